This is an optimization exercise on Yosys and OpenROAD, whose aim is small area, not a production implementation.
RTL that was checked went through simulation tests only; none was proved equivalent to the original.
Runs are listed by start time; runs that overlapped did not see each other's results, and the first one shown may already differ from the original design.
The series may have gaps, and a smaller design here may also do less where the tests do not look.
Only the layout flow was run in runs 3, 4, 7 and 20; the RTL was not checked for function there.

File: design/flow/run.sh
#!/bin/bash
# synth_recipe.tcl (not shown) runs the flow's synth.tcl, then flattens the netlist and writes it again
# the make line also repeats each setting of config.mk as NAME=value (left out here)
make -C /OpenROAD-flow-scripts/flow DESIGN_CONFIG=/design/flow/config.mk WORK_HOME=/design/flow/orfs CLKGATE_MAP_FILE= SYNTH_SCRIPT=/design/flow/synth_recipe.tcl finish
File: design/flow/config.mk
export PLATFORM = sky130hd
export DESIGN_NAME = fano_decoder_top
export DESIGN_NICKNAME = fano_decoder_top
export VERILOG_FILES = /design/flow/design.v
export SDC_FILE = /design/flow/constraint.sdc
export NUM_CORES = 4
export LEC_CHECK = 0
export CAP_MARGIN = 20
export CORE_MARGIN = 2
export CORE_UTILIZATION = 40
export SLEW_MARGIN = 20
File: design/flow/constraint.sdc
create_clock -name core_clock -period 8.0 [get_ports {clk}]
set_input_delay 1.6000 -clock core_clock [delete_from_list [all_inputs] [get_ports {clk}]]
set_output_delay 1.6000 -clock core_clock [all_outputs]
set_load 0.01 [all_outputs]
File: design/flow/design.v
package fano_pkg;
    localparam int WINDOW_DEPTH = 64;
    localparam int CODE_LEN = 12;
    localparam logic [CODE_LEN-1:0] PARITY_POLY = 12'hB2D;
    localparam int PTR_W = $clog2(WINDOW_DEPTH);
    localparam int PTR_MAX = WINDOW_DEPTH - CODE_LEN;
    localparam int FWD_CNT_W = 12;
    localparam int METRIC_W = 16;
    localparam int BM_W = 6;
    localparam logic signed [BM_W-1:0] METRIC_MATCH = 6'sd1;
    localparam logic signed [BM_W-1:0] METRIC_MISS = -6'sd5;
    localparam logic signed [METRIC_W-1:0] DELTA_T = 16'sd4;
    localparam logic signed [METRIC_W-1:0] NORM_STEP = 16'sd256;
    localparam logic signed [METRIC_W-1:0] METRIC_MIN = {1'b1, {(METRIC_W-1){1'b0}}};
    typedef logic [PTR_W-1:0] ptr_t;
    typedef struct packed {
        logic d;
        logic p;
    } branch_t;
    typedef struct packed {
        logic                   vld;
        logic signed [BM_W-1:0] metric;
        logic                   dec;
    } bm_result_t;
    typedef struct packed {
        logic init;
        logic start_fwd_calc;
        logic start_back_calc;
        logic fwd_move;
        logic back_move;
        logic t_up;
        logic t_down;
        logic norm;
        logic mark_worst;
    } ctrl_cmd_t;
    typedef struct packed {
        logic ms_ge_t;
        logic mp_ge_t;
        logic mp_below_next;
        logic at_norm;
    } metric_flags_t;
endpackage
`timescale 1ns/1ps
import fano_pkg::*;
module fano_ctrl (
    input  logic                            clk,
    input  logic                            nlocal_rst,
    input  logic                            i_vld,
    input  fano_pkg::metric_flags_t         i_flags,
    input  logic                            i_worst_here,
    input  logic                            i_fwd_done,
    input  logic                            i_back_done,
    output fano_pkg::ctrl_cmd_t             o_cmd,
    output fano_pkg::ptr_t                  o_ptr,
    output logic [fano_pkg::FWD_CNT_W-1:0]  o_fwd_cnt
);
    typedef enum logic [2:0] {
        INIT,
        IDLE,
        METRIC_CALC,
        FORWARD_MOVE,
        BACKWARD_MOVE
    } state_t;
    state_t         state_q;
    state_t         state_d;
    logic           norm_en_q;
    logic           fwd_done_q;
    logic           back_done_q;
    logic           start_back_q;
    logic [PTR_W:0] ptr_sum;
    always_comb begin
        o_cmd = '0;
        o_cmd.start_back_calc = start_back_q;
        state_d = state_q;
        case (state_q)
            INIT: begin
                o_cmd.init = 1'b1;
                state_d = IDLE;
            end
            IDLE: begin
                if (i_flags.at_norm && norm_en_q) begin
                    o_cmd.norm = 1'b1;
                end
                if (o_ptr != '0) begin
                    o_cmd.start_fwd_calc = 1'b1;
                    state_d = METRIC_CALC;
                end
            end
            METRIC_CALC: begin
                if (fwd_done_q) begin
                    if (i_flags.ms_ge_t) begin
                        o_cmd.fwd_move = 1'b1;
                        state_d = FORWARD_MOVE;
                    end else if (i_flags.mp_ge_t) begin
                        o_cmd.back_move = 1'b1;
                        state_d = BACKWARD_MOVE;
                    end else begin
                        o_cmd.t_down = 1'b1;
                        state_d = IDLE;
                    end
                end
            end
            FORWARD_MOVE: begin
                o_cmd.t_up = i_flags.mp_below_next;
                state_d = IDLE;
            end
            BACKWARD_MOVE: begin
                if (back_done_q) begin
                    if (i_worst_here) begin
                        if (i_flags.mp_ge_t) begin
                            o_cmd.back_move = 1'b1;
                        end else begin
                            o_cmd.t_down = 1'b1;
                            state_d = IDLE;
                        end
                    end else begin
                        o_cmd.mark_worst = 1'b1;
                        o_cmd.start_fwd_calc = 1'b1;
                        state_d = METRIC_CALC;
                    end
                end
            end
            default: state_d = INIT;
        endcase
    end
    always_ff @(posedge clk) begin
        if (!nlocal_rst) begin
            state_q <= INIT;
            norm_en_q <= 1'b0;
            fwd_done_q <= 1'b0;
            back_done_q <= 1'b0;
            start_back_q <= 1'b0;
        end else begin
            state_q <= state_d;
            fwd_done_q <= i_fwd_done;
            back_done_q <= i_back_done;
            start_back_q <= o_cmd.back_move;
            if (o_cmd.init || state_q == METRIC_CALC) begin
                norm_en_q <= 1'b1;
            end else if (o_cmd.norm) begin
                norm_en_q <= 1'b0;
            end
        end
    end
    assign ptr_sum = {1'b0, o_ptr} + {{PTR_W{1'b0}}, i_vld} + {{PTR_W{1'b0}}, o_cmd.back_move}
                     - {{PTR_W{1'b0}}, o_cmd.fwd_move};
    always_ff @(posedge clk) begin
        if (!nlocal_rst || o_cmd.init) begin
            o_ptr <= '0;
        end else if (ptr_sum > PTR_MAX) begin
            o_ptr <= PTR_MAX[PTR_W-1:0];
        end else begin
            o_ptr <= ptr_sum[PTR_W-1:0];
        end
    end
    always_ff @(posedge clk) begin
        if (!nlocal_rst || o_cmd.init) begin
            o_fwd_cnt <= '0;
        end else if (o_cmd.fwd_move && o_fwd_cnt != '1) begin
            o_fwd_cnt <= o_fwd_cnt + 1'b1;
        end else if (o_cmd.back_move && o_fwd_cnt != '0) begin
            o_fwd_cnt <= o_fwd_cnt - 1'b1;
        end
    end
endmodule
`timescale 1ns/1ps
import fano_pkg::*;
module path_memory (
    input  logic                          clk,
    input  logic                          nlocal_rst,
    input  logic                          i_vld,
    input  fano_pkg::branch_t             i_branch,
    input  fano_pkg::ctrl_cmd_t           i_cmd,
    input  fano_pkg::ptr_t                i_ptr,
    input  logic                          i_fwd_bit,
    output logic [fano_pkg::CODE_LEN-1:0] o_fwd_hist,
    output logic [fano_pkg::CODE_LEN-1:0] o_back_hist,
    output fano_pkg::branch_t             o_fwd_branch,
    output fano_pkg::branch_t             o_back_branch,
    output logic                          o_fwd_worst,
    output logic                          o_back_worst,
    output logic                          o_worst_here,
    output logic                          o_vld,
    output logic                          o_dec_sym
);
    logic [WINDOW_DEPTH-1:0][1:0]     rx_win;
    logic [WINDOW_DEPTH-1:0]          dec_win;
    logic [WINDOW_DEPTH-1:0]          worst_win;
    logic [WINDOW_DEPTH-1:0]          dec_nxt;
    logic [WINDOW_DEPTH-1:0]          worst_nxt;
    logic [WINDOW_DEPTH+CODE_LEN-1:0] dec_ext;
    fano_pkg::ptr_t                             fwd_idx;
    fano_pkg::ptr_t                             wr_idx;
    assign fwd_idx = i_ptr - 1'b1;
    assign wr_idx = fwd_idx + {{(PTR_W-1){1'b0}}, i_vld};
    assign dec_ext = {{CODE_LEN{1'b0}}, dec_win};
    assign o_fwd_hist = dec_ext[i_ptr +: CODE_LEN];
    assign o_back_hist = dec_ext[i_ptr + 1 +: CODE_LEN];
    assign o_fwd_branch = rx_win[fwd_idx];
    assign o_back_branch = rx_win[i_ptr];
    assign o_back_worst = worst_win[i_ptr];
    assign o_worst_here = worst_win[fwd_idx];
    assign o_fwd_worst = i_cmd.mark_worst;
    always_comb begin
        dec_nxt = i_vld ? {dec_win[WINDOW_DEPTH-2:0], 1'b0} : dec_win;
        worst_nxt = i_vld ? {worst_win[WINDOW_DEPTH-2:0], 1'b0} : worst_win;
        if (i_cmd.fwd_move) begin
            dec_nxt[wr_idx] = i_fwd_bit;
        end
        if (i_cmd.mark_worst) begin
            worst_nxt[wr_idx] = 1'b1;
        end else if (i_cmd.start_fwd_calc) begin
            worst_nxt[wr_idx] = 1'b0;
        end
    end
    always_ff @(posedge clk) begin
        if (!nlocal_rst || i_cmd.init) begin
            dec_win <= '0;
            worst_win <= '0;
        end else begin
            dec_win <= dec_nxt;
            worst_win <= worst_nxt;
        end
    end
    always_ff @(posedge clk) begin
        if (i_vld) begin
            rx_win <= {rx_win[WINDOW_DEPTH-2:0], i_branch};
        end
    end
    always_ff @(posedge clk) begin
        if (!nlocal_rst) begin
            o_vld <= 1'b0;
            o_dec_sym <= 1'b0;
        end else begin
            o_vld <= i_vld;
            if (i_vld) begin
                o_dec_sym <= dec_win[WINDOW_DEPTH-1];
            end
        end
    end
endmodule
`timescale 1ns/1ps
import fano_pkg::*;
module branch_metric (
    input  logic                          clk,
    input  logic                          nlocal_rst,
    input  logic                          i_start,
    input  logic [fano_pkg::CODE_LEN-1:0] i_hist,
    input  fano_pkg::branch_t             i_rx,
    input  logic                          i_take_worst,
    output fano_pkg::bm_result_t          o_res
);
    fano_pkg::branch_t                hyp0;
    fano_pkg::branch_t                hyp1;
    logic                   s1_vld;
    logic signed [BM_W-1:0] s1_m0;
    logic signed [BM_W-1:0] s1_m1;
    logic                   s1_worst;
    logic                   pick;
    function automatic logic signed [BM_W-1:0] score(input logic [1:0] hyp, input logic [1:0] rx);
        logic signed [BM_W-1:0] sd;
        logic signed [BM_W-1:0] sp;
        sd = (hyp[1] == rx[1]) ? METRIC_MATCH : METRIC_MISS;
        sp = (hyp[0] == rx[0]) ? METRIC_MATCH : METRIC_MISS;
        score = sd + sp;
    endfunction
    assign hyp0.d = 1'b0;
    assign hyp0.p = ^({i_hist[CODE_LEN-2:0], 1'b0} & PARITY_POLY);
    assign hyp1.d = 1'b1;
    assign hyp1.p = ^({i_hist[CODE_LEN-2:0], 1'b1} & PARITY_POLY);
    always_ff @(posedge clk) begin
        if (!nlocal_rst) begin
            s1_vld <= 1'b0;
        end else begin
            s1_vld <= i_start;
        end
    end
    always_ff @(posedge clk) begin
        if (i_start) begin
            s1_m0 <= score(hyp0, i_rx);
            s1_m1 <= score(hyp1, i_rx);
            s1_worst <= i_take_worst;
        end
    end
    assign pick = (s1_m1 > s1_m0) ^ s1_worst;
    always_ff @(posedge clk) begin
        if (!nlocal_rst) begin
            o_res.vld <= 1'b0;
        end else begin
            o_res.vld <= s1_vld;
        end
    end
    always_ff @(posedge clk) begin
        if (s1_vld) begin
            o_res.metric <= pick ? s1_m1 : s1_m0;
            o_res.dec <= pick;
        end
    end
endmodule
`timescale 1ns/1ps
import fano_pkg::*;
module path_metric_regs (
    input  logic                            clk,
    input  logic                            nlocal_rst,
    input  fano_pkg::ctrl_cmd_t             i_cmd,
    input  logic [fano_pkg::FWD_CNT_W-1:0]  i_fwd_cnt,
    input  fano_pkg::bm_result_t            i_fwd_res,
    input  fano_pkg::bm_result_t            i_back_res,
    output fano_pkg::metric_flags_t         o_flags
);
    logic signed [METRIC_W-1:0] t_q;
    logic signed [METRIC_W-1:0] mc_q;
    logic signed [METRIC_W-1:0] mp_q;
    logic signed [METRIC_W-1:0] ms_q;
    logic signed [METRIC_W-1:0] fwd_bm;
    logic signed [METRIC_W-1:0] back_bm;
    assign fwd_bm = {{(METRIC_W-BM_W){i_fwd_res.metric[BM_W-1]}}, i_fwd_res.metric};
    assign back_bm = {{(METRIC_W-BM_W){i_back_res.metric[BM_W-1]}}, i_back_res.metric};
    always_ff @(posedge clk) begin
        if (!nlocal_rst) begin
            t_q <= '0;
            mc_q <= '0;
            mp_q <= '0;
            ms_q <= '0;
        end else if (i_cmd.init) begin
            t_q <= '0;
            mc_q <= '0;
            ms_q <= '0;
            mp_q <= METRIC_MIN;
        end else begin
            if (i_cmd.t_down) begin
                t_q <= t_q - DELTA_T;
            end else if (i_cmd.t_up) begin
                t_q <= t_q + DELTA_T;
            end else if (i_cmd.norm) begin
                t_q <= t_q >>> 1;
            end
            if (i_cmd.fwd_move) begin
                mp_q <= mc_q;
                mc_q <= ms_q;
            end else if (i_cmd.back_move) begin
                mc_q <= mp_q;
            end else if (i_cmd.norm) begin
                mp_q <= mp_q >>> 1;
                mc_q <= mc_q >>> 1;
            end else if (i_back_res.vld) begin
                if (i_fwd_cnt == '0) begin
                    mp_q <= METRIC_MIN;
                end else if (i_fwd_cnt == FWD_CNT_W'(1)) begin
                    mp_q <= '0;
                end else begin
                    mp_q <= mp_q - back_bm;
                end
            end
            if (i_fwd_res.vld) begin
                ms_q <= mc_q + fwd_bm;
            end else if (i_cmd.norm) begin
                ms_q <= ms_q >>> 1;
            end
        end
    end
    assign o_flags.ms_ge_t = ms_q >= t_q;
    assign o_flags.mp_ge_t = mp_q >= t_q;
    assign o_flags.mp_below_next = mp_q < t_q + DELTA_T;
    assign o_flags.at_norm = t_q == NORM_STEP;
endmodule
`timescale 1ns/1ps
import fano_pkg::*;
module fano_decoder_top (
    input  logic              clk,
    input  logic              nlocal_rst,
    input  logic              i_vld,
    input  logic [1:0]        i_branch,
    output logic              o_vld,
    output logic              o_dec_sym
);
    fano_pkg::ctrl_cmd_t              cmd;
    fano_pkg::ptr_t                   ptr;
    logic [FWD_CNT_W-1:0]   fwd_cnt;
    fano_pkg::metric_flags_t          flags;
    logic                   worst_here;
    logic [CODE_LEN-1:0]    fwd_hist;
    fano_pkg::branch_t                fwd_branch;
    logic                   fwd_worst;
    fano_pkg::bm_result_t             fwd_res;
    logic [CODE_LEN-1:0]    back_hist;
    fano_pkg::branch_t                back_branch;
    logic                   back_worst;
    fano_pkg::bm_result_t             back_res;
    fano_ctrl u_ctrl (
        .clk          (clk),
        .nlocal_rst   (nlocal_rst),
        .i_vld        (i_vld),
        .i_flags      (flags),
        .i_worst_here (worst_here),
        .i_fwd_done   (fwd_res.vld),
        .i_back_done  (back_res.vld),
        .o_cmd        (cmd),
        .o_ptr        (ptr),
        .o_fwd_cnt    (fwd_cnt)
    );
    path_memory u_path_memory (
        .clk           (clk),
        .nlocal_rst    (nlocal_rst),
        .i_vld         (i_vld),
        .i_branch      (i_branch),
        .i_cmd         (cmd),
        .i_ptr         (ptr),
        .i_fwd_bit     (fwd_res.dec),
        .o_fwd_hist    (fwd_hist),
        .o_back_hist   (back_hist),
        .o_fwd_branch  (fwd_branch),
        .o_back_branch (back_branch),
        .o_fwd_worst   (fwd_worst),
        .o_back_worst  (back_worst),
        .o_worst_here  (worst_here),
        .o_vld         (o_vld),
        .o_dec_sym     (o_dec_sym)
    );
    branch_metric fwd_bm (
        .clk          (clk),
        .nlocal_rst   (nlocal_rst),
        .i_start      (cmd.start_fwd_calc),
        .i_hist       (fwd_hist),
        .i_rx         (fwd_branch),
        .i_take_worst (fwd_worst),
        .o_res        (fwd_res)
    );
    branch_metric back_bm (
        .clk          (clk),
        .nlocal_rst   (nlocal_rst),
        .i_start      (cmd.start_back_calc),
        .i_hist       (back_hist),
        .i_rx         (back_branch),
        .i_take_worst (back_worst),
        .o_res        (back_res)
    );
    path_metric_regs u_metric_regs (
        .clk        (clk),
        .nlocal_rst (nlocal_rst),
        .i_cmd      (cmd),
        .i_fwd_cnt  (fwd_cnt),
        .i_fwd_res  (fwd_res),
        .i_back_res (back_res),
        .o_flags    (flags)
    );
endmodule
==> reports/qor.csv, run 1 <==
stage;metric;value;unit
sta;layout_min_cycle_time;5750;ps
floorplanning;die_x;251;um
sta;slew_violations;0;
layout;syn_to_final_growth;8.72;%
global_route;antenna_found_initial;0;
critical_path;worst_ep_required_time;8510;ps
floorplanning;core-area;60500;um^2
clocking;clk_path_buf_depth;3;
route;via_per_inst;6.31;
global_route;grt_pass1_vias;19800;
floorplanning;ioPinCount;7;
sta;fmaxAchievable;0.174;GHz
sta;period_share;71.9;%
clocking;cts_tree;done;
sta;rsz0062_at_grt;false;
floorplanning;die_height;251;um
floorplanning;rows;90;
synthesis;syn-instance-count;2466;
synthesis;synth_edf_count;145;
floorplanning;dieArea;63200;um^2
floorplanning;start_util;40.5;%
synthesis;synthDistinctLibCells;74;
route;drt_pre_antenna_iters;7;
clocking;cts_hold_buffers;0;
clocking;cts_resized;0;
sta;tns;0;ps
synthesis;syn_avg_cell_area;9.93;um^2
synthesis;ys_ff_latch;368;
route;routed_wl;72.1;mm
route;vias;20100;
global_route;busiest_layer;met2;
hold_path;hold_class;reg2reg;
global_route;use_met1;30.9;%
clocking;htreeDepth;2;
sta;finalHoldViolCount;0;
global_route;grt_pass1_wl;114;mm
placed_design;place_congestion;0.930;
critical_path;arrival;6260;ps
route;drc;0;
clocking;cts.clk_slew.worst_paths;60;ps
critical_path;ff2ff_path_depth;18;
clocking;cts_setup_buffers;0;
placed_design;numPortBuffers;6;
layout;drive_gt1_share;12.7;%
route;drt-initial-drc-count;2071;
clocking;numClockSinks;368;
sta;slew_headroom;18.5;%
critical_path;setup.worst_path.start_class;flop;
hold_path;min_delay_path_depth;0;
synthesis;syn-cell-area;24500;um^2
critical_path;critPathMaxFanout;35;
clocking;cts_buffers;43;
route;avgRoutedWirePerCell;22.6;um
route;drtAntennaViolNets;0;
placed_design;place_hpwl;50.0;mm
sta;clock_skew;39.3;ps
global_route;grt_max_degree;85;
global_route;grtUsageMet3;3.47;%
synthesis;synth-async-reset-ratio;0;%
synthesis;syn_nets;2580;
layout;layout.nets;2493;
synthesis;ys.flop_type;dfxtp_1;
synthesis;seq_area_frac_synth;36.0;%
synthesis;yosysWarnings;4;
sta;finalSetupViolCount;0;
layout;n_antenna_cell;0;
clocking;cts_root_buffer;clkbuf_16;
global_route;use_met2;36.3;%
global_route;grt_usage;22.6;%
global_route;gr-total-overflow;0;
critical_path;worstSetupPathType;reg2reg;
sta;worstMarginPinSlew;1210;ps
critical_path;worstSetupEndpointType;flop;
clocking;clk_latency;590;ps
job;drv_cap;0;
outcome;status;complete, no violations;
-- through the flow --
step / worst slack, ps / hold WS [ps] / util, % / instance area [um^2] / cells
after floorplan: 2290 / 400 / - / 24500 / 2466
after global placement: 2350 / 406 / 41.6 / 25100 / 3115
after detailed placement: 1960 / 412 / 41.6 / 25100 / 3115
after CTS: 2050 / 424 / 44.0 / 26600 / 3192
after global routing: 1830 / 432 / 44.0 / 26600 / 3193
final: 2250 / 426 / 44.0 / 26600 / 3193
-- layout make-up --
cell class | instances | area (um^2)
Clock buffer | 61 | 1260
Clock inverter | 16 | 201
Fill cell | 5635 | 33900
Inverter | 76 | 285
Multi-Input combinational cell | 1844 | 14700
Sequential cell | 368 | 8830
Tap cell | 782 | 978
Timing Repair Buffer | 46 | 365
-- final timing paths --
path / startpoint / to / slack [ps]
hold reg to reg: fwd_bm.s1_m0[1] / fwd_bm.o_res[2] / 430
setup / recovery: u_ctrl.o_ptr[0] / u_ctrl.o_ptr[1] / 2250
setup reg to reg: u_ctrl.o_ptr[0] / u_ctrl.o_ptr[1] / 2250
hold / removal: fwd_bm.s1_m0[1] / fwd_bm.o_res[2] / 430
-- registers in the layout, indices dropped and copies added, names as in the netlist, 4 cells and up --
name and flops:
u_metric_regs.mp_q 16, u_ctrl.o_fwd_cnt 12, u_metric_regs.mc_q 16, u_ctrl.o_ptr 6, u_metric_regs.ms_q 16, back_bm.o_res 4, u_path_memory.rx_win 128, u_path_memory.dec_win 64
u_metric_regs.t_q 16, fwd_bm.o_res 5, u_path_memory.worst_win 64
-- routing by layer --
layer  part of all wire [%]  wire (um)  vias up
met5                      0          0        -
met4                    3.5       2490        0
met3                    7.0       5060      144
met2                     46      33200      837
met1                     43      31300     9957
li1                       -          -     9195
-- worst max-delay path: stages (launching register included) --
cell	delay, ps
dfxtp_4	750
buf_4	530
a21boi_1	240
xnor2_1	560
mux4_2	440
nor2b_1	170
a211oi_2	330
a2111oi_1	160
o21a_1	350
fa_1	470
fa_1	430
a21oi_1	160
nor2_1	50
nor2_1	150
o21bai_1	80
a21oi_1	180
xnor2_1	180
o31a_1	240
and3_1	170
-- placed cells by master, fill, tap and decap left out, drive strengths merged, types with 40 or more instances in the layout --
| cell type | n |
|---|---|
| nor2 | 234 |
| a21oi | 228 |
| dfxtp | 223 |
| nand2 | 179 |
| mux2i | 171 |
| mux4 | 150 |
| edfxtp | 145 |
| ha | 106 |
| o21ai | 100 |
| inv | 78 |
| xnor2 | 63 |
| clkbuf | 62 |
| a211oi | 60 |
| nor3 | 58 |
| nand3 | 55 |
| buf | 40 |
-- synthesized netlist by cell type (63+ instances only) --
cell      instances  area (um^2)
inv_1            71          267
nor2_1          230          863
ha_1            106         1330
a21oi_1         228         1140
dfxtp_1         223         4460
edfxtp_1        145         4350
o21ai_0         100          500
mux4_2          150         3380
clkbuf_1        115          432
xnor2_1          63          552
mux2i_1         171         1710
nand2_1         179          672
-- cells by family (layout without fill, tap and decap cells) --
family                   Yosys count  in the layout  synth area share (%)
AO/OA/AOI/OAI                    610            610                  16.1
flip-flops                       368            368                  36.0
buffers and inverters            254            199                  4.23
adder cells (fa/ha/maj)          109            109                  5.66
AND/OR/NAND/NOR                  697            697                  13.2
XOR/XNOR                          89             89                  3.24
multiplexers                     339            339                  21.6
Power of run 1 is not shown: the default activity estimate is doubtful for this run.
==> run 2, diff against run 1 <==
==> design/flow/design.v (replaced) <==
`timescale 1ns/1ps
module fano_decoder_top (
    input  logic       clk,
    input  logic       nlocal_rst,
    input  logic       i_vld,
    input  logic [1:0] i_branch,
    output logic       o_vld,
    output logic       o_dec_sym
);
    localparam int WIN   = 64;            
    localparam int NSRCH = 53;            
    localparam logic [5:0] PTR_MAX = 6'd52;
    localparam logic [10:0] HIST_TAPS = 11'h596;
    localparam logic [3:0] S_INIT = 4'b0000;
    localparam logic [3:0] S_IDLE = 4'b0001;
    localparam logic [3:0] S_FM   = 4'b0010;
    localparam logic [3:0] S_MC1  = 4'b0101;
    localparam logic [3:0] S_MC2  = 4'b0110;
    localparam logic [3:0] S_MC3  = 4'b0111;
    localparam logic [3:0] S_BM0  = 4'b1000;
    localparam logic [3:0] S_BM1  = 4'b1001;
    localparam logic [3:0] S_BM2  = 4'b1010;
    localparam logic [3:0] S_BM3  = 4'b1011;
    logic [3:0]  state_q;
    logic [3:0]  state_d;
    logic        norm_en_q;
    logic [5:0]  ptr_q;
    logic [11:0] fwd_cnt_q;
    logic [NSRCH-1:0][1:0] rx_q;
    logic [WIN-1:0]        dec_q;
    logic [NSRCH-1:0]      worst_q;
    logic [11:0]           hist_q;
    logic        bm_ed_q;
    logic        bm_ep_q;
    logic        bm_w_q;
    logic signed [13:0] t_q;
    logic signed [15:0] mc_q;
    logic signed [15:0] mp_q;
    logic signed [15:0] ms_q;
    logic clr;
    logic s_idle, s_mc2, s_mc3, s_fm, s_bm0, s_bm2, s_bm3;
    logic ms_ge_t, mp_ge_t, mp_below_next, at_norm;
    logic fwd_move, back_move, start_fwd, mark_worst, t_up, t_down, norm;
    logic worst_here;
    logic [5:0]  rd_idx;
    logic [1:0]  rd_rx;
    logic        rd_worst;
    logic [5:0]  wr_idx;
    logic [6:0]  ptr_sum;
    logic        p_at_max;
    logic        h_down;
    logic        h_up;
    assign clr    = !nlocal_rst || (state_q == S_INIT);
    assign s_idle = state_q == S_IDLE;
    assign s_mc2  = state_q == S_MC2;
    assign s_mc3  = state_q == S_MC3;
    assign s_fm   = state_q == S_FM;
    assign s_bm0  = state_q == S_BM0;
    assign s_bm2  = state_q == S_BM2;
    assign s_bm3  = state_q == S_BM3;
    assign rd_idx   = s_bm0 ? ptr_q : ptr_q - 6'd1;
    assign rd_rx    = rx_q[rd_idx];
    assign rd_worst = worst_q[rd_idx];
    assign worst_here = rd_worst;
    logic [10:0] bm_hist;
    logic        bm_start;
    logic        pick;
    logic        mis_d, mis_p;
    logic signed [15:0] bm_val;
    assign bm_start = start_fwd || s_bm0;
    assign bm_hist  = s_bm0 ? hist_q[11:1] : hist_q[10:0];
    always_ff @(posedge clk) begin
        if (bm_start) begin
            bm_ed_q <= rd_rx[1];
            bm_ep_q <= rd_rx[0] ^ (^(bm_hist & HIST_TAPS));
            bm_w_q  <= s_bm0 ? rd_worst : mark_worst;
        end
    end
    assign pick  = (bm_ed_q & bm_ep_q) ^ bm_w_q;
    assign mis_d = bm_ed_q ^ pick;
    assign mis_p = bm_ep_q ^ pick;
    always_comb begin
        case ({mis_d, mis_p})
            2'b00:   bm_val = 16'sd2;
            2'b11:   bm_val = -16'sd10;
            default: bm_val = -16'sd4;
        endcase
    end
    logic signed [13:0] t_next;
    logic signed [13:0] ms_hi;
    logic signed [13:0] mp_hi;
    assign ms_hi = ms_q[15:2];
    assign mp_hi = mp_q[15:2];
    assign t_next        = t_q + 14'sd1;
    assign ms_ge_t       = ms_hi >= t_q;
    assign mp_ge_t       = mp_hi >= t_q;
    assign mp_below_next = mp_hi < t_next;
    assign at_norm       = t_q == 14'sd64;
    assign fwd_move   = s_mc3 && ms_ge_t;
    assign back_move  = (s_mc3 && !ms_ge_t && mp_ge_t) || (s_bm3 && worst_here && mp_ge_t);
    assign t_down     = (s_mc3 && !ms_ge_t && !mp_ge_t) || (s_bm3 && worst_here && !mp_ge_t);
    assign t_up       = s_fm && mp_below_next;
    assign norm       = s_idle && at_norm && norm_en_q;
    assign mark_worst = s_bm3 && !worst_here;
    assign start_fwd  = (s_idle && ptr_q != 6'd0) || mark_worst;
    always_comb begin
        state_d = state_q;
        case (state_q)
            S_INIT: state_d = S_IDLE;
            S_IDLE: if (ptr_q != 6'd0) state_d = S_MC1;
            S_MC1:  state_d = S_MC2;
            S_MC2:  state_d = S_MC3;
            S_MC3:  state_d = ms_ge_t ? S_FM : (mp_ge_t ? S_BM0 : S_IDLE);
            S_FM:   state_d = S_IDLE;
            S_BM0:  state_d = S_BM1;
            S_BM1:  state_d = S_BM2;
            S_BM2:  state_d = S_BM3;
            S_BM3:  state_d = worst_here ? (mp_ge_t ? S_BM0 : S_IDLE) : S_MC1;
            default: state_d = S_INIT;
        endcase
    end
    always_ff @(posedge clk) begin
        if (!nlocal_rst) begin
            state_q <= S_INIT;
        end else begin
            state_q <= state_d;
        end
    end
    always_ff @(posedge clk) begin
        if (clr || state_q[3:2] == 2'b01) begin
            norm_en_q <= 1'b1;
        end else if (norm) begin
            norm_en_q <= 1'b0;
        end
    end
    assign ptr_sum = {1'b0, ptr_q} + {6'd0, i_vld} + {6'd0, back_move} - {6'd0, fwd_move};
    always_ff @(posedge clk) begin
        if (clr) begin
            ptr_q <= '0;
        end else if (ptr_sum > {1'b0, PTR_MAX}) begin
            ptr_q <= PTR_MAX;
        end else begin
            ptr_q <= ptr_sum[5:0];
        end
    end
    always_ff @(posedge clk) begin
        if (clr) begin
            fwd_cnt_q <= '0;
        end else if (fwd_move && fwd_cnt_q != '1) begin
            fwd_cnt_q <= fwd_cnt_q + 12'd1;
        end else if (back_move && fwd_cnt_q != '0) begin
            fwd_cnt_q <= fwd_cnt_q - 12'd1;
        end
    end
    assign wr_idx = ptr_q - 6'd1 + {5'd0, i_vld};
    always_ff @(posedge clk) begin
        if (i_vld) begin
            rx_q <= {rx_q[NSRCH-2:0], i_branch};
        end
    end
    always_ff @(posedge clk) begin
        for (int s = 0; s < WIN; s++) begin
            if (clr) begin
                dec_q[s] <= 1'b0;
            end else if (s < NSRCH && fwd_move && wr_idx == 6'(s)) begin
                dec_q[s] <= pick;
            end else if (i_vld) begin
                dec_q[s] <= (s == 0) ? 1'b0 : dec_q[(s == 0) ? 0 : s - 1];
            end
        end
    end
    always_ff @(posedge clk) begin
        for (int s = 0; s < NSRCH; s++) begin
            if (clr) begin
                worst_q[s] <= 1'b0;
            end else if ((mark_worst || start_fwd) && wr_idx == 6'(s)) begin
                worst_q[s] <= mark_worst;
            end else if (i_vld) begin
                worst_q[s] <= (s == 0) ? 1'b0 : worst_q[(s == 0) ? 0 : s - 1];
            end
        end
    end
    assign p_at_max = ptr_q == PTR_MAX;
    assign h_down   = fwd_move || (p_at_max && i_vld);
    assign h_up     = back_move && !p_at_max && !(ptr_q == PTR_MAX - 6'd1 && i_vld);
    logic [WIN-13:0] dec_above;
    assign dec_above = dec_q[WIN-1:12];
    always_ff @(posedge clk) begin
        if (clr) begin
            hist_q <= '0;
        end else if (h_down) begin
            hist_q <= {hist_q[10:0], fwd_move ? pick : dec_q[PTR_MAX-1]};
        end else if (h_up) begin
            hist_q <= {dec_above[ptr_q], hist_q[11:1]};
        end
    end
    always_ff @(posedge clk) begin
        if (clr) begin
            t_q  <= '0;
            mc_q <= '0;
            ms_q <= '0;
            mp_q <= 16'sh8000;
        end else begin
            if (t_down) begin
                t_q <= t_q - 14'sd1;
            end else if (t_up) begin
                t_q <= t_next;
            end else if (norm) begin
                t_q <= 14'sd32;
            end
            if (fwd_move) begin
                mp_q <= mc_q;
                mc_q <= ms_q;
            end else if (back_move) begin
                mc_q <= mp_q;
            end else if (norm) begin
                mp_q <= mp_q >>> 1;
                mc_q <= mc_q >>> 1;
            end else if (s_bm2) begin
                if (fwd_cnt_q == 12'd0) begin
                    mp_q <= 16'sh8000;
                end else if (fwd_cnt_q == 12'd1) begin
                    mp_q <= '0;
                end else begin
                    mp_q <= mp_q - bm_val;
                end
            end
            if (s_mc2) begin
                ms_q <= mc_q + bm_val;
            end else if (norm) begin
                ms_q <= ms_q >>> 1;
            end
        end
    end
    always_ff @(posedge clk) begin
        if (!nlocal_rst) begin
            o_vld <= 1'b0;
        end else begin
            o_vld <= i_vld;
        end
    end
    always_ff @(posedge clk) begin
        o_dec_sym <= dec_q[WIN-1];
    end
endmodule
==> run 2 against run 1 <==
Still clean. Sequential share of layout area rose by 3.2 points. Maximum frequency down 13%. Die area decreased by 22%. Core utilization rose by 0.37 points. Register-to-register slack lost 840 ps.
==> reports/qor.csv, run 2 <==
stage;metric;value;unit
outcome;status;complete, no violations;
critical_path;critPathMaxFanout;33;
floorplanning;die_x;222;um
global_route;busiest_layer;met2;
global_route;gr-total-overflow;0;
clocking;cts_tree;done;
layout;drive_gt1_share;10.4;%
global_route;grt_max_degree;75;
floorplanning;rows;79;
layout;top_register;rx_q;
sta;period_share;82.4;%
clocking;cts_setup_buffers;0;
critical_path;r2r_start;ptr_q[0];
route;avgRoutedWirePerCell;19.9;um
synthesis;synth.most_common_cell;dfxtp_1;
sta;layout_min_cycle_time;6590;ps
layout;layout.nets;1971;
synthesis;synthDistinctLibCells;79;
critical_path;worstPathCellList;inv_1 > ha_1 > nand2b_1 > mux2i_1 > a222oi_1 > nand3_1 > a21o_1 > and4_4 > o31a_1 > nor2_4 > fa_1 > fa_1 > a21oi_1 > nor2_1 > nor2_1 > o21bai_1 > a21oi_1 > xnor2_1 > o31a_1 > nand2_1 > nor2_1;
floorplanning;dieArea;49200;um^2
global_route;grt_pass1_wl;79.0;mm
floorplanning;core-area;46700;um^2
clocking;cts.clk_slew.worst_paths;60;ps
synthesis;synthTopCellsByCount;213 x dfxtp_1, 187 x nor2_1, 133 x mux2i_1;
placed_design;place_congestion;0.891;
global_route;use_met1;27.1;%
synthesis;yosysTopAreaCell;dfxtp_1;
synthesis;ys_ff_latch;322;
clocking;cts_resized;0;
synthesis;synth_area_leaders;dfxtp_1 22%, edfxtp_1 17%, mux2i_1 7.0%;
clocking;clk_path_buf_depth;3;
layout;syn_to_final_growth;9.19;%
route;vias;15100;
sta;finalHoldViolCount;0;
synthesis;synth_edf_count;109;
synthesis;syn_avg_cell_area;9.82;um^2
layout;n_antenna_cell;0;
floorplanning;start_util;40.7;%
layout;final_common_cell;dfxtp_1;
floorplanning;ioPinCount;7;
critical_path;critPathMaxStageDelay;890;ps
synthesis;ys.flop_type;dfxtp_1;
critical_path;arrival;7080;ps
route;drtAntennaViolNets;0;
sta;finalSetupViolCount;0;
synthesis;syn_nets;2035;
critical_path;startpoint;ptr_q[0];
global_route;antenna_found_initial;0;
clocking;clk_latency;570;ps
route;drt-initial-drc-count;1191;
critical_path;worst_ep_required_time;8490;ps
floorplanning;die_height;222;um
global_route;grtUsageMet3;3.15;%
sta;tns;0;ps
route;drt_pre_antenna_iters;6;
layout;largest_register_ffs;106;
layout;reg_top3;rx_q (106), dec_q (64), worst_q (53);
critical_path;setup.worst_path.start_class;flop;
sta;fin_ws;1410;ps
route;drc;0;
global_route;grt_usage;19.7;%
clocking;cts_root_buffer;clkbuf_16;
route;via_per_inst;6.03;
synthesis;yosysWarnings;1;
clocking;cts_hold_buffers;0;
sta;worstMarginPinSlew;1090;ps
sta;rsz0062_at_grt;false;
sta;clock_skew;35.4;ps
clocking;numClockSinks;322;
placed_design;numPortBuffers;6;
critical_path;cp_common_cell;nor2_1;
layout;fin_util;44.4;%
clocking;htreeDepth;2;
hold_path;hold_start;dec_q[63];
critical_path;worstSetupEndpointType;flop;
sta;slew_headroom;27.5;%
synthesis;synth-async-reset-ratio;0;%
synthesis;syn-instance-count;1931;
placed_design;dp_slack;1330;ps
global_route;grt_pass1_vias;14100;
critical_path;worstSetupPathType;reg2reg;
global_route;use_met2;31.4;%
critical_path;cp_slowest_cell;dfxtp_2;
placed_design;place_hpwl;33.5;mm
route;routed_wl;49.9;mm
hold_path;hold_class;reg2reg;
layout;final_cell_mix;212 x dfxtp_1, 187 x nor2_1, 132 x mux2i_1, 119 x o21ai_0, 109 x edfxtp_1;
sta;timing.hold.ws;426;ps
sta;slew_violations;0;
synthesis;syn-cell-area;19000;um^2
synthesis;synth_top_cell_area_share;22.5;%
clocking;cts_buffers;38;
job;drv_cap;0;
synthesis;seq_area_frac_synth;39.7;%
sta;fmaxAchievable;0.152;GHz
## run 2: changes by cell type after synthesis, moves of 36 or more
cell / delta
a211oi_1: -36
edfxtp_1: -36
mux2i_1: -38
a22oi_1: +45
nor2_1: -43
mux4_2: -105
nand2_1: -85
a21oi_1: -140
## run 2: worst max-delay path: cells and delay by family, from the launching register on
| family | cells | cell delay (ps) |
|---|---|---|
| AO/OA/AOI/OAI | 7 | 1670 |
| multiplexers | 1 | 790 |
| AND/OR/NAND/NOR | 8 | 1230 |
| buffers and inverters | 1 | 330 |
| adder cells (fa/ha/maj) | 3 | 1420 |
| XOR/XNOR | 1 | 190 |
| flip-flops | 1 | 890 |
## run 2: final cells by class
| type | instances | area [um^2] |
|---|---|---|
| fillers | 4420 | 25900 |
| multi-input cells | 1418 | 10800 |
| flip-flops and latches | 322 | 7540 |
| clock buffers | 54 | 1080 |
| well taps | 607 | 759 |
| inverters | 60 | 225 |
| repair buffers | 27 | 223 |
| clock inverters | 11 | 106 |
## run 2: cells by family after synthesis
family / count (synthesis) / share of synthesized area [%]
xor gates and xnor gates: 67 / 3.09
buffers and inverters: 191 / 3.89
adders and majority gates: 99 / 6.69
and+or+nand+nor: 535 / 13.5
muxes: 222 / 15.0
DFF: 322 / 39.7
AOI/OAI and AO/OA: 495 / 18.1
## run 2: path summary, 6_finish.rpt
check	endpoint	depth (start not counted)	slack (ps)
setup reg to reg	ptr_q[3]	21	1410
hold / removal	o_dec_sym	0	430
hold reg to reg	o_dec_sym	0	430
setup / recovery	ptr_q[3]	21	1410
## run 2: through the flow
stage          cell area, um^2  instances
5_1_grt                  20700       2499
3_3_place_gp             19500       2434
4_1_cts                  20700       2499
6_report                 20700       2499
2_1_floorplan            19000       1931
3_5_place_dp             19500       2434
## run 2: metal layers
| layer | wire length, um | up-vias |
|---|---|---|
| met1 | 23000 | 7350 |
| li1 | - | 7205 |
| met5 | 0 | - |
| met3 | 2620 | 98 |
| met2 | 22700 | 417 |
| met4 | 1550 | 0 |
Power of run 2 is not shown: the default activity estimate is doubtful for this run.
==> run 3, diff against run 2 <==
--- a/design/flow/design.v
+++ b/design/flow/design.v
@@ -36,7 +36,7 @@
     logic signed [13:0] t_q;
     logic signed [15:0] mc_q;
     logic signed [15:0] mp_q;
-    logic signed [15:0] ms_q;
+    logic signed [15:0] ms_c;
     logic clr;
     logic s_idle, s_mc2, s_mc3, s_fm, s_bm0, s_bm2, s_bm3;
     logic ms_ge_t, mp_ge_t, mp_below_next, at_norm;
@@ -80,16 +80,23 @@
     assign mis_d = bm_ed_q ^ pick;
     assign mis_p = bm_ep_q ^ pick;
     always_comb begin
-        case ({mis_d, mis_p})
-            2'b00:   bm_val = 16'sd2;
-            2'b11:   bm_val = -16'sd10;
-            default: bm_val = -16'sd4;
+        case ({state_q[3], mis_d, mis_p})
+            3'b000:  bm_val = 16'sd2;
+            3'b011:  bm_val = -16'sd10;
+            3'b001:  bm_val = -16'sd4;
+            3'b010:  bm_val = -16'sd4;
+            3'b100:  bm_val = -16'sd2;
+            3'b111:  bm_val = 16'sd10;
+            default: bm_val = 16'sd4;
         endcase
     end
+    logic signed [15:0] m_sum;
+    assign m_sum = (state_q[3] ? mp_q : mc_q) + bm_val;
     logic signed [13:0] t_next;
     logic signed [13:0] ms_hi;
     logic signed [13:0] mp_hi;
-    assign ms_hi = ms_q[15:2];
+    assign ms_c  = m_sum;
+    assign ms_hi = ms_c[15:2];
     assign mp_hi = mp_q[15:2];
     assign t_next        = t_q + 14'sd1;
     assign ms_ge_t       = ms_hi >= t_q;
@@ -143,13 +150,20 @@
             ptr_q <= ptr_sum[5:0];
         end
     end
+    logic [11:0] cnt_run;    
+    logic        cnt_en;
+    always_comb begin
+        cnt_run[0] = 1'b1;
+        for (int i = 1; i < 12; i++) begin
+            cnt_run[i] = cnt_run[i-1] & (fwd_cnt_q[i-1] ^ back_move);
+        end
+    end
+    assign cnt_en = (fwd_move || back_move) && !(cnt_run[11] && (fwd_cnt_q[11] ^ back_move));
     always_ff @(posedge clk) begin
         if (clr) begin
             fwd_cnt_q <= '0;
-        end else if (fwd_move && fwd_cnt_q != '1) begin
-            fwd_cnt_q <= fwd_cnt_q + 12'd1;
-        end else if (back_move && fwd_cnt_q != '0) begin
-            fwd_cnt_q <= fwd_cnt_q - 12'd1;
+        end else if (cnt_en) begin
+            fwd_cnt_q <= fwd_cnt_q ^ cnt_run;
         end
     end
     assign wr_idx = ptr_q - 6'd1 + {5'd0, i_vld};
@@ -194,23 +208,27 @@
             hist_q <= {dec_above[ptr_q], hist_q[11:1]};
         end
     end
+    logic [13:0] t_run;
+    always_comb begin
+        t_run[0] = 1'b1;
+        for (int i = 1; i < 14; i++) begin
+            t_run[i] = t_run[i-1] & (t_q[i-1] ^ t_down);
+        end
+    end
     always_ff @(posedge clk) begin
         if (clr) begin
             t_q  <= '0;
             mc_q <= '0;
-            ms_q <= '0;
             mp_q <= 16'sh8000;
         end else begin
-            if (t_down) begin
-                t_q <= t_q - 14'sd1;
-            end else if (t_up) begin
-                t_q <= t_next;
+            if (t_down || t_up) begin
+                t_q <= t_q ^ t_run;
             end else if (norm) begin
                 t_q <= 14'sd32;
             end
             if (fwd_move) begin
                 mp_q <= mc_q;
-                mc_q <= ms_q;
+                mc_q <= ms_c;
             end else if (back_move) begin
                 mc_q <= mp_q;
             end else if (norm) begin
@@ -222,13 +240,8 @@
                 end else if (fwd_cnt_q == 12'd1) begin
                     mp_q <= '0;
                 end else begin
-                    mp_q <= mp_q - bm_val;
+                    mp_q <= m_sum;
                 end
-            end
-            if (s_mc2) begin
-                ms_q <= mc_q + bm_val;
-            end else if (norm) begin
-                ms_q <= ms_q >>> 1;
             end
         end
     end
--- a/design/flow/config.mk
+++ b/design/flow/config.mk
@@ -8,4 +8,7 @@
 export CAP_MARGIN = 20
 export CORE_MARGIN = 2
 export CORE_UTILIZATION = 40
+export CTS_BUF_LIST = sky130_fd_sc_hd__clkbuf_4 sky130_fd_sc_hd__clkbuf_8
+export CTS_CLUSTER_DIAMETER = 60
+export CTS_CLUSTER_SIZE = 12
 export SLEW_MARGIN = 20
==> run 3 against run 2 <==
Still clean on timing, DRC and antenna. Cell count fell by 6.2%. Via count fell by 8.3%. Core utilization fell by 0.67 points. Maximum frequency fell by 11%. Critical path type unchanged. Clock-buffer cell count fell by 7. Global-route usage rose by 0.53 points. Non-clock buffer count rose by 3. Synthesized cell count fell by 7.1%. Largest cell class unchanged. First-iteration DRC count fell by 7.0%.
==> reports/qor.csv, run 3 <==
stage;metric;value;unit
sta;layout_min_cycle_time;7380;ps
floorplanning;rows;76;
layout;final_cells;2344;
sta;clock_skew;32.9;ps
synthesis;ys.flop_type;dfxtp_1;
synthesis;syn-cell-area;17600;um^2
clocking;numClockSinks;307;
synthesis;syn_avg_cell_area;9.79;um^2
critical_path;arrival;7830;ps
sta;finalHoldViolCount;0;
synthesis;syn_nets;1878;
clocking;cts_resized;0;
sta;fmaxAchievable;0.135;GHz
global_route;antenna_found_initial;0;
layout;regArea;7240;um^2
critical_path;critPathMaxFanout;10;
synthesis;synthDistinctLibCells;80;
layout;reg_top3;rx_q (106), dec_q (64), worst_q (53);
synthesis;ys_ff_latch;307;
global_route;grt_max_degree;88;
clocking;cts.clk_slew.worst_paths;80;ps
floorplanning;die_x;213;um
route;drt-initial-drc-count;1108;
layout;drive_gt1_share;10.2;%
critical_path;setup.worst_path.start_class;flop;
route;drtAntennaViolNets;0;
placed_design;numPortBuffers;6;
layout;final_common_cell;dfxtp_1;
critical_path;startpoint;state_q[3];
route;avgRoutedWirePerCell;19.5;um
placed_design;dp_cells;2282;
critical_path;worstSetupEndpointType;flop;
outcome;status;complete, no violations;
clocking;htreeDepth;2;
synthesis;synth_top_cell_area_share;22.6;%
route;vias;13800;
synthesis;synth_edf_count;109;
layout;largest_register_ffs;106;
layout;multi_input_area;9710;um^2
global_route;grt_usage;20.3;%
route;routed_wl;45.6;mm
sta;tns;0;ps
global_route;gr-total-overflow;0;
sta;rsz0062_at_grt;false;
critical_path;critPathMaxStageDelay;620;ps
placed_design;place_hpwl;28.9;mm
route;drt_pre_antenna_iters;5;
synthesis;yosysTopAreaCell;dfxtp_1;
global_route;grt_pass1_vias;13100;
clocking;cts_tree;done;
sta;finalSetupViolCount;0;
floorplanning;start_util;40.7;%
layout;top_register;rx_q;
critical_path;crit_end;ptr_q[2];
synthesis;syn-instance-count;1793;
synthesis;seq_area_frac_synth;41.2;%
clocking;clk_path_buf_depth;3;
floorplanning;core-area;43200;um^2
critical_path;regToRegSetupSlack;620;ps
floorplanning;die_height;213;um
critical_path;cp_common_cell;nor2_1;
route;via_per_inst;5.90;
clocking;clk_latency;620;ps
layout;fillers;4176;
route;drc;0;
hold_path;hold_class;reg2reg;
synthesis;synth-async-reset-ratio;0;%
critical_path;worstSetupPathType;reg2reg;
clocking;cts_buffers;35;
clocking;cts_hold_buffers;0;
job;drv_cap;0;
sta;slew_violations;0;
layout;syn_to_final_growth;7.52;%
clocking;cts_root_buffer;clkbuf_8;
critical_path;reg2reg_to;ptr_q[2];
placed_design;place_congestion;0.880;
synthesis;synth.most_common_cell;dfxtp_1;
critical_path;ff2ff_path_depth;30;
synthesis;yosysWarnings;1;
sta;period_share;92.3;%
floorplanning;dieArea;45600;um^2
sta;slew_headroom;28.8;%
critical_path;cp_slowest_cell;dfxtp_1;
synthesis;synthTopCellsByCount;198 x dfxtp_1, 145 x nor2_1, 128 x nand2_1;
sta;worstMarginPinSlew;1050;ps
layout;final_cell_mix;198 x dfxtp_1, 143 x nor2_1, 127 x nand2_1, 109 x edfxtp_1, 103 x mux2i_1;
floorplanning;ioPinCount;7;
critical_path;r2r_start;state_q[3];
global_route;grt_pass1_wl;73.4;mm
layout;layout.nets;1819;
clocking;cts_setup_buffers;0;
synthesis;synth_area_leaders;dfxtp_1 23%, edfxtp_1 19%, mux2i_1 5.9%;
layout;n_antenna_cell;0;
critical_path;worst_ep_required_time;8440;ps
run 3: cell count changes in the layout (fill, tap and decap cells not counted), sizes merged, moves of 31 or more:
cell    previous run  this run
nand2             94       129
a31oi             14        51
nor3              70        35
o221ai             3        36
o32ai             32         0
nor2             188       146
nand3             48        79
run 3: worst min path at each step:
stage                          from        end  slack [ps]  cells after the start
after global placement    dec_q[63]  o_dec_sym         380                      0
final                     dec_q[63]  o_dec_sym         370                      0
after CTS                 dec_q[63]  o_dec_sym         390                      0
after detailed placement  dec_q[63]  o_dec_sym         380                      0
after floorplan           dec_q[63]  o_dec_sym         350                      0
after global routing      dec_q[63]  o_dec_sym         400                      0
run 3: cells by family after synthesis:
family / after synthesis / share of synthesized area, %
mux: 166 / 12.8
compound gates: 470 / 17.9
simple gates: 522 / 14.4
xor+xnor: 75 / 3.83
buf+inv: 173 / 4.05
fa+ha+maj: 80 / 5.83
flops: 307 / 41.2
run 3: per-stage QoR:
| step | worst slack (ps) | util (%) | hold slack [ps] | instance area [um^2] |
|---|---|---|---|---|
| floorplan | 603 | - | 346 | 17600 |
| global placement | 1040 | 41.9 | 377 | 18100 |
| detailed placement | 759 | 41.9 | 379 | 18100 |
| CTS | 700 | 43.7 | 385 | 18900 |
| global route | 50.4 | 43.7 | 396 | 18900 |
| finish | 615 | 43.7 | 372 | 18900 |
run 3: layer usage:
layer | global-route usage (%) | up-vias | part of all wire (%)
li1 | - | 6615 | -
met1 | 28.2 | 6753 | 46
met2 | 32.0 | 375 | 45
met3 | 3.09 | 82 | 5.6
met4 | 7.33 | 0 | 2.7
met5 | 0 | - | 0
run 3: cell type report:
class	instances	area share [%]
clock buffers	47	3.06
well taps	585	3.88
inverters	47	0.935
clock inverters	15	1.06
multi-input cells	1313	51.4
flip-flops and latches	307	38.3
repair buffers	30	1.30
run 3: critical path, delay by kind of cell, from the launching register on:
| kind | cells | cell delay (ps) |
|---|---|---|
| buffers and inverters | 1 | 90 |
| muxes | 1 | 390 |
| DFF | 1 | 620 |
| xor gates and xnor gates | 2 | 420 |
| adders and majority gates | 5 | 1740 |
| AOI/OAI and AO/OA | 13 | 3100 |
| and+or+nand+nor | 8 | 830 |
Power of run 3 is not shown: the default activity estimate is doubtful for this run.
==> run 4, diff against run 3 <==
--- a/design/flow/design.v
+++ b/design/flow/design.v
@@ -39,7 +39,7 @@
     logic signed [15:0] ms_c;
     logic clr;
     logic s_idle, s_mc2, s_mc3, s_fm, s_bm0, s_bm2, s_bm3;
-    logic ms_ge_t, mp_ge_t, mp_below_next, at_norm;
+    logic ms_ge_t, mp_below_next, at_norm;
     logic fwd_move, back_move, start_fwd, mark_worst, t_up, t_down, norm;
     logic worst_here;
     logic [5:0]  rd_idx;
@@ -99,13 +99,20 @@
     assign ms_hi = ms_c[15:2];
     assign mp_hi = mp_q[15:2];
     assign t_next        = t_q + 14'sd1;
-    assign ms_ge_t       = ms_hi >= t_q;
-    assign mp_ge_t       = mp_hi >= t_q;
+    logic ms_ge_c, mp_ge_c;
+    logic ms_ge_q, mp_ge_q;
+    assign ms_ge_c       = ms_hi >= t_q;
+    assign mp_ge_c       = mp_hi >= t_q;
+    always_ff @(posedge clk) begin
+        ms_ge_q <= ms_ge_c;
+        mp_ge_q <= mp_ge_c;
+    end
+    assign ms_ge_t       = ms_ge_q;
     assign mp_below_next = mp_hi < t_next;
     assign at_norm       = t_q == 14'sd64;
     assign fwd_move   = s_mc3 && ms_ge_t;
-    assign back_move  = (s_mc3 && !ms_ge_t && mp_ge_t) || (s_bm3 && worst_here && mp_ge_t);
-    assign t_down     = (s_mc3 && !ms_ge_t && !mp_ge_t) || (s_bm3 && worst_here && !mp_ge_t);
+    assign back_move  = (s_mc3 && !ms_ge_q && mp_ge_q) || (s_bm3 && worst_here && mp_ge_c);
+    assign t_down     = (s_mc3 && !ms_ge_q && !mp_ge_q) || (s_bm3 && worst_here && !mp_ge_c);
     assign t_up       = s_fm && mp_below_next;
     assign norm       = s_idle && at_norm && norm_en_q;
     assign mark_worst = s_bm3 && !worst_here;
@@ -117,12 +124,12 @@
             S_IDLE: if (ptr_q != 6'd0) state_d = S_MC1;
             S_MC1:  state_d = S_MC2;
             S_MC2:  state_d = S_MC3;
-            S_MC3:  state_d = ms_ge_t ? S_FM : (mp_ge_t ? S_BM0 : S_IDLE);
+            S_MC3:  state_d = ms_ge_q ? S_FM : (mp_ge_q ? S_BM0 : S_IDLE);
             S_FM:   state_d = S_IDLE;
             S_BM0:  state_d = S_BM1;
             S_BM1:  state_d = S_BM2;
             S_BM2:  state_d = S_BM3;
-            S_BM3:  state_d = worst_here ? (mp_ge_t ? S_BM0 : S_IDLE) : S_MC1;
+            S_BM3:  state_d = worst_here ? (mp_ge_c ? S_BM0 : S_IDLE) : S_MC1;
             default: state_d = S_INIT;
         endcase
     end
==> run 4 against run 3 <==
Core utilization shrank 0.24 points. Non-clock buffer count grew 6. Register-to-register slack gained 880 ps.
==> reports/qor.csv, run 4 <==
stage;metric;value;unit
sta;slew_violations;0;
synthesis;synth_edf_count;109;
sta;tns;0;ps
route;drtAntennaViolNets;0;
clocking;cts.clk_slew.worst_paths;90;ps
synthesis;yosysWarnings;1;
synthesis;syn_nets;2027;
synthesis;ys.flop_type;dfxtp_1;
clocking;cts_hold_buffers;0;
job;drv_cap;0;
critical_path;worstSetupPathType;reg2reg;
synthesis;syn_avg_cell_area;9.44;um^2
layout;top_register;rx_q;
route;wl_met1;22.8;mm
layout;syn_to_final_growth;7.37;%
sta;layout_min_cycle_time;6500;ps
route;dr_wl_met3;2.62;mm
hold_path;min_delay_path_depth;0;
synthesis;synth.most_common_cell;dfxtp_1;
route;drc;0;
critical_path;setup.worst_path.start_class;flop;
synthesis;syn-instance-count;1943;
clocking;clk_latency;620;ps
hold_path;whs_endpoint;o_dec_sym;
route;drt_pre_antenna_iters;6;
placed_design;numPortBuffers;6;
layout;regArea;7280;um^2
layout;final_cell_mix;200 x dfxtp_1, 189 x nand2_1, 142 x nor2_1, 120 x nand3_1, 116 x a21oi_1;
layout;final_common_cell;dfxtp_1;
global_route;grt_max_degree;88;
critical_path;critPathMaxFanout;22;
clocking;cts_setup_buffers;0;
placed_design;place_congestion;0.919;
layout;drive_gt1_share;11.8;%
global_route;antenna_found_initial;0;
layout;multi_input_area;10300;um^2
synthesis;seq_area_frac_synth;39.7;%
global_route;grt_usage;20.9;%
route;highest_layer;met4;
floorplanning;ioPinCount;7;
synthesis;ys_ff_latch;309;
critical_path;r2r_start;ptr_q[0];
critical_path;reg2reg_to;ptr_q[2];
route;vias;15100;
floorplanning;core-area;45300;um^2
layout;n_antenna_cell;0;
clocking;htreeDepth;2;
sta;slew_headroom;25.0;%
sta;fmaxAchievable;0.154;GHz
clocking;cts_resized;0;
synthesis;synthTopCellsByCount;200 x dfxtp_1, 190 x nand2_1, 147 x nor2_1;
clocking;cts_tree;done;
sta;finalSetupViolCount;0;
global_route;gr-total-overflow;0;
layout;reg_top3;rx_q (106), dec_q (64), worst_q (53);
floorplanning;start_util;40.5;%
synthesis;synth-async-reset-ratio;0;%
synthesis;syn-cell-area;18300;um^2
layout;fillers;4488;
sta;worstMarginPinSlew;1100;ps
route;via_per_inst;6.00;
synthesis;synth_area_leaders;dfxtp_1 22%, edfxtp_1 18%, mux4_2 5.4%;
layout;layout.nets;1969;
sta;clock_skew;37.4;ps
critical_path;worstSetupEndpointType;flop;
synthesis;synth_top_cell_area_share;21.8;%
hold_path;hold_class;reg2reg;
outcome;status;complete, no violations;
sta;finalHoldViolCount;0;
clocking;cts_buffers;37;
synthesis;yosysTopAreaCell;dfxtp_1;
clocking;numClockSinks;309;
sta;period_share;81.3;%
floorplanning;rows;78;
route;met2WireLength;23.6;mm
route;drt-initial-drc-count;1431;
layout;largest_register_ffs;106;
floorplanning;die_height;218;um
sta;rsz0062_at_grt;false;
placed_design;place_hpwl;33.8;mm
critical_path;regToRegSetupSlack;1500;ps
critical_path;ff2ff_path_depth;21;
global_route;grt_pass1_wl;79.4;mm
critical_path;arrival;6940;ps
hold_path;hold_start;dec_q[63];
clocking;cts_root_buffer;clkbuf_8;
route;routed_wl;50.4;mm
sta;timing.hold.ws;407;ps
route;avgRoutedWirePerCell;20.1;um
critical_path;worst_ep_required_time;8440;ps
synthesis;synthDistinctLibCells;92;
clocking;clk_path_buf_depth;3;
floorplanning;die_x;218;um
global_route;grt_pass1_vias;14100;
floorplanning;dieArea;47600;um^2
## run 4: cell types whose count changed after synthesis, sizes merged, moves of 12 or more
cell and change:
nand2 +62, nand3 +43, mux2i -29, a31oi -27, o21ai +24, a21oi +19, o22ai -16, mux2 +14
o31ai +12
## run 4: metrics by stage
stage | instances | cell area [um^2] | util, % | worst slack [ps]
global route | 2511 | 19700 | 43.5 | 1020
finish | 2511 | 19700 | 43.5 | 1500
floorplan | 1943 | 18300 | - | 2520
global placement | 2445 | 18900 | 41.6 | 1900
CTS | 2510 | 19700 | 43.5 | 1570
detailed placement | 2445 | 18900 | 41.6 | 1660
## run 4: final cells by class
class / count / area share (%)
tap: 600 / 3.81
clock inverter: 13 / 1.02
inverter: 53 / 1.01
clock buffer: 52 / 3.19
sequential: 309 / 37.0
multi-input combinational: 1448 / 52.5
timing repair buffer: 36 / 1.47
## run 4: routing by layer
metal / up-vias / global-route usage (%)
met1: 7395 / 28.6
met4: 0 / 6.15
met5: - / 0
met2: 402 / 34.1
met3: 82 / 2.99
li1: 7176 / -
## run 4: cells by family after synthesis
| kind of cell | count (synthesis) | synth area share, % |
|---|---|---|
| AOI/OAI and AO/OA | 508 | 19.0 |
| buffers and inverters | 186 | 4.30 |
| xor gates and xnor gates | 66 | 3.15 |
| DFF | 309 | 39.7 |
| muxes | 153 | 11.7 |
| adders and majority gates | 79 | 5.51 |
| and+or+nand+nor | 642 | 16.7 |
## run 4: worst max-delay path by stage
stage / startpoint / to / slack (ps) / cells past startpoint
3_5_place_dp: ptr_q[0] / ptr_q[2] / 1660 / 21
6_report: ptr_q[0] / ptr_q[2] / 1500 / 21
5_1_grt: ptr_q[0] / ptr_q[2] / 1020 / 21
3_3_place_gp: ptr_q[0] / ptr_q[3] / 1900 / 22
2_1_floorplan: ptr_q[1] / ptr_q[0] / 2520 / 25
4_1_cts: ptr_q[0] / ptr_q[2] / 1570 / 21
## run 4: worst max-delay path: stages, from the launching register on
cell and delay (ps):
dfxtp_1 870, inv_1 280, ha_1 480, nand2b_1 180, mux2i_1 820, a22oi_1 220
a32oi_1 280, o211ai_2 230, and4b_1 240, buf_4 210, nor2_4 180, inv_2 240
fa_1 480, fa_1 420, a21oi_1 190, nor2_1 60, nor2_1 140, o21bai_1 80
a21oi_1 170, xnor2_1 180, o31a_1 240, a21oi_1 80
Power of run 4 is not shown: the default activity estimate is doubtful for this run.
==> run 5, diff against run 4 <==
--- a/design/flow/design.v
+++ b/design/flow/design.v
@@ -34,12 +34,13 @@
     logic        bm_ep_q;
     logic        bm_w_q;
     logic signed [13:0] t_q;
+    logic [13:0]        t_run;
     logic signed [15:0] mc_q;
     logic signed [15:0] mp_q;
     logic signed [15:0] ms_c;
     logic clr;
     logic s_idle, s_mc2, s_mc3, s_fm, s_bm0, s_bm2, s_bm3;
-    logic ms_ge_t, mp_below_next, at_norm;
+    logic ms_ge_t, mp_ge_t, mp_below_next, at_norm;
     logic fwd_move, back_move, start_fwd, mark_worst, t_up, t_down, norm;
     logic worst_here;
     logic [5:0]  rd_idx;
@@ -92,27 +93,31 @@
     end
     logic signed [15:0] m_sum;
     assign m_sum = (state_q[3] ? mp_q : mc_q) + bm_val;
-    logic signed [13:0] t_next;
     logic signed [13:0] ms_hi;
     logic signed [13:0] mp_hi;
     assign ms_c  = m_sum;
     assign ms_hi = ms_c[15:2];
     assign mp_hi = mp_q[15:2];
-    assign t_next        = t_q + 14'sd1;
-    logic ms_ge_c, mp_ge_c;
-    logic ms_ge_q, mp_ge_q;
-    assign ms_ge_c       = ms_hi >= t_q;
-    assign mp_ge_c       = mp_hi >= t_q;
-    always_ff @(posedge clk) begin
-        ms_ge_q <= ms_ge_c;
-        mp_ge_q <= mp_ge_c;
-    end
-    assign ms_ge_t       = ms_ge_q;
-    assign mp_below_next = mp_hi < t_next;
+    function automatic logic cmp_ge(input logic [13:0] x, input logic [13:0] y, input logic ge_in);
+        logic c;
+        logic xi, yi;
+        c = ge_in;
+        for (int i = 0; i < 14; i++) begin
+            xi = (i == 13) ? !x[i] : x[i];
+            yi = (i == 13) ? y[i] : !y[i];
+            c = (xi & yi) | ((xi | yi) & c);
+        end
+        cmp_ge = c;
+    endfunction
+    logic mp_cmp;
+    assign ms_ge_t       = cmp_ge(ms_hi, t_q, 1'b1);
+    assign mp_cmp        = cmp_ge(mp_hi, t_q, !s_fm);
+    assign mp_ge_t       = mp_cmp;
+    assign mp_below_next = !mp_cmp && !(!t_q[13] && t_run[13]);
     assign at_norm       = t_q == 14'sd64;
     assign fwd_move   = s_mc3 && ms_ge_t;
-    assign back_move  = (s_mc3 && !ms_ge_q && mp_ge_q) || (s_bm3 && worst_here && mp_ge_c);
-    assign t_down     = (s_mc3 && !ms_ge_q && !mp_ge_q) || (s_bm3 && worst_here && !mp_ge_c);
+    assign back_move  = (s_mc3 && !ms_ge_t && mp_ge_t) || (s_bm3 && worst_here && mp_ge_t);
+    assign t_down     = (s_mc3 && !ms_ge_t && !mp_ge_t) || (s_bm3 && worst_here && !mp_ge_t);
     assign t_up       = s_fm && mp_below_next;
     assign norm       = s_idle && at_norm && norm_en_q;
     assign mark_worst = s_bm3 && !worst_here;
@@ -124,12 +129,12 @@
             S_IDLE: if (ptr_q != 6'd0) state_d = S_MC1;
             S_MC1:  state_d = S_MC2;
             S_MC2:  state_d = S_MC3;
-            S_MC3:  state_d = ms_ge_q ? S_FM : (mp_ge_q ? S_BM0 : S_IDLE);
+            S_MC3:  state_d = ms_ge_t ? S_FM : (mp_ge_t ? S_BM0 : S_IDLE);
             S_FM:   state_d = S_IDLE;
             S_BM0:  state_d = S_BM1;
             S_BM1:  state_d = S_BM2;
             S_BM2:  state_d = S_BM3;
-            S_BM3:  state_d = worst_here ? (mp_ge_c ? S_BM0 : S_IDLE) : S_MC1;
+            S_BM3:  state_d = worst_here ? (mp_ge_t ? S_BM0 : S_IDLE) : S_MC1;
             default: state_d = S_INIT;
         endcase
     end
@@ -215,7 +220,6 @@
             hist_q <= {dec_above[ptr_q], hist_q[11:1]};
         end
     end
-    logic [13:0] t_run;
     always_comb begin
         t_run[0] = 1'b1;
         for (int i = 1; i < 14; i++) begin
==> run 5 against run 4 <==
Global-route usage fell by 0.71 points. Critical path depth rose by 7. Sequential share of layout area rose by 1.7 points. Area after synthesis fell by 5.6%. Critical path type unchanged. Critical endpoint unchanged.
==> reports/qor.csv, run 5 <==
stage;metric;value;unit
outcome;status;complete, no violations;
synthesis;yosysTopAreaCell;dfxtp_1;
clocking;cts.clk_slew.worst_paths;80;ps
synthesis;yosysWarnings;1;
critical_path;cp_slowest_cell;dfxtp_1;
critical_path;arrival;7480;ps
floorplanning;die_x;212;um
hold_path;min_delay_path_depth;0;
critical_path;reg2reg_to;ptr_q[2];
clocking;htreeDepth;2;
sta;fmaxAchievable;0.142;GHz
clocking;clk_latency;630;ps
layout;largest_register_ffs;106;
sta;fin_ws;949;ps
sta;tns;0;ps
layout;layout.nets;1749;
route;avgRoutedWirePerCell;19.6;um
synthesis;ys.flop_type;dfxtp_1;
floorplanning;die_height;212;um
floorplanning;start_util;40.4;%
critical_path;r2r_start;state_q[3];
synthesis;synth_edf_count;109;
synthesis;syn-instance-count;1758;
global_route;gr-total-overflow;0;
synthesis;synth_top_cell_area_share;22.9;%
clocking;clk_path_buf_depth;3;
synthesis;seq_area_frac_synth;41.8;%
route;drtAntennaViolNets;0;
sta;finalSetupViolCount;0;
layout;final_common_cell;dfxtp_1;
global_route;grt_pass1_vias;12900;
route;vias;13800;
route;drc;0;
hold_path;hold_start;dec_q[63];
synthesis;synthDistinctLibCells;92;
route;drt_pre_antenna_iters;6;
synthesis;synth-async-reset-ratio;0;%
sta;rsz0062_at_grt;false;
placed_design;numPortBuffers;6;
sta;slew_headroom;30.1;%
placed_design;dp_slack;714;ps
synthesis;syn_avg_cell_area;9.85;um^2
sta;clock_skew;68.6;ps
global_route;grt_pass1_wl;72.1;mm
global_route;grt_usage;20.1;%
critical_path;worst_ep_required_time;8430;ps
clocking;cts_hold_buffers;0;
placed_design;place_congestion;0.862;
clocking;cts_buffers;36;
sta;slew_violations;0;
layout;n_antenna_cell;0;
sta;finalHoldViolCount;0;
job;drv_cap;0;
global_route;antenna_found_initial;0;
sta;worstMarginPinSlew;1050;ps
placed_design;place_hpwl;29.1;mm
route;routed_wl;45.4;mm
clocking;cts_resized;0;
sta;layout_min_cycle_time;7050;ps
floorplanning;rows;76;
route;via_per_inst;5.96;
layout;final_cell_mix;198 x dfxtp_1, 134 x a21oi_1, 132 x o21ai_0, 126 x nand2_1, 109 x edfxtp_1;
clocking;cts_setup_buffers;0;
global_route;grt_max_degree;173;
clocking;cts_tree;done;
critical_path;ff2ff_path_depth;28;
layout;reg_top3;rx_q (106), dec_q (64), worst_q (53);
critical_path;critPathMaxStageDelay;650;ps
clocking;cts_root_buffer;clkbuf_8;
synthesis;ys_ff_latch;307;
critical_path;critPathMaxFanout;15;
floorplanning;ioPinCount;7;
synthesis;synth.most_common_cell;dfxtp_1;
route;drt-initial-drc-count;1232;
floorplanning;dieArea;45000;um^2
synthesis;synth_area_leaders;dfxtp_1 23%, edfxtp_1 19%, mux4_2 6.8%;
layout;final_cells;2318;
synthesis;synthTopCellsByCount;198 x dfxtp_1, 135 x a21oi_1, 132 x o21ai_0;
layout;fillers;4128;
layout;drive_gt1_share;11.9;%
critical_path;setup.worst_path.start_class;flop;
hold_path;whs_endpoint;o_dec_sym;
clocking;numClockSinks;307;
placed_design;dp_cells;2253;
synthesis;syn-cell-area;17300;um^2
critical_path;cp_common_cell;nor2_1;
floorplanning;core-area;42900;um^2
critical_path;regToRegSetupSlack;950;ps
layout;top_register;rx_q;
layout;syn_to_final_growth;8.18;%
critical_path;worstSetupPathType;reg2reg;
sta;period_share;88.1;%
critical_path;worstSetupEndpointType;flop;
synthesis;syn_nets;1800;
hold_path;hold_class;reg2reg;
run 5: cell type report:
cell class	instances	area (um^2)	share of cell area [%]
tap	585	732	3.91
multi-input combinational	1282	9500	50.7
clock buffer	52	647	3.45
clock inverter	12	145	0.775
sequential	307	7240	38.7
timing repair buffer	35	295	1.58
inverter	45	169	0.902
run 5: metal layers:
metal / GRT usage, % / part of all wire [%]
met5: 0 / 0
met4: 7.65 / 3.0
met3: 2.97 / 4.9
met2: 32.2 / 47
met1: 27.6 / 45
run 5: through the flow:
stage               area [um^2]  hold WS [ps]  util [%]
finish                    18700           369      43.7
global route              18700           377      43.7
floorplan                 17300           346         -
global placement          17900           362      41.8
CTS                       18700           373      43.6
detailed placement        17900           360      41.8
run 5: cell families after synthesis:
| family | count (synthesis) | synth area share, % |
|---|---|---|
| DFF | 307 | 41.8 |
| xor gates and xnor gates | 59 | 3.07 |
| AOI/OAI and AO/OA | 508 | 19.7 |
| adders and majority gates | 44 | 3.22 |
| buffers and inverters | 169 | 3.90 |
| muxes | 169 | 13.8 |
| and+or+nand+nor | 502 | 14.5 |
run 5: worst max-delay path by stage:
stage / startpoint / endpoint
2_1_floorplan: state_q[3] / ptr_q[0]
3_3_place_gp: bm_ep_q / ptr_q[3]
3_5_place_dp: bm_ep_q / ptr_q[3]
4_1_cts: bm_ep_q / ptr_q[2]
5_1_grt: bm_ep_q / ptr_q[3]
6_report: state_q[3] / ptr_q[2]
run 5: worst max-delay path: cells and delay by family, from the launching register on:
family | cells | cell delay, ps
adders and majority gates | 5 | 1590
and+or+nand+nor | 8 | 1010
DFF | 1 | 650
muxes | 2 | 780
buffers and inverters | 3 | 440
AOI/OAI and AO/OA | 9 | 2250
xor gates and xnor gates | 1 | 170
Power of run 5 is not shown: the default activity estimate is doubtful for this run.
==> run 6, diff against run 5 <==
==> design/flow/flow/run.sh (new file) <==
#!/bin/bash
# Own layout flow: the standard layout (standard.sh) with one change, the ABC
# script that maps the synthesised logic to cells (flow/abc_speed.script: the
# ORFS speed script without its final buffering and sizing passes, which the
# placement's repair redoes anyway). Registers come out of synthesis as before.
# Output of each step goes to its own log in this folder (and ORFS's own logs
# under orfs/logs).
set -euo pipefail
here=$(pwd)
rm -rf "$here/scripts"
cp -r "$FLOW_HOME/scripts" "$here/scripts"
cp "$here/flow/abc_speed.script" "$here/scripts/abc_speed.script"
bash "$here/standard.sh" SCRIPTS_DIR="$here/scripts" finish > "$here/standard_flow.log" 2>&1
==> design/flow/flow/abc_speed.script (new file) <==
&get -n
&st
&dch
&nf
&st
&syn2
&if -g -K 6
&synch2
&nf
&st
&syn2
&if -g -K 6
&synch2
&nf
&st
&syn2
&if -g -K 6
&synch2
&nf
&st
&syn2
&if -g -K 6
&synch2
&nf
&st
&syn2
&if -g -K 6
&synch2
&nf
&put
topo
==> design/flow/standard.sh (new file) <==
#!/bin/bash
# synth_recipe.tcl (not shown) runs the flow's synth.tcl, then flattens the netlist and writes it again
# the make line also repeats each setting of config.mk as NAME=value (left out here)
make -C /OpenROAD-flow-scripts/flow DESIGN_CONFIG=/design/flow/config.mk WORK_HOME=/design/flow/orfs CLKGATE_MAP_FILE= SYNTH_SCRIPT=/design/flow/synth_recipe.tcl "${@:-finish}"
removed: design/flow/run.sh
==> run 6 against run 5 <==
Still clean on timing, DRC and antenna. Synthesized cell count down 7.1%. Core utilization up 1.4 points. Via count up 0.51%. Global-route usage up 0.85 points. Register-to-register slack worse by 230 ps. Clock skew down 9.8 ps. Non-clock buffer count up 6. Hold slack about the same. Largest cell class unchanged.
==> reports/qor.csv, run 6 <==
stage;metric;value;unit
clocking;cts_buffers;34;
synthesis;synth_top_cell_area_share;23.8;%
route;vias;13900;
clocking;cts_tree;done;
synthesis;synth_edf_count;109;
global_route;grt_usage;21.0;%
route;drt-initial-drc-count;1197;
synthesis;syn-instance-count;1634;
placed_design;numPortBuffers;6;
synthesis;synthTopCellsByCount;198 x dfxtp_1, 135 x a21oi_1, 134 x o21ai_0;
critical_path;worst_ep_required_time;8420;ps
synthesis;synth_area_leaders;dfxtp_1 24%, edfxtp_1 20%, mux4_2 7.2%;
sta;slew_violations;0;
floorplanning;die_x;208;um
clocking;cts_root_buffer;clkbuf_8;
synthesis;yosysWarnings;1;
layout;reg_top3;rx_q (106), dec_q (64), worst_q (53);
floorplanning;core-area;41000;um^2
global_route;grt_pass1_vias;13300;
synthesis;syn_avg_cell_area;10.2;um^2
synthesis;syn_nets;1676;
critical_path;critPathMaxFanout;18;
critical_path;cp_slowest_cell;dfxtp_1;
sta;slew_headroom;28.3;%
global_route;grt_max_degree;110;
route;drt_pre_antenna_iters;5;
synthesis;ys_ff_latch;307;
job;drv_cap;0;
hold_path;hold_class;reg2reg;
critical_path;setup.worst_path.start_class;flop;
synthesis;yosysTopAreaCell;dfxtp_1;
clocking;cts_setup_buffers;0;
clocking;cts.clk_slew.worst_paths;90;ps
clocking;cts_resized;0;
layout;drive_gt1_share;9.42;%
floorplanning;die_height;208;um
sta;finalSetupViolCount;0;
layout;largest_register_ffs;106;
clocking;clk_latency;600;ps
sta;fmaxAchievable;0.137;GHz
layout;top_register;rx_q;
sta;clock_skew;58.8;ps
outcome;status;complete, no violations;
layout;syn_to_final_growth;10.9;%
floorplanning;dieArea;43300;um^2
floorplanning;ioPinCount;7;
synthesis;synthDistinctLibCells;65;
synthesis;syn-cell-area;16700;um^2
synthesis;ys.flop_type;dfxtp_1;
global_route;grt_pass1_wl;74.2;mm
layout;final_common_cell;dfxtp_1;
critical_path;worstSetupPathType;reg2reg;
synthesis;synth-async-reset-ratio;0;%
synthesis;synth.most_common_cell;dfxtp_1;
critical_path;critPathMaxStageDelay;940;ps
route;via_per_inst;6.14;
critical_path;cp_common_cell;nor2_1;
clocking;htreeDepth;2;
sta;tns;0;ps
placed_design;place_congestion;0.881;
clocking;clk_path_buf_depth;3;
synthesis;seq_area_frac_synth;43.4;%
layout;n_antenna_cell;0;
global_route;gr-total-overflow;0;
route;drtAntennaViolNets;0;
route;drc;0;
critical_path;arrival;7710;ps
clocking;numClockSinks;307;
critical_path;worstSetupEndpointType;flop;
placed_design;place_hpwl;29.8;mm
layout;final_cell_mix;198 x dfxtp_1, 134 x o21ai_0, 133 x a21oi_1, 128 x nand2_1, 110 x nor2_1;
sta;period_share;91.1;%
sta;rsz0062_at_grt;false;
sta;finalHoldViolCount;0;
clocking;cts_hold_buffers;0;
global_route;antenna_found_initial;0;
route;routed_wl;45.9;mm
sta;worstMarginPinSlew;1080;ps
layout;layout.nets;1753;
floorplanning;rows;74;
sta;layout_min_cycle_time;7280;ps
floorplanning;start_util;40.6;%
route;avgRoutedWirePerCell;20.3;um
-- run 6: path summary, 6_finish.rpt --
| path | startpoint | cells past startpoint | to | slack [ps] |
|---|---|---|---|---|
| hold reg to reg | dec_q[63] | 0 | o_dec_sym | 370 |
| setup / recovery | state_q[3] | 29 | ptr_q[2] | 720 |
| setup reg to reg | state_q[3] | 29 | ptr_q[2] | 720 |
| hold / removal | dec_q[63] | 0 | o_dec_sym | 370 |
-- run 6: worst max-delay path: cells and delay by family (launching register included) --
family	cells	cell delay (ps)
XOR/XNOR	2	300
multiplexers	1	400
AND/OR/NAND/NOR	8	730
AO/OA/AOI/OAI	10	2690
flip-flops	1	940
adder cells (fa/ha/maj)	5	1620
buffers and inverters	3	450
-- run 6: area by class of cell --
class	count	area (um^2)
Fill cell	3924	22500
Multi-Input combinational cell	1282	9370
Sequential cell	307	7240
Tap cell	532	666
Clock buffer	48	592
Timing Repair Buffer	41	368
Inverter	45	170
Clock inverter	8	76.3
-- run 6: kinds of logic (layout without fill, tap and decap cells) --
family,count (synthesis),in the layout,share of synthesized area [%]
and+or+nand+nor,502,502,14.6
DFF,307,307,43.4
buffers and inverters,45,142,1.01
adders and majority gates,44,44,3.33
muxes,169,169,14.3
xor gates and xnor gates,59,59,3.10
AOI/OAI and AO/OA,508,508,20.3
-- run 6: per-layer routing --
metal | track usage (%) | part of all wire, % | routed length [um]
met2 | 32.7 | 45 | 20400
met1 | 30.0 | 47 | 21500
met3 | 3.14 | 5.8 | 2660
met4 | 6.77 | 2.7 | 1250
met5 | 0 | 0 | 0
-- run 6: metrics by stage --
step	instances	area (um^2)	util [%]	hold WS, ps	worst slack [ps]
final	2263	18500	45.1	369	715
after global routing	2263	18500	45.1	394	93.3
after CTS	2262	18500	45.0	373	736
after detailed placement	2206	17800	43.4	362	808
after global placement	2205	17800	43.3	358	981
after floorplan	1634	16700	-	346	139
Power of run 6 is not shown: the default activity estimate is doubtful for this run.
==> run 7, diff against run 6 <==
--- a/design/flow/design.v
+++ b/design/flow/design.v
@@ -34,7 +34,6 @@
     logic        bm_ep_q;
     logic        bm_w_q;
     logic signed [13:0] t_q;
-    logic [13:0]        t_run;
     logic signed [15:0] mc_q;
     logic signed [15:0] mp_q;
     logic signed [15:0] ms_c;
@@ -93,27 +92,16 @@
     end
     logic signed [15:0] m_sum;
     assign m_sum = (state_q[3] ? mp_q : mc_q) + bm_val;
+    logic signed [13:0] t_next;
     logic signed [13:0] ms_hi;
     logic signed [13:0] mp_hi;
     assign ms_c  = m_sum;
     assign ms_hi = ms_c[15:2];
     assign mp_hi = mp_q[15:2];
-    function automatic logic cmp_ge(input logic [13:0] x, input logic [13:0] y, input logic ge_in);
-        logic c;
-        logic xi, yi;
-        c = ge_in;
-        for (int i = 0; i < 14; i++) begin
-            xi = (i == 13) ? !x[i] : x[i];
-            yi = (i == 13) ? y[i] : !y[i];
-            c = (xi & yi) | ((xi | yi) & c);
-        end
-        cmp_ge = c;
-    endfunction
-    logic mp_cmp;
-    assign ms_ge_t       = cmp_ge(ms_hi, t_q, 1'b1);
-    assign mp_cmp        = cmp_ge(mp_hi, t_q, !s_fm);
-    assign mp_ge_t       = mp_cmp;
-    assign mp_below_next = !mp_cmp && !(!t_q[13] && t_run[13]);
+    assign t_next        = t_q + 14'sd1;
+    assign ms_ge_t       = ms_hi >= t_q;
+    assign mp_ge_t       = mp_hi >= t_q;
+    assign mp_below_next = mp_hi < t_next;
     assign at_norm       = t_q == 14'sd64;
     assign fwd_move   = s_mc3 && ms_ge_t;
     assign back_move  = (s_mc3 && !ms_ge_t && mp_ge_t) || (s_bm3 && worst_here && mp_ge_t);
@@ -220,6 +208,7 @@
             hist_q <= {dec_above[ptr_q], hist_q[11:1]};
         end
     end
+    logic [13:0] t_run;
     always_comb begin
         t_run[0] = 1'b1;
         for (int i = 1; i < 14; i++) begin
==> run 7 against run 6 <==
First-iteration DRC count down 0.58%. Via count about the same. Cell count up 1.6%. Non-clock buffer count down 7. Die area up 1.2%. Hold slack better by 39 ps. Register-to-register slack better by 370 ps. Critical path depth up 3. Sequential share of layout area down 0.68 points. Core utilization about the same. Clock skew down 13 ps.
==> reports/qor.csv, run 7 <==
stage;metric;value;unit
synthesis;synthDistinctLibCells;58;
critical_path;worstSetupEndpointType;flop;
synthesis;synth_area_leaders;dfxtp_1 23%, edfxtp_1 19%, mux2i_1 6.3%;
layout;fillers;3888;
clocking;cts_hold_buffers;0;
sta;fmaxAchievable;0.145;GHz
route;routed_wl;45.7;mm
sta;finalSetupViolCount;0;
synthesis;syn_nets;1752;
sta;worstMarginPinSlew;1130;ps
layout;fin_util;45.1;%
critical_path;worstSetupPathType;reg2reg;
global_route;grt_pass1_wl;74.1;mm
clocking;cts_root_buffer;clkbuf_8;
placed_design;numPortBuffers;6;
clocking;cts.clk_slew.worst_paths;80;ps
synthesis;syn-instance-count;1667;
critical_path;setup.worst_path.start_class;flop;
critical_path;startpoint;state_q[3];
critical_path;r2r_start;state_q[3];
hold_path;min_delay_path_depth;0;
route;drtAntennaViolNets;0;
sta;layout_min_cycle_time;6920;ps
placed_design;place_hpwl;29.0;mm
route;drt_pre_antenna_iters;5;
floorplanning;die_x;209;um
synthesis;seq_area_frac_synth;42.9;%
sta;rsz0062_at_grt;false;
sta;clock_skew;46.0;ps
route;vias;13900;
sta;slew_headroom;24.4;%
global_route;grt_usage;20.8;%
layout;final_cell_mix;197 x dfxtp_1, 144 x nor2_1, 128 x nand2_1, 109 x edfxtp_1, 104 x mux2i_1;
floorplanning;core-area;41800;um^2
global_route;grt_max_degree;141;
layout;final_common_cell;dfxtp_1;
floorplanning;ioPinCount;7;
layout;syn_to_final_growth;11.5;%
critical_path;reg2reg_to;ptr_q[3];
synthesis;synthTopCellsByCount;198 x dfxtp_1, 146 x nor2_1, 129 x nand2_1;
synthesis;syn_avg_cell_area;10.1;um^2
synthesis;synth_top_cell_area_share;23.5;%
global_route;antenna_found_initial;0;
floorplanning;die_height;209;um
synthesis;synth-async-reset-ratio;0;%
synthesis;syn-cell-area;16900;um^2
critical_path;cp_slowest_cell;dfxtp_4;
layout;largest_register_ffs;106;
layout;top_register;rx_q;
clocking;clk_latency;590;ps
outcome;status;complete, no violations;
global_route;use_met1;29.1;%
route;avgRoutedWirePerCell;19.9;um
job;drv_cap;0;
hold_path;hold_class;reg2reg;
clocking;cts_setup_buffers;0;
synthesis;ys_ff_latch;307;
synthesis;yosysTopAreaCell;dfxtp_1;
critical_path;regToRegSetupSlack;1080;ps
route;drt-initial-drc-count;1190;
synthesis;ys.flop_type;dfxtp_1;
clocking;htreeDepth;2;
synthesis;synth.most_common_cell;dfxtp_1;
floorplanning;start_util;40.4;%
clocking;cts_tree;done;
layout;drive_gt1_share;9.03;%
critical_path;crit_end;ptr_q[3];
critical_path;critPathMaxStageDelay;590;ps
sta;slew_violations;0;
global_route;use_met2;33.8;%
route;drc;0;
critical_path;critPathMaxFanout;26;
floorplanning;dieArea;43800;um^2
clocking;numClockSinks;307;
global_route;gr-total-overflow;0;
layout;layout.nets;1823;
global_route;busiest_layer;met2;
route;via_per_inst;6.04;
critical_path;cp_common_cell;nor2_1;
floorplanning;rows;75;
clocking;clk_path_buf_depth;3;
placed_design;place_congestion;0.862;
layout;n_antenna_cell;0;
sta;period_share;86.4;%
critical_path;worst_ep_required_time;8500;ps
critical_path;ff2ff_path_depth;32;
clocking;cts_resized;0;
synthesis;yosysWarnings;1;
global_route;grtUsageMet3;2.81;%
clocking;cts_buffers;35;
sta;finalHoldViolCount;0;
critical_path;arrival;7420;ps
layout;reg_top3;rx_q (106), dec_q (64), worst_q (53);
global_route;grt_pass1_vias;13300;
synthesis;synth_edf_count;109;
## run 7: cell types whose count changed after synthesis, moves of 13 or more
cell,change
o21ai_0,-35
a21oi_1,-38
o311a_1,-13
o221ai_1,-17
nand2b_1,-23
o22ai_1,+15
ha_1,+43
a31oi_1,+35
nor2_1,+33
a211oi_1,+37
## run 7: layout make-up
type | count | area (um^2) | area share, %
Timing Repair Buffer | 34 | 308 | 1.64
Clock buffer | 50 | 619 | 3.29
Sequential cell | 307 | 7240 | 38.5
Multi-Input combinational cell | 1313 | 9660 | 51.3
Clock inverter | 9 | 138 | 0.731
Tap cell | 539 | 674 | 3.58
Inverter | 47 | 178 | 0.944
## run 7: routing by layer
metal	wire, um	part of all wire [%]
met4	1090	2.4
met5	0	0
met2	21300	47
met1	21100	46
met3	2240	4.9
## run 7: critical path: cells and delay by family (launching register included)
kind | cells | cell delay, ps
muxes | 1 | 410
DFF | 1 | 590
xor gates and xnor gates | 2 | 500
adders and majority gates | 4 | 1380
AOI/OAI and AO/OA | 14 | 2850
and+or+nand+nor | 10 | 1000
buffers and inverters | 1 | 100
## run 7: worst min path at each step
stage | end | slack, ps | from
global placement | o_dec_sym | 390 | dec_q[63]
global route | o_dec_sym | 410 | dec_q[63]
CTS | o_dec_sym | 410 | dec_q[63]
detailed placement | o_dec_sym | 390 | dec_q[63]
finish | o_dec_sym | 410 | dec_q[63]
floorplan | o_dec_sym | 350 | dec_q[63]
## run 7: stage by stage
step	setup TNS [ps]	hold slack, ps	area, um^2	std cells	setup slack, ps
after floorplan	-4360	346	17000	1667	-823
after global placement	0	394	18000	2239	1340
after detailed placement	0	393	18000	2239	1160
after CTS	0	406	18800	2298	1100
after global routing	0	412	18800	2299	408
final	0	408	18800	2299	1080
## run 7: logic make-up after synthesis
family                   count (synthesis)  share of synthesized area [%]
multiplexers                           166                           13.1
AND/OR/NAND/NOR                        522                           14.6
AO/OA/AOI/OAI                          470                           18.4
XOR/XNOR                                75                           3.89
adder cells (fa/ha/maj)                 80                           6.07
buffers and inverters                   47                           1.05
flip-flops                             307                           42.9
Power of run 7 is not shown: the default activity estimate is doubtful for this run.
==> run 8, diff against run 7 <==
--- a/design/flow/design.v
+++ b/design/flow/design.v
@@ -34,6 +34,7 @@
     logic        bm_ep_q;
     logic        bm_w_q;
     logic signed [13:0] t_q;
+    logic [13:0]        t_run;
     logic signed [15:0] mc_q;
     logic signed [15:0] mp_q;
     logic signed [15:0] ms_c;
@@ -92,16 +93,27 @@
     end
     logic signed [15:0] m_sum;
     assign m_sum = (state_q[3] ? mp_q : mc_q) + bm_val;
-    logic signed [13:0] t_next;
     logic signed [13:0] ms_hi;
     logic signed [13:0] mp_hi;
     assign ms_c  = m_sum;
     assign ms_hi = ms_c[15:2];
     assign mp_hi = mp_q[15:2];
-    assign t_next        = t_q + 14'sd1;
-    assign ms_ge_t       = ms_hi >= t_q;
-    assign mp_ge_t       = mp_hi >= t_q;
-    assign mp_below_next = mp_hi < t_next;
+    function automatic logic cmp_ge(input logic [13:0] x, input logic [13:0] y, input logic ge_in);
+        logic c;
+        logic xi, yi;
+        c = ge_in;
+        for (int i = 0; i < 14; i++) begin
+            xi = (i == 13) ? !x[i] : x[i];
+            yi = (i == 13) ? y[i] : !y[i];
+            c = (xi & yi) | ((xi | yi) & c);
+        end
+        cmp_ge = c;
+    endfunction
+    logic mp_cmp;
+    assign ms_ge_t       = cmp_ge(ms_hi, t_q, 1'b1);
+    assign mp_cmp        = cmp_ge(mp_hi, t_q, !s_fm);
+    assign mp_ge_t       = mp_cmp;
+    assign mp_below_next = !mp_cmp && !(!t_q[13] && t_run[13]);
     assign at_norm       = t_q == 14'sd64;
     assign fwd_move   = s_mc3 && ms_ge_t;
     assign back_move  = (s_mc3 && !ms_ge_t && mp_ge_t) || (s_bm3 && worst_here && mp_ge_t);
@@ -208,7 +220,6 @@
             hist_q <= {dec_above[ptr_q], hist_q[11:1]};
         end
     end
-    logic [13:0] t_run;
     always_comb begin
         t_run[0] = 1'b1;
         for (int i = 1; i < 14; i++) begin
==> design/flow/run.sh (new file) <==
#!/bin/bash
# synth_recipe.tcl (not shown) runs the flow's synth.tcl, then flattens the netlist and writes it again
# the make line also repeats each setting of config.mk as NAME=value (left out here)
make -C /OpenROAD-flow-scripts/flow DESIGN_CONFIG=/design/flow/config.mk WORK_HOME=/design/flow/orfs CLKGATE_MAP_FILE= SYNTH_SCRIPT=/design/flow/synth_recipe.tcl finish
--- a/design/flow/config.mk
+++ b/design/flow/config.mk
@@ -5,10 +5,10 @@
 export SDC_FILE = /design/flow/constraint.sdc
 export NUM_CORES = 4
 export LEC_CHECK = 0
-export CAP_MARGIN = 20
+export CAP_MARGIN = 0
 export CORE_MARGIN = 2
 export CORE_UTILIZATION = 40
 export CTS_BUF_LIST = sky130_fd_sc_hd__clkbuf_4 sky130_fd_sc_hd__clkbuf_8
 export CTS_CLUSTER_DIAMETER = 60
 export CTS_CLUSTER_SIZE = 12
-export SLEW_MARGIN = 20
+export SLEW_MARGIN = 0
removed: design/flow/flow/run.sh
removed: design/flow/flow/abc_speed.script
removed: design/flow/standard.sh
==> run 8 against run 7 <==
Still clean on timing, DRC and antenna. Die area up 2.5%. Critical path depth decreased by 3. Cell count grew 0.83%. Core utilization is 1.4 points lower. Clock-buffer cell count grew 2. Maximum frequency shrank 5.9%. Global-route usage shrank 0.69 points. Design area fell by 0.56%.
==> reports/qor.csv, run 8 <==
stage;metric;value;unit
floorplanning;die_x;212;um
critical_path;setup.worst_path.start_class;flop;
hold_path;whs_endpoint;o_dec_sym;
sta;rsz0062_at_grt;false;
critical_path;regToRegSetupSlack;650;ps
clocking;cts_root_buffer;clkbuf_8;
clocking;clk_latency;630;ps
placed_design;post_dp_cell_area;17900;um^2
sta;worstMarginPinSlew;1180;ps
critical_path;worstSetupPathType;reg2reg;
sta;layout_min_cycle_time;7350;ps
floorplanning;start_util;40.4;%
synthesis;synth_comb_area_leader;compound AO/OA/AOI/OAI gates;
synthesis;synth_edf_count;109;
clocking;cts_buffers;36;
synthesis;ys_ff_latch;307;
synthesis;syn_avg_cell_area;9.85;um^2
clocking;cts_tree;done;
layout;final_common_cell;dfxtp_1;
synthesis;yosysWarnings;1;
sta;finalSetupViolCount;0;
synthesis;synthMuxAreaShare;13.8;%
route;drt_pre_antenna_iters;5;
layout;largest_register_ffs;106;
route;drc;0;
clocking;cts_hold_buffers;0;
clocking;cts_setup_buffers;0;
global_route;gr-total-overflow;0;
clocking;htreeDepth;2;
placed_design;place_congestion;0.862;
synthesis;synthAdderAreaFrac;3.22;%
clocking;numClockSinks;307;
synthesis;syn_nets;1800;
route;routed_wl;45.4;mm
hold_path;min_delay_path_depth;0;
sta;period_share;91.8;%
synthesis;syn-cell-area;17300;um^2
critical_path;ff2ff_path_depth;29;
synthesis;synth_compound_area_share;19.7;%
placed_design;numPortBuffers;6;
sta;tns;0;ps
hold_path;hold_start;dec_q[63];
floorplanning;dieArea;45000;um^2
layout;syn_to_final_growth;8.10;%
sta;clock_skew;66.2;ps
synthesis;synth-async-reset-ratio;0;%
synthesis;yosysTopAreaCell;dfxtp_1;
global_route;grt_usage;20.1;%
placed_design;dp_slack;714;ps
global_route;antenna_found_initial;0;
route;vias;13800;
critical_path;crit_buf_inv;2;
route;avgRoutedWirePerCell;19.6;um
critical_path;critPathMaxFanout;11;
sta;finalHoldViolCount;0;
layout;finalInstanceArea;18700;um^2
sta;fmaxAchievable;0.136;GHz
layout;drive_gt1_share;11.9;%
global_route;grt_max_degree;173;
global_route;grt_pass1_vias;12900;
route;drtAntennaViolNets;0;
sta;slew_violations;0;
synthesis;syn-instance-count;1758;
route;drt-initial-drc-count;1260;
clocking;clk_path_buf_depth;3;
critical_path;worst_ep_required_time;8430;ps
floorplanning;ioPinCount;7;
layout;top_register;rx_q;
synthesis;synth_area_leaders;dfxtp_1 23%, edfxtp_1 19%, mux4_2 6.8%;
layout;multi_input_area;9490;um^2
sta;fin_ws;654;ps
floorplanning;rows;76;
synthesis;synth_top_cell_area_share;22.9;%
critical_path;cp_slowest_cell;xnor2_1;
critical_path;critPathMaxStageDelay;780;ps
synthesis;synth.most_common_cell;dfxtp_1;
hold_path;hold_class;reg2reg;
critical_path;r2r_start;bm_ep_q;
layout;final_cell_mix;198 x dfxtp_1, 134 x a21oi_1, 132 x o21ai_0, 126 x nand2_1, 109 x edfxtp_1;
synthesis;ys.flop_type;dfxtp_1;
synthesis;seq_area_frac_synth;41.8;%
critical_path;worstSetupEndpointType;flop;
synthesis;synth-simple-area-share;14.5;%
clocking;cts_resized;0;
layout;layout.nets;1748;
sta;slew_headroom;21.3;%
layout;reg_top3;rx_q (106), dec_q (64), worst_q (53);
synthesis;synthDistinctLibCells;92;
floorplanning;core-area;42900;um^2
route;via_per_inst;5.97;
floorplanning;die_height;212;um
job;drv_cap;0;
critical_path;cp_top_family;compound AO/OA/AOI/OAI gates;
synthesis;synth_xor_xnor_area_share;3.07;%
critical_path;arrival;7780;ps
clocking;cts.clk_slew.worst_paths;80;ps
layout;fin_util;43.6;%
layout;fillers;4128;
synthesis;synthTopCellsByCount;198 x dfxtp_1, 135 x a21oi_1, 132 x o21ai_0;
critical_path;cp_common_cell;nor2_1;
global_route;grt_pass1_wl;72.1;mm
outcome;status;complete, no violations;
critical_path;reg2reg_to;ptr_q[2];
layout;regArea;7240;um^2
placed_design;place_hpwl;29.1;mm
-- run 8: cell type report --
type / instances / share of cell area, %
Inverter: 45 / 0.903
Sequential cell: 307 / 38.7
Multi-Input combinational cell: 1282 / 50.7
Timing Repair Buffer: 34 / 1.54
Clock inverter: 12 / 0.776
Antenna cell: 1 / 0.0134
Clock buffer: 52 / 3.46
Tap cell: 585 / 3.91
-- run 8: cells by family (layout without fill, tap and decap cells) --
group / Yosys count / after routing
fa+ha+maj: 44 / 44
other cells: 0 / 1
simple gates: 502 / 502
compound gates: 508 / 508
mux: 169 / 169
flops: 307 / 307
buf+inv: 169 / 143
xor+xnor: 59 / 59
-- run 8: how the worst max path moves through the flow --
stage                           from  cells past startpoint       end  slack [ps]
final                        bm_ep_q                     29  ptr_q[2]         650
after global routing         bm_ep_q                     30  ptr_q[3]          60
after CTS                    bm_ep_q                     29  ptr_q[2]         660
after detailed placement     bm_ep_q                     30  ptr_q[3]         710
after global placement       bm_ep_q                     30  ptr_q[3]         880
after floorplan           state_q[3]                     32  ptr_q[0]        1090
-- run 8: through the flow --
step / cells / hold WS [ps]
after floorplan: 1758 / 346
after global placement: 2253 / 362
after detailed placement: 2253 / 360
after CTS: 2317 / 373
after global routing: 2317 / 377
final: 2318 / 369
-- run 8: layer usage --
layer | routed length [um] | GRT usage, % | vias up
li1 | - | - | 6581
met1 | 20800 | 27.6 | 6807
met2 | 21000 | 32.2 | 359
met3 | 2170 | 2.97 | 86
met4 | 1400 | 7.65 | 0
met5 | 0 | 0 | -
Power of run 8 is not shown: the default activity estimate is doubtful for this run.
==> run 9, diff against run 8 <==
==> design/flow/config.mk (replaced) <==
export PLATFORM = sky130hd
export DESIGN_NAME = fano_decoder_top
export DESIGN_NICKNAME = fano_decoder_top
export VERILOG_FILES = /design/flow/design.v
export SDC_FILE = /design/flow/constraint.sdc
export NUM_CORES = 4
export LEC_CHECK = 0
export CAP_MARGIN = 20
export CORE_MARGIN = 2
export CORE_UTILIZATION = 55
export CTS_BUF_LIST = sky130_fd_sc_hd__clkbuf_4
export CTS_CLUSTER_DIAMETER = 40
export CTS_CLUSTER_SIZE = 8
export SLEW_MARGIN = 20
==> run 9 against run 8 <==
Still clean. First-iteration DRC count grew 0.71%. Synthesized cell count is the same. Routed wire length rose by 2.1%. Critical endpoint is now ptr_q[3].
==> reports/qor.csv, run 9 <==
stage;metric;value;unit
layout;reg_top3;rx_q (106), dec_q (64), worst_q (53);
synthesis;synth_edf_count;109;
synthesis;synth_xor_xnor_area_share;3.07;%
synthesis;synth_top_cell_area_share;22.9;%
route;drt-initial-drc-count;1269;
sta;timing.hold.ws;379;ps
layout;syn_to_final_growth;6.61;%
critical_path;arrival;7910;ps
floorplanning;die_x;181;um
synthesis;yosysWarnings;1;
global_route;grt_pass1_wl;73.7;mm
route;via_per_inst;6.45;
layout;finalInstanceArea;18500;um^2
synthesis;synth-simple-area-share;14.5;%
floorplanning;die_height;181;um
critical_path;startpoint;bm_ep_q;
route;drtAntennaViolNets;0;
critical_path;regToRegSetupSlack;830;ps
route;vias;13900;
sta;tns;0;ps
sta;finalHoldViolCount;0;
placed_design;post_dp_cell_area;17700;um^2
clocking;clk_latency;810;ps
synthesis;synth_area_leaders;dfxtp_1 23%, edfxtp_1 19%, mux4_2 6.8%;
layout;layout.nets;1767;
sta;layout_min_cycle_time;7170;ps
layout;largest_register_ffs;106;
global_route;grt_pass1_vias;13100;
clocking;cts_root_buffer;clkbuf_4;
synthesis;ys_ff_latch;307;
placed_design;numPortBuffers;6;
synthesis;ys.flop_type;dfxtp_1;
critical_path;worst_ep_required_time;8740;ps
route;drc;0;
clocking;clk_path_buf_depth;3;
synthesis;synth-async-reset-ratio;0;%
layout;final_common_cell;dfxtp_1;
synthesis;synthDistinctLibCells;92;
route;avgRoutedWirePerCell;21.4;um
synthesis;yosysTopAreaCell;dfxtp_1;
clocking;cts.clk_slew.worst_paths;100;ps
sta;rsz0062_at_grt;false;
synthesis;synth_comb_area_leader;compound AO/OA/AOI/OAI gates;
clocking;htreeDepth;2;
floorplanning;ioPinCount;7;
clocking;numClockSinks;307;
job;drv_cap;0;
critical_path;setup.worst_path.start_class;flop;
synthesis;synth_compound_area_share;19.7;%
critical_path;crit_end;ptr_q[3];
critical_path;worstSetupPathType;reg2reg;
critical_path;critPathMaxFanout;11;
layout;top_register;rx_q;
critical_path;cp_common_cell;nor2_1;
global_route;grt_usage;28.2;%
critical_path;reg2reg_to;ptr_q[3];
sta;worstMarginPinSlew;1190;ps
clocking;cts_setup_buffers;0;
outcome;status;complete, no violations;
synthesis;synthTopCellsByCount;198 x dfxtp_1, 135 x a21oi_1, 132 x o21ai_0;
synthesis;seq_area_frac_synth;41.8;%
global_route;grt_max_degree;77;
critical_path;worstSetupEndpointType;flop;
synthesis;synth.most_common_cell;dfxtp_1;
sta;period_share;89.7;%
floorplanning;start_util;56.3;%
critical_path;critPathMaxStageDelay;510;ps
global_route;gr-total-overflow;0;
synthesis;syn_avg_cell_area;9.85;um^2
floorplanning;dieArea;32900;um^2
sta;slew_headroom;20.2;%
synthesis;synthMuxAreaShare;13.8;%
route;drt_pre_antenna_iters;7;
hold_path;hold_class;reg2reg;
placed_design;place_hpwl;30.2;mm
layout;final_cell_mix;198 x dfxtp_1, 134 x a21oi_1, 132 x o21ai_0, 126 x nand2_1, 109 x edfxtp_1;
sta;clock_skew;74.8;ps
route;routed_wl;46.3;mm
critical_path;ff2ff_path_depth;28;
layout;drive_gt1_share;13.2;%
synthesis;syn_nets;1800;
floorplanning;rows;64;
sta;fmaxAchievable;0.139;GHz
critical_path;cp_slowest_cell;xnor2_2;
floorplanning;core-area;30700;um^2
placed_design;place_congestion;0.926;
synthesis;syn-cell-area;17300;um^2
synthesis;syn-instance-count;1758;
sta;slew_violations;0;
critical_path;r2r_start;bm_ep_q;
clocking;cts_hold_buffers;0;
clocking;cts_buffers;51;
sta;finalSetupViolCount;0;
clocking;cts_resized;0;
layout;fillers;2659;
clocking;cts_tree;done;
global_route;antenna_found_initial;1;
synthesis;synthAdderAreaFrac;3.22;%
==> run 9: cell counts after synthesis <==
Identical to the previous run, type by type.
==> run 9: cell type report <==
| type | count | area (um^2) | share of cell area [%] |
|---|---|---|---|
| clock buffer | 72 | 541 | 2.93 |
| antenna | 1 | 2.50 | 0.0136 |
| sequential | 307 | 7240 | 39.2 |
| inverter | 45 | 169 | 0.915 |
| multi-input combinational | 1282 | 9500 | 51.5 |
| tap | 396 | 495 | 2.69 |
| timing repair buffer | 38 | 305 | 1.65 |
| clock inverter | 19 | 204 | 1.11 |
==> run 9: logic make-up after synthesis <==
| family | Yosys count |
|---|---|
| AO/OA/AOI/OAI | 508 |
| AND/OR/NAND/NOR | 502 |
| flip-flops | 307 |
| buffers and inverters | 169 |
| multiplexers | 169 |
| XOR/XNOR | 59 |
| adder cells (fa/ha/maj) | 44 |
==> run 9: worst min path at each step <==
stage	from	to	slack, ps	cells after the start
3_3_place_gp	dec_q[63]	o_dec_sym	360	0
6_report	dec_q[63]	o_dec_sym	380	0
3_5_place_dp	dec_q[63]	o_dec_sym	370	0
5_1_grt	dec_q[63]	o_dec_sym	390	0
4_1_cts	dec_q[63]	o_dec_sym	380	0
2_1_floorplan	dec_q[63]	o_dec_sym	350	0
==> run 9: layer usage <==
metal / GRT usage (%) / vias to the layer above / routed length, um
met5: 0 / - / 0
met4: 12.6 / 0 / 1640
met3: 4.23 / 92 / 2530
met2: 45.2 / 467 / 21900
met1: 38.1 / 6723 / 20300
li1: - / 6647 / -
==> run 9: worst max-delay path: cells and delay by family (launching register included) <==
kind	cells	cell delay [ps]
flip-flops	1	410
buffers and inverters	1	70
adder cells (fa/ha/maj)	4	1660
multiplexers	1	420
XOR/XNOR	3	1000
AND/OR/NAND/NOR	11	1290
AO/OA/AOI/OAI	8	2240
==> run 9: through the flow <==
stage                     util, %  worst slack [ps]  cells
after floorplan                 -              1090   1758
after global placement       57.6               932   2068
after detailed placement     57.6               671   2068
after CTS                    60.0               623   2159
after global routing         60.0               317   2160
final                        60.0               826   2160
Power of run 9 is not shown: the default activity estimate is doubtful for this run.
==> run 10, diff against run 9 <==
--- a/design/flow/config.mk
+++ b/design/flow/config.mk
@@ -8,7 +8,7 @@
 export CAP_MARGIN = 20
 export CORE_MARGIN = 2
 export CORE_UTILIZATION = 55
-export CTS_BUF_LIST = sky130_fd_sc_hd__clkbuf_4
-export CTS_CLUSTER_DIAMETER = 40
-export CTS_CLUSTER_SIZE = 8
+export CTS_BUF_LIST = sky130_fd_sc_hd__clkbuf_2 sky130_fd_sc_hd__clkbuf_4 sky130_fd_sc_hd__clkbuf_8
+export CTS_CLUSTER_DIAMETER = 60
+export CTS_CLUSTER_SIZE = 12
 export SLEW_MARGIN = 20
==> run 10 against run 9 <==
Still clean. Hold slack worse by 2.2 ps. First-iteration DRC count is 8.7% lower. Sequential share of layout area is 0.17 points higher. Via count is 0.57% lower. Non-clock buffer count stayed put. Die area stayed put. Clock skew is 51 ps lower. Routed wire length is 0.63% lower. Clock-buffer cell count is 21 lower. Design area is 0.44% lower. Sequential cell count stayed put. Highest routed layer unchanged.
==> reports/qor.csv, run 10 <==
stage;metric;value;unit
sta;rsz0062_at_grt;false;
sta;fin_ws;873;ps
synthesis;synth_area_leaders;dfxtp_1 23%, edfxtp_1 19%, mux4_2 6.8%;
layout;final_cell_mix;198 x dfxtp_1, 134 x a21oi_1, 132 x o21ai_0, 126 x nand2_1, 109 x edfxtp_1;
floorplanning;ioPinCount;7;
clocking;clk_latency;550;ps
global_route;grt_pass1_wl;73.3;mm
layout;finalInstanceArea;18400;um^2
outcome;status;complete, no violations;
global_route;antenna_found_initial;0;
synthesis;yosysTopAreaCell;dfxtp_1;
critical_path;crit_buf_inv;1;
sta;clock_skew;24.2;ps
clocking;htreeDepth;2;
synthesis;ys.flop_type;dfxtp_1;
critical_path;worst_ep_required_time;8480;ps
global_route;grt_pass1_vias;13000;
critical_path;worstSetupPathType;reg2reg;
sta;finalHoldViolCount;0;
layout;reg_top3;rx_q (106), dec_q (64), worst_q (53);
layout;layout.nets;1750;
route;drc;0;
route;drt_pre_antenna_iters;5;
critical_path;critPathMaxFanout;11;
synthesis;synthTopCellsByCount;198 x dfxtp_1, 135 x a21oi_1, 132 x o21ai_0;
floorplanning;die_x;181;um
critical_path;cp_top_family;compound AO/OA/AOI/OAI gates;
job;drv_cap;0;
floorplanning;rows;64;
route;routed_wl;46.0;mm
critical_path;worstSetupEndpointType;flop;
sta;worstMarginPinSlew;1140;ps
route;drtAntennaViolNets;0;
clocking;cts_hold_buffers;0;
synthesis;ys_ff_latch;307;
placed_design;dp_cells;2068;
synthesis;synth_top_cell_area_share;22.9;%
critical_path;setup.worst_path.start_class;flop;
synthesis;yosysWarnings;1;
route;via_per_inst;6.52;
synthesis;syn-cell-area;17300;um^2
critical_path;ff2ff_path_depth;28;
clocking;cts.clk_slew.worst_paths;80;ps
floorplanning;die_height;181;um
clocking;cts_buffers;34;
clocking;cts_root_buffer;clkbuf_8;
sta;period_share;89.1;%
sta;layout_min_cycle_time;7130;ps
layout;largest_register_ffs;106;
placed_design;place_congestion;0.926;
route;avgRoutedWirePerCell;21.7;um
layout;drive_gt1_share;11.7;%
synthesis;synth.most_common_cell;dfxtp_1;
hold_path;whs_endpoint;o_dec_sym;
critical_path;r2r_start;bm_ep_q;
critical_path;cp_common_cell;nor2_1;
clocking;numClockSinks;307;
global_route;grt_usage;27.9;%
floorplanning;core-area;30700;um^2
placed_design;numPortBuffers;6;
synthesis;synth-async-reset-ratio;0;%
clocking;cts_resized;0;
global_route;gr-total-overflow;0;
global_route;grt_max_degree;77;
sta;slew_violations;0;
route;drt-initial-drc-count;1159;
placed_design;post_dp_cell_area;17700;um^2
route;vias;13800;
critical_path;cp_slowest_cell;xnor2_2;
critical_path;reg2reg_to;ptr_q[3];
hold_path;hold_class;reg2reg;
synthesis;synth_edf_count;109;
placed_design;place_hpwl;30.2;mm
layout;final_common_cell;dfxtp_1;
floorplanning;start_util;56.3;%
clocking;cts_setup_buffers;0;
synthesis;syn-instance-count;1758;
sta;tns;0;ps
clocking;clk_path_buf_depth;3;
sta;slew_headroom;23.2;%
synthesis;seq_area_frac_synth;41.8;%
layout;final_cells;2124;
layout;n_antenna_cell;0;
critical_path;arrival;7610;ps
layout;syn_to_final_growth;6.14;%
hold_path;hold_start;dec_q[63];
synthesis;syn_avg_cell_area;9.85;um^2
placed_design;dp_slack;671;ps
critical_path;regToRegSetupSlack;870;ps
critical_path;critPathMaxStageDelay;510;ps
synthesis;synthDistinctLibCells;92;
layout;top_register;rx_q;
sta;finalSetupViolCount;0;
sta;fmaxAchievable;0.140;GHz
hold_path;min_delay_path_depth;0;
synthesis;syn_nets;1800;
floorplanning;dieArea;32900;um^2
clocking;cts_tree;done;
[run 10: through the flow]
stage	utilization, %	hold slack [ps]
floorplan	-	346
CTS	59.7	383
global placement	57.6	361
finish	59.7	377
global route	59.7	389
detailed placement	57.6	368
[run 10: area by class of cell]
| cell class | count | area, um^2 |
|---|---|---|
| clock buffer | 51 | 621 |
| clock inverter | 5 | 45.0 |
| fill | 2651 | 12400 |
| inverter | 45 | 169 |
| multi-input combinational | 1282 | 9500 |
| sequential | 307 | 7240 |
| tap | 396 | 495 |
| timing repair buffer | 38 | 305 |
[run 10: how the worst max path moves through the flow]
| stage | start | end | slack (ps) | depth (start not counted) |
|---|---|---|---|---|
| after global placement | bm_ep_q | ptr_q[3] | 930 | 30 |
| after CTS | bm_ep_q | ptr_q[3] | 620 | 28 |
| final | bm_ep_q | ptr_q[3] | 870 | 28 |
| after floorplan | state_q[3] | ptr_q[0] | 1090 | 32 |
| after global routing | bm_ep_q | ptr_q[3] | 310 | 28 |
| after detailed placement | bm_ep_q | ptr_q[3] | 670 | 28 |
[run 10: metal layers]
layer	wire length, um	GRT usage, %	share of wire [%]	vias up
met3	2280	3.35	5.0	102
met1	20400	38.4	44	6763
li1	-	-	-	6575
met2	21500	45.1	47	409
met4	1810	10.8	3.9	0
met5	0	0	0	-
[run 10: cell families after synthesis]
kind of cell	Yosys count	synth area share (%)
compound gates	508	19.7
xor+xnor	59	3.07
fa+ha+maj	44	3.22
buf+inv	169	3.90
flops	307	41.8
mux	169	13.8
simple gates	502	14.5
[run 10: worst register-to-register path, delay by kind of cell, from the launching register on]
family	cells	cell delay, ps
AO/OA/AOI/OAI	8	2240
XOR/XNOR	3	990
adder cells (fa/ha/maj)	4	1670
buffers and inverters	1	70
flip-flops	1	410
multiplexers	1	410
AND/OR/NAND/NOR	11	1270
Power of run 10 is not shown: the default activity estimate is doubtful for this run.
==> run 11, diff against run 10 <==
--- a/design/flow/design.v
+++ b/design/flow/design.v
@@ -39,6 +39,7 @@
     logic signed [15:0] mp_q;
     logic signed [15:0] ms_c;
     logic clr;
+    logic rst;
     logic s_idle, s_mc2, s_mc3, s_fm, s_bm0, s_bm2, s_bm3;
     logic ms_ge_t, mp_ge_t, mp_below_next, at_norm;
     logic fwd_move, back_move, start_fwd, mark_worst, t_up, t_down, norm;
@@ -51,7 +52,8 @@
     logic        p_at_max;
     logic        h_down;
     logic        h_up;
-    assign clr    = !nlocal_rst || (state_q == S_INIT);
+    assign rst    = !nlocal_rst;
+    assign clr    = rst || (state_q == S_INIT);
     assign s_idle = state_q == S_IDLE;
     assign s_mc2  = state_q == S_MC2;
     assign s_mc3  = state_q == S_MC3;
@@ -162,20 +164,24 @@
             ptr_q <= ptr_sum[5:0];
         end
     end
-    logic [11:0] cnt_run;    
-    logic        cnt_en;
-    always_comb begin
-        cnt_run[0] = 1'b1;
-        for (int i = 1; i < 12; i++) begin
-            cnt_run[i] = cnt_run[i-1] & (fwd_cnt_q[i-1] ^ back_move);
-        end
-    end
-    assign cnt_en = (fwd_move || back_move) && !(cnt_run[11] && (fwd_cnt_q[11] ^ back_move));
-    always_ff @(posedge clk) begin
-        if (clr) begin
+    logic       cnt_lo_zero;     
+    logic       cnt_hi_zero;     
+    logic       cnt_is_0, cnt_is_1, cnt_is_max;
+    logic       cnt_up_in, cnt_dn_in;
+    assign cnt_lo_zero = fwd_cnt_q[10:0] == 11'd0;
+    assign cnt_hi_zero = fwd_cnt_q[11:1] == 11'd0;
+    assign cnt_is_0    = cnt_hi_zero && !fwd_cnt_q[0];
+    assign cnt_is_1    = cnt_hi_zero && fwd_cnt_q[0];
+    assign cnt_is_max  = cnt_lo_zero && fwd_cnt_q[11];
+    assign cnt_up_in   = fwd_cnt_q[11] ^ fwd_cnt_q[5] ^ fwd_cnt_q[3] ^ fwd_cnt_q[0] ^ cnt_lo_zero;
+    assign cnt_dn_in   = fwd_cnt_q[0] ^ fwd_cnt_q[6] ^ fwd_cnt_q[4] ^ fwd_cnt_q[1] ^ cnt_hi_zero;
+    always_ff @(posedge clk) begin
+        if (rst) begin
             fwd_cnt_q <= '0;
-        end else if (cnt_en) begin
-            fwd_cnt_q <= fwd_cnt_q ^ cnt_run;
+        end else if (fwd_move && !cnt_is_max) begin
+            fwd_cnt_q <= {fwd_cnt_q[10:0], cnt_up_in};
+        end else if (back_move && !cnt_is_0) begin
+            fwd_cnt_q <= {cnt_dn_in, fwd_cnt_q[11:1]};
         end
     end
     assign wr_idx = ptr_q - 6'd1 + {5'd0, i_vld};
@@ -246,9 +252,9 @@
                 mp_q <= mp_q >>> 1;
                 mc_q <= mc_q >>> 1;
             end else if (s_bm2) begin
-                if (fwd_cnt_q == 12'd0) begin
+                if (cnt_is_0) begin
                     mp_q <= 16'sh8000;
-                end else if (fwd_cnt_q == 12'd1) begin
+                end else if (cnt_is_1) begin
                     mp_q <= '0;
                 end else begin
                     mp_q <= m_sum;
==> design/flow/flow/run.sh (new file) <==
#!/bin/bash
# Own layout flow: the standard layout (standard.sh, unchanged synthesis
# script and register mapping) with two changes:
#  - the ABC script that maps the synthesised logic to cells
#    (flow/abc_speed.script: ORFS's speed script with delay relaxation and more
#    area-recovery rounds, and without its final buffering and sizing passes,
#    which placement's repair redoes anyway)
#  - clock tree synthesis with clkbuf_4 only, small sink clusters and no dummy
#    loads (flow/cts_args.txt)
# Each step's output goes to its own log in this folder; ORFS keeps its logs
# under orfs/logs.
set -euo pipefail
here=$(pwd)
rm -rf "$here/scripts"
cp -r "$FLOW_HOME/scripts" "$here/scripts"
cp "$here/flow/abc_speed.script" "$here/scripts/abc_speed.script"
cts_args=$(cat "$here/flow/cts_args.txt")
bash "$here/standard.sh" SCRIPTS_DIR="$here/scripts" "CTS_ARGS=$cts_args" finish > "$here/standard_flow.log" 2>&1
==> design/flow/flow/abc_speed.script (new file) <==
&get -n
&st
&dch
&nf -R 1000 -F 8
&st
&syn2
&if -g -K 6
&synch2
&nf -R 1000 -F 8
&st
&syn2
&if -g -K 6
&synch2
&nf -R 1000 -F 8
&st
&syn2
&if -g -K 6
&synch2
&nf -R 1000 -F 8
&st
&syn2
&if -g -K 6
&synch2
&nf -R 1000 -F 8
&put
topo
==> design/flow/flow/cts_args.txt (new file) <==
-sink_clustering_enable -repair_clock_nets -dont_use_dummy_load -buf_list sky130_fd_sc_hd__clkbuf_4 -sink_clustering_size 10 -sink_clustering_max_diameter 45
==> design/flow/standard.sh (new file) <==
#!/bin/bash
# synth_recipe.tcl (not shown) runs the flow's synth.tcl, then flattens the netlist and writes it again
# the make line also repeats each setting of config.mk as NAME=value (left out here)
make -C /OpenROAD-flow-scripts/flow DESIGN_CONFIG=/design/flow/config.mk WORK_HOME=/design/flow/orfs CLKGATE_MAP_FILE= SYNTH_SCRIPT=/design/flow/synth_recipe.tcl "${@:-finish}"
==> design/flow/config.mk (replaced) <==
export PLATFORM = sky130hd
export DESIGN_NAME = fano_decoder_top
export DESIGN_NICKNAME = fano_decoder_top
export VERILOG_FILES = /design/flow/design.v
export SDC_FILE = /design/flow/constraint.sdc
export NUM_CORES = 4
export LEC_CHECK = 0
export CAP_MARGIN = 20
export CORE_MARGIN = 2
export CORE_UTILIZATION = 55
export SLEW_MARGIN = 20
removed: design/flow/run.sh
==> run 11 against run 10 <==
Clock skew rose by 89 ps. Critical endpoint is now t_q[8]. Still clean. Routed wire length fell by 10%. Design area fell by 5.6%. Worst setup slack improved by 43 ps. Sequential share of layout area rose by 2.4 points.
==> reports/qor.csv, run 11 <==
stage;metric;value;unit
global_route;grt_pass1_wl;66.7;mm
outcome;status;complete, no violations;
synthesis;syn-cell-area;16000;um^2
clocking;htreeDepth;2;
floorplanning;rows;62;
sta;period_share;88.6;%
global_route;use_met2;41.4;%
clocking;cts_hold_buffers;0;
critical_path;cp_slowest_cell;dfxtp_1;
route;routed_wl;41.4;mm
sta;slew_headroom;27.3;%
synthesis;syn_avg_cell_area;10.2;um^2
synthesis;synth_top_cell_area_share;24.7;%
floorplanning;die_height;175;um
layout;final_common_cell;nor2_1;
layout;reg_top3;rx_q (106), dec_q (64), worst_q (53);
clocking;cts.clk_slew.worst_paths;100;ps
floorplanning;ioPinCount;7;
global_route;use_met1;39.5;%
layout;top_register;rx_q;
route;drt_pre_antenna_iters;5;
global_route;busiest_layer;met2;
synthesis;synthDistinctLibCells;54;
synthesis;synthTopCellsByCount;229 x nor2_1, 198 x dfxtp_1, 136 x mux2i_1;
critical_path;critPathMaxFanout;17;
sta;finalSetupViolCount;0;
clocking;cts_setup_buffers;0;
floorplanning;die_x;175;um
sta;tns;0;ps
global_route;antenna_found_initial;1;
global_route;grt_max_degree;89;
layout;multi_input_area;8760;um^2
placed_design;place_hpwl;25.8;mm
clocking;numClockSinks;307;
global_route;grt_pass1_vias;12300;
placed_design;numPortBuffers;6;
sta;clock_skew;113;ps
synthesis;ys.flop_type;dfxtp_1;
synthesis;synth_edf_count;109;
clocking;clk_latency;710;ps
layout;syn_to_final_growth;8.04;%
layout;regArea;7240;um^2
synthesis;yosysWarnings;1;
layout;layout.nets;1704;
sta;slew_violations;0;
synthesis;synth-async-reset-ratio;0;%
hold_path;hold_class;reg2reg;
clocking;cts_buffers;44;
layout;final_cell_mix;226 x nor2_1, 197 x dfxtp_1, 136 x mux2i_1, 109 x edfxtp_1, 105 x a31oi_1;
layout;fillers;2431;
layout;largest_register_ffs;106;
critical_path;arrival;7640;ps
critical_path;setup.worst_path.start_class;flop;
global_route;gr-total-overflow;0;
floorplanning;core-area;28700;um^2
floorplanning;dieArea;30600;um^2
sta;worstMarginPinSlew;1090;ps
clocking;cts_tree;done;
synthesis;ys_ff_latch;307;
clocking;cts_root_buffer;clkbuf_4;
critical_path;worstSetupPathType;reg2reg;
critical_path;critPathMaxStageDelay;750;ps
route;drt-initial-drc-count;1096;
sta;finalHoldViolCount;0;
synthesis;yosysTopAreaCell;dfxtp_1;
sta;fmaxAchievable;0.141;GHz
route;vias;13100;
critical_path;regToRegSetupSlack;920;ps
route;avgRoutedWirePerCell;20.2;um
sta;rsz0062_at_grt;false;
route;drc;0;
synthesis;synth_area_leaders;dfxtp_1 25%, edfxtp_1 20%, mux2i_1 8.5%;
job;drv_cap;0;
critical_path;worst_ep_required_time;8560;ps
synthesis;syn_nets;1618;
synthesis;synth.most_common_cell;nor2_1;
route;via_per_inst;6.40;
synthesis;seq_area_frac_synth;45.1;%
layout;drive_gt1_share;8.55;%
placed_design;place_congestion;0.879;
sta;layout_min_cycle_time;7080;ps
route;drtAntennaViolNets;0;
clocking;clk_path_buf_depth;3;
critical_path;worstSetupEndpointType;flop;
global_route;grt_usage;26.9;%
floorplanning;start_util;55.9;%
global_route;grtUsageMet3;3.85;%
synthesis;syn-instance-count;1577;
clocking;cts_resized;0;
==> run 11: changes by cell type after synthesis, sizes merged, moves of 43 or more <==
cell    previous run  this run
a21oi            135        90
inv               43         0
nor2             113       229
o311a             47         1
nand2            130        61
clkbuf            98         0
a211oi             5        55
a31oi             16       106
nand2b            63        13
==> run 11: metal layers <==
layer	vias to the layer above	share of wire, %
met5	-	0
li1	6290	-
met3	83	5.9
met2	425	45
met4	0	2.6
met1	6300	47
==> run 11: critical path, delay by kind of cell, from the launching register on <==
family	cells	cell delay [ps]
muxes	1	340
adders and majority gates	2	580
DFF	1	750
and+or+nand+nor	11	2430
buffers and inverters	2	410
AOI/OAI and AO/OA	10	2320
xor gates and xnor gates	1	160
==> run 11: cell type report <==
type | count | share of cell area (%)
Antenna cell | 2 | 0.0289
Inverter | 44 | 0.953
Clock buffer | 44 | 1.91
Timing Repair Buffer | 40 | 2.04
Multi-Input combinational cell | 1226 | 50.5
Sequential cell | 307 | 41.8
Tap cell | 384 | 2.77
==> run 11: cells by family after synthesis <==
group                      count (synthesis)  synth area share (%)
adders and majority gates                 45                  3.51
muxes                                    199                  16.2
buffers and inverters                     44                  1.03
DFF                                      307                  45.1
and+or+nand+nor                          464                  12.9
AOI/OAI and AO/OA                        458                  18.0
xor gates and xnor gates                  60                  3.28
==> run 11: path summary, 6_finish.rpt <==
path	startpoint	to	depth (start not counted)
worst min register to register	dec_q[63]	o_dec_sym	0
worst max-delay path	state_q[3]	t_q[8]	27
worst min-delay path	dec_q[63]	o_dec_sym	0
worst max register to register	state_q[3]	t_q[8]	27
==> run 11: metrics by stage <==
stage               setup slack, ps  hold WS (ps)  instances  cell area, um^2  utilization, %
CTS                             980           380       2043            17300            60.2
finish                          916           380       2047            17300            60.4
global placement               1230           368       1999            17000            59.1
detailed placement              967           363       1999            17000            59.1
global route                    218           394       2047            17300            60.4
floorplan                     -10.9           346       1577            16100               -
Power of run 11 is not shown: the default activity estimate is doubtful for this run.
==> run 12, diff against run 11 <==
--- a/design/flow/design.v
+++ b/design/flow/design.v
@@ -94,7 +94,20 @@
         endcase
     end
     logic signed [15:0] m_sum;
-    assign m_sum = (state_q[3] ? mp_q : mc_q) + bm_val;
+    logic [15:0] add_a;
+    logic [3:0]  add_lo;
+    logic        hi_en;
+    logic [11:0] hi_run;
+    assign add_a  = state_q[3] ? mp_q : mc_q;
+    assign add_lo = {1'b0, add_a[3:1]} + {1'b0, bm_val[3:1]};
+    assign hi_en  = add_lo[3] ^ bm_val[15];
+    always_comb begin
+        hi_run[0] = hi_en;
+        for (int i = 1; i < 12; i++) begin
+            hi_run[i] = hi_run[i-1] & (add_a[i+3] ^ bm_val[15]);
+        end
+    end
+    assign m_sum = {add_a[15:4] ^ hi_run, add_lo[2:0], add_a[0]};
     logic signed [13:0] ms_hi;
     logic signed [13:0] mp_hi;
     assign ms_c  = m_sum;
--- a/design/flow/config.mk
+++ b/design/flow/config.mk
@@ -7,5 +7,5 @@
 export LEC_CHECK = 0
 export CAP_MARGIN = 20
 export CORE_MARGIN = 2
-export CORE_UTILIZATION = 55
+export CORE_UTILIZATION = 70
 export SLEW_MARGIN = 20
==> run 12 against run 11 <==
Cell count decreased by 7.2%. Critical path depth unchanged. Synthesized cell count decreased by 2.5%. Worst setup slack got worse by 91 ps. Non-clock buffer count decreased by 5. Routed wire length decreased by 1.5%. Core utilization increased by 15 points. Critical path type unchanged. Sequential share of layout area increased by 0.79 points. Die area decreased by 21%. Area after synthesis decreased by 0.61%. Design area decreased by 1.9%.
==> reports/qor.csv, run 12 <==
stage;metric;value;unit
critical_path;worstSetupEndpointType;flop;
layout;drive_gt1_share;9.18;%
sta;slew_violations;0;
hold_path;min_delay_path_depth;0;
global_route;grt_pass1_vias;12300;
synthesis;yosysWarnings;1;
synthesis;synthTopCellsByCount;198 x dfxtp_1, 153 x a21oi_1, 141 x nor2_1;
sta;fmaxAchievable;0.139;GHz
sta;clock_skew;83.4;ps
layout;largest_register_ffs;106;
synthesis;synth-async-reset-ratio;0;%
synthesis;seq_area_frac_synth;45.4;%
layout;layout.nets;1646;
critical_path;crit_buf_inv;0;
route;drt-initial-drc-count;1484;
clocking;cts.clk_slew.worst_paths;100;ps
floorplanning;ioPinCount;7;
clocking;cts_resized;0;
sta;worstMarginPinSlew;1130;ps
critical_path;path_depth;27;
route;vias;13300;
route;avgRoutedWirePerCell;21.5;um
synthesis;syn_avg_cell_area;10.4;um^2
clocking;htreeDepth;2;
critical_path;critPathMaxStageDelay;560;ps
clocking;cts_root_buffer;clkbuf_4;
clocking;cts_tree;done;
placed_design;place_congestion;0.912;
synthesis;synth_area_leaders;dfxtp_1 25%, edfxtp_1 21%, mux4_2 8.5%;
clocking;clk_latency;690;ps
floorplanning;die_x;155;um
synthesis;synth_edf_count;109;
layout;final_common_cell;dfxtp_1;
layout;final_cell_mix;197 x dfxtp_1, 150 x a21oi_1, 138 x nor2_1, 132 x o21ai_0, 109 x edfxtp_1;
synthesis;synth_top_cell_area_share;24.9;%
global_route;grt_usage;33.8;%
critical_path;worst_ep_required_time;8480;ps
placed_design;numPortBuffers;6;
synthesis;ys.flop_type;dfxtp_1;
floorplanning;die_height;155;um
layout;final_cells;1899;
route;routed_wl;40.8;mm
critical_path;ff2ff_path_depth;27;
synthesis;yosysTopAreaCell;dfxtp_1;
critical_path;arrival;7650;ps
layout;top_register;rx_q;
floorplanning;start_util;70.9;%
route;drt_pre_antenna_iters;6;
route;drc;0;
job;drv_cap;0;
layout;reg_top3;rx_q (106), dec_q (64), worst_q (53);
sta;fin_ws;825;ps
synthesis;synth.most_common_cell;dfxtp_1;
floorplanning;rows;55;
placed_design;dp_slack;1010;ps
layout;syn_to_final_growth;6.68;%
placed_design;place_hpwl;26.5;mm
synthesis;ys_ff_latch;307;
route;via_per_inst;7.02;
hold_path;hold_class;reg2reg;
synthesis;synthDistinctLibCells;54;
sta;finalSetupViolCount;0;
critical_path;cp_top_family;compound AO/OA/AOI/OAI gates;
layout;fillers;1597;
critical_path;cp_slowest_cell;nand2b_1;
clocking;clk_path_buf_depth;3;
floorplanning;dieArea;24000;um^2
synthesis;syn-cell-area;15900;um^2
floorplanning;core-area;22500;um^2
sta;tns;0;ps
critical_path;setup.worst_path.start_class;flop;
global_route;grt_max_degree;107;
global_route;antenna_found_initial;1;
global_route;gr-total-overflow;0;
sta;rsz0062_at_grt;false;
global_route;grt_pass1_wl;65.3;mm
critical_path;critPathMaxFanout;15;
clocking;cts_buffers;41;
clocking;cts_hold_buffers;0;
critical_path;cp_common_cell;nor2_1;
route;drtAntennaViolNets;0;
synthesis;syn-instance-count;1537;
sta;layout_min_cycle_time;7180;ps
placed_design;dp_cells;1857;
outcome;status;complete, no violations;
critical_path;worstSetupPathType;reg2reg;
sta;period_share;89.7;%
sta;finalHoldViolCount;0;
sta;slew_headroom;24.5;%
clocking;numClockSinks;307;
synthesis;syn_nets;1568;
clocking;cts_setup_buffers;0;
[run 12: cell types whose count changed in the layout (fill, tap and decap cells not counted), moves of 29 or more]
cell / change
o21ai_0: +29
a21oi_1: +60
a31oi_1: -92
a211oi_1: -49
nand2b_1: +45
nor2_1: -88
o311a_1: +46
o221ai_1: +33
mux2i_1: -36
nand2_1: +45
[run 12: area by class of cell]
type | count | area, um^2 | area share (%)
Tap cell | 285 | 357 | 2.10
Multi-Input combinational cell | 1196 | 8680 | 51.0
Clock buffer | 41 | 308 | 1.81
Inverter | 34 | 128 | 0.750
Sequential cell | 307 | 7240 | 42.6
Timing Repair Buffer | 35 | 295 | 1.74
Antenna cell | 1 | 2.50 | 0.0147
[run 12: final timing paths]
path	start	to	slack, ps
max	bm_ep_q	t_q[9]	820
min	dec_q[63]	o_dec_sym	400
max reg2reg	bm_ep_q	t_q[9]	820
min reg2reg	dec_q[63]	o_dec_sym	400
[run 12: kinds of logic (layout without fill, tap and decap cells)]
kind of cell	after synthesis	after routing	synth area share, %
AOI/OAI and AO/OA	471	471	18.9
xor gates and xnor gates	64	64	3.52
and+or+nand+nor	464	464	13.7
other	0	1	0
DFF	307	307	45.4
adders and majority gates	33	33	2.62
muxes	164	164	15.0
buffers and inverters	34	110	0.800
[run 12: per-layer routing]
metal / share of wire [%] / vias to the layer above / GRT usage [%]
li1: - / 6165 / -
met4: 4.7 / 0 / 16.6
met1: 41 / 6481 / 45.5
met3: 6.5 / 131 / 4.48
met5: 0 / - / 0
met2: 48 / 555 / 54.7
[run 12: per-stage QoR]
stage                     utilization [%]  hold slack, ps  cell area [um^2]
after floorplan                         -             346             16000
after global placement               74.1             369             16700
after detailed placement             74.2             375             16700
after CTS                            75.6             393             17000
after global routing                 75.6             403             17000
final                                75.6             395             17000
Power of run 12 is not shown: the default activity estimate is doubtful for this run.
==> run 13, diff against run 12 <==
==> design/flow/flow/cts_args.txt (replaced) <==
-sink_clustering_enable -repair_clock_nets -dont_use_dummy_load -buf_list sky130_fd_sc_hd__clkbuf_4 -sink_clustering_size 10 -sink_clustering_max_diameter 40
--- a/design/flow/config.mk
+++ b/design/flow/config.mk
@@ -8,4 +8,5 @@
 export CAP_MARGIN = 20
 export CORE_MARGIN = 2
 export CORE_UTILIZATION = 70
+export GPL_TIMING_DRIVEN = 0
 export SLEW_MARGIN = 20
==> run 13 against run 12 <==
Still clean. Register-to-register slack worse by 320 ps. Sequential cell count is the same. Clock skew is 41 ps higher. First-iteration DRC count decreased by 6.3%. Critical path depth shrank 2. Synthesized cell count unchanged. Sequential share of layout area is 0.87 points lower.
==> reports/qor.csv, run 13 <==
stage;metric;value;unit
hold_path;hold_class;reg2reg;
sta;slew_headroom;21.6;%
synthesis;syn-instance-count;1537;
synthesis;synth_area_leaders;dfxtp_1 25%, edfxtp_1 21%, mux4_2 8.5%;
floorplanning;dieArea;24000;um^2
sta;fin_ws;500;ps
clocking;cts_hold_buffers;0;
synthesis;synth_edf_count;109;
synthesis;ys_ff_latch;307;
global_route;grt_max_degree;115;
clocking;htreeDepth;2;
route;drt-initial-drc-count;1391;
layout;layout.nets;1650;
clocking;clk_latency;710;ps
layout;fillers;1538;
sta;tns;0;ps
critical_path;critPathMaxFanout;21;
route;drt_pre_antenna_iters;6;
hold_path;hold_start;dec_q[63];
synthesis;yosysTopAreaCell;dfxtp_1;
placed_design;dp_slack;-1520;ps
floorplanning;ioPinCount;7;
clocking;cts_root_buffer;clkbuf_4;
clocking;numClockSinks;307;
synthesis;synth_top_cell_area_share;24.9;%
synthesis;seq_area_frac_synth;45.4;%
clocking;cts_tree;done;
clocking;clk_path_buf_depth;3;
clocking;cts_buffers;44;
sta;rsz0062_at_grt;false;
critical_path;r2r_start;ptr_q[1];
sta;clock_skew;125;ps
global_route;gr-total-overflow;0;
clocking;cts.clk_slew.worst_paths;100;ps
layout;final_cell_mix;196 x dfxtp_1, 150 x a21oi_1, 138 x nor2_1, 130 x o21ai_0, 109 x edfxtp_1;
synthesis;yosysWarnings;1;
floorplanning;die_x;155;um
critical_path;startpoint;ptr_q[1];
synthesis;ys.flop_type;dfxtp_1;
floorplanning;start_util;70.9;%
sta;layout_min_cycle_time;7500;ps
critical_path;worstSetupEndpointType;flop;
synthesis;synthDistinctLibCells;54;
layout;largest_register_ffs;106;
layout;final_common_cell;dfxtp_1;
placed_design;place_hpwl;26.3;mm
layout;top_register;rx_q;
synthesis;synthTopCellsByCount;198 x dfxtp_1, 153 x a21oi_1, 141 x nor2_1;
job;drv_cap;0;
layout;reg_top3;rx_q (106), dec_q (64), worst_q (53);
placed_design;numPortBuffers;6;
synthesis;syn_avg_cell_area;10.4;um^2
sta;timing.hold.ws;384;ps
sta;worstMarginPinSlew;1170;ps
floorplanning;rows;55;
floorplanning;die_height;155;um
critical_path;arrival;8090;ps
layout;syn_to_final_growth;8.95;%
synthesis;synth-async-reset-ratio;0;%
sta;finalHoldViolCount;0;
critical_path;setup.worst_path.start_class;flop;
route;via_per_inst;7.09;
synthesis;syn-cell-area;15900;um^2
critical_path;worstSetupPathType;reg2reg;
synthesis;syn_nets;1568;
global_route;grt_pass1_vias;13100;
route;drc;0;
placed_design;place_congestion;0.861;
outcome;status;complete, no violations;
route;vias;13500;
sta;finalSetupViolCount;0;
sta;fmaxAchievable;0.133;GHz
floorplanning;core-area;22500;um^2
critical_path;worst_ep_required_time;8590;ps
synthesis;synth.most_common_cell;dfxtp_1;
global_route;antenna_found_initial;1;
sta;slew_violations;0;
global_route;grt_pass1_wl;67.3;mm
route;routed_wl;41.6;mm
route;avgRoutedWirePerCell;21.9;um
layout;drive_gt1_share;9.96;%
route;drtAntennaViolNets;0;
layout;fin_util;77.2;%
global_route;grt_usage;34.8;%
sta;period_share;93.7;%
==> run 13: cell counts after synthesis <==
No cell type changed its count.
==> run 13: cell families after synthesis <==
group | synth area share (%)
AO/OA/AOI/OAI | 18.9
AND/OR/NAND/NOR | 13.7
flip-flops | 45.4
multiplexers | 15.0
XOR/XNOR | 3.52
buffers and inverters | 0.800
adder cells (fa/ha/maj) | 2.62
==> run 13: layout make-up <==
class | count | area [um^2] | area share [%]
multi-input combinational | 1199 | 8770 | 50.5
sequential | 307 | 7240 | 41.7
timing repair buffer | 33 | 539 | 3.10
tap | 285 | 357 | 2.05
clock buffer | 44 | 330 | 1.90
inverter | 34 | 133 | 0.763
antenna | 1 | 2.50 | 0.0144
==> run 13: path summary, 6_finish.rpt <==
check,slack [ps],to,cells past startpoint
setup / recovery,500,ptr_q[1],25
hold / removal,380,o_dec_sym,0
setup reg to reg,500,ptr_q[1],25
hold reg to reg,380,o_dec_sym,0
==> run 13: through the flow <==
step                      cells  cell area (um^2)
after floorplan            1537             16000
after global placement     1828             16400
after detailed placement   1854             16900
after CTS                  1900             17300
after global routing       1903             17400
final                      1903             17400
==> run 13: metal layers <==
| layer | GRT usage (%) | wire (um) |
|---|---|---|
| met3 | 5.46 | 3470 |
| met1 | 47.0 | 16900 |
| met5 | 0 | 0 |
| met2 | 57.3 | 19900 |
| met4 | 13.3 | 1340 |
==> run 13: worst max-delay path: stages, from the launching register on <==
cell and delay, ps:
dfxtp_1 1110, clkinv_1 620, ha_1 470, clkinv_1 100, nor2_1 200, a21oi_4 110, buf_16 230, nor3_1 570
a22oi_1 230, o21ai_0 280, a21oi_1 120, nor2_1 520, a21oi_2 240, nor2_2 880, fa_1 380, fa_1 230
a21oi_1 80, nor2_1 90, nor2_1 70, nor2_1 90, nor2_1 50, nor2_1 80, nor2_1 50, xnor2_1 230
o31a_1 240, and3_1 170
==> run 13: what timing repair did <==
action / CTS / global route
setup endpoints to repair: 23 / 12
resized for setup: 4 / 4
pin swaps: 0 / 1
setup buffers: 0 / 1
cloned: 2 / 1
hold endpoints to repair: 0 / 0
Power of run 13 is not shown: the default activity estimate is doubtful for this run.
==> run 14, diff against run 13 <==
==> design/flow/flow/cts_args.txt (replaced) <==
-sink_clustering_enable -repair_clock_nets -dont_use_dummy_load -buf_list sky130_fd_sc_hd__clkbuf_4 sky130_fd_sc_hd__clkbuf_8 -sink_clustering_size 16 -sink_clustering_max_diameter 50
--- a/design/flow/config.mk
+++ b/design/flow/config.mk
@@ -8,5 +8,4 @@
 export CAP_MARGIN = 20
 export CORE_MARGIN = 2
 export CORE_UTILIZATION = 70
-export GPL_TIMING_DRIVEN = 0
 export SLEW_MARGIN = 20
==> run 14 against run 13 <==
The flow now stops in clock tree synthesis. Area after synthesis did not move. Synthesized cell count did not move.
==> reports/qor.csv, run 14 <==
stage;metric;value;unit
outcome;status;aborted with a tool error;
outcome;lastStage;clock tree synthesis;
outcome;firstError;[ERROR STA-0564] clock_tree_synthesis positional arguments not supported.;
synthesis;synth_area_leaders;dfxtp_1 25%, edfxtp_1 21%, mux4_2 8.5%;
floorplanning;die_height;155;um
synthesis;yosysTopAreaCell;dfxtp_1;
synthesis;synth_edf_count;109;
synthesis;synth_top_cell_area_share;24.9;%
floorplanning;ioPinCount;7;
placed_design;numPortBuffers;6;
synthesis;seq_area_frac_synth;45.4;%
floorplanning;start_util;70.9;%
floorplanning;rows;55;
synthesis;synth_xor_xnor_area_share;3.52;%
synthesis;synth_comb_area_leader;compound AO/OA/AOI/OAI gates;
placed_design;place_hpwl;26.5;mm
synthesis;synth.most_common_cell;dfxtp_1;
floorplanning;die_x;155;um
synthesis;synth-simple-area-share;13.7;%
synthesis;synth_compound_area_share;18.9;%
synthesis;synth-async-reset-ratio;0;%
synthesis;synthAdderAreaFrac;2.62;%
synthesis;ys_ff_latch;307;
synthesis;synthMuxAreaShare;15.0;%
synthesis;syn_nets;1568;
synthesis;synthTopCellsByCount;198 x dfxtp_1, 153 x a21oi_1, 141 x nor2_1;
synthesis;syn-cell-area;15900;um^2
placed_design;place_congestion;0.912;
synthesis;ys.flop_type;dfxtp_1;
synthesis;syn_avg_cell_area;10.4;um^2
synthesis;yosysWarnings;1;
synthesis;synthDistinctLibCells;54;
synthesis;syn-instance-count;1537;
==> run 14: cell counts after synthesis <==
Identical to the previous run, type by type.
==> run 14: worst min path at each step <==
stage                           end  slack (ps)  cells after the start
after floorplan           o_dec_sym         350                      0
after global placement    o_dec_sym         370                      0
after detailed placement  o_dec_sym         380                      0
==> run 14: logic make-up after synthesis <==
logic type                 count (synthesis)
DFF                                      307
muxes                                    164
and+or+nand+nor                          464
xor gates and xnor gates                  64
AOI/OAI and AO/OA                        471
buffers and inverters                     34
adders and majority gates                 33
==> run 14: through the flow <==
step | cells | cell area, um^2 | worst slack (ps) | hold slack (ps) | util (%)
detailed placement | 1857 | 16700 | 1010 | 375 | 74.2
global placement | 1856 | 16700 | 1250 | 369 | 74.1
floorplan | 1537 | 16000 | 74.1 | 346 | -
==> run 15, diff against run 14 <==
==> design/flow/flow/cts_args.txt (replaced) <==
-sink_clustering_enable -repair_clock_nets -dont_use_dummy_load -buf_list {sky130_fd_sc_hd__clkbuf_4 sky130_fd_sc_hd__clkbuf_8} -sink_clustering_size 16 -sink_clustering_max_diameter 50
==> run 15 against run 14 <==
Area after synthesis unchanged. Now clean on timing, DRC and antenna. Synthesized cell count unchanged.
==> reports/qor.csv, run 15 <==
stage;metric;value;unit
floorplanning;ioPinCount;7;
global_route;grt_pass1_vias;12200;
clocking;cts_tree;done;
critical_path;regToRegSetupSlack;890;ps
layout;fin_util;76.1;%
sta;slew_headroom;25.7;%
hold_path;hold_start;dec_q[63];
clocking;numClockSinks;307;
sta;layout_min_cycle_time;7110;ps
clocking;cts_resized;0;
floorplanning;die_x;155;um
placed_design;numPortBuffers;6;
placed_design;place_congestion;0.912;
placed_design;place_hpwl;26.5;mm
sta;rsz0062_at_grt;false;
synthesis;synth-async-reset-ratio;0;%
layout;final_common_cell;dfxtp_1;
clocking;clk_path_buf_depth;3;
clocking;clk_latency;630;ps
synthesis;seq_area_frac_synth;45.4;%
sta;slew_violations;0;
synthesis;syn-instance-count;1537;
synthesis;synth_edf_count;109;
layout;top_register;rx_q;
synthesis;ys_ff_latch;307;
layout;largest_register_ffs;106;
layout;fillers;1594;
floorplanning;core-area;22500;um^2
synthesis;yosysTopAreaCell;dfxtp_1;
global_route;grt_usage;33.5;%
route;drc;0;
sta;finalSetupViolCount;0;
synthesis;syn_nets;1568;
synthesis;synthDistinctLibCells;54;
sta;tns;0;ps
sta;worstMarginPinSlew;1110;ps
critical_path;setup.worst_path.start_class;flop;
synthesis;syn-cell-area;15900;um^2
layout;syn_to_final_growth;7.41;%
global_route;grt_pass1_wl;64.9;mm
route;drtAntennaViolNets;0;
route;vias;13200;
layout;layout.nets;1636;
layout;final_cells;1888;
synthesis;syn_avg_cell_area;10.4;um^2
critical_path;worstSetupEndpointType;flop;
route;drt-initial-drc-count;1509;
global_route;grt_max_degree;107;
critical_path;r2r_start;bm_ep_q;
layout;n_antenna_cell;0;
hold_path;hold_class;reg2reg;
job;drv_cap;0;
sta;fin_ws;892;ps
synthesis;synthTopCellsByCount;198 x dfxtp_1, 153 x a21oi_1, 141 x nor2_1;
hold_path;min_delay_path_depth;0;
clocking;cts.clk_slew.worst_paths;80;ps
synthesis;yosysWarnings;1;
synthesis;synth_area_leaders;dfxtp_1 25%, edfxtp_1 21%, mux4_2 8.5%;
critical_path;critPathMaxFanout;15;
placed_design;dp_slack;1010;ps
layout;final_cell_mix;197 x dfxtp_1, 150 x a21oi_1, 138 x nor2_1, 132 x o21ai_0, 109 x edfxtp_1;
global_route;gr-total-overflow;0;
floorplanning;start_util;70.9;%
clocking;cts_buffers;31;
critical_path;cp_slowest_cell;nand2b_1;
synthesis;synth_top_cell_area_share;24.9;%
clocking;cts_setup_buffers;0;
placed_design;dp_cells;1857;
global_route;antenna_found_initial;0;
critical_path;worst_ep_required_time;8430;ps
critical_path;critPathMaxStageDelay;540;ps
clocking;cts_root_buffer;clkbuf_8;
clocking;htreeDepth;1;
layout;reg_top3;rx_q (106), dec_q (64), worst_q (53);
sta;period_share;88.8;%
critical_path;ff2ff_path_depth;27;
synthesis;synth.most_common_cell;dfxtp_1;
floorplanning;rows;55;
outcome;status;complete, no violations;
route;drt_pre_antenna_iters;7;
synthesis;ys.flop_type;dfxtp_1;
critical_path;cp_common_cell;nor2_1;
critical_path;reg2reg_to;t_q[9];
critical_path;arrival;7540;ps
layout;drive_gt1_share;8.61;%
route;via_per_inst;6.99;
sta;clock_skew;84.9;ps
hold_path;whs_endpoint;o_dec_sym;
critical_path;worstSetupPathType;reg2reg;
floorplanning;dieArea;24000;um^2
sta;fmaxAchievable;0.141;GHz
clocking;cts_hold_buffers;0;
route;routed_wl;40.5;mm
floorplanning;die_height;155;um
sta;finalHoldViolCount;0;
route;avgRoutedWirePerCell;21.4;um
==> run 15: cell counts after synthesis <==
No cell type changed its count.
==> run 15: kinds of logic (layout without fill, tap and decap cells) <==
kind of cell	count (synthesis)	after routing	share of synthesized area [%]
xor gates and xnor gates	64	64	3.52
muxes	164	164	15.0
and+or+nand+nor	464	464	13.7
adders and majority gates	33	33	2.62
DFF	307	307	45.4
AOI/OAI and AO/OA	471	471	18.9
buffers and inverters	34	100	0.800
==> run 15: through the flow <==
step,hold WS (ps),instance area (um^2)
6_report,390,17100
5_1_grt,399,17100
4_1_cts,389,17100
3_5_place_dp,375,16700
2_1_floorplan,346,16000
3_3_place_gp,369,16700
==> run 15: worst max-delay path by stage <==
stage | endpoint | slack (ps) | from
2_1_floorplan | ptr_q[3] | 70 | state_q[3]
3_3_place_gp | t_q[9] | 1250 | bm_ep_q
3_5_place_dp | t_q[9] | 1010 | bm_ep_q
4_1_cts | t_q[9] | 990 | bm_ep_q
5_1_grt | t_q[9] | 370 | bm_ep_q
6_report | t_q[9] | 890 | bm_ep_q
==> run 15: area by class of cell <==
| class | instances | area (um^2) | share of cell area [%] |
|---|---|---|---|
| flip-flops and latches | 307 | 7240 | 42.3 |
| repair buffers | 35 | 295 | 1.72 |
| clock buffers | 31 | 427 | 2.49 |
| multi-input cells | 1196 | 8680 | 50.7 |
| inverters | 34 | 128 | 0.745 |
| well taps | 285 | 357 | 2.08 |
==> run 15: layer usage <==
layer	GRT usage, %	vias to the layer above	part of all wire [%]
met5	0	-	0
met4	15.2	0	4.9
met3	4.01	134	6.5
met2	55.0	574	48
met1	45.1	6362	40
li1	-	6134	-
==> run 15: worst max-delay path, delay by kind of cell (launching register included) <==
family	cells	cell delay [ps]
muxes	1	280
and+or+nand+nor	10	1930
AOI/OAI and AO/OA	11	2870
DFF	1	400
xor gates and xnor gates	3	960
adders and majority gates	2	490
Power of run 15 is not shown: the default activity estimate is doubtful for this run.
==> run 16, diff against run 15 <==
==> design/flow/flow/cts_args.txt (replaced) <==
-sink_clustering_enable -repair_clock_nets -dont_use_dummy_load -buf_list sky130_fd_sc_hd__clkbuf_4 -sink_clustering_size 10 -sink_clustering_max_diameter 40
--- a/design/flow/config.mk
+++ b/design/flow/config.mk
@@ -7,5 +7,5 @@
 export LEC_CHECK = 0
 export CAP_MARGIN = 20
 export CORE_MARGIN = 2
-export CORE_UTILIZATION = 70
+export CORE_UTILIZATION = 80
 export SLEW_MARGIN = 20
==> run 16 against run 15 <==
Core utilization increased by 11 points. Clock-buffer cell count increased by 9. Routed wire length rose by 11%. Worst setup slack lost 120 ps. Non-clock buffer count is 3 lower. First-iteration DRC count up 58%. Sequential share of layout area up 0.45 points. Sequential cell count unchanged. Global-route usage up 8.9 points. Still clean. Cell count fell by 0.69%. Maximum frequency shrank 1.7%. Critical path type unchanged. Critical path depth is 3 higher.
==> reports/qor.csv, run 16 <==
stage;metric;value;unit
clocking;htreeDepth;2;
layout;largest_register_ffs;106;
route;drt_pre_antenna_iters;6;
route;via_per_inst;7.54;
floorplanning;dieArea;21100;um^2
sta;layout_min_cycle_time;7230;ps
outcome;status;complete, no violations;
sta;finalSetupViolCount;0;
critical_path;critPathMaxFanout;33;
global_route;grt_pass1_wl;71.8;mm
critical_path;worstSetupPathType;reg2reg;
layout;final_cell_mix;197 x dfxtp_1, 150 x a21oi_1, 138 x nor2_1, 132 x o21ai_0, 109 x edfxtp_1;
floorplanning;die_height;145;um
critical_path;setup.worst_path.start_class;flop;
critical_path;startpoint;bm_ep_q;
layout;fillers;1027;
layout;syn_to_final_growth;6.27;%
clocking;cts.clk_slew.worst_paths;110;ps
floorplanning;die_x;145;um
sta;clock_skew;93.0;ps
synthesis;syn-cell-area;15900;um^2
placed_design;place_hpwl;28.1;mm
route;drt-initial-drc-count;2384;
clocking;cts_setup_buffers;0;
sta;fmaxAchievable;0.138;GHz
clocking;clk_path_buf_depth;3;
sta;finalHoldViolCount;0;
floorplanning;start_util;81.7;%
critical_path;r2r_start;bm_ep_q;
sta;rsz0062_at_grt;false;
sta;slew_violations;0;
global_route;grt_pass1_vias;13400;
critical_path;critPathMaxStageDelay;440;ps
route;vias;14100;
synthesis;seq_area_frac_synth;45.4;%
critical_path;worstSetupEndpointType;flop;
critical_path;cp_common_cell;nor2_1;
synthesis;ys.flop_type;dfxtp_1;
job;drv_cap;0;
route;routed_wl;45.0;mm
placed_design;numPortBuffers;6;
synthesis;synth_top_cell_area_share;24.9;%
route;drtAntennaViolNets;0;
sta;worstMarginPinSlew;1120;ps
synthesis;synth-async-reset-ratio;0;%
floorplanning;core-area;19500;um^2
critical_path;crit_end;ptr_q[2];
critical_path;reg2reg_to;ptr_q[2];
global_route;antenna_found_initial;1;
layout;reg_top3;rx_q (106), dec_q (64), worst_q (53);
clocking;cts_hold_buffers;0;
layout;final_common_cell;dfxtp_1;
critical_path;cp_top_family;compound AO/OA/AOI/OAI gates;
sta;tns;0;ps
synthesis;yosysWarnings;1;
synthesis;synthDistinctLibCells;54;
synthesis;synth_area_leaders;dfxtp_1 25%, edfxtp_1 21%, mux4_2 8.5%;
hold_path;hold_class;reg2reg;
synthesis;syn_nets;1568;
critical_path;ff2ff_path_depth;30;
critical_path;crit_buf_inv;2;
critical_path;worst_ep_required_time;8470;ps
synthesis;synth_edf_count;109;
sta;slew_headroom;24.7;%
critical_path;path_depth;30;
synthesis;syn-instance-count;1537;
synthesis;syn_avg_cell_area;10.4;um^2
critical_path;regToRegSetupSlack;770;ps
route;drc;0;
global_route;grt_max_degree;114;
critical_path;arrival;7700;ps
layout;fin_util;86.8;%
synthesis;ys_ff_latch;307;
floorplanning;ioPinCount;7;
synthesis;synthTopCellsByCount;198 x dfxtp_1, 153 x a21oi_1, 141 x nor2_1;
global_route;gr-total-overflow;0;
critical_path;cp_slowest_cell;xnor2_1;
hold_path;hold_start;dec_q[63];
clocking;cts_buffers;40;
clocking;clk_latency;710;ps
clocking;cts_root_buffer;clkbuf_4;
synthesis;synth.most_common_cell;dfxtp_1;
layout;top_register;rx_q;
layout;layout.nets;1642;
placed_design;place_congestion;0.949;
synthesis;yosysTopAreaCell;dfxtp_1;
clocking;numClockSinks;307;
layout;drive_gt1_share;8.95;%
clocking;cts_tree;done;
sta;period_share;90.4;%
floorplanning;rows;51;
route;avgRoutedWirePerCell;24.0;um
clocking;cts_resized;0;
global_route;grt_usage;42.4;%
run 16: cell count changes in the layout (fill, tap and decap cells not counted), sizes merged:
cell / delta
clkbuf: +9
diode: +1
buf: -3
run 16: final cells by class:
type                    instances  area, um^2  share of cell area [%]
flip-flops and latches        307        7240                    42.7
clock buffers                  40         300                    1.77
inverters                      34         128                   0.753
well taps                     265         332                    1.96
multi-input cells            1196        8680                    51.3
diodes                          1        2.50                  0.0148
repair buffers                 32         260                    1.54
run 16: layer usage:
layer | track usage (%) | wire length (um) | vias up
met2 | 67.4 | 20800 | 1103
met3 | 7.11 | 5510 | 226
met5 | 0 | 0 | -
li1 | - | - | 6152
met4 | 20.1 | 2470 | 0
met1 | 57.5 | 16200 | 6652
run 16: how the worst min path moves through the flow:
stage	to	slack, ps	cells past startpoint
after floorplan	o_dec_sym	350	0
after global placement	o_dec_sym	360	0
after detailed placement	o_dec_sym	370	0
after CTS	o_dec_sym	380	0
after global routing	o_dec_sym	400	0
final	o_dec_sym	380	0
run 16: logic make-up after synthesis:
| group | count (synthesis) | share of synthesized area [%] |
|---|---|---|
| xor gates and xnor gates | 64 | 3.52 |
| DFF | 307 | 45.4 |
| and+or+nand+nor | 464 | 13.7 |
| adders and majority gates | 33 | 2.62 |
| muxes | 164 | 15.0 |
| buffers and inverters | 34 | 0.800 |
| AOI/OAI and AO/OA | 471 | 18.9 |
run 16: stage by stage:
| stage | setup WS (ps) | cell area [um^2] | hold WS [ps] | instances |
|---|---|---|---|---|
| floorplan | 74.1 | 16000 | 346 | 1537 |
| detailed placement | 1070 | 16600 | 369 | 1834 |
| finish | 771 | 16900 | 382 | 1875 |
| CTS | 872 | 16900 | 383 | 1874 |
| global placement | 1240 | 16600 | 360 | 1834 |
| global route | 140 | 16900 | 399 | 1875 |
Power of run 16 is not shown: the default activity estimate is doubtful for this run.
==> run 17, diff against run 16 <==
==> design/flow/flow/cts_args.txt (replaced) <==
-sink_clustering_enable -repair_clock_nets -dont_use_dummy_load -buf_list sky130_fd_sc_hd__clkbuf_4 -sink_clustering_size 9 -sink_clustering_max_diameter 40
--- a/design/flow/config.mk
+++ b/design/flow/config.mk
@@ -7,5 +7,5 @@
 export LEC_CHECK = 0
 export CAP_MARGIN = 20
 export CORE_MARGIN = 2
-export CORE_UTILIZATION = 80
+export CORE_UTILIZATION = 70
 export SLEW_MARGIN = 20
==> run 17 against run 16 <==
Still clean on timing, DRC and antenna. Routed wire length shrank 9.5%. Critical path depth shrank 3. Die area up 14%. Worst setup slack better by 55 ps. Non-clock buffer count grew 3. Clock skew decreased by 10 ps. First-iteration DRC count decreased by 35%. Synthesized cell count is the same. Maximum frequency grew 0.76%. Global-route usage is 8.5 points lower. Hold slack better by 6.1 ps. Core utilization shrank 11 points.
==> reports/qor.csv, run 17 <==
stage;metric;value;unit
outcome;status;complete, no violations;
sta;finalSetupViolCount;0;
sta;rsz0062_at_grt;false;
placed_design;place_hpwl;26.5;mm
floorplanning;die_height;155;um
critical_path;worst_ep_required_time;8490;ps
global_route;grt_max_degree;107;
route;routed_wl;40.7;mm
layout;reg_top3;rx_q (106), dec_q (64), worst_q (53);
clocking;cts_tree;done;
clocking;numClockSinks;307;
hold_path;hold_class;reg2reg;
clocking;cts_resized;0;
clocking;cts_setup_buffers;0;
synthesis;synth.most_common_cell;dfxtp_1;
sta;slew_violations;0;
route;avgRoutedWirePerCell;21.4;um
route;drt_pre_antenna_iters;8;
floorplanning;ioPinCount;7;
clocking;cts_buffers;45;
route;drc;0;
route;vias;13300;
layout;top_register;rx_q;
clocking;htreeDepth;2;
sta;layout_min_cycle_time;7170;ps
sta;timing.hold.ws;388;ps
route;drtAntennaViolNets;0;
layout;final_common_cell;dfxtp_1;
floorplanning;start_util;70.9;%
clocking;cts_root_buffer;clkbuf_4;
floorplanning;core-area;22500;um^2
layout;syn_to_final_growth;6.87;%
sta;period_share;89.7;%
layout;final_cell_mix;197 x dfxtp_1, 150 x a21oi_1, 138 x nor2_1, 132 x o21ai_0, 109 x edfxtp_1;
synthesis;synthTopCellsByCount;198 x dfxtp_1, 153 x a21oi_1, 141 x nor2_1;
synthesis;syn_avg_cell_area;10.4;um^2
route;drt-initial-drc-count;1546;
layout;multi_input_area;8680;um^2
job;drv_cap;0;
route;via_per_inst;6.98;
sta;worstMarginPinSlew;1120;ps
synthesis;ys_ff_latch;307;
global_route;grt_pass1_vias;12300;
critical_path;critPathMaxFanout;15;
clocking;clk_latency;710;ps
global_route;grt_pass1_wl;65.4;mm
floorplanning;die_x;155;um
critical_path;arrival;7670;ps
layout;largest_register_ffs;106;
layout;regArea;7240;um^2
synthesis;yosysTopAreaCell;dfxtp_1;
synthesis;synth_area_leaders;dfxtp_1 25%, edfxtp_1 21%, mux4_2 8.5%;
global_route;grt_usage;33.9;%
placed_design;place_congestion;0.912;
critical_path;worstSetupPathType;reg2reg;
placed_design;numPortBuffers;6;
global_route;gr-total-overflow;0;
global_route;antenna_found_initial;1;
sta;clock_skew;82.6;ps
layout;layout.nets;1650;
synthesis;syn_nets;1568;
critical_path;setup.worst_path.start_class;flop;
clocking;clk_path_buf_depth;3;
synthesis;seq_area_frac_synth;45.4;%
clocking;cts.clk_slew.worst_paths;100;ps
synthesis;synth-async-reset-ratio;0;%
synthesis;yosysWarnings;1;
sta;finalHoldViolCount;0;
sta;fin_ws;826;ps
floorplanning;rows;55;
synthesis;synthDistinctLibCells;54;
synthesis;synth_top_cell_area_share;24.9;%
synthesis;ys.flop_type;dfxtp_1;
floorplanning;dieArea;24000;um^2
layout;fillers;1600;
critical_path;worstSetupEndpointType;flop;
layout;fin_util;75.7;%
sta;fmaxAchievable;0.139;GHz
clocking;cts_hold_buffers;0;
sta;tns;0;ps
layout;drive_gt1_share;9.40;%
synthesis;synth_edf_count;109;
sta;slew_headroom;25.0;%
synthesis;syn-instance-count;1537;
placed_design;dp_slack;1010;ps
synthesis;syn-cell-area;15900;um^2
[run 17: cell families (layout without fill, tap and decap cells)]
| logic type | after synthesis | in the layout | synth area share, % |
|---|---|---|---|
| buffers and inverters | 34 | 114 | 0.800 |
| other | 0 | 1 | 0 |
| flip-flops | 307 | 307 | 45.4 |
| AND/OR/NAND/NOR | 464 | 464 | 13.7 |
| adder cells (fa/ha/maj) | 33 | 33 | 2.62 |
| AO/OA/AOI/OAI | 471 | 471 | 18.9 |
| XOR/XNOR | 64 | 64 | 3.52 |
| multiplexers | 164 | 164 | 15.0 |
[run 17: path summary, 6_finish.rpt]
kind         startpoint        end  slack [ps]  depth (start not counted)
max reg2reg     bm_ep_q     t_q[9]         830                         27
max             bm_ep_q     t_q[9]         830                         27
min           dec_q[63]  o_dec_sym         390                          0
min reg2reg   dec_q[63]  o_dec_sym         390                          0
[run 17: area by class of cell]
| cell class | instances | area share, % |
|---|---|---|
| antenna | 1 | 0.0147 |
| tap | 285 | 2.09 |
| sequential | 307 | 42.5 |
| inverter | 34 | 0.749 |
| multi-input combinational | 1196 | 51.0 |
| clock buffer | 45 | 1.98 |
| timing repair buffer | 35 | 1.73 |
[run 17: per-layer routing]
metal  global-route usage, %  wire [um]
met3                    4.68       2630
met2                    54.7      19500
met5                       0          0
met4                    16.0       1900
met1                    45.8      16700
[run 17: stage by stage]
stage          std cells  cell area (um^2)
2_1_floorplan       1537             16000
3_3_place_gp        1856             16700
3_5_place_dp        1857             16700
4_1_cts             1902             17000
5_1_grt             1903             17000
6_report            1903             17000
[run 17: critical path, cell delays in order, from the launching register on]
cell      delay (ps)
edfxtp_1         420
xnor2_1          450
nand2_1          180
ha_1             310
a21o_1           150
a21oi_1          320
nand2_1          140
o21bai_1         210
o22ai_1          360
and3_1           290
o21ai_0          130
xnor2_1          340
nor2_1            70
a21oi_1          110
o41ai_1           70
o21ai_0          520
nor2_1           160
a21oi_2          390
nand2b_1         550
mux2i_1          280
nor2_1            80
ha_1             180
nor2b_1          270
nand2_1          160
o22ai_1          400
o21ai_0          200
xnor2_1          170
nor2_1            50
Power of run 17 is not shown: the default activity estimate is doubtful for this run.
==> run 18, diff against run 17 <==
--- a/design/flow/design.v
+++ b/design/flow/design.v
@@ -29,7 +29,8 @@
     logic [NSRCH-1:0][1:0] rx_q;
     logic [WIN-1:0]        dec_q;
     logic [NSRCH-1:0]      worst_q;
-    logic [11:0]           hist_q;
+    logic [10:0]           hist_q;
+    logic                  dec_r;
     logic        bm_ed_q;
     logic        bm_ep_q;
     logic        bm_w_q;
@@ -71,7 +72,7 @@
     logic        mis_d, mis_p;
     logic signed [15:0] bm_val;
     assign bm_start = start_fwd || s_bm0;
-    assign bm_hist  = s_bm0 ? hist_q[11:1] : hist_q[10:0];
+    assign bm_hist  = s_bm0 ? {dec_r, hist_q[10:1]} : hist_q[10:0];
     always_ff @(posedge clk) begin
         if (bm_start) begin
             bm_ed_q <= rd_rx[1];
@@ -228,15 +229,16 @@
     assign p_at_max = ptr_q == PTR_MAX;
     assign h_down   = fwd_move || (p_at_max && i_vld);
     assign h_up     = back_move && !p_at_max && !(ptr_q == PTR_MAX - 6'd1 && i_vld);
-    logic [WIN-13:0] dec_above;
-    assign dec_above = dec_q[WIN-1:12];
+    logic [WIN-12:0] dec_above;
+    assign dec_above = dec_q[WIN-1:11];
+    assign dec_r     = dec_above[ptr_q];
     always_ff @(posedge clk) begin
         if (clr) begin
             hist_q <= '0;
         end else if (h_down) begin
-            hist_q <= {hist_q[10:0], fwd_move ? pick : dec_q[PTR_MAX-1]};
+            hist_q <= {hist_q[9:0], fwd_move ? pick : dec_q[PTR_MAX-1]};
         end else if (h_up) begin
-            hist_q <= {dec_above[ptr_q], hist_q[11:1]};
+            hist_q <= {dec_r, hist_q[10:1]};
         end
     end
     always_comb begin
==> run 18 against run 17 <==
Hold slack better by 15 ps. Critical path depth up 4. Still clean. Critical endpoint is now t_q[12]. Core utilization about the same. Worst setup slack better by 65 ps. Non-clock buffer count up 1. Routed wire length down 2.6%. Global-route usage down 0.86 points. Highest routed layer unchanged.
==> reports/qor.csv, run 18 <==
stage;metric;value;unit
outcome;status;complete, no violations;
clocking;cts_resized;0;
route;drc;0;
global_route;grt_usage;33.0;%
layout;drive_gt1_share;8.75;%
clocking;cts_root_buffer;clkbuf_4;
sta;clock_skew;122;ps
clocking;cts_hold_buffers;0;
synthesis;syn-cell-area;15900;um^2
clocking;cts_buffers;45;
critical_path;cp_slowest_cell;nor2b_2;
floorplanning;start_util;70.8;%
clocking;cts_setup_buffers;0;
synthesis;syn_nets;1560;
route;drt_pre_antenna_iters;6;
clocking;numClockSinks;306;
global_route;antenna_found_initial;1;
floorplanning;ioPinCount;7;
layout;largest_register_ffs;106;
synthesis;syn_avg_cell_area;10.4;um^2
critical_path;arrival;7630;ps
synthesis;ys.flop_type;dfxtp_1;
critical_path;ff2ff_path_depth;31;
critical_path;regToRegSetupSlack;890;ps
synthesis;synthDistinctLibCells;55;
clocking;htreeDepth;2;
synthesis;synthTopCellsByCount;197 x dfxtp_1, 146 x o21ai_0, 129 x a21oi_1;
global_route;grt_pass1_vias;12500;
global_route;grt_pass1_wl;64.3;mm
layout;layout.nets;1643;
sta;rsz0062_at_grt;false;
critical_path;worst_ep_required_time;8520;ps
placed_design;place_congestion;0.900;
layout;regArea;7220;um^2
global_route;gr-total-overflow;0;
route;drt-initial-drc-count;1161;
layout;final_common_cell;dfxtp_1;
critical_path;cp_top_family;simple AND/OR/NAND/NOR gates;
layout;multi_input_area;8660;um^2
layout;fillers;1622;
route;vias;13300;
critical_path;startpoint;bm_ep_q;
sta;layout_min_cycle_time;7110;ps
placed_design;place_hpwl;25.6;mm
layout;top_register;rx_q;
critical_path;path_depth;31;
job;drv_cap;0;
route;routed_wl;39.7;mm
synthesis;ys_ff_latch;306;
floorplanning;dieArea;24000;um^2
route;via_per_inst;7.01;
critical_path;critPathMaxFanout;15;
layout;reg_top3;rx_q (106), dec_q (64), worst_q (53);
sta;finalSetupViolCount;0;
sta;tns;0;ps
floorplanning;die_height;155;um
synthesis;yosysTopAreaCell;dfxtp_1;
clocking;clk_latency;730;ps
sta;worstMarginPinSlew;1140;ps
floorplanning;die_x;155;um
route;drtAntennaViolNets;0;
clocking;cts_tree;done;
sta;finalHoldViolCount;0;
synthesis;yosysWarnings;1;
synthesis;syn-instance-count;1530;
global_route;grt_max_degree;73;
sta;slew_headroom;23.7;%
synthesis;synth-async-reset-ratio;0;%
critical_path;critPathMaxStageDelay;500;ps
hold_path;hold_class;reg2reg;
synthesis;synth_top_cell_area_share;24.8;%
critical_path;crit_buf_inv;1;
critical_path;setup.worst_path.start_class;flop;
synthesis;seq_area_frac_synth;45.3;%
critical_path;worstSetupEndpointType;flop;
critical_path;worstSetupPathType;reg2reg;
placed_design;numPortBuffers;6;
synthesis;synth.most_common_cell;dfxtp_1;
critical_path;reg2reg_to;t_q[12];
sta;period_share;88.9;%
layout;final_cell_mix;197 x dfxtp_1, 145 x o21ai_0, 127 x a21oi_1, 114 x nand2_1, 109 x edfxtp_1;
clocking;clk_path_buf_depth;3;
critical_path;crit_end;t_q[12];
critical_path;r2r_start;bm_ep_q;
route;avgRoutedWirePerCell;20.9;um
sta;fmaxAchievable;0.141;GHz
synthesis;synth_area_leaders;dfxtp_1 25%, edfxtp_1 21%, mux4_2 7.3%;
synthesis;synth_edf_count;109;
floorplanning;rows;55;
sta;slew_violations;0;
clocking;cts.clk_slew.worst_paths;100;ps
layout;syn_to_final_growth;6.91;%
floorplanning;core-area;22500;um^2
[run 18: layout make-up]
cell class,instances,share of cell area (%)
Sequential cell,306,42.4
Timing Repair Buffer,36,1.82
Tap cell,285,2.09
Multi-Input combinational cell,1183,50.8
Antenna cell,1,0.0147
Inverter,41,0.903
Clock buffer,45,1.98
[run 18: worst register-to-register path: cells and delay by family (launching register included)]
family / cells / cell delay [ps]
flip-flops: 1 / 410
AND/OR/NAND/NOR: 14 / 3350
buffers and inverters: 1 / 210
adder cells (fa/ha/maj): 2 / 460
AO/OA/AOI/OAI: 11 / 1810
XOR/XNOR: 3 / 750
[run 18: stage by stage]
step	util (%)	hold slack [ps]	instance area [um^2]	instances	setup slack (ps)
CTS	75.5	400	17000	1895	684
global placement	74.0	380	16700	1850	1120
detailed placement	74.0	379	16700	1850	817
finish	75.7	403	17000	1897	890
global route	75.7	406	17000	1897	244
floorplan	-	343	16000	1530	92.6
[run 18: worst min-delay path by stage]
stage | start | to | slack [ps] | cells past startpoint
floorplan | dec_q[63] | o_dec_sym | 340 | 0
global placement | dec_q[63] | o_dec_sym | 380 | 0
detailed placement | dec_q[63] | o_dec_sym | 380 | 0
CTS | dec_q[63] | o_dec_sym | 400 | 0
global route | dec_q[63] | o_dec_sym | 410 | 0
finish | dec_q[63] | o_dec_sym | 400 | 0
[run 18: cells by family after synthesis]
family,share of synthesized area (%)
AOI/OAI and AO/OA,20.2
buffers and inverters,0.966
muxes,14.4
adders and majority gates,2.73
DFF,45.3
and+or+nand+nor,13.0
xor gates and xnor gates,3.46
[run 18: metal layers]
layer	GRT usage [%]	wire length [um]
met3	4.74	2800
met1	45.3	16800
met4	12.7	1390
met5	0	0
met2	53.7	18700
Power of run 18 is not shown: the default activity estimate is doubtful for this run.
==> run 19, diff against run 18 <==
==> design/flow/flow/abc_speed.script (replaced) <==
&get -n
&st
&dch -f
&nf -R 1000 -F 8
&st
&dc2
&dch -f
&nf -R 1000 -F 8
&st
&dc2
&dch -f
&nf -R 1000 -F 8
&st
&dc2
&dch -f
&nf -R 1000 -F 8
&st
&dc2
&dch -f
&nf -R 1000 -F 8
&put
topo
==> run 19 against run 18 <==
Still clean. Sequential share of layout area grew 1.0 points. Area after synthesis shrank 2.5%. Cell count grew 5.5%. Global-route usage grew 3.0 points. Sequential cell count is the same. Worst setup slack lost 310 ps. Register-to-register slack lost 310 ps.
==> reports/qor.csv, run 19 <==
stage;metric;value;unit
clocking;clk_path_buf_depth;3;
floorplanning;die_height;153;um
global_route;use_met1;47.7;%
critical_path;cp_slowest_cell;or3_2;
critical_path;setup.worst_path.start_class;flop;
global_route;gr-total-overflow;0;
sta;finalSetupViolCount;0;
synthesis;ys.flop_type;dfxtp_1;
sta;worstMarginPinSlew;1120;ps
clocking;cts_hold_buffers;0;
sta;slew_headroom;25.0;%
floorplanning;core-area;21800;um^2
synthesis;yosysTopAreaCell;dfxtp_1;
clocking;cts.clk_slew.worst_paths;100;ps
clocking;clk_latency;710;ps
layout;final_common_cell;dfxtp_1;
critical_path;crit_buf_inv;3;
job;drv_cap;0;
synthesis;synth.most_common_cell;dfxtp_1;
sta;fmaxAchievable;0.135;GHz
layout;fillers;1601;
route;drtAntennaViolNets;0;
global_route;grtUsageMet3;6.75;%
sta;clock_skew;77.5;ps
synthesis;yosysWarnings;1;
critical_path;ff2ff_path_depth;39;
route;avgRoutedWirePerCell;21.4;um
global_route;grt_max_degree;101;
synthesis;synthDistinctLibCells;54;
layout;reg_top3;rx_q (106), dec_q (64), worst_q (53);
floorplanning;rows;54;
sta;finalHoldViolCount;0;
floorplanning;dieArea;23400;um^2
global_route;antenna_found_initial;1;
synthesis;syn_avg_cell_area;9.50;um^2
outcome;status;complete, no violations;
critical_path;worstSetupPathType;reg2reg;
critical_path;worst_ep_required_time;8610;ps
route;drt_pre_antenna_iters;7;
critical_path;critPathMaxFanout;17;
synthesis;seq_area_frac_synth;46.4;%
layout;drive_gt1_share;5.52;%
placed_design;post_dp_cell_area;16200;um^2
floorplanning;die_x;153;um
sta;period_share;92.8;%
clocking;numClockSinks;306;
critical_path;startpoint;bm_w_q;
placed_design;place_hpwl;28.3;mm
synthesis;synth_area_leaders;dfxtp_1 25%, edfxtp_1 21%, mux2i_1 5.2%;
route;via_per_inst;7.01;
layout;top_register;rx_q;
placed_design;numPortBuffers;6;
global_route;use_met2;57.7;%
synthesis;synth_top_cell_area_share;25.4;%
synthesis;syn-cell-area;15500;um^2
synthesis;ys_ff_latch;306;
layout;syn_to_final_growth;7.00;%
floorplanning;ioPinCount;7;
global_route;grt_usage;36.0;%
clocking;cts_tree;done;
synthesis;syn-instance-count;1636;
clocking;htreeDepth;2;
hold_path;hold_start;dec_q[63];
route;routed_wl;42.8;mm
route;drt-initial-drc-count;1537;
critical_path;critPathMaxStageDelay;470;ps
critical_path;path_depth;39;
layout;final_cell_mix;197 x dfxtp_1, 179 x nor2_1, 165 x nand2_1, 147 x o21ai_0, 116 x a21oi_1;
global_route;grt_pass1_vias;13400;
route;vias;14000;
hold_path;hold_class;reg2reg;
hold_path;min_delay_path_depth;0;
layout;finalInstanceArea;16600;um^2
placed_design;place_congestion;0.977;
clocking;cts_root_buffer;clkbuf_4;
layout;largest_register_ffs;106;
critical_path;cp_top_family;compound AO/OA/AOI/OAI gates;
sta;layout_min_cycle_time;7420;ps
critical_path;r2r_start;bm_w_q;
clocking;cts_buffers;44;
synthesis;synth-async-reset-ratio;0;%
layout;multi_input_area;8260;um^2
critical_path;cp_common_cell;nor2_1;
route;drc;0;
critical_path;worstSetupEndpointType;flop;
global_route;busiest_layer;met2;
synthesis;synthTopCellsByCount;197 x dfxtp_1, 181 x nor2_1, 166 x nand2_1;
layout;layout.nets;1752;
critical_path;arrival;8030;ps
synthesis;syn_nets;1666;
floorplanning;start_util;71.2;%
synthesis;synth_edf_count;109;
layout;regArea;7220;um^2
global_route;grt_pass1_wl;69.3;mm
sta;slew_violations;0;
-- run 19: path summary, 6_finish.rpt --
path	slack, ps	end
setup reg to reg	580	ptr_q[1]
hold reg to reg	390	o_dec_sym
setup / recovery	580	ptr_q[1]
hold / removal	390	o_dec_sym
-- run 19: cells by family after synthesis --
logic type               count (synthesis)  share of synthesized area [%]
XOR/XNOR                                59                           3.33
adder cells (fa/ha/maj)                 29                           2.42
AO/OA/AOI/OAI                          608                           26.7
multiplexers                            88                           5.94
flip-flops                             306                           46.4
buffers and inverters                   40                          0.966
AND/OR/NAND/NOR                        506                           14.2
-- run 19: final cells by class --
cell class                      instances  share of cell area (%)
Tap cell                              280                    2.11
Antenna cell                            1                  0.0151
Inverter                               40                   0.903
Clock buffer                           44                    1.99
Timing Repair Buffer                   40                    1.93
Sequential cell                       306                    43.4
Multi-Input combinational cell       1290                    49.7
-- run 19: stage by stage --
step | cells | setup TNS [ps] | hold slack (ps) | util, % | setup slack [ps]
6_report | 2001 | 0 | 391 | 76.2 | 578
5_1_grt | 2001 | -20.1 | 394 | 76.2 | -20.1
4_1_cts | 1997 | 0 | 391 | 76.0 | 335
3_5_place_dp | 1953 | 0 | 375 | 74.4 | 382
3_3_place_gp | 1953 | 0 | 375 | 74.4 | 690
2_1_floorplan | 1636 | 0 | 350 | - | 74.9
-- run 19: what timing repair did --
item | in CTS | in global routing
setup endpoints to repair | 0 | 14
setup buffers | 0 | 3
gates resized for setup | 0 | 4
-- run 19: per-layer routing --
layer | part of all wire, % | routed length [um]
met5 | 0 | 0
met4 | 4.7 | 2010
met3 | 8.4 | 3600
met2 | 46 | 19800
met1 | 40 | 17300
Power of run 19 is not shown: the default activity estimate is doubtful for this run.
==> run 20, diff against run 19 <==
--- a/design/flow/design.v
+++ b/design/flow/design.v
@@ -49,7 +49,7 @@
     logic [1:0]  rd_rx;
     logic        rd_worst;
     logic [5:0]  wr_idx;
-    logic [6:0]  ptr_sum;
+    logic [5:0]  ptr_m1, ptr_p1, ptr_p2;
     logic        p_at_max;
     logic        h_down;
     logic        h_up;
@@ -62,7 +62,7 @@
     assign s_bm0  = state_q == S_BM0;
     assign s_bm2  = state_q == S_BM2;
     assign s_bm3  = state_q == S_BM3;
-    assign rd_idx   = s_bm0 ? ptr_q : ptr_q - 6'd1;
+    assign rd_idx   = s_bm0 ? ptr_q : ptr_m1;
     assign rd_rx    = rx_q[rd_idx];
     assign rd_worst = worst_q[rd_idx];
     assign worst_here = rd_worst;
@@ -168,14 +168,18 @@
             norm_en_q <= 1'b0;
         end
     end
-    assign ptr_sum = {1'b0, ptr_q} + {6'd0, i_vld} + {6'd0, back_move} - {6'd0, fwd_move};
+    assign ptr_m1 = ptr_q - 6'd1;
+    assign ptr_p1 = ptr_q + 6'd1;
+    assign ptr_p2 = ptr_q + 6'd2;
     always_ff @(posedge clk) begin
         if (clr) begin
             ptr_q <= '0;
-        end else if (ptr_sum > {1'b0, PTR_MAX}) begin
-            ptr_q <= PTR_MAX;
-        end else begin
-            ptr_q <= ptr_sum[5:0];
+        end else if (fwd_move) begin
+            ptr_q <= i_vld ? ptr_q : ptr_m1;
+        end else if (back_move && i_vld) begin
+            ptr_q <= (ptr_q >= PTR_MAX - 6'd1) ? PTR_MAX : ptr_p2;
+        end else if (back_move || i_vld) begin
+            ptr_q <= p_at_max ? PTR_MAX : ptr_p1;
         end
     end
     logic       cnt_lo_zero;     
@@ -198,7 +202,7 @@
             fwd_cnt_q <= {cnt_dn_in, fwd_cnt_q[11:1]};
         end
     end
-    assign wr_idx = ptr_q - 6'd1 + {5'd0, i_vld};
+    assign wr_idx = i_vld ? ptr_q : ptr_m1;
     always_ff @(posedge clk) begin
         if (i_vld) begin
             rx_q <= {rx_q[NSRCH-2:0], i_branch};
==> run 20 against run 19 <==
Highest routed layer unchanged. Routed wire length shrank 0.56%. Critical path depth decreased by 4. Critical endpoint is now t_q[9]. Design area fell by 0.14%. Global-route usage fell by 0.34 points. Worst setup slack lost 15 ps.
==> reports/qor.csv, run 20 <==
stage;metric;value;unit
layout;drive_gt1_share;6.50;%
route;vias;14500;
synthesis;syn-cell-area;15400;um^2
floorplanning;start_util;71.0;%
placed_design;place_congestion;0.927;
layout;syn_to_final_growth;7.77;%
sta;slew_headroom;24.9;%
critical_path;cp_slowest_cell;fa_1;
critical_path;reg2reg_to;t_q[9];
sta;fmaxAchievable;0.134;GHz
critical_path;worstSetupEndpointType;flop;
critical_path;regToRegSetupSlack;560;ps
global_route;grt_max_degree;215;
job;drv_cap;0;
sta;layout_min_cycle_time;7440;ps
sta;worstMarginPinSlew;1120;ps
synthesis;syn_avg_cell_area;9.02;um^2
route;drtAntennaViolNets;0;
layout;layout.nets;1816;
route;drt-initial-drc-count;1772;
synthesis;yosysTopAreaCell;dfxtp_1;
floorplanning;die_x;152;um
global_route;gr-total-overflow;0;
clocking;cts_buffers;44;
synthesis;ys.flop_type;dfxtp_1;
critical_path;ff2ff_path_depth;35;
route;drt_pre_antenna_iters;9;
route;via_per_inst;6.95;
sta;slew_violations;0;
critical_path;r2r_start;bm_w_q;
synthesis;syn-instance-count;1707;
route;routed_wl;42.5;mm
placed_design;numPortBuffers;6;
critical_path;crit_end;t_q[9];
layout;reg_top3;rx_q (106), dec_q (64), worst_q (53);
critical_path;setup.worst_path.start_class;flop;
synthesis;synth_edf_count;109;
floorplanning;core-area;21700;um^2
layout;top_register;rx_q;
synthesis;ys_ff_latch;306;
clocking;cts.clk_slew.worst_paths;100;ps
critical_path;critPathMaxFanout;15;
synthesis;synth_area_leaders;dfxtp_1 26%, edfxtp_1 21%, a21oi_1 5.6%;
clocking;cts_tree;done;
critical_path;critPathMaxStageDelay;450;ps
global_route;grt_pass1_vias;13500;
synthesis;synth.most_common_cell;dfxtp_1;
placed_design;dp_slack;-81.3;ps
layout;final_common_cell;dfxtp_1;
synthesis;synth_top_cell_area_share;25.6;%
global_route;grt_usage;35.7;%
sta;finalHoldViolCount;0;
critical_path;worstSetupPathType;reg2reg;
clocking;clk_path_buf_depth;3;
critical_path;startpoint;bm_w_q;
synthesis;synthTopCellsByCount;197 x dfxtp_1, 179 x nor2_1, 172 x a21oi_1;
route;avgRoutedWirePerCell;20.4;um
critical_path;cp_common_cell;a21oi_1;
floorplanning;die_height;152;um
hold_path;hold_class;reg2reg;
route;drc;0;
floorplanning;rows;54;
critical_path;arrival;8020;ps
placed_design;place_hpwl;27.1;mm
sta;tns;0;ps
synthesis;yosysWarnings;1;
synthesis;synth-async-reset-ratio;0;%
sta;period_share;93.0;%
clocking;cts_root_buffer;clkbuf_4;
sta;clock_skew;64.1;ps
critical_path;worst_ep_required_time;8590;ps
outcome;status;complete, no violations;
sta;finalSetupViolCount;0;
global_route;antenna_found_initial;1;
synthesis;seq_area_frac_synth;46.8;%
floorplanning;ioPinCount;7;
global_route;grt_pass1_wl;68.6;mm
synthesis;synthDistinctLibCells;52;
layout;final_cell_mix;197 x dfxtp_1, 178 x nor2_1, 168 x a21oi_1, 166 x nand2_1, 157 x o21ai_0;
synthesis;syn_nets;1722;
sta;fin_ws;563;ps
layout;largest_register_ffs;106;
clocking;numClockSinks;306;
clocking;htreeDepth;2;
clocking;clk_latency;700;ps
floorplanning;dieArea;23200;um^2
==> run 20: cell types whose count changed in the layout (fill, tap and decap cells not counted), sizes merged, moves of 21 or more <==
cell,delta
nor3,+76
o211a,-53
o311a,-53
a211oi,+29
o22ai,-40
nor2b,-30
a221oi,+42
mux2i,-21
a21oi,+55
==> run 20: layout make-up <==
class / instances / area, um^2
clock buffers: 44 / 330
repair buffers: 48 / 393
multi-input cells: 1348 / 8110
fillers: 1562 / 5090
flip-flops and latches: 306 / 7220
inverters: 53 / 199
well taps: 280 / 350
diodes: 1 / 2.50
==> run 20: what timing repair did <==
item	4_1_cts	5_1_grt
hold buffers	0	0
endpoints found under the setup margin	2	12
pin swaps	0	1
endpoints found under the hold margin	0	0
gates resized for setup	1	5
setup buffers	0	6
==> run 20: worst min-delay path by stage <==
stage | slack [ps] | to | from | depth (start not counted)
6_report | 390 | o_dec_sym | dec_q[63] | 0
5_1_grt | 410 | o_dec_sym | dec_q[63] | 0
3_5_place_dp | 380 | o_dec_sym | dec_q[63] | 0
2_1_floorplan | 350 | o_dec_sym | dec_q[63] | 0
4_1_cts | 390 | o_dec_sym | dec_q[63] | 0
3_3_place_gp | 390 | o_dec_sym | dec_q[63] | 0
==> run 20: critical path: cells and delay by family (launching register included) <==
kind	cells	cell delay, ps
xor+xnor	2	400
fa+ha+maj	6	1910
buf+inv	1	90
flops	1	420
compound gates	14	2410
simple gates	12	2120
==> run 20: per-layer routing <==
metal	up-vias	wire, um	track usage (%)
li1	6742	-	-
met3	161	3900	5.43
met2	811	19200	54.5
met5	-	0	0
met1	6751	17400	50.3
met4	0	1950	17.4
==> run 20: per-stage QoR <==
stage          instance area, um^2  hold slack [ps]  utilization (%)  cells
6_report                     16600              389             76.5   2080
4_1_cts                      16500              386             76.2   2073
5_1_grt                      16600              412             76.5   2080
3_3_place_gp                 16200              385             74.7   2029
2_1_floorplan                15400              354                -   1707
3_5_place_dp                 16200              383             74.7   2029
==> run 20: cells by family after synthesis <==
| kind of cell | share of synthesized area [%] |
|---|---|
| simple gates | 17.6 |
| compound gates | 24.3 |
| fa+ha+maj | 1.19 |
| xor+xnor | 3.01 |
| buf+inv | 1.29 |
| flops | 46.8 |
| mux | 5.80 |
Power of run 20 is not shown: the default activity estimate is doubtful for this run.
==> run 21, diff against run 20 <==
--- a/design/flow/design.v
+++ b/design/flow/design.v
@@ -77,7 +77,7 @@
         if (bm_start) begin
             bm_ed_q <= rd_rx[1];
             bm_ep_q <= rd_rx[0] ^ (^(bm_hist & HIST_TAPS));
-            bm_w_q  <= s_bm0 ? rd_worst : mark_worst;
+            bm_w_q  <= s_bm0 ? rd_worst : state_q[3];
         end
     end
     assign pick  = (bm_ed_q & bm_ep_q) ^ bm_w_q;
@@ -223,8 +223,8 @@
         for (int s = 0; s < NSRCH; s++) begin
             if (clr) begin
                 worst_q[s] <= 1'b0;
-            end else if ((mark_worst || start_fwd) && wr_idx == 6'(s)) begin
-                worst_q[s] <= mark_worst;
+            end else if (start_fwd && wr_idx == 6'(s)) begin
+                worst_q[s] <= state_q[3];
             end else if (i_vld) begin
                 worst_q[s] <= (s == 0) ? 1'b0 : worst_q[(s == 0) ? 0 : s - 1];
             end
==> run 21 against run 20 <==
Core utilization decreased by 0.47 points. Global-route usage about the same. Via count decreased by 2.5%. Highest routed layer unchanged.
==> reports/qor.csv, run 21 <==
stage;metric;value;unit
synthesis;synthTopCellsByCount;197 x dfxtp_1, 185 x nor2_1, 152 x o21ai_0;
clocking;cts_hold_buffers;0;
sta;clock_skew;72.6;ps
job;drv_cap;0;
synthesis;ys.flop_type;dfxtp_1;
global_route;grt_pass1_wl;68.7;mm
layout;final_cell_mix;196 x dfxtp_1, 180 x nor2_1, 148 x o21ai_0, 143 x a21oi_1, 109 x edfxtp_1;
critical_path;worstSetupPathType;reg2reg;
floorplanning;start_util;70.8;%
floorplanning;die_x;152;um
placed_design;numPortBuffers;6;
layout;reg_top3;rx_q (106), dec_q (64), worst_q (53);
sta;finalSetupViolCount;0;
critical_path;worstSetupEndpointType;flop;
synthesis;ys_ff_latch;306;
route;vias;14100;
sta;worstMarginPinSlew;1130;ps
outcome;status;complete, no violations;
synthesis;syn-instance-count;1626;
synthesis;yosysWarnings;1;
floorplanning;ioPinCount;7;
synthesis;syn_avg_cell_area;9.45;um^2
layout;final_common_cell;dfxtp_1;
critical_path;critPathMaxStageDelay;410;ps
route;avgRoutedWirePerCell;21.5;um
sta;layout_min_cycle_time;7430;ps
clocking;numClockSinks;306;
global_route;antenna_found_initial;1;
synthesis;synth-async-reset-ratio;0;%
synthesis;yosysTopAreaCell;dfxtp_1;
critical_path;cp_slowest_cell;edfxtp_1;
synthesis;synth_area_leaders;dfxtp_1 26%, edfxtp_1 21%, mux2i_1 6.1%;
sta;timing.hold.ws;391;ps
route;routed_wl;42.7;mm
synthesis;synth_edf_count;109;
route;drc;0;
layout;top_register;rx_q;
floorplanning;dieArea;23100;um^2
floorplanning;core-area;21700;um^2
sta;fmaxAchievable;0.135;GHz
floorplanning;rows;54;
synthesis;synthDistinctLibCells;46;
clocking;clk_latency;680;ps
sta;finalHoldViolCount;0;
clocking;cts_root_buffer;clkbuf_4;
route;via_per_inst;7.08;
critical_path;critPathMaxFanout;16;
layout;fillers;1551;
layout;layout.nets;1728;
synthesis;syn_nets;1641;
clocking;clk_path_buf_depth;3;
hold_path;hold_class;reg2reg;
layout;drive_gt1_share;6.95;%
clocking;cts_tree;done;
sta;period_share;92.8;%
global_route;gr-total-overflow;0;
layout;regArea;7220;um^2
global_route;grt_pass1_vias;13000;
placed_design;place_congestion;0.935;
clocking;cts.clk_slew.worst_paths;100;ps
clocking;cts_buffers;46;
critical_path;arrival;7960;ps
floorplanning;die_height;152;um
layout;syn_to_final_growth;7.44;%
sta;slew_violations;0;
clocking;htreeDepth;2;
critical_path;setup.worst_path.start_class;flop;
placed_design;place_hpwl;27.0;mm
route;drt_pre_antenna_iters;8;
synthesis;synth_top_cell_area_share;25.7;%
sta;slew_headroom;24.5;%
synthesis;syn-cell-area;15400;um^2
route;drt-initial-drc-count;1640;
synthesis;seq_area_frac_synth;47.0;%
synthesis;synth.most_common_cell;dfxtp_1;
global_route;grt_usage;35.7;%
critical_path;worst_ep_required_time;8540;ps
route;drtAntennaViolNets;0;
layout;multi_input_area;8170;um^2
layout;largest_register_ffs;106;
global_route;grt_max_degree;103;
[run 21: timing repair]
| item | in CTS | in global routing |
|---|---|---|
| setup buffers | 0 | 6 |
| endpoints found under the hold margin | 0 | 0 |
| gates resized for setup | 0 | 12 |
| endpoints found under the setup margin | 0 | 13 |
[run 21: critical path, delay by kind of cell (launching register included)]
kind / cells / cell delay (ps)
mux: 1 / 80
simple gates: 13 / 2260
xor+xnor: 4 / 650
compound gates: 13 / 2070
buf+inv: 3 / 540
fa+ha+maj: 4 / 1240
flops: 1 / 410
[run 21: final timing paths]
kind | slack, ps | startpoint | to | cells past startpoint
max | 570 | bm_ep_q | t_q[11] | 38
min | 390 | dec_q[63] | o_dec_sym | 0
max reg2reg | 570 | bm_ep_q | t_q[11] | 38
min reg2reg | 390 | dec_q[63] | o_dec_sym | 0
[run 21: final cells by class]
| class | count | share of cell area, % |
|---|---|---|
| inverters | 27 | 0.614 |
| repair buffers | 39 | 1.92 |
| multi-input cells | 1293 | 49.5 |
| diodes | 1 | 0.0152 |
| clock buffers | 46 | 2.09 |
| well taps | 280 | 2.12 |
| flip-flops and latches | 306 | 43.7 |
[run 21: per-stage QoR]
| stage | setup WS [ps] | util [%] | area [um^2] | cells | setup TNS [ps] |
|---|---|---|---|---|---|
| after floorplan | -89.5 | - | 15400 | 1626 | -89.5 |
| final | 574 | 76.1 | 16500 | 1992 | 0 |
| after CTS | 62.9 | 75.6 | 16400 | 1985 | 0 |
| after detailed placement | 118 | 74.0 | 16000 | 1939 | 0 |
| after global routing | -29.1 | 76.1 | 16500 | 1992 | -38.3 |
| after global placement | 561 | 74.0 | 16000 | 1939 | 0 |
[run 21: logic make-up after synthesis]
kind of cell	after synthesis	synth area share (%)
simple gates	554	17.1
fa+ha+maj	15	1.19
compound gates	560	22.8
flops	306	47.0
buf+inv	27	0.660
xor+xnor	54	3.08
mux	110	8.26
[run 21: metal layers]
layer / up-vias / part of all wire [%] / track usage [%]
li1: 6537 / - / -
met1: 6628 / 42 / 50.9
met4: 0 / 3.7 / 14.1
met3: 136 / 9.0 / 5.36
met2: 803 / 46 / 55.4
met5: - / 0 / 0
Power of run 21 is not shown: the default activity estimate is doubtful for this run.
==> run 22, diff against run 21 <==
--- a/design/flow/config.mk
+++ b/design/flow/config.mk
@@ -7,5 +7,5 @@
 export LEC_CHECK = 0
 export CAP_MARGIN = 20
 export CORE_MARGIN = 2
-export CORE_UTILIZATION = 70
+export CORE_UTILIZATION = 65
 export SLEW_MARGIN = 20
==> run 22 against run 21 <==
Core utilization is 5.2 points lower. Die area is 7.5% higher. Global-route usage is 2.5 points lower. Still clean on timing, DRC and antenna. Maximum frequency up 0.13%. Area after synthesis did not move.
==> reports/qor.csv, run 22 <==
stage;metric;value;unit
critical_path;worstSetupPathType;reg2reg;
clocking;numClockSinks;306;
sta;fmaxAchievable;0.135;GHz
synthesis;syn-cell-area;15400;um^2
route;avgRoutedWirePerCell;20.6;um
global_route;grt_pass1_vias;12700;
global_route;grt_max_degree;170;
layout;top_register;rx_q;
clocking;clk_latency;700;ps
critical_path;startpoint;bm_ep_q;
critical_path;setup.worst_path.start_class;flop;
sta;slew_headroom;24.6;%
route;drt_pre_antenna_iters;6;
layout;drive_gt1_share;6.78;%
critical_path;worst_ep_required_time;8520;ps
synthesis;synth_area_leaders;dfxtp_1 26%, edfxtp_1 21%, mux2i_1 6.1%;
critical_path;arrival;7930;ps
critical_path;cp_slowest_cell;edfxtp_1;
layout;largest_register_ffs;106;
clocking;cts_hold_buffers;0;
synthesis;ys_ff_latch;306;
route;via_per_inst;6.87;
sta;clock_skew;75.0;ps
synthesis;synth.most_common_cell;dfxtp_1;
layout;reg_top3;rx_q (106), dec_q (64), worst_q (53);
synthesis;synth-async-reset-ratio;0;%
layout;final_cell_mix;196 x dfxtp_1, 180 x nor2_1, 149 x o21ai_0, 144 x a21oi_1, 109 x edfxtp_1;
synthesis;synth_edf_count;109;
hold_path;hold_class;reg2reg;
synthesis;yosysTopAreaCell;dfxtp_1;
route;drc;0;
floorplanning;die_height;158;um
placed_design;numPortBuffers;6;
layout;layout.nets;1729;
clocking;cts_root_buffer;clkbuf_4;
synthesis;seq_area_frac_synth;47.0;%
critical_path;cp_common_cell;a21oi_1;
sta;layout_min_cycle_time;7420;ps
sta;finalHoldViolCount;0;
global_route;antenna_found_initial;1;
floorplanning;core-area;23300;um^2
synthesis;synth_top_cell_area_share;25.7;%
critical_path;reg2reg_to;t_q[11];
critical_path;crit_end;t_q[11];
sta;period_share;92.7;%
critical_path;ff2ff_path_depth;36;
clocking;htreeDepth;2;
sta;finalSetupViolCount;0;
job;drv_cap;0;
outcome;status;complete, no violations;
floorplanning;rows;56;
synthesis;synthTopCellsByCount;197 x dfxtp_1, 185 x nor2_1, 152 x o21ai_0;
global_route;grt_usage;33.2;%
layout;syn_to_final_growth;7.72;%
clocking;cts_tree;done;
clocking;clk_path_buf_depth;3;
route;routed_wl;41.8;mm
critical_path;path_depth;36;
critical_path;critPathMaxFanout;6;
sta;tns;0;ps
critical_path;critPathMaxStageDelay;390;ps
clocking;cts.clk_slew.worst_paths;100;ps
floorplanning;die_x;158;um
global_route;grt_pass1_wl;66.6;mm
critical_path;crit_buf_inv;2;
hold_path;hold_start;dec_q[63];
floorplanning;ioPinCount;7;
synthesis;synthDistinctLibCells;46;
route;vias;14000;
route;drtAntennaViolNets;0;
layout;fin_util;70.9;%
route;drt-initial-drc-count;1813;
critical_path;worstSetupEndpointType;flop;
layout;fillers;1877;
synthesis;syn-instance-count;1626;
clocking;cts_buffers;45;
placed_design;place_congestion;0.903;
synthesis;syn_avg_cell_area;9.45;um^2
floorplanning;start_util;65.8;%
synthesis;ys.flop_type;dfxtp_1;
synthesis;syn_nets;1641;
placed_design;place_hpwl;26.2;mm
floorplanning;dieArea;24900;um^2
critical_path;regToRegSetupSlack;580;ps
synthesis;yosysWarnings;1;
layout;final_common_cell;dfxtp_1;
critical_path;cp_top_family;compound AO/OA/AOI/OAI gates;
global_route;gr-total-overflow;0;
sta;slew_violations;0;
sta;worstMarginPinSlew;1130;ps
critical_path;r2r_start;bm_ep_q;
-- run 22: changes by cell type in the layout (fill, tap and decap cells not counted), sizes merged --
cell and change:
a21oi +1, buf +1, clkbuf -1
-- run 22: worst min path at each step --
| stage | endpoint | slack [ps] | depth (start not counted) |
|---|---|---|---|
| floorplan | o_dec_sym | 350 | 0 |
| global placement | o_dec_sym | 390 | 0 |
| detailed placement | o_dec_sym | 390 | 0 |
| CTS | rx_q[72] | 420 | 0 |
| global route | rx_q[72] | 430 | 0 |
| finish | o_dec_sym | 430 | 0 |
-- run 22: through the flow --
stage	area, um^2	hold slack, ps	instances	setup WS (ps)
final	16500	428	2032	584
after detailed placement	16100	392	1978	361
after global placement	16100	390	1978	625
after global routing	16500	425	2032	-5.20
after CTS	16500	415	2023	333
after floorplan	15400	350	1626	-89.5
-- run 22: final cells by class --
type,instances,area [um^2],area share (%)
flip-flops and latches,306,7220,43.6
repair buffers,40,333,2.01
multi-input cells,1294,8150,49.3
clock buffers,45,338,2.04
inverters,27,101,0.613
well taps,319,399,2.41
diodes,1,2.50,0.0151
-- run 22: kinds of logic after synthesis --
logic type      synth area share [%]
compound gates                  22.8
flops                           47.0
simple gates                    17.1
fa+ha+maj                       1.19
buf+inv                        0.660
xor+xnor                        3.08
mux                             8.26
-- run 22: what timing repair did --
item                                   CTS  global route
endpoints found under the hold margin    0             0
setup endpoints to repair                0             8
gates resized for setup                  0             6
setup buffers                            0             7
-- run 22: worst register-to-register path: cells and delay by family, from the launching register on --
family | cells | cell delay (ps)
DFF | 1 | 390
xor gates and xnor gates | 3 | 550
adders and majority gates | 4 | 1190
buffers and inverters | 2 | 280
AOI/OAI and AO/OA | 14 | 2550
and+or+nand+nor | 13 | 2280
-- run 22: metal layers --
layer	wire (um)	vias up	global-route usage (%)	share of wire, %
li1	-	6525	-	-
met1	17900	6639	46.6	43
met2	18900	695	51.6	45
met3	3620	107	5.20	8.7
met4	1430	0	13.4	3.4
met5	0	-	0	0
Power of run 22 is not shown: the default activity estimate is doubtful for this run.
==> run 23, diff against run 22 <==
--- a/design/flow/design.v
+++ b/design/flow/design.v
@@ -41,7 +41,7 @@
     logic signed [15:0] ms_c;
     logic clr;
     logic rst;
-    logic s_idle, s_mc2, s_mc3, s_fm, s_bm0, s_bm2, s_bm3;
+    logic s_idle, s_mc3, s_fm, s_bm0, s_bm2, s_bm3;
     logic ms_ge_t, mp_ge_t, mp_below_next, at_norm;
     logic fwd_move, back_move, start_fwd, mark_worst, t_up, t_down, norm;
     logic worst_here;
@@ -56,7 +56,6 @@
     assign rst    = !nlocal_rst;
     assign clr    = rst || (state_q == S_INIT);
     assign s_idle = state_q == S_IDLE;
-    assign s_mc2  = state_q == S_MC2;
     assign s_mc3  = state_q == S_MC3;
     assign s_fm   = state_q == S_FM;
     assign s_bm0  = state_q == S_BM0;
@@ -210,7 +209,7 @@
     end
     always_ff @(posedge clk) begin
         for (int s = 0; s < WIN; s++) begin
-            if (clr) begin
+            if (rst) begin
                 dec_q[s] <= 1'b0;
             end else if (s < NSRCH && fwd_move && wr_idx == 6'(s)) begin
                 dec_q[s] <= pick;
@@ -221,7 +220,7 @@
     end
     always_ff @(posedge clk) begin
         for (int s = 0; s < NSRCH; s++) begin
-            if (clr) begin
+            if (rst) begin
                 worst_q[s] <= 1'b0;
             end else if (start_fwd && wr_idx == 6'(s)) begin
                 worst_q[s] <= state_q[3];
@@ -237,7 +236,7 @@
     assign dec_above = dec_q[WIN-1:11];
     assign dec_r     = dec_above[ptr_q];
     always_ff @(posedge clk) begin
-        if (clr) begin
+        if (rst) begin
             hist_q <= '0;
         end else if (h_down) begin
             hist_q <= {hist_q[9:0], fwd_move ? pick : dec_q[PTR_MAX-1]};
@@ -252,7 +251,7 @@
         end
     end
     always_ff @(posedge clk) begin
-        if (clr) begin
+        if (rst) begin
             t_q  <= '0;
             mc_q <= '0;
             mp_q <= 16'sh8000;
==> run 23 against run 22 <==
Largest cell class unchanged. Sequential share of layout area decreased by 0.13 points. Clock skew decreased by 2.4 ps. Non-clock buffer count increased by 8. Routed wire length decreased by 3.4%. Via count decreased by 2.4%. Die area decreased by 0.23%. Register-to-register slack got worse by 50 ps. Global-route usage decreased by 1.3 points. Hold slack got worse by 33 ps. Critical path type unchanged. Highest routed layer unchanged. Maximum frequency decreased by 0.70%.
==> reports/qor.csv, run 23 <==
stage;metric;value;unit
floorplanning;start_util;65.7;%
sta;fmaxAchievable;0.134;GHz
layout;top_register;rx_q;
global_route;antenna_found_initial;1;
global_route;grt_pass1_wl;64.0;mm
sta;finalSetupViolCount;0;
placed_design;place_congestion;0.918;
clocking;cts_root_buffer;clkbuf_4;
clocking;numClockSinks;306;
critical_path;r2r_start;bm_w_q;
synthesis;ys.flop_type;dfxtp_1;
layout;syn_to_final_growth;8.29;%
synthesis;syn-cell-area;15300;um^2
synthesis;synth_top_cell_area_share;25.7;%
global_route;gr-total-overflow;0;
synthesis;synth_area_leaders;dfxtp_1 26%, edfxtp_1 21%, mux2i_1 7.9%;
layout;final_cell_mix;215 x a21oi_1, 196 x dfxtp_1, 161 x o21ai_0, 156 x nand3_1, 121 x mux2i_1;
synthesis;seq_area_frac_synth;47.1;%
critical_path;worstSetupPathType;reg2reg;
critical_path;critPathMaxFanout;7;
sta;period_share;93.4;%
sta;finalHoldViolCount;0;
critical_path;worst_ep_required_time;8520;ps
outcome;status;complete, no violations;
sta;clock_skew;72.6;ps
floorplanning;core-area;23300;um^2
synthesis;yosysTopAreaCell;dfxtp_1;
floorplanning;die_height;158;um
layout;finalInstanceArea;16600;um^2
global_route;grt_usage;31.9;%
clocking;htreeDepth;2;
route;routed_wl;40.4;mm
critical_path;cp_top_family;simple AND/OR/NAND/NOR gates;
job;drv_cap;0;
route;drtAntennaViolNets;0;
global_route;grt_pass1_vias;12500;
critical_path;setup.worst_path.start_class;flop;
route;via_per_inst;6.81;
layout;fin_util;71.1;%
floorplanning;ioPinCount;7;
critical_path;startpoint;bm_w_q;
layout;largest_register_ffs;106;
critical_path;cp_slowest_cell;edfxtp_1;
critical_path;critPathMaxStageDelay;480;ps
sta;timing.hold.ws;395;ps
synthesis;synth_edf_count;109;
clocking;cts_buffers;46;
floorplanning;die_x;158;um
sta;layout_min_cycle_time;7470;ps
route;drt-initial-drc-count;1257;
sta;worstMarginPinSlew;1180;ps
route;avgRoutedWirePerCell;20.2;um
sta;slew_headroom;20.9;%
synthesis;synth-async-reset-ratio;0;%
route;drt_pre_antenna_iters;6;
sta;slew_violations;0;
floorplanning;rows;56;
floorplanning;dieArea;24800;um^2
route;vias;13600;
hold_path;hold_start;dec_q[63];
critical_path;arrival;7990;ps
clocking;cts_hold_buffers;0;
synthesis;syn_avg_cell_area;9.65;um^2
sta;rsz0062_at_grt;false;
placed_design;place_hpwl;25.2;mm
clocking;clk_path_buf_depth;3;
layout;final_common_cell;a21oi_1;
synthesis;syn-instance-count;1587;
layout;reg_top3;rx_q (106), dec_q (64), worst_q (53);
synthesis;synthDistinctLibCells;50;
placed_design;post_dp_cell_area;16100;um^2
clocking;cts.clk_slew.worst_paths;80;ps
clocking;clk_latency;700;ps
critical_path;crit_buf_inv;1;
global_route;grt_max_degree;97;
synthesis;synth.most_common_cell;a21oi_1;
layout;layout.nets;1698;
critical_path;worstSetupEndpointType;flop;
hold_path;hold_class;reg2reg;
synthesis;syn_nets;1602;
clocking;cts_tree;done;
synthesis;synthTopCellsByCount;217 x a21oi_1, 197 x dfxtp_1, 166 x o21ai_0;
layout;drive_gt1_share;7.26;%
synthesis;ys_ff_latch;306;
synthesis;yosysWarnings;1;
placed_design;numPortBuffers;6;
critical_path;cp_common_cell;a21oi_1;
route;drc;0;
==> run 23: worst paths after layout <==
kind,endpoint,cells past startpoint,slack [ps]
setup / recovery,t_q[12],35,530
hold / removal,o_dec_sym,0,390
setup reg to reg,t_q[12],35,530
hold reg to reg,o_dec_sym,0,390
==> run 23: final cells by class <==
cell class	count	area, um^2
well taps	319	399
flip-flops and latches	306	7220
diodes	1	2.50
multi-input cells	1248	8100
fillers	1882	6740
repair buffers	48	408
clock buffers	46	345
inverters	33	124
==> run 23: routing by layer <==
metal | track usage [%] | up-vias | wire length [um]
li1 | - | 6462 | -
met1 | 44.2 | 6539 | 17800
met2 | 50.7 | 542 | 18500
met3 | 5.48 | 93 | 2980
met4 | 10.5 | 0 | 1060
met5 | 0 | - | 0
==> run 23: metrics by stage <==
stage / worst slack, ps / cells / setup TNS, ps
floorplan: 69.5 / 1587 / 0
global placement: 282 / 1950 / 0
detailed placement: -16.1 / 1950 / -16.1
CTS: 68.8 / 1996 / 0
global route: 25.1 / 2001 / 0
finish: 532 / 2001 / 0
==> run 23: cell families after synthesis <==
family	share of synthesized area (%)
simple gates	13.6
buf+inv	0.808
xor+xnor	3.03
mux	10.3
fa+ha+maj	1.39
flops	47.1
compound gates	23.7
==> run 23: what timing repair did <==
action,4_1_cts,5_1_grt
setup endpoints to repair,2,7
setup buffers,0,2
gates cloned,0,0
pin swaps,0,2
gates resized for setup,1,14
Power of run 23 is not shown: the default activity estimate is doubtful for this run.
==> run 24, diff against run 23 <==
==> design/flow/flow/cts_args.txt (replaced) <==
-sink_clustering_enable -repair_clock_nets -dont_use_dummy_load -buf_list sky130_fd_sc_hd__clkbuf_4 -sink_clustering_size 12 -sink_clustering_max_diameter 35
==> run 24 against run 23 <==
Largest cell class unchanged. Critical path depth unchanged. Non-clock buffer count stayed put. Via count is essentially flat. Area after synthesis unchanged. First-iteration DRC count increased by 11%. Worst setup slack lost 47 ps. Register-to-register slack worse by 50 ps. Cell count is 0.20% higher. Global-route usage hardly changed. Hold slack hardly changed. Still clean on timing, DRC and antenna. Synthesized cell count unchanged. Design area about the same.
==> reports/qor.csv, run 24 <==
stage;metric;value;unit
placed_design;numPortBuffers;6;
global_route;grt_usage;31.8;%
route;drc;0;
critical_path;arrival;8010;ps
layout;top_register;rx_q;
layout;final_common_cell;a21oi_1;
global_route;grt_pass1_wl;64.0;mm
critical_path;critPathMaxFanout;7;
synthesis;syn_nets;1602;
floorplanning;dieArea;24800;um^2
synthesis;syn_avg_cell_area;9.65;um^2
placed_design;place_congestion;0.918;
floorplanning;ioPinCount;7;
sta;worstMarginPinSlew;1200;ps
sta;clock_skew;104;ps
route;routed_wl;40.3;mm
layout;drive_gt1_share;7.25;%
job;drv_cap;0;
route;drt_pre_antenna_iters;7;
synthesis;syn-cell-area;15300;um^2
sta;finalSetupViolCount;0;
floorplanning;rows;56;
synthesis;synth.most_common_cell;a21oi_1;
global_route;grt_pass1_vias;12400;
global_route;antenna_found_initial;1;
critical_path;regToRegSetupSlack;480;ps
floorplanning;core-area;23300;um^2
synthesis;ys_ff_latch;306;
clocking;htreeDepth;2;
synthesis;syn-instance-count;1587;
outcome;status;complete, no violations;
critical_path;setup.worst_path.start_class;flop;
clocking;cts_root_buffer;clkbuf_4;
sta;layout_min_cycle_time;7520;ps
synthesis;synth-async-reset-ratio;0;%
clocking;clk_path_buf_depth;3;
floorplanning;die_height;158;um
critical_path;cp_slowest_cell;edfxtp_1;
synthesis;synthDistinctLibCells;50;
synthesis;synth_top_cell_area_share;25.7;%
synthesis;synth_edf_count;109;
critical_path;worst_ep_required_time;8500;ps
sta;period_share;93.9;%
layout;fin_util;71.1;%
synthesis;seq_area_frac_synth;47.1;%
critical_path;critPathMaxStageDelay;480;ps
clocking;cts_tree;done;
placed_design;place_hpwl;25.2;mm
clocking;numClockSinks;306;
global_route;grt_max_degree;97;
route;avgRoutedWirePerCell;20.1;um
layout;final_cell_mix;215 x a21oi_1, 196 x dfxtp_1, 161 x o21ai_0, 156 x nand3_1, 121 x mux2i_1;
route;drtAntennaViolNets;0;
layout;largest_register_ffs;106;
layout;layout.nets;1699;
route;vias;13600;
sta;tns;0;ps
sta;slew_violations;0;
clocking;clk_latency;720;ps
clocking;cts.clk_slew.worst_paths;90;ps
hold_path;hold_class;reg2reg;
clocking;cts_hold_buffers;0;
sta;fmaxAchievable;0.133;GHz
sta;timing.hold.ws;395;ps
clocking;cts_buffers;47;
route;drt-initial-drc-count;1400;
layout;reg_top3;rx_q (106), dec_q (64), worst_q (53);
synthesis;yosysWarnings;1;
route;via_per_inst;6.80;
critical_path;worstSetupPathType;reg2reg;
synthesis;synth_area_leaders;dfxtp_1 26%, edfxtp_1 21%, mux2i_1 7.9%;
synthesis;yosysTopAreaCell;dfxtp_1;
synthesis;ys.flop_type;dfxtp_1;
critical_path;worstSetupEndpointType;flop;
global_route;gr-total-overflow;0;
floorplanning;die_x;158;um
layout;fillers;1846;
critical_path;cp_common_cell;a21oi_1;
sta;finalHoldViolCount;0;
sta;slew_headroom;19.7;%
layout;syn_to_final_growth;8.32;%
floorplanning;start_util;65.7;%
synthesis;synthTopCellsByCount;217 x a21oi_1, 197 x dfxtp_1, 166 x o21ai_0;
run 24: cell types whose count changed in the layout (fill, tap and decap cells not counted):
cell	before	now
diode_2	1	4
clkbuf_4	46	47
nor2_2	1	2
nor2_4	4	3
or3_1	5	6
or3_4	1	0
run 24: logic make-up after synthesis:
group           count (synthesis)  synth area share (%)
compound gates                593                  23.7
xor+xnor                       53                  3.03
fa+ha+maj                      18                  1.39
buf+inv                        33                 0.808
flops                         306                  47.1
mux                           141                  10.3
simple gates                  443                  13.6
run 24: timing repair:
item,CTS,global route
endpoints found under the setup margin,1,7
hold endpoints to repair,0,0
gates resized for setup,1,12
pin swaps,0,2
setup buffers,0,2
run 24: final timing paths:
kind / startpoint / to / cells past startpoint
setup reg to reg: bm_w_q / t_q[12] / 35
hold reg to reg: dec_q[63] / o_dec_sym / 0
setup / recovery: bm_w_q / t_q[12] / 35
hold / removal: dec_q[63] / o_dec_sym / 0
run 24: worst max-delay path, delay by kind of cell (launching register included):
| family | cells | cell delay, ps |
|---|---|---|
| fa+ha+maj | 2 | 510 |
| simple gates | 15 | 3070 |
| buf+inv | 1 | 160 |
| xor+xnor | 2 | 450 |
| flops | 1 | 480 |
| compound gates | 12 | 1900 |
| mux | 3 | 800 |
run 24: metrics by stage:
stage | std cells | setup WS, ps | instance area (um^2)
6_report | 2005 | 485 | 16600
5_1_grt | 2005 | -20.5 | 16600
4_1_cts | 1997 | 57.3 | 16500
3_5_place_dp | 1950 | -16.1 | 16100
3_3_place_gp | 1950 | 282 | 16100
2_1_floorplan | 1587 | 69.5 | 15400
run 24: cell type report:
| cell class | count | area (um^2) | area share (%) |
|---|---|---|---|
| Multi-Input combinational cell | 1248 | 8090 | 48.7 |
| Sequential cell | 306 | 7220 | 43.5 |
| Timing Repair Buffer | 48 | 408 | 2.46 |
| Tap cell | 319 | 399 | 2.40 |
| Clock buffer | 47 | 353 | 2.13 |
| Inverter | 33 | 124 | 0.746 |
| Antenna cell | 4 | 10.0 | 0.0603 |
run 24: routing by layer:
layer	routed length, um	global-route usage (%)	vias up
li1	-	-	6471
met1	17600	44.5	6471
met2	18500	50.7	584
met3	3250	5.26	101
met4	1030	9.91	0
met5	0	0	-
Power of run 24 is not shown: the default activity estimate is doubtful for this run.
==> run 25, diff against run 24 <==
--- a/design/flow/design.v
+++ b/design/flow/design.v
@@ -23,7 +23,6 @@
     localparam logic [3:0] S_BM3  = 4'b1011;
     logic [3:0]  state_q;
     logic [3:0]  state_d;
-    logic        norm_en_q;
     logic [5:0]  ptr_q;
     logic [11:0] fwd_cnt_q;
     logic [NSRCH-1:0][1:0] rx_q;
@@ -48,7 +47,6 @@
     logic [5:0]  rd_idx;
     logic [1:0]  rd_rx;
     logic        rd_worst;
-    logic [5:0]  wr_idx;
     logic [5:0]  ptr_m1, ptr_p1, ptr_p2;
     logic        p_at_max;
     logic        h_down;
@@ -134,7 +132,7 @@
     assign back_move  = (s_mc3 && !ms_ge_t && mp_ge_t) || (s_bm3 && worst_here && mp_ge_t);
     assign t_down     = (s_mc3 && !ms_ge_t && !mp_ge_t) || (s_bm3 && worst_here && !mp_ge_t);
     assign t_up       = s_fm && mp_below_next;
-    assign norm       = s_idle && at_norm && norm_en_q;
+    assign norm       = s_idle && at_norm;
     assign mark_worst = s_bm3 && !worst_here;
     assign start_fwd  = (s_idle && ptr_q != 6'd0) || mark_worst;
     always_comb begin
@@ -160,13 +158,6 @@
             state_q <= state_d;
         end
     end
-    always_ff @(posedge clk) begin
-        if (clr || state_q[3:2] == 2'b01) begin
-            norm_en_q <= 1'b1;
-        end else if (norm) begin
-            norm_en_q <= 1'b0;
-        end
-    end
     assign ptr_m1 = ptr_q - 6'd1;
     assign ptr_p1 = ptr_q + 6'd1;
     assign ptr_p2 = ptr_q + 6'd2;
@@ -201,32 +192,39 @@
             fwd_cnt_q <= {cnt_dn_in, fwd_cnt_q[11:1]};
         end
     end
-    assign wr_idx = i_vld ? ptr_q : ptr_m1;
     always_ff @(posedge clk) begin
         if (i_vld) begin
             rx_q <= {rx_q[NSRCH-2:0], i_branch};
         end
     end
-    always_ff @(posedge clk) begin
-        for (int s = 0; s < WIN; s++) begin
-            if (rst) begin
-                dec_q[s] <= 1'b0;
-            end else if (s < NSRCH && fwd_move && wr_idx == 6'(s)) begin
-                dec_q[s] <= pick;
-            end else if (i_vld) begin
-                dec_q[s] <= (s == 0) ? 1'b0 : dec_q[(s == 0) ? 0 : s - 1];
-            end
-        end
-    end
-    always_ff @(posedge clk) begin
+    logic [NSRCH-1:0] hit_pre;
+    logic [WIN-1:0]   dec_pre;
+    logic [NSRCH-1:0] worst_pre;
+    always_comb begin
         for (int s = 0; s < NSRCH; s++) begin
-            if (rst) begin
-                worst_q[s] <= 1'b0;
-            end else if (start_fwd && wr_idx == 6'(s)) begin
-                worst_q[s] <= state_q[3];
-            end else if (i_vld) begin
-                worst_q[s] <= (s == 0) ? 1'b0 : worst_q[(s == 0) ? 0 : s - 1];
-            end
+            hit_pre[s] = ptr_m1 == 6'(s);
+        end
+        dec_pre = dec_q;
+        worst_pre = worst_q;
+        for (int s = 0; s < NSRCH; s++) begin
+            if (fwd_move && hit_pre[s]) begin
+                dec_pre[s] = pick;
+            end
+            if (start_fwd && hit_pre[s]) begin
+                worst_pre[s] = state_q[3];
+            end
+        end
+    end
+    always_ff @(posedge clk) begin
+        if (rst) begin
+            dec_q   <= '0;
+            worst_q <= '0;
+        end else if (i_vld) begin
+            dec_q   <= {dec_pre[WIN-2:0], 1'b0};
+            worst_q <= {worst_pre[NSRCH-2:0], 1'b0};
+        end else begin
+            dec_q   <= dec_pre;
+            worst_q <= worst_pre;
         end
     end
     assign p_at_max = ptr_q == PTR_MAX;
==> design/flow/flow/cts_args.txt (replaced) <==
-sink_clustering_enable -repair_clock_nets -dont_use_dummy_load -buf_list sky130_fd_sc_hd__clkbuf_4 -sink_clustering_size 9 -sink_clustering_max_diameter 40
--- a/design/flow/config.mk
+++ b/design/flow/config.mk
@@ -7,5 +7,5 @@
 export LEC_CHECK = 0
 export CAP_MARGIN = 20
 export CORE_MARGIN = 2
-export CORE_UTILIZATION = 65
+export CORE_UTILIZATION = 70
 export SLEW_MARGIN = 20
==> run 25 against run 24 <==
Still clean. Global-route usage grew 2.1 points. Clock-buffer cell count shrank 4. Via count down 5.5%. Design area shrank 5.5%. Hold slack lost 21 ps. First-iteration DRC count increased by 27%. Critical path depth increased by 5. Critical endpoint unchanged.
==> reports/qor.csv, run 25 <==
stage;metric;value;unit
outcome;status;complete, no violations;
clocking;cts_root_buffer;clkbuf_4;
synthesis;synth.most_common_cell;dfxtp_1;
route;vias;12900;
critical_path;startpoint;bm_ed_q;
clocking;numClockSinks;305;
global_route;grtUsageMet3;5.58;%
synthesis;syn-instance-count;1493;
clocking;cts_hold_buffers;0;
sta;layout_min_cycle_time;7540;ps
sta;slew_violations;0;
layout;final_cells;1842;
synthesis;ys.flop_type;dfxtp_1;
critical_path;critPathMaxFanout;7;
synthesis;seq_area_frac_synth;49.2;%
placed_design;place_hpwl;23.5;mm
global_route;busiest_layer;met2;
clocking;cts_resized;0;
clocking;htreeDepth;2;
global_route;grt_max_degree;106;
sta;fmaxAchievable;0.133;GHz
synthesis;synth_top_cell_area_share;26.8;%
critical_path;cp_slowest_cell;edfxtp_1;
placed_design;place_congestion;0.921;
critical_path;cp_common_cell;nand2_1;
synthesis;synth_area_leaders;dfxtp_1 27%, edfxtp_1 22%, mux2i_1 8.1%;
clocking;cts.clk_slew.worst_paths;100;ps
critical_path;regToRegSetupSlack;460;ps
placed_design;numPortBuffers;6;
floorplanning;dieArea;22100;um^2
global_route;use_met1;49.2;%
layout;multi_input_area;7420;um^2
sta;finalSetupViolCount;0;
sta;worstMarginPinSlew;1110;ps
layout;drive_gt1_share;6.56;%
critical_path;cp_top_family;simple AND/OR/NAND/NOR gates;
route;via_per_inst;6.99;
synthesis;synth_edf_count;109;
floorplanning;die_x;149;um
sta;finalHoldViolCount;0;
floorplanning;ioPinCount;7;
sta;rsz0062_at_grt;true;
synthesis;synthDistinctLibCells;49;
clocking;clk_path_buf_depth;3;
critical_path;worstSetupPathType;reg2reg;
global_route;grt_usage;33.9;%
route;drtAntennaViolNets;0;
clocking;clk_latency;700;ps
critical_path;arrival;8060;ps
critical_path;crit_end;t_q[12];
global_route;gr-total-overflow;0;
sta;period_share;94.3;%
layout;layout.nets;1592;
floorplanning;die_height;149;um
layout;largest_register_ffs;106;
layout;regArea;7200;um^2
floorplanning;rows;52;
route;drt-initial-drc-count;1774;
critical_path;ff2ff_path_depth;40;
synthesis;synthTopCellsByCount;196 x dfxtp_1, 135 x o22ai_1, 126 x nand2_1;
clocking;cts_tree;done;
layout;final_cell_mix;195 x dfxtp_1, 135 x o22ai_1, 124 x nand2_1, 120 x nor3_1;
sta;timing.hold.ws;374;ps
synthesis;synth-async-reset-ratio;0;%
sta;slew_headroom;25.8;%
route;avgRoutedWirePerCell;20.7;um
critical_path;crit_buf_inv;2;
global_route;grt_pass1_vias;11900;
synthesis;syn-cell-area;14600;um^2
synthesis;yosysWarnings;1;
layout;reg_top3;rx_q (106), dec_q (64), worst_q (53);
critical_path;reg2reg_to;t_q[12];
synthesis;syn_avg_cell_area;9.81;um^2
critical_path;critPathMaxStageDelay;440;ps
clocking;cts_buffers;43;
layout;top_register;rx_q;
synthesis;ys_ff_latch;305;
layout;syn_to_final_growth;7.15;%
route;routed_wl;38.1;mm
critical_path;worstSetupEndpointType;flop;
route;drc;0;
critical_path;path_depth;40;
synthesis;syn_nets;1512;
floorplanning;core-area;20400;um^2
layout;fillers;1461;
critical_path;worst_ep_required_time;8520;ps
synthesis;yosysTopAreaCell;dfxtp_1;
clocking;cts_setup_buffers;0;
job;drv_cap;0;
sta;clock_skew;106;ps
route;drt_pre_antenna_iters;6;
global_route;antenna_found_initial;1;
critical_path;r2r_start;bm_ed_q;
global_route;grt_pass1_wl;60.9;mm
critical_path;setup.worst_path.start_class;flop;
floorplanning;start_util;71.9;%
hold_path;hold_class;reg2reg;
placed_design;dp_cells;1796;
layout;final_common_cell;dfxtp_1;
layout;fin_util;77.0;%
global_route;use_met2;52.2;%
==> run 25: cell count changes after synthesis, moves of 42 or more <==
cell	delta
nor3_1	+71
a21oi_1	-119
o22ai_1	+86
nand2_1	+42
nand3_1	-117
o21ai_0	-49
a41o_1	-52
==> run 25: cell families (layout without fill, tap and decap cells) <==
group | after synthesis | count (layout) | share of synthesized area [%]
other cells | 0 | 1 | 0
xor+xnor | 54 | 54 | 3.23
simple gates | 461 | 461 | 14.1
compound gates | 490 | 490 | 20.8
mux | 135 | 135 | 10.4
flops | 305 | 305 | 49.2
buf+inv | 28 | 106 | 0.718
fa+ha+maj | 20 | 20 | 1.66
==> run 25: area by class of cell <==
type	count	share of cell area, %
flip-flops and latches	305	45.9
diodes	1	0.0160
multi-input cells	1160	47.3
clock buffers	43	2.06
inverters	28	0.694
well taps	270	2.15
repair buffers	35	1.88
==> run 25: layer usage <==
layer	vias up	part of all wire, %	wire length [um]
li1	6017	-	-
met1	6077	42	16200
met2	692	45	17300
met3	95	9.7	3690
met4	0	2.6	991
met5	-	0	0
==> run 25: worst min-delay path by stage <==
stage	from	end	slack, ps	cells after the start
after global placement	dec_q[63]	o_dec_sym	380	0
after detailed placement	dec_q[63]	o_dec_sym	380	0
after CTS	rx_q[98]	rx_q[100]	370	0
final	rx_q[98]	rx_q[100]	370	0
after global routing	rx_q[98]	rx_q[100]	370	0
after floorplan	dec_q[63]	o_dec_sym	350	0
==> run 25: through the flow <==
step / area [um^2] / setup slack, ps / TNS, ps
floorplan: 14700 / 24.8 / 0
global placement: 15300 / 717 / 0
detailed placement: 15300 / 456 / 0
CTS: 15600 / 319 / 0
global route: 15700 / -72.0 / -132
finish: 15700 / 455 / 0
Power of run 25 is not shown: the default activity estimate is doubtful for this run.
==> run 26, diff against run 25 <==
--- a/design/flow/design.v
+++ b/design/flow/design.v
@@ -45,6 +45,7 @@
     logic fwd_move, back_move, start_fwd, mark_worst, t_up, t_down, norm;
     logic worst_here;
     logic [5:0]  rd_idx;
+    logic [NSRCH-1:0] hit_pre;
     logic [1:0]  rd_rx;
     logic        rd_worst;
     logic [5:0]  ptr_m1, ptr_p1, ptr_p2;
@@ -197,12 +198,11 @@
             rx_q <= {rx_q[NSRCH-2:0], i_branch};
         end
     end
-    logic [NSRCH-1:0] hit_pre;
     logic [WIN-1:0]   dec_pre;
     logic [NSRCH-1:0] worst_pre;
     always_comb begin
         for (int s = 0; s < NSRCH; s++) begin
-            hit_pre[s] = ptr_m1 == 6'(s);
+            hit_pre[s] = ptr_q == 6'(s + 1);
         end
         dec_pre = dec_q;
         worst_pre = worst_q;
@@ -232,7 +232,12 @@
     assign h_up     = back_move && !p_at_max && !(ptr_q == PTR_MAX - 6'd1 && i_vld);
     logic [WIN-12:0] dec_above;
     assign dec_above = dec_q[WIN-1:11];
-    assign dec_r     = dec_above[ptr_q];
+    always_comb begin
+        dec_r = 1'b0;
+        for (int s = 0; s < NSRCH - 1; s++) begin
+            dec_r = dec_r | (hit_pre[s] & dec_q[s+12]);
+        end
+    end
     always_ff @(posedge clk) begin
         if (rst) begin
             hist_q <= '0;
==> run 26 against run 25 <==
Still clean. Design area decreased by 1.2%. Die area decreased by 1.5%. Area after synthesis decreased by 1.5%. Routed wire length increased by 5.8%. Non-clock buffer count decreased by 1. Register-to-register slack improved by 70 ps. Largest cell class unchanged. Maximum frequency increased by 0.96%. First-iteration DRC count decreased by 9.5%. Via count increased by 0.81%. Cell count increased by 0.43%. Core utilization decreased by 0.46 points.
==> reports/qor.csv, run 26 <==
stage;metric;value;unit
clocking;cts_tree;done;
clocking;cts.clk_slew.worst_paths;110;ps
global_route;antenna_found_initial;1;
sta;clock_skew;70.5;ps
route;via_per_inst;7.02;
synthesis;synth_area_leaders;dfxtp_1 27%, edfxtp_1 23%, o22ai_1 6.2%;
floorplanning;start_util;71.3;%
critical_path;cp_common_cell;maj3_1;
layout;reg_top3;rx_q (106), dec_q (64), worst_q (53);
synthesis;syn-instance-count;1500;
synthesis;yosysTopAreaCell;dfxtp_1;
sta;slew_headroom;30.9;%
placed_design;dp_cells;1801;
floorplanning;dieArea;21800;um^2
global_route;grt_max_degree;106;
synthesis;syn-cell-area;14400;um^2
critical_path;ff2ff_path_depth;30;
global_route;grt_pass1_wl;64.0;mm
layout;largest_register_ffs;106;
hold_path;hold_start;dec_q[63];
sta;fin_ws;527;ps
synthesis;synthDistinctLibCells;50;
critical_path;setup.worst_path.start_class;flop;
route;avgRoutedWirePerCell;21.8;um
synthesis;synth_compound_area_share;26.9;%
critical_path;cp_top_family;adder cells;
synthesis;synth-simple-area-share;12.1;%
route;drtAntennaViolNets;0;
placed_design;numPortBuffers;6;
synthesis;synth_top_cell_area_share;27.2;%
job;drv_cap;0;
synthesis;synthAdderAreaFrac;1.94;%
synthesis;synth_xor_xnor_area_share;3.10;%
global_route;grt_usage;36.6;%
route;drc;0;
synthesis;yosysWarnings;1;
hold_path;min_delay_path_depth;0;
layout;layout.nets;1599;
critical_path;arrival;8010;ps
sta;worstMarginPinSlew;1040;ps
route;drt_pre_antenna_iters;8;
placed_design;place_congestion;0.939;
clocking;cts_root_buffer;clkbuf_4;
global_route;grt_pass1_vias;12100;
synthesis;ys.flop_type;dfxtp_1;
floorplanning;ioPinCount;7;
route;vias;13000;
floorplanning;core-area;20200;um^2
synthesis;ys_ff_latch;305;
route;drt-initial-drc-count;1606;
route;routed_wl;40.4;mm
critical_path;worstSetupEndpointType;flop;
synthesis;syn_avg_cell_area;9.61;um^2
critical_path;cp_slowest_cell;dfxtp_1;
synthesis;synth_comb_area_leader;compound AO/OA/AOI/OAI gates;
synthesis;seq_area_frac_synth;49.9;%
sta;layout_min_cycle_time;7470;ps
clocking;htreeDepth;2;
sta;finalHoldViolCount;0;
critical_path;reg2reg_to;t_q[6];
placed_design;dp_slack;271;ps
critical_path;worstSetupPathType;reg2reg;
global_route;gr-total-overflow;0;
layout;final_cells;1850;
layout;syn_to_final_growth;7.45;%
clocking;cts_buffers;45;
sta;period_share;93.4;%
layout;final_common_cell;dfxtp_1;
clocking;cts_hold_buffers;0;
critical_path;critPathMaxFanout;10;
synthesis;synth_edf_count;109;
critical_path;worst_ep_required_time;8530;ps
hold_path;hold_class;reg2reg;
clocking;clk_latency;700;ps
layout;final_cell_mix;195 x dfxtp_1, 148 x a21oi_1, 144 x o22ai_1, 140 x nor2_1, 135 x nand2_1;
critical_path;crit_buf_inv;1;
clocking;numClockSinks;305;
sta;timing.hold.ws;425;ps
synthesis;synth-async-reset-ratio;0;%
synthesis;synthTopCellsByCount;196 x dfxtp_1, 150 x a21oi_1, 144 x o22ai_1;
sta;fmaxAchievable;0.134;GHz
floorplanning;rows;52;
synthesis;syn_nets;1518;
synthesis;synthMuxAreaShare;5.25;%
sta;slew_violations;0;
hold_path;whs_endpoint;o_dec_sym;
sta;tns;0;ps
floorplanning;die_height;148;um
critical_path;critPathMaxStageDelay;490;ps
synthesis;synth.most_common_cell;dfxtp_1;
sta;finalSetupViolCount;0;
clocking;clk_path_buf_depth;3;
outcome;status;complete, no violations;
layout;drive_gt1_share;5.70;%
critical_path;regToRegSetupSlack;530;ps
floorplanning;die_x;148;um
critical_path;r2r_start;state_q[1];
layout;top_register;rx_q;
placed_design;place_hpwl;26.9;mm
-- run 26: per-stage QoR --
| stage | cell area, um^2 | util [%] |
|---|---|---|
| final | 15500 | 76.6 |
| after global routing | 15500 | 76.6 |
| after CTS | 15400 | 76.1 |
| after detailed placement | 15100 | 74.4 |
| after global placement | 15100 | 74.4 |
| after floorplan | 14400 | - |
-- run 26: worst max-delay path by stage --
stage / from / to / slack [ps] / cells after the start
after detailed placement: bm_w_q / t_q[9] / 270 / 35
final: state_q[1] / t_q[6] / 530 / 30
after global placement: state_q[1] / t_q[9] / 650 / 28
after floorplan: state_q[3] / hist_q[0] / 120 / 22
after global routing: bm_ep_q / t_q[6] / -20 / 38
after CTS: bm_w_q / t_q[9] / 150 / 35
-- run 26: final cells by class --
type / count / area [um^2]
well taps: 270 / 338
flip-flops and latches: 305 / 7200
clock buffers: 45 / 338
diodes: 1 / 2.50
multi-input cells: 1165 / 7220
inverters: 30 / 113
repair buffers: 34 / 288
fillers: 1457 / 4740
-- run 26: repair_timing --
action,in CTS,in global routing
setup endpoints to repair,0,14
setup buffers,0,2
resized for setup,0,10
-- run 26: kinds of logic after synthesis --
group / Yosys count
AOI/OAI and AO/OA: 613
and+or+nand+nor: 402
DFF: 305
muxes: 75
xor gates and xnor gates: 51
buffers and inverters: 30
adders and majority gates: 24
-- run 26: per-layer routing --
layer / wire length (um) / vias to the layer above / global-route usage, %
met5: 0 / - / 0
met4: 1690 / 0 / 15.8
met3: 3240 / 120 / 5.43
met2: 19200 / 691 / 59.6
met1: 16200 / 6177 / 49.3
li1: - / 5997 / -
Power of run 26 is not shown: the default activity estimate is doubtful for this run.

## port drivers added, routing unchanged
The results above use ideal ports. As a check the final layouts listed here were re-extracted and re-timed, cells and wires unchanged. Step 1, drivers: a clkbuf_16 drives clk and a buf_2 each remaining input, both assumed. Step 2 adds t to the input delays and takes it off the output delays; t is the mean of the earliest and latest rising clock arrival at the registers after step 1. Input paths then give back, and output paths get back, about the clock's delay inside the block. a / b / c = no drivers / after step 1 / after step 2; a / b = the first two.
| run | t (ns) | setup WS [ns] | hold WS [ns] | slew at the worst register clock pin (ns) |
|---|---|---|---|---|
| run 1 | 0.631 | 2.246 / 2.246 / 2.209 | 0.426 / 0.426 / 0.426 | 0.06 / 0.06 |
| run 2 | 0.606 | 1.408 / 1.408 / 1.408 | 0.426 / 0.426 / 0.426 | 0.06 / 0.06 |
| run 3 | 0.657 | 0.615 / 0.615 / 0.615 | 0.372 / 0.372 / 0.372 | 0.09 / 0.09 |
| run 4 | 0.651 | 1.500 / 1.500 / 1.500 | 0.407 / 0.407 / 0.407 | 0.09 / 0.09 |
| run 5 | 0.649 | 0.949 / 0.949 / 0.949 | 0.369 / 0.369 / 0.369 | 0.09 / 0.09 |
| run 6 | 0.621 | 0.715 / 0.716 / 0.716 | 0.369 / 0.369 / 0.369 | 0.09 / 0.09 |
| run 7 | 0.617 | 1.085 / 1.085 / 1.085 | 0.408 / 0.408 / 0.408 | 0.09 / 0.09 |
| run 8 | 0.651 | 0.654 / 0.654 / 0.654 | 0.369 / 0.369 / 0.369 | 0.09 / 0.09 |
| run 9 | 0.825 | 0.826 / 0.826 / 0.826 | 0.379 / 0.379 / 0.379 | 0.10 / 0.10 |
| run 10 | 0.587 | 0.873 / 0.873 / 0.873 | 0.377 / 0.377 / 0.377 | 0.09 / 0.09 |
| run 11 | 0.698 | 0.916 / 0.916 / 0.916 | 0.380 / 0.380 / 0.380 | 0.11 / 0.11 |
| run 12 | 0.695 | 0.825 / 0.825 / 0.825 | 0.395 / 0.395 / 0.395 | 0.12 / 0.12 |
| run 13 | 0.693 | 0.500 / 0.500 / 0.500 | 0.384 / 0.384 / 0.384 | 0.11 / 0.11 |
| run 15 | 0.639 | 0.892 / 0.892 / 0.892 | 0.390 / 0.390 / 0.390 | 0.11 / 0.11 |
| run 16 | 0.714 | 0.771 / 0.771 / 0.771 | 0.382 / 0.382 / 0.382 | 0.11 / 0.11 |
| run 17 | 0.712 | 0.826 / 0.826 / 0.826 | 0.388 / 0.388 / 0.388 | 0.10 / 0.10 |
| run 18 | 0.714 | 0.890 / 0.890 / 0.890 | 0.403 / 0.403 / 0.403 | 0.10 / 0.10 |
| run 19 | 0.711 | 0.578 / 0.578 / 0.578 | 0.391 / 0.391 / 0.391 | 0.11 / 0.11 |
| run 20 | 0.709 | 0.563 / 0.563 / 0.563 | 0.389 / 0.389 / 0.389 | 0.11 / 0.11 |
| run 21 | 0.696 | 0.574 / 0.574 / 0.574 | 0.391 / 0.391 / 0.391 | 0.11 / 0.11 |
| run 22 | 0.712 | 0.584 / 0.584 / 0.584 | 0.428 / 0.428 / 0.428 | 0.11 / 0.11 |
| run 23 | 0.708 | 0.532 / 0.532 / 0.532 | 0.395 / 0.395 / 0.395 | 0.10 / 0.10 |
| run 24 | 0.709 | 0.485 / 0.485 / 0.485 | 0.395 / 0.395 / 0.395 | 0.11 / 0.11 |
| run 25 | 0.693 | 0.455 / 0.455 / 0.455 | 0.374 / 0.374 / 0.374 | 0.10 / 0.10 |
| run 26 | 0.705 | 0.527 / 0.527 / 0.527 | 0.425 / 0.425 / 0.425 | 0.11 / 0.11 |
After both steps setup and hold are still met in every run listed. The setup slack of run 1, which loses most, moves by 0.000 ns with the drivers and by -0.037 ns with both steps.
